Source: an optimization exercise on an open RTL-to-GDS flow (aim: small area). Production flows keep margins and buffers that such runs may drop.
At most, simulation tests tie the RTL to the original design; equivalence was not proved.
Runs are listed by start time; runs that overlapped did not see each other's results, and the first one shown may already differ from the original design.
The series may have gaps, and a smaller design here may also do less where the tests do not look.
No functional check of the RTL was part of runs 2 to 13.
No activity file was given, so power comes from the tool's default toggle rates. The clock port is modelled as an ideal driver; clocking choices that lean on that would not hold on a real chip.

==> design.v <==
`default_nettype none
package rv32_pkg;
    localparam logic [6:0] OPC_OP     = 7'b0110011;
    localparam logic [6:0] OPC_OP_IMM = 7'b0010011;
    localparam logic [6:0] OPC_LUI    = 7'b0110111;
    localparam logic [6:0] OPC_AUIPC  = 7'b0010111;
    localparam logic [6:0] OPC_BRANCH = 7'b1100011;
    localparam logic [6:0] OPC_JAL    = 7'b1101111;
    localparam logic [6:0] OPC_JALR   = 7'b1100111;
endpackage
`default_nettype wire
`timescale 1ns/1ns
`default_nettype none
module rv32i_core #(
    parameter logic [31:0] RESET_PC = '0
) (
    input  logic             clk,
    input  logic             rst,
    output logic [31:0]      imem_addr,
    input  logic [31:0]      imem_data,
    output logic             wb_valid,
    output logic [4:0]       wb_rd,
    output logic [31:0]      wb_data
);
    logic [4:0] p;
    logic [1:0] fs;
    logic       clr;       
    logic       last;      
    assign last = &p;
    logic [31:0] ins;
    logic [2:0]  f3;
    logic [4:0]  rd;
    logic        is_op, is_opimm, is_lui, is_auipc, is_br, is_jal, is_jalr;
    logic        is_alu, is_shift, is_slt, writes, rdnz;
    assign ins      = imem_data;
    assign f3       = ins[14:12];
    assign rd       = ins[11:7];
    assign is_op    = ins[6:0] == rv32_pkg::OPC_OP;
    assign is_opimm = ins[6:0] == rv32_pkg::OPC_OP_IMM;
    assign is_lui   = ins[6:0] == rv32_pkg::OPC_LUI;
    assign is_auipc = ins[6:0] == rv32_pkg::OPC_AUIPC;
    assign is_br    = ins[6:0] == rv32_pkg::OPC_BRANCH;
    assign is_jal   = ins[6:0] == rv32_pkg::OPC_JAL;
    assign is_jalr  = ins[6:0] == rv32_pkg::OPC_JALR;
    assign is_alu   = is_op || is_opimm;
    assign is_shift = is_alu && f3[1:0] == 2'b01;
    assign is_slt   = is_alu && f3[2:1] == 2'b01;
    assign writes   = is_alu || is_lui || is_auipc || is_jal || is_jalr;
    assign rdnz     = rd != 5'd0;
    logic f_exec, f_cmp, f_copy, f_shift, f_wb, f_npc;
    always_comb begin
        f_exec  = 1'b0;
        f_cmp   = 1'b0;
        f_copy  = 1'b0;
        f_shift = 1'b0;
        f_wb    = 1'b0;
        f_npc   = 1'b0;
        if (!clr) begin
            if (is_shift) begin
                f_copy  = fs == 2'd0;
                f_shift = fs == 2'd1;
                f_wb    = fs == 2'd2;
                f_npc   = fs == 2'd3;
            end else if (is_slt) begin
                f_cmp   = fs == 2'd0;
                f_exec  = fs == 2'd1;
                f_npc   = fs == 2'd2;
            end else if (is_br) begin
                f_cmp   = fs == 2'd0;
                f_npc   = fs == 2'd1;
            end else begin
                f_exec  = fs == 2'd0;
                f_npc   = fs == 2'd1;
            end
        end
    end
    always_ff @(posedge clk) begin
        if (rst) begin
            p   <= 5'd0;
            fs  <= 2'd0;
            clr <= 1'b1;
        end else begin
            p <= p + 5'd1;
            if (last) begin
                clr <= 1'b0;
                fs  <= (clr || f_npc) ? 2'd0 : fs + 2'd1;
            end
        end
    end
    logic [31:0] rbit;        
    logic        rd_we;       
    logic        rd_in;       
    logic [3:0]  wsel_hi;     
    logic [7:0]  wsel_lo;     
    assign rbit[0] = 1'b0;
    always_comb begin
        for (int i = 0; i < 4; i++) wsel_hi[i] = clr || (rd_we && rd[4:3] == i[1:0]);
        for (int i = 0; i < 8; i++) wsel_lo[i] = clr || rd[2:0] == i[2:0];
    end
    for (genvar r = 1; r < 32; r++) begin : g_reg
        logic [31:0] ring;
        always_ff @(posedge clk) begin
            ring <= {(wsel_hi[r / 8] && wsel_lo[r % 8]) ? (rd_in && !clr) : ring[0],
                     ring[31:1]};
        end
        assign rbit[r] = ring[0];
    end
    logic [4:0] sel_a;
    logic       ra, rb;
    assign sel_a = (f_wb || (f_npc && is_jalr && rdnz)) ? rd : ins[19:15];
    assign ra    = rbit[sel_a];
    assign rb    = rbit[ins[24:20]];
    logic [31:1] pc;
    logic [31:0] pc_full;
    logic        pc_bit;
    logic        load;
    logic [31:0] bw;           
    logic        bw_in;
    logic [31:0] bw_next;
    assign pc_full = {pc, 1'b0};
    assign pc_bit  = pc_full[p];
    assign load    = (clr || f_npc) && last;
    assign bw_next = {bw_in, bw[31:1]};
    assign imem_addr = {load ? bw_next[31:1] : pc, 1'b0};
    always_ff @(posedge clk) begin
        pc <= imem_addr[31:1];
        bw <= bw_next;
    end
    logic fmt_i, fmt_u, fmt_b, fmt_j;
    logic imm;
    assign fmt_u = is_lui || is_auipc;
    assign fmt_b = is_br;
    assign fmt_j = is_jal;
    assign fmt_i = !(fmt_u || fmt_b || fmt_j);
    always_comb begin
        if (p == 5'd0) begin
            imm = fmt_i && ins[20];
        end else if (p <= 5'd4) begin
            imm = fmt_b ? ins[7 + p] : (!fmt_u && ins[20 + p]);
        end else if (p <= 5'd10) begin
            imm = !fmt_u && ins[20 + p];
        end else if (p == 5'd11) begin
            imm = fmt_b ? ins[7] : fmt_j ? ins[20] : (fmt_i && ins[31]);
        end else if (p <= 5'd19) begin
            imm = (fmt_u || fmt_j) ? ins[p] : ins[31];
        end else begin
            imm = fmt_u ? ins[p] : ins[31];
        end
    end
    logic use_pc, use_imm, sub;
    logic a, b, bx, cin, sum, cout;
    logic carry;
    logic neq;
    logic cond;
    logic take;
    assign use_pc  = is_auipc || (f_npc && (is_jal || is_br));
    assign use_imm = f_npc || !(is_op || is_br);
    assign sub     = f_cmp || (is_op && f3 == 3'b000 && ins[30]);
    assign a    = use_pc ? pc_bit : ra;
    assign b    = use_imm ? imm : rb;
    assign bx   = b ^ sub;
    assign cin  = (p == 5'd0) ? sub : carry;
    assign sum  = a ^ bx ^ cin;
    assign cout = (a & bx) | (a & cin) | (bx & cin);
    logic lt_s, lt_u, eq, cond_d;
    assign lt_u = !cout;
    assign lt_s = (a ^ b) ? a : !cout;
    assign eq   = !(neq || (a ^ b));
    always_comb begin
        case (f3)
            3'b000:  cond_d = is_br && eq;
            3'b001:  cond_d = is_br && !eq;
            3'b010:  cond_d = !is_br && lt_s;
            3'b011:  cond_d = !is_br && lt_u;
            3'b100:  cond_d = lt_s;
            3'b101:  cond_d = !lt_s;
            3'b110:  cond_d = lt_u;
            default: cond_d = !lt_u;
        endcase
    end
    always_ff @(posedge clk) begin
        carry <= cout;
        neq   <= (p != 5'd0 && neq) || (a ^ b);
        if (f_cmp && last) cond <= cond_d;
    end
    assign take = is_jal || is_jalr || (is_br && cond);
    logic icarry, icin, inc;
    assign icin = (p == 5'd2) || (p > 5'd2 && icarry);
    assign inc  = pc_bit ^ icin;
    always_ff @(posedge clk) icarry <= pc_bit && icin;
    logic [4:0] sh;
    logic       left, arith;
    logic [4:0] tap;
    logic       valid;
    logic       shres;
    logic       prev;
    assign left  = !f3[2];
    assign arith = ins[30];
    assign tap   = left ? (5'd0 - sh) : sh;
    assign valid = left ? (p >= sh) : ({1'b0, p} + {1'b0, sh} <= 6'd31);
    assign shres = valid ? bw[tap] : (!left && arith && prev);
    always_ff @(posedge clk) begin
        if (f_copy && p < 5'd5) sh <= {b, sh[4:1]};
        prev <= shres;
    end
    logic res;
    always_comb begin
        if (is_lui) begin
            res = b;
        end else if (is_auipc) begin
            res = sum;
        end else if (is_jal || is_jalr) begin
            res = inc;
        end else if (is_slt) begin
            res = (p == 5'd0) && cond;
        end else begin
            case (f3)
                3'b100:  res = a ^ b;
                3'b110:  res = a | b;
                3'b111:  res = a & b;
                default: res = sum;
            endcase
        end
    end
    always_comb begin
        rd_we = 1'b0;
        rd_in = res;
        bw_in = res;
        if (clr) begin
            bw_in = 1'b0;
        end else if (f_exec) begin
            rd_we = writes;
            if (is_jalr) rd_in = ra;
        end else if (f_copy) begin
            bw_in = ra;
        end else if (f_shift) begin
            rd_we = 1'b1;
            rd_in = shres;
            bw_in = bw[0];
        end else if (f_wb) begin
            bw_in = ra;
        end else if (f_npc) begin
            rd_we = is_jalr;
            rd_in = inc;
            bw_in = take ? sum : inc;
        end
    end
    assign wb_valid = (f_exec || f_wb) && last && writes && rdnz;
    assign wb_rd    = rd;
    assign wb_data  = bw_next;
endmodule
`default_nettype wire
==> run.sh <==
#!/bin/bash
# synth_recipe.tcl (not shown) runs the flow's synth.tcl, then flattens the netlist and writes it again
# the make line also repeats each setting of config.mk as NAME=value (left out here)
make -C /OpenROAD-flow-scripts/flow DESIGN_CONFIG=/design/flow/config.mk WORK_HOME=/design/flow/orfs CLKGATE_MAP_FILE= SYNTH_SCRIPT=/design/flow/synth_recipe.tcl finish
==> config.mk <==
export PLATFORM = sky130hd
export DESIGN_NAME = rv32i_core
export DESIGN_NICKNAME = rv32i_core
export VERILOG_FILES = /design/flow/design.v
export SDC_FILE = /design/flow/constraint.sdc
export NUM_CORES = 4
export LEC_CHECK = 0
export CAP_MARGIN = 20
export CORE_MARGIN = 2
export CORE_UTILIZATION = 40
export SLEW_MARGIN = 20
==> constraint.sdc <==
create_clock -name core_clock -period 8.5 [get_ports {clk}]
set_input_delay 1.7000 -clock core_clock [delete_from_list [all_inputs] [get_ports {clk}]]
set_output_delay 1.7000 -clock core_clock [all_outputs]
set_load 0.01 [all_outputs]
==> results.sh, run 1 <==
export IMPL_run_status="no timing/DRC/antenna violations"
export IMPL_p_int_mw=7.66
export IMPL_placementRows=94
export IMPL_timing_critical_path_cells="clkdlybuf4s50_1, nand4bb_2, nor3_4, buf_4, a21oi_4, mux2_2, mux2i_1, a22o_1, or4_4, a41oi_2, buf_6, fa_1, nor2b_1, o21bai_1, o221ai_1, mux2i_1, mux2i_1, a31oi_1, a21o_1, o211a_4, mux2_2, clkbuf_2"
export IMPL_final_antenna_net_count=0
export IMPL_p_comb_share_pct=2.6
export IMPL_final_core_utilization_pct=48.8
export IMPL_commonest_register_cell_after_synthesis="dfxtp_1"
export IMPL_buffer_ports_inserted=102
export IMPL_full_die_area_um2=68100
export IMPL_clkSlewWorstSetupHoldPaths_ns=0.06
export IMPL_critPathBufInv=4
export IMPL_p_sw_share_pct=19.8
export IMPL_slowest_stage="or4_4"
export IMPL_r2r_slack_ns=2.36
export IMPL_max_freq_mhz=122
export IMPL_fin_skew_ns=0.0168
export IMPL_p_leak_nw=12.8
export IMPL_cts_sinks=1073
export IMPL_layout_drive_gt1_share_pct=19.2
export IMPL_fin_nets=1950
export IMPL_finalWirelength_mm=46.2
export IMPL_via_per_inst=4.31
export IMPL_grt_antenna_before_repair=3
export IMPL_h_tree_depth=3
export IMPL_count_of_routing_violations_after_the_opening_detailed_route_iteration=518
export IMPL_clk_insertion_delay_late_ns=0.64
export IMPL_wire_length_of_the_first_global_routing_pass_mm=71.6
export IMPL_startpoint_type="primary input"
export IMPL_globalRoute_totalOverflow=0
export IMPL_max_clock_path_buffers=3
export IMPL_finalMaxSlewViolations=0
export IMPL_worstSetupEndpointType="output pin"
export IMPL_power_switching_mw=1.89
export IMPL_tritoncts_num_buffers=95
export IMPL_worst_path_largest_cell_delay_ns=0.53
export IMPL_detail_route_drc_violations=0
export IMPL_report_final_hold_viol_count=0
export IMPL_height_of_the_die_um=261
export IMPL_firstDrtPassIters=5
export IMPL_gp_routability_congestion=0.866
export IMPL_path_class="primary input to output pin"
export IMPL_timing_final_crit_share_pct=96.5
export IMPL_worst_slew_pin_transition_ns=0.999
export IMPL_required_ns=6.80
export IMPL_cell_count_after_synthesis=1690
export IMPL_register_area_share_after_synthesis_pct=81.6
export IMPL_sequentialPowerShare_pct=52.9
export IMPL_rsz_0062_raised_after_global_routing="no"
export IMPL_edff_count_synth=6
export IMPL_flip_flop_and_latch_count_after_synthesis=1073
export IMPL_worstHoldPathType="register to register"
export IMPL_clock_power_share_pct=44.5
export IMPL_wl_per_cell_um=16.3
export IMPL_min_period_ns=8.21
export IMPL_power_density_over_the_cells_nw_per_um2=298
export IMPL_die_width_um=261
export IMPL_hpwlAfterDp_mm=30.5
export IMPL_final_setup_violation_count=0
export IMPL_cts_tree="built"
export IMPL_totalNegativeSetupSlack_ns=0
export IMPL_cap_viol_max_count=0
export IMPL_worst_path_most_repeated_cell="mux2i_1"
export IMPL_slew_limit_headroom_pct=33.3
export IMPL_layout_area_overhead_vs_synth_pct=21.2
export IMPL_vias=12200
export IMPL_worst_path_max_fanout=5
export IMPL_clock_tree_root_cell="clkbuf_16"
export IMPL_first_global_vias=12400
export IMPL_asyncSetResetFlopFracSynth_pct=0
export IMPL_core_outline_area_um2=65500
export IMPL_synth_distinct_cells=90
export IMPL_combined_area_of_all_synthesized_cells_um2=26400
export IMPL_grt_max_degree=40
export IMPL_yosysWarningCount=1
export IMPL_io_pins=104
export IMPL_critPathArrivalTime_ns=6.51
export IMPL_vdd_ir_drop_worst_v=0.000166
export IMPL_postSynthAreaPerCell_um2=15.6
export IMPL_cpLargestDelayFamily="simple AND/OR/NAND/NOR gates"
export IMPL_track_usage_pct=13.8
export IMPL_initial_utilization_pct=40.3
## path summary, 6_finish.rpt
path,endpoint,depth (start not counted),from
worst max-delay path,imem_addr[31],22,imem_data[13]
worst min-delay path,g_reg[11].ring[21],0,g_reg[11].ring[22]
worst max register to register,g_reg[31].ring[31],25,fs[1]
worst min register to register,g_reg[11].ring[21],0,g_reg[11].ring[22]
## cells in the mapped netlist, types with 6 or more instances
cell type	n	area [um^2]
nand3_1	9	45.0
o21ai_0	34	170
mux4_2	31	698
nand2b_1	10	62.6
buf_4	39	293
o31ai_2	30	375
ha_1	21	263
mux2_2	42	473
inv_1	22	82.6
buf_2	9	45.0
clkbuf_1	15	56.3
edfxtp_1	6	180
o211ai_1	6	45.0
nor3_1	14	70.1
nor2b_1	7	43.8
a211oi_1	6	45.0
a31oi_1	13	81.3
nand2_1	77	289
dfxtp_1	1067	21400
a21oi_1	40	200
nor2_1	39	146
mux2i_1	26	260
nor3b_1	6	45.0
buf_1	10	37.5
a21o_1	6	45.0
## power groups by stage
stage,Clock (mW),Combinational [mW],Sequential [mW]
2_1_floorplan,0,0.147,5.15
3_5_place_dp,0,0.237,5.16
3_3_place_gp,0,0.239,5.16
5_1_grt,4.58,0.264,5.05
4_1_cts,4.38,0.242,5.05
6_report,4.25,0.246,5.05
## per-layer routing
metal	global-route usage, %	part of all wire (%)
met5	0	0
met4	5.56	3.0
met2	21.6	44
met1	18.5	48
met3	3.07	4.5
## sequential cells by signal, indices dropped and copies added, names as in the netlist
register,count
g.ring,992
fs,2
sh,5
carry,1
icarry,1
bw,32
prev,1
p,5
cond,1
pc,31
clr,1
neq,1
## placed cells by master, fill, tap and decap left out, types with 3 or more instances in the layout
| cell type | instances |
|---|---|
| nand2_1 | 76 |
| nand4_1 | 4 |
| clkbuf_1 | 22 |
| clkdlybuf4s50_1 | 93 |
| and2_1 | 4 |
| ha_1 | 21 |
| inv_2 | 3 |
| o31ai_1 | 4 |
| o211ai_1 | 6 |
| bufinv_16 | 7 |
| nor2_1 | 38 |
| nor3_1 | 14 |
| o21a_1 | 4 |
| clkinv_2 | 17 |
| nand3_1 | 9 |
| a211oi_1 | 5 |
| clkbuf_16 | 98 |
| dlymetal6s2s_1 | 7 |
| inv_6 | 3 |
| o21ai_0 | 34 |
| nor3b_1 | 5 |
| inv_1 | 22 |
| mux2i_1 | 26 |
| and3_1 | 3 |
| a21o_1 | 6 |
| a31oi_1 | 13 |
| edfxtp_1 | 6 |
| mux4_2 | 31 |
| nor2b_1 | 7 |
| clkinvlp_4 | 4 |
| clkbuf_8 | 19 |
| buf_4 | 80 |
| mux2_2 | 43 |
| dfxtp_1 | 1066 |
| a21oi_1 | 40 |
| nand2b_1 | 10 |
| nand4b_1 | 3 |
| xnor2_1 | 3 |
| o31ai_2 | 30 |
## timing repair
item | 4_1_cts | 5_1_grt
setup endpoints to repair | 2 | 2
pin swaps | 4 | 11
setup buffers | 2 | 5
hold buffers | 0 | 0
gates resized for setup | 7 | 20
## through the flow
| stage | worst slack (ns) | cells | cell area, um^2 | power [mW] | hold slack (ns) |
|---|---|---|---|---|---|
| floorplan | 0.968 | 1690 | 26400 | 5.30 | 0.310 |
| global placement | -0.293 | 2654 | 28600 | 5.40 | 0.310 |
| finish | 0.294 | 2838 | 32000 | 9.55 | 0.319 |
| detailed placement | -0.363 | 2654 | 28600 | 5.40 | 0.312 |
| CTS | -0.0372 | 2831 | 31900 | 9.67 | 0.320 |
| global route | 0.0827 | 2836 | 32000 | 9.89 | 0.326 |
## layout make-up
| class | count | area (um^2) |
|---|---|---|
| clock inverters | 36 | 432 |
| repair buffers | 185 | 1680 |
| multi-input cells | 514 | 4380 |
| clock buffers | 139 | 2800 |
| inverters | 25 | 93.8 |
| fillers | 5557 | 33500 |
| diodes | 2 | 5.00 |
| well taps | 864 | 1080 |
| flip-flops and latches | 1073 | 21500 |
## logic make-up after synthesis
logic type	after synthesis	share of synthesized area (%)
other cells	1	0.0142
xor+xnor	6	0.199
flops	1073	81.6
compound gates	183	5.30
mux	104	5.70
fa+ha+maj	23	1.11
simple gates	197	3.82
buf+inv	103	2.24
==> inputs of run 2 (changes only) <==
--- a/design.v
+++ b/design.v
@@ -25,3 +25,3 @@
     logic [4:0] p;
-    logic [1:0] fs;
+    logic [2:0] fs;
     logic       clr;       
@@ -59,16 +59,16 @@
             if (is_shift) begin
-                f_copy  = fs == 2'd0;
-                f_shift = fs == 2'd1;
-                f_wb    = fs == 2'd2;
-                f_npc   = fs == 2'd3;
+                f_copy  = fs == 3'd1;
+                f_shift = fs == 3'd2;
+                f_wb    = fs == 3'd3;
+                f_npc   = fs == 3'd4;
             end else if (is_slt) begin
-                f_cmp   = fs == 2'd0;
-                f_exec  = fs == 2'd1;
-                f_npc   = fs == 2'd2;
+                f_cmp   = fs == 3'd1;
+                f_exec  = fs == 3'd2;
+                f_npc   = fs == 3'd3;
             end else if (is_br) begin
-                f_cmp   = fs == 2'd0;
-                f_npc   = fs == 2'd1;
+                f_cmp   = fs == 3'd1;
+                f_npc   = fs == 3'd2;
             end else begin
-                f_exec  = fs == 2'd0;
-                f_npc   = fs == 2'd1;
+                f_exec  = fs == 3'd1;
+                f_npc   = fs == 3'd2;
             end
@@ -79,3 +79,3 @@
             p   <= 5'd0;
-            fs  <= 2'd0;
+            fs  <= 3'd0;
             clr <= 1'b1;
@@ -85,3 +85,3 @@
                 clr <= 1'b0;
-                fs  <= (clr || f_npc) ? 2'd0 : fs + 2'd1;
+                fs  <= (clr || f_npc) ? 3'd0 : fs + 3'd1;
             end
@@ -123,5 +123,5 @@
     assign bw_next = {bw_in, bw[31:1]};
-    assign imem_addr = {load ? bw_next[31:1] : pc, 1'b0};
-    always_ff @(posedge clk) begin
-        pc <= imem_addr[31:1];
+    assign imem_addr = {pc, 1'b0};
+    always_ff @(posedge clk) begin
+        if (load) pc <= bw_next[31:1];
         bw <= bw_next;
@@ -247,5 +247,5 @@
     end
-    assign wb_valid = (f_exec || f_wb) && last && writes && rdnz;
+    assign wb_valid = f_npc && p == 5'd0 && writes && rdnz;
     assign wb_rd    = rd;
-    assign wb_data  = bw_next;
+    assign wb_data  = bw;
 endmodule
--- a/config.mk
+++ b/config.mk
@@ -7,2 +7,3 @@
 export LEC_CHECK = 0
+export ABC_AREA = 1
 export CAP_MARGIN = 20
==> run 2 against run 1 <==
Still clean. Die area shrank 1.5%. Cell area fell by 2.5%. Routed wire length grew 1.5%. Sequential power hardly changed. Clock skew grew 0.0078 ns. Critical path depth grew 7.
==> results.sh, run 2 <==
export IMPL_vias=12800
export IMPL_firstDrtPassIters=5
export IMPL_cts_sinks=1074
export IMPL_fill_cells=5480
export IMPL_worst_path_largest_cell_delay_ns=0.55
export IMPL_layout_area_overhead_vs_synth_pct=20.0
export IMPL_hpwlAfterDp_mm=31.4
export IMPL_synth_top_cell_by_area="dfxtp_1"
export IMPL_via_per_inst=4.29
export IMPL_asyncSetResetFlopFracSynth_pct=0
export IMPL_full_die_area_um2=67000
export IMPL_finalMaxSlewViolations=0
export IMPL_cell_count_after_synthesis=1856
export IMPL_wl_per_cell_um=15.8
export IMPL_required_ns=9.00
export IMPL_combined_area_of_all_synthesized_cells_um2=26000
export IMPL_core_outline_area_um2=64300
export IMPL_whs_path_depth=0
export IMPL_flip_flop_and_latch_count_after_synthesis=1074
export IMPL_final_core_utilization_pct=48.5
export IMPL_crit_cells=29
export IMPL_worst_slew_pin_transition_ns=0.897
export IMPL_p_int_mw=7.54
export IMPL_initial_utilization_pct=40.4
export IMPL_die_width_um=259
export IMPL_count_of_routing_violations_after_the_opening_detailed_route_iteration=814
export IMPL_fin_nets=2094
export IMPL_synth_simple_gate_area_share_pct=7.15
export IMPL_top_register="g.ring"
export IMPL_r2r_slack_ns=2.63
export IMPL_clock_power_share_pct=44.5
export IMPL_cap_viol_max_count=0
export IMPL_synthXorXnorAreaFrac_pct=0.101
export IMPL_hold_path_startpoint="g_reg[31].ring[25]"
export IMPL_rsz_0062_raised_after_global_routing="no"
export IMPL_vdd_ir_drop_worst_v=0.000246
export IMPL_p_sw_share_pct=20.4
export IMPL_post_synth_top_count_cell="dfxtp_1"
export IMPL_wire_length_of_the_first_global_routing_pass_mm=72.1
export IMPL_finalWirelength_mm=46.8
export IMPL_cts_hold_buffers_added=0
export IMPL_final_antenna_net_count=0
export IMPL_worstSetupEndpointType="register"
export IMPL_synth_top_cells_by_area="dfxtp_1, edfxtp_1, nand2_1"
export IMPL_postCtsResizedCells=0
export IMPL_slew_limit_headroom_pct=39.7
export IMPL_grt_antenna_before_repair=2
export IMPL_timing_hold_worst_endpoint="g_reg[31].ring[24]"
export IMPL_power_switching_mw=1.93
export IMPL_final_setup_violation_count=0
export IMPL_gp_routability_congestion=0.882
export IMPL_compound_gate_fraction_of_synth_area_pct=5.05
export IMPL_clock_tree_root_cell="clkbuf_16"
export IMPL_worstHoldPathType="register to register"
export IMPL_min_period_ns=6.89
export IMPL_p_comb_share_pct=2.0
export IMPL_biggest_regs="g.ring: 992 flops, bw: 32 flops, pc: 31 flops"
export IMPL_detail_route_drc_violations=0
export IMPL_grt_max_degree=32
export IMPL_globalRoute_totalOverflow=0
export IMPL_first_global_vias=12700
export IMPL_run_status="no timing/DRC/antenna violations"
export IMPL_placementRows=93
export IMPL_h_tree_depth=3
export IMPL_clk_insertion_delay_late_ns=0.65
export IMPL_io_pins=104
export IMPL_adder_cell_share_of_the_synthesized_area_pct=1.14
export IMPL_mux_contribution_to_synthesized_area_pct=0.217
export IMPL_fin_skew_ns=0.0246
export IMPL_sequentialPowerShare_pct=53.5
export IMPL_timing_final_crit_share_pct=81.0
export IMPL_cts_tree="built"
export IMPL_track_usage_pct=14.1
export IMPL_final_common_cell="dfxtp_1"
export IMPL_commonest_register_cell_after_synthesis="dfxtp_1"
export IMPL_r2r_start="p[2]"
export IMPL_power_density_over_the_cells_nw_per_um2=304
export IMPL_path_class="primary input to register"
export IMPL_worst_path_max_fanout=19
export IMPL_synth_comb_area_leader="simple AND/OR/NAND/NOR gates"
export IMPL_synth_distinct_cells=54
export IMPL_clkSlewWorstSetupHoldPaths_ns=0.06
export IMPL_number_of_flip_flops_under_the_largest_register_name=992
export IMPL_postSynthAreaPerCell_um2=14.0
export IMPL_critical_path_reg2reg_endpoint="g_reg[31].ring[31]"
export IMPL_max_freq_mhz=145
export IMPL_buffer_ports_inserted=102
export IMPL_cpLargestDelayFamily="simple AND/OR/NAND/NOR gates"
export IMPL_startpoint_type="primary input"
export IMPL_antenna_diode_count=0
export IMPL_post_synth_most_frequent_cells="dfxtp_1, nand2_1, nor2_1"
export IMPL_cts_post_setup_buffers_inserted=0
export IMPL_yosysWarningCount=1
export IMPL_totalNegativeSetupSlack_ns=0
export IMPL_final_cell_mix="dfxtp_1, nand2_1, nor2_1"
export IMPL_slowest_stage="nand2_2"
export IMPL_tritoncts_num_buffers=93
export IMPL_r2r_worst_path_cells=27
export IMPL_height_of_the_die_um=259
export IMPL_register_area_share_after_synthesis_pct=84.1
export IMPL_critPathArrivalTime_ns=7.39
export IMPL_layout_drive_gt1_share_pct=10.8
export IMPL_max_clock_path_buffers=3
export IMPL_p_leak_nw=12.6
export IMPL_yosys_area_top_type_share_pct=79.9
export IMPL_edff_count_synth=37
export IMPL_critPathBufInv=5
export IMPL_report_final_hold_viol_count=0
[run 2: cell types whose count changed in the layout (fill, tap and decap cells not counted), moves of 31 or more]
| cell | previous run | this run |
|---|---|---|
| nand2_1 | 76 | 207 |
| nor2_1 | 38 | 117 |
| inv_1 | 22 | 95 |
| buf_4 | 80 | 14 |
| nand3_1 | 9 | 65 |
| mux2_2 | 43 | 5 |
| edfxtp_1 | 6 | 37 |
| mux4_2 | 31 | 0 |
[run 2: metal layers]
metal  vias up  GRT usage, %  part of all wire [%]
met1      6025          20.9                    51
met2       307          19.8                    41
met3        90          3.37                   5.7
met4         2          5.76                   2.8
li1       6330             -                     -
met5         -             0                 0.026
[run 2: area by class of cell]
| type | instances | area (um^2) | share of cell area [%] |
|---|---|---|---|
| inverters | 103 | 387 | 1.24 |
| clock inverters | 44 | 556 | 1.78 |
| clock buffers | 130 | 2630 | 8.42 |
| well taps | 855 | 1070 | 3.43 |
| multi-input cells | 649 | 3560 | 11.4 |
| repair buffers | 116 | 1130 | 3.61 |
| flip-flops and latches | 1074 | 21900 | 70.1 |
[run 2: worst max-delay path by stage]
stage | from | end
after floorplan | imem_data[13] | g_reg[19].ring[31]
after global placement | imem_data[13] | g_reg[31].ring[31]
after detailed placement | imem_data[13] | g_reg[31].ring[31]
after CTS | imem_data[13] | g_reg[31].ring[31]
after global routing | imem_data[13] | g_reg[31].ring[31]
final | imem_data[7] | g_reg[31].ring[31]
[run 2: cells by family after synthesis]
kind of cell    after synthesis
compound gates              186
xor+xnor                      3
fa+ha+maj                    23
buf+inv                     133
flops                      1074
mux                           5
other cells                   1
simple gates                431
[run 2: stage by stage]
stage                     std cells  hold WS [ns]  setup WS [ns]  area (um^2)  power (mW)
after floorplan                1856         0.310           3.23        26000        5.29
after global placement         2797         0.309           1.10        28000        5.37
after detailed placement       2797         0.312           1.00        28000        5.37
after CTS                      2971         0.321           1.68        31200        9.61
after global routing           2971         0.326           1.06        31200        9.82
final                          2971         0.317           1.61        31200        9.48
[run 2: power by group through the flow]
stage | Combinational, mW | Clock [mW] | Sequential (mW)
finish | 0.192 | 4.22 | 5.07
CTS | 0.190 | 4.35 | 5.06
global route | 0.209 | 4.55 | 5.06
global placement | 0.189 | 0 | 5.18
floorplan | 0.109 | 0 | 5.18
detailed placement | 0.189 | 0 | 5.18
==> inputs of run 3 (changes only) <==
--- a/config.mk
+++ b/config.mk
@@ -7,3 +7,2 @@
 export LEC_CHECK = 0
-export ABC_AREA = 1
 export CAP_MARGIN = 20
==> run 3 against run 2 <==
Still clean on timing, DRC and antenna. Sequential share of layout area down 1.2 points. Core utilization about the same. Clock skew up 0.020 ns. Clock power up 3%. Synthesized cell count down 9.0%. First-iteration DRC count down 4.7%. Register-to-register slack worse by 0.20 ns. Combinational power up 23%. Via count down 0.40%. Power up 2.0%. Critical path depth down 9. Critical endpoint is now g_reg[14].ring[31].
==> results.sh, run 3 <==
export IMPL_worstHoldPathType="register to register"
export IMPL_post_synth_most_frequent_cells="dfxtp_1, o21ai_0, nand2_1"
export IMPL_top_register="g.ring"
export IMPL_final_hold_worst_slack_ns=0.289
export IMPL_min_period_ns=7.28
export IMPL_hpwlAfterDp_mm=31.8
export IMPL_vdd_ir_drop_worst_v=0.000187
export IMPL_finalPower_mw=9.66
export IMPL_worst_path_most_repeated_cell="o311ai_4"
export IMPL_clock_tree_root_cell="clkbuf_16"
export IMPL_die_width_um=261
export IMPL_flip_flop_and_latch_count_after_synthesis=1074
export IMPL_first_global_vias=12800
export IMPL_p_leak_nw=12.3
export IMPL_globalRoute_totalOverflow=0
export IMPL_h_tree_depth=3
export IMPL_timing_critical_path_cells="clkdlybuf4s50_1, nand3b_1, a2111o_1, o311ai_4, nor2_1, a41o_1, o41ai_2, o32ai_2, mux2_2, fa_1, nor2b_1, o21ai_0, o2111ai_1, nand3_1, o211ai_1, o32ai_1, a21oi_1, o311ai_4, buf_4, o41ai_1"
export IMPL_postCtsResizedCells=0
export IMPL_required_ns=9.02
export IMPL_power_density_over_the_cells_nw_per_um2=304
export IMPL_totalNegativeSetupSlack_ns=0
export IMPL_tritoncts_num_buffers=97
export IMPL_grt_antenna_before_repair=0
export IMPL_place_ws_ns=0.598
export IMPL_height_of_the_die_um=261
export IMPL_path_class="primary input to register"
export IMPL_biggest_regs="g.ring: 992 flops, bw: 32 flops, pc: 31 flops"
export IMPL_clk_insertion_delay_late_ns=0.65
export IMPL_placementRows=94
export IMPL_combined_area_of_all_synthesized_cells_um2=26400
export IMPL_cts_hold_buffers_added=0
export IMPL_layout_area_overhead_vs_synth_pct=20.3
export IMPL_number_of_flip_flops_under_the_largest_register_name=992
export IMPL_worstSetupEndpointType="register"
export IMPL_edff_count_synth=37
export IMPL_yosysWarningCount=1
export IMPL_timing_final_crit_share_pct=85.7
export IMPL_detail_route_drc_violations=0
export IMPL_asyncSetResetFlopFracSynth_pct=0
export IMPL_max_clock_path_buffers=3
export IMPL_via_per_inst=4.53
export IMPL_fin_skew_ns=0.0449
export IMPL_finalMaxSlewViolations=0
export IMPL_slowest_stage="clkdlybuf4s50_1"
export IMPL_yosys_area_top_type_share_pct=78.7
export IMPL_final_cell_mix="dfxtp_1, clkdlybuf4s50_1, clkbuf_16"
export IMPL_critPathArrivalTime_ns=7.80
export IMPL_buffer_ports_inserted=102
export IMPL_run_status="no timing/DRC/antenna violations"
export IMPL_final_setup_violation_count=0
export IMPL_register_area_share_after_synthesis_pct=82.9
export IMPL_synth_distinct_cells=88
export IMPL_firstDrtPassIters=5
export IMPL_post_synth_top_count_cell="dfxtp_1"
export IMPL_worst_path_max_fanout=31
export IMPL_cts_post_setup_buffers_inserted=0
export IMPL_io_pins=104
export IMPL_core_outline_area_um2=65500
export IMPL_finalWirelength_mm=48.6
export IMPL_worst_slew_pin_transition_ns=0.990
export IMPL_startpoint_type="primary input"
export IMPL_report_final_hold_viol_count=0
export IMPL_final_common_cell="dfxtp_1"
export IMPL_cts_sinks=1074
export IMPL_synth_top_cell_by_area="dfxtp_1"
export IMPL_slew_limit_headroom_pct=33.8
export IMPL_synth_top_cells_by_area="dfxtp_1, edfxtp_1, mux4_2"
export IMPL_count_of_routing_violations_after_the_opening_detailed_route_iteration=776
export IMPL_commonest_register_cell_after_synthesis="dfxtp_1"
export IMPL_grt_max_degree=32
export IMPL_fin_nets=1914
export IMPL_clkSlewWorstSetupHoldPaths_ns=0.07
export IMPL_r2r_worst_path_cells=21
export IMPL_full_die_area_um2=68000
export IMPL_cap_viol_max_count=0
export IMPL_postSynthAreaPerCell_um2=15.6
export IMPL_cell_count_after_synthesis=1689
export IMPL_wire_length_of_the_first_global_routing_pass_mm=74.4
export IMPL_layout_setup_ws_ns=1.22
export IMPL_wl_per_cell_um=17.3
export IMPL_gp_routability_congestion=0.827
export IMPL_vias=12700
export IMPL_whs_path_depth=0
export IMPL_rsz_0062_raised_after_global_routing="no"
export IMPL_worst_path_largest_cell_delay_ns=0.74
export IMPL_layout_drive_gt1_share_pct=13.0
export IMPL_cts_tree="built"
export IMPL_max_freq_mhz=137
export IMPL_initial_utilization_pct=40.3
export IMPL_final_antenna_net_count=0
export IMPL_track_usage_pct=14.3
-- run 3: cell types whose count changed in the layout (fill, tap and decap cells not counted), moves of 10 or more --
cell     previous run  this run
a21oi_1            47        25
a21oi_4            18         0
inv_1              95        28
mux2i_1             0        25
mux4_2              0        25
nand2_1           207        48
nand3_1            65        38
nand4_1             5        15
nor2_1            117        46
nor2b_1             0        10
o41ai_1             0        17
o41ai_2             0        13
-- run 3: kinds of logic after synthesis --
logic type / share of synthesized area (%)
flops: 82.9
simple gates: 4.25
compound gates: 6.35
buf+inv: 1.53
mux: 3.68
fa+ha+maj: 1.12
xor+xnor: 0.166
other cells: 0.0142
-- run 3: path summary, 6_finish.rpt --
kind	start	to	slack [ns]
max	imem_data[5]	g_reg[14].ring[31]	1.22
min	g_reg[13].ring[14]	g_reg[13].ring[13]	0.29
max reg2reg	fs[0]	g_reg[14].ring[31]	2.43
min reg2reg	g_reg[13].ring[14]	g_reg[13].ring[13]	0.29
-- run 3: power by group --
group | leakage, nW | switching (mW) | internal (mW)
Clock | 1.64 | 1.80 | 2.56
Combinational | 1.95 | 0.146 | 0.0912
Sequential | 8.70 | 0.00253 | 5.06
-- run 3: worst max-delay path: cells and delay by family --
kind	cells	cell delay, ns
AOI/OAI and AO/OA	12	3.39
adders and majority gates	1	0.63
buffers and inverters	2	1.03
muxes	1	0.37
and+or+nand+nor	4	0.63
-- run 3: stage by stage --
step | cell area (um^2) | std cells | util, %
after floorplan | 26400 | 1689 | -
after global placement | 28400 | 2622 | 43.4
after detailed placement | 28400 | 2622 | 43.4
after CTS | 31700 | 2799 | 48.4
after global routing | 31700 | 2799 | 48.4
final | 31700 | 2802 | 48.5
-- run 3: final cells by class --
class	instances	area (um^2)
multi-input combinational	530	4150
inverter	29	109
tap	864	1080
timing repair buffer	125	1190
antenna	3	7.51
fill	5492	33800
clock inverter	42	554
clock buffer	135	2780
sequential	1074	21900
-- run 3: routing by layer --
layer	global-route usage, %	routed length (um)
met3	3.29	2340
met2	22.8	21700
met5	0	0
met1	19.4	23400
met4	4.67	1110
==> inputs of run 4 (changes only) <==
==> flow/run.sh (new file) <==
#!/bin/bash
# Standard layout, CTS without dummy loads and with smaller clock buffers
export CTS_ARGS="-sink_clustering_enable -repair_clock_nets -dont_use_dummy_load -buf_list {sky130_fd_sc_hd__clkbuf_4 sky130_fd_sc_hd__clkbuf_8}"
bash standard.sh > standard.log 2>&1
==> standard.sh (new file) <==
#!/bin/bash
# synth_recipe.tcl (not shown) runs the flow's synth.tcl, then flattens the netlist and writes it again
# the make line also repeats each setting of config.mk as NAME=value (left out here)
make -C /OpenROAD-flow-scripts/flow DESIGN_CONFIG=/design/flow/config.mk WORK_HOME=/design/flow/orfs CLKGATE_MAP_FILE= SYNTH_SCRIPT=/design/flow/synth_recipe.tcl "${@:-finish}"
--- a/config.mk
+++ b/config.mk
@@ -7,2 +7,3 @@
 export LEC_CHECK = 0
+export ABC_AREA = 1
 export CAP_MARGIN = 20
removed: run.sh
==> run 4 against run 3 <==
Still clean on timing, DRC and antenna. Synthesized cell count up 9.9%. Sequential share of layout area up 3.7 points. Clock skew up 0.020 ns. First-iteration DRC count up 5.0%.
==> results.sh, run 4 <==
export IMPL_worst_path_largest_cell_delay_ns=0.76
export IMPL_tritoncts_num_buffers=153
export IMPL_critPathBufInv=6
export IMPL_power_switching_mw=1.70
export IMPL_worst_slew_pin_transition_ns=0.860
export IMPL_synth_distinct_cells=54
export IMPL_slowest_stage="clkdlybuf4s50_1"
export IMPL_fill_cells=5627
export IMPL_clkSlewWorstSetupHoldPaths_ns=0.06
export IMPL_clock_tree_root_cell="clkbuf_8"
export IMPL_top_register="g.ring"
export IMPL_min_period_ns=6.82
export IMPL_fin_skew_ns=0.0654
export IMPL_placementRows=93
export IMPL_totalNegativeSetupSlack_ns=0
export IMPL_yosysWarningCount=1
export IMPL_rsz_0062_raised_after_global_routing="no"
export IMPL_edff_count_synth=37
export IMPL_post_synth_most_frequent_cells="dfxtp_1, nand2_1, nor2_1"
export IMPL_hpwlAfterDp_mm=31.4
export IMPL_grt_max_degree=32
export IMPL_max_freq_mhz=147
export IMPL_layout_area_overhead_vs_synth_pct=15.9
export IMPL_final_setup_violation_count=0
export IMPL_track_usage_pct=14.5
export IMPL_combined_area_of_all_synthesized_cells_um2=26000
export IMPL_first_global_vias=13100
export IMPL_report_final_hold_viol_count=0
export IMPL_required_ns=9.07
export IMPL_biggest_regs="g.ring: 992 flops, bw: 32 flops, pc: 31 flops"
export IMPL_core_outline_area_um2=64300
export IMPL_finalMaxSlewViolations=0
export IMPL_height_of_the_die_um=259
export IMPL_finalWirelength_mm=47.4
export IMPL_cts_post_setup_buffers_inserted=0
export IMPL_worst_path_max_fanout=19
export IMPL_final_hold_worst_slack_ns=0.271
export IMPL_worstHoldPathType="register to register"
export IMPL_flip_flop_and_latch_count_after_synthesis=1074
export IMPL_p_sw_share_pct=20.2
export IMPL_detail_route_drc_violations=0
export IMPL_layout_drive_gt1_share_pct=10.9
export IMPL_yosys_area_top_type_share_pct=79.9
export IMPL_finalPower_mw=8.41
export IMPL_clk_insertion_delay_late_ns=0.74
export IMPL_count_of_routing_violations_after_the_opening_detailed_route_iteration=815
export IMPL_startpoint_type="primary input"
export IMPL_final_antenna_net_count=0
export IMPL_final_cell_mix="dfxtp_1, nand2_1, clkbuf_8"
export IMPL_h_tree_depth=4
export IMPL_cts_sinks=1074
export IMPL_r2r_worst_path_cells=27
export IMPL_fin_nets=2154
export IMPL_gp_routability_congestion=0.882
export IMPL_vdd_ir_drop_worst_v=0.000202
export IMPL_synth_top_cells_by_area="dfxtp_1, edfxtp_1, nand2_1"
export IMPL_globalRoute_totalOverflow=0
export IMPL_synth_top_cell_by_area="dfxtp_1"
export IMPL_initial_utilization_pct=40.4
export IMPL_commonest_register_cell_after_synthesis="dfxtp_1"
export IMPL_post_synth_top_count_cell="dfxtp_1"
export IMPL_critPathArrivalTime_ns=7.39
export IMPL_finalNonFillerCells=2951
export IMPL_postSynthAreaPerCell_um2=14.0
export IMPL_max_clock_path_buffers=3
export IMPL_sequentialPowerShare_pct=60.3
export IMPL_die_width_um=259
export IMPL_cts_hold_buffers_added=0
export IMPL_cell_count_after_synthesis=1856
export IMPL_final_common_cell="dfxtp_1"
export IMPL_path_class="primary input to register"
export IMPL_worst_path_most_repeated_cell="nand3_1"
export IMPL_asyncSetResetFlopFracSynth_pct=0
export IMPL_dp_cells=2797
export IMPL_whs_path_depth=0
export IMPL_register_area_share_after_synthesis_pct=84.1
export IMPL_cts_tree="built"
export IMPL_timing_final_crit_share_pct=80.2
export IMPL_slew_limit_headroom_pct=42.2
export IMPL_p_comb_share_pct=2.3
export IMPL_run_status="no timing/DRC/antenna violations"
export IMPL_power_density_over_the_cells_nw_per_um2=279
export IMPL_wl_per_cell_um=16.1
export IMPL_buffer_ports_inserted=102
export IMPL_p_int_mw=6.72
export IMPL_p_leak_nw=12.1
export IMPL_via_per_inst=4.39
export IMPL_clock_power_share_pct=37.4
export IMPL_firstDrtPassIters=5
export IMPL_cap_viol_max_count=0
export IMPL_vias=12900
export IMPL_grt_antenna_before_repair=3
export IMPL_worstSetupEndpointType="register"
export IMPL_number_of_flip_flops_under_the_largest_register_name=992
export IMPL_io_pins=104
export IMPL_crit_cells=30
export IMPL_cpLargestDelayFamily="simple AND/OR/NAND/NOR gates"
export IMPL_postCtsResizedCells=0
export IMPL_wire_length_of_the_first_global_routing_pass_mm=73.1
export IMPL_full_die_area_um2=67000
## run 4: cell types whose count changed in the layout (fill, tap and decap cells not counted), sizes merged, moves of 18 or more
cell    delta
nand2    +166
clkbuf    +18
inv       +62
mux4      -25
nor2      +76
clkinv    -19
mux2i     -25
nand3     +31
o41ai     -30
a21oi     +49
## run 4: cell type report
| cell class | count | area, um^2 | area share (%) |
|---|---|---|---|
| well taps | 855 | 1070 | 3.55 |
| inverters | 103 | 387 | 1.28 |
| flip-flops and latches | 1074 | 21900 | 72.6 |
| multi-input cells | 649 | 3560 | 11.8 |
| diodes | 1 | 2.50 | 0.00831 |
| clock buffers | 153 | 2110 | 6.99 |
| repair buffers | 116 | 1130 | 3.74 |
## run 4: power groups by stage
| stage | combinational [mW] | clock (mW) | sequential, mW |
|---|---|---|---|
| floorplan | 0.109 | 0 | 5.18 |
| global placement | 0.189 | 0 | 5.18 |
| detailed placement | 0.189 | 0 | 5.18 |
| CTS | 0.190 | 3.30 | 5.07 |
| global route | 0.209 | 3.50 | 5.07 |
| finish | 0.192 | 3.15 | 5.07 |
## run 4: worst paths after layout
path | from | endpoint | slack, ns
worst min-delay path | g_reg[28].ring[8] | g_reg[28].ring[7] | 0.27
worst min register to register | g_reg[28].ring[8] | g_reg[28].ring[7] | 0.27
worst max register to register | p[2] | g_reg[31].ring[31] | 2.63
worst max-delay path | imem_data[13] | g_reg[31].ring[31] | 1.68
## run 4: worst reg2reg max path, stage by stage, from the launching register on
cell	delay, ns
dfxtp_1	0.53
inv_1	0.20
nand2_1	0.22
inv_1	0.09
nand2_1	0.07
buf_4	0.16
inv_1	0.13
a221oi_1	0.46
o221ai_1	0.26
nand3_1	0.12
o2111ai_1	0.25
or2_2	0.38
nand2_1	0.09
inv_1	0.07
fa_1	0.47
inv_1	0.11
nand2_1	0.06
o221ai_1	0.07
a31oi_1	0.11
o21bai_1	0.12
o21ai_0	0.08
o21ai_0	0.07
nand2_1	0.18
a21oi_1	0.20
a21oi_2	0.08
nand2_2	0.56
buf_4	0.44
a21oi_1	0.12
## run 4: logic make-up after synthesis
family | Yosys count | share of synthesized area [%]
flip-flops | 1074 | 84.1
AND/OR/NAND/NOR | 431 | 7.15
AO/OA/AOI/OAI | 186 | 5.05
buffers and inverters | 133 | 2.18
adder cells (fa/ha/maj) | 23 | 1.14
multiplexers | 5 | 0.217
XOR/XNOR | 3 | 0.101
other | 1 | 0.0144
## run 4: metrics by stage
| stage | util [%] | setup WS [ns] | instance area (um^2) |
|---|---|---|---|
| final | 46.8 | 1.68 | 30100 |
| after global routing | 46.8 | 1.15 | 30100 |
| after CTS | 46.8 | 1.79 | 30100 |
| after global placement | 43.5 | 1.10 | 28000 |
| after floorplan | - | 3.23 | 26000 |
| after detailed placement | 43.5 | 1.00 | 28000 |
## run 4: per-layer routing
metal | share of wire (%) | up-vias | wire length [um] | global-route usage [%]
met5 | 0.027 | - | 13 | 0
met4 | 3.0 | 2 | 1440 | 7.26
met3 | 6.3 | 103 | 2980 | 4.24
met2 | 41 | 355 | 19300 | 19.8
met1 | 50 | 6134 | 23700 | 20.7
li1 | - | 6352 | - | -
==> inputs of run 5 (changes only) <==
==> flow/run.sh (replaced) <==
#!/bin/bash
# Standard layout, with CTS told not to add dummy loads
cat standard.sh > standard_sh_copy.log
export CTS_ARGS="-sink_clustering_enable -repair_clock_nets -dont_use_dummy_load"
bash standard.sh > standard.log 2>&1
==> run 5 against run 4 <==
Via count decreased by 2.0%. Sequential share of layout area fell by 0.53 points. Critical path depth decreased by 1. Cell area up 0.74%. Combinational power barely moved. Routed wire length down 1.6%. Clock power up about 10%. Still clean. Critical endpoint unchanged. Worst hold slack better by 0.030 ns. Largest power group unchanged. Sequential power barely moved. Non-clock buffer count stayed put.
==> results.sh, run 5 <==
export IMPL_run_status="no timing/DRC/antenna violations"
export IMPL_cts_post_setup_buffers_inserted=0
export IMPL_layout_area_overhead_vs_synth_pct=16.7
export IMPL_adder_cell_share_of_the_synthesized_area_pct=1.14
export IMPL_track_usage_pct=14.1
export IMPL_path_class="primary input to register"
export IMPL_clk_insertion_delay_late_ns=0.65
export IMPL_height_of_the_die_um=259
export IMPL_count_of_routing_violations_after_the_opening_detailed_route_iteration=887
export IMPL_rsz_0062_raised_after_global_routing="no"
export IMPL_hpwlAfterDp_mm=31.4
export IMPL_report_final_hold_viol_count=0
export IMPL_synth_top_cell_by_area="dfxtp_1"
export IMPL_core_outline_area_um2=64300
export IMPL_biggest_regs="g.ring: 992 flops, bw: 32 flops, pc: 31 flops"
export IMPL_fin_skew_ns=0.0710
export IMPL_buffer_ports_inserted=102
export IMPL_startpoint_type="primary input"
export IMPL_gp_routability_congestion=0.882
export IMPL_register_area_share_after_synthesis_pct=84.1
export IMPL_tritoncts_num_buffers=93
export IMPL_cts_sinks=1074
export IMPL_grt_max_degree=32
export IMPL_slew_limit_headroom_pct=40.4
export IMPL_cts_tree="built"
export IMPL_synthXorXnorAreaFrac_pct=0.101
export IMPL_dp_cells=2797
export IMPL_grt_antenna_before_repair=2
export IMPL_placementRows=93
export IMPL_detail_route_drc_violations=0
export IMPL_r2r_slack_ns=2.63
export IMPL_flip_flop_and_latch_count_after_synthesis=1074
export IMPL_post_synth_top_count_cell="dfxtp_1"
export IMPL_postSynthAreaPerCell_um2=14.0
export IMPL_compound_gate_fraction_of_synth_area_pct=5.05
export IMPL_clock_tree_root_cell="clkbuf_16"
export IMPL_yosys_area_top_type_share_pct=79.9
export IMPL_max_freq_mhz=144
export IMPL_asyncSetResetFlopFracSynth_pct=0
export IMPL_min_period_ns=6.92
export IMPL_place_ws_ns=1.00
export IMPL_final_antenna_net_count=0
export IMPL_die_width_um=259
export IMPL_worst_slew_pin_transition_ns=0.888
export IMPL_wire_length_of_the_first_global_routing_pass_mm=71.6
export IMPL_slowest_stage="nand2_2"
export IMPL_power_density_over_the_cells_nw_per_um2=288
export IMPL_via_per_inst=4.39
export IMPL_p_leak_nw=12.2
export IMPL_full_die_area_um2=67000
export IMPL_required_ns=8.99
export IMPL_final_common_cell="dfxtp_1"
export IMPL_synth_distinct_cells=54
export IMPL_h_tree_depth=3
export IMPL_finalMaxSlewViolations=0
export IMPL_hold_path_startpoint="g_reg[29].ring[4]"
export IMPL_edff_count_synth=37
export IMPL_finalWirelength_mm=46.7
export IMPL_yosysWarningCount=1
export IMPL_placement_cell_area_um2=28000
export IMPL_number_of_flip_flops_under_the_largest_register_name=992
export IMPL_initial_utilization_pct=40.4
export IMPL_synth_simple_gate_area_share_pct=7.15
export IMPL_post_synth_most_frequent_cells="dfxtp_1, nand2_1, nor2_1"
export IMPL_post_route_cell_area_um2=30300
export IMPL_combined_area_of_all_synthesized_cells_um2=26000
export IMPL_wl_per_cell_um=16.1
export IMPL_finalNonFillerCells=2891
export IMPL_cts_hold_buffers_added=0
export IMPL_critPathArrivalTime_ns=7.41
export IMPL_worst_path_max_fanout=19
export IMPL_commonest_register_cell_after_synthesis="dfxtp_1"
export IMPL_timing_hold_worst_endpoint="g_reg[29].ring[3]"
export IMPL_top_register="g.ring"
export IMPL_worstHoldPathType="register to register"
export IMPL_r2r_start="p[2]"
export IMPL_totalNegativeSetupSlack_ns=0
export IMPL_fill_cells=5575
export IMPL_first_global_vias=12600
export IMPL_clkSlewWorstSetupHoldPaths_ns=0.06
export IMPL_r2r_worst_path_cells=27
export IMPL_firstDrtPassIters=5
export IMPL_cap_viol_max_count=0
export IMPL_timing_final_crit_share_pct=81.5
export IMPL_worstSetupEndpointType="register"
export IMPL_postCtsResizedCells=0
export IMPL_fin_nets=2094
export IMPL_final_setup_violation_count=0
export IMPL_layout_setup_ws_ns=1.58
export IMPL_vias=12700
export IMPL_synth_top_cells_by_area="dfxtp_1, edfxtp_1, nand2_1"
export IMPL_layout_drive_gt1_share_pct=8.30
export IMPL_synth_comb_area_leader="simple AND/OR/NAND/NOR gates"
export IMPL_globalRoute_totalOverflow=0
export IMPL_whs_path_depth=0
export IMPL_vdd_ir_drop_worst_v=0.000177
export IMPL_final_cell_mix="dfxtp_1, nand2_1, nor2_1"
export IMPL_max_clock_path_buffers=3
export IMPL_critical_path_reg2reg_endpoint="g_reg[31].ring[31]"
export IMPL_finalPower_mw=8.73
export IMPL_mux_contribution_to_synthesized_area_pct=0.217
export IMPL_worst_path_largest_cell_delay_ns=0.56
export IMPL_cell_count_after_synthesis=1856
export IMPL_io_pins=104
## run 5: cell counts after synthesis
No cell type changed its count.
## run 5: worst max-delay path, delay by kind of cell
family          cells  cell delay (ns)
simple gates       14             2.67
buf+inv             5             1.23
fa+ha+maj           1             0.47
compound gates      9             1.31
## run 5: metal layers
metal | part of all wire (%) | track usage, % | vias up
li1 | - | - | 6250
met1 | 51 | 20.8 | 6042
met2 | 41 | 19.7 | 290
met3 | 5.6 | 3.30 | 108
met4 | 3.1 | 5.76 | 2
met5 | 0.026 | 0 | -
## run 5: layout make-up
type | count | area (um^2) | share of cell area, %
Sequential cell | 1074 | 21900 | 72.1
Clock buffer | 93 | 2330 | 7.67
Inverter | 103 | 387 | 1.27
Antenna cell | 1 | 2.50 | 0.00825
Timing Repair Buffer | 116 | 1130 | 3.71
Multi-Input combinational cell | 649 | 3560 | 11.7
Tap cell | 855 | 1070 | 3.53
## run 5: worst max-delay path by stage
stage	to	slack, ns	cells past startpoint	from
after floorplan	g_reg[19].ring[31]	3.23	32	imem_data[13]
after global placement	g_reg[31].ring[31]	1.10	30	imem_data[13]
after detailed placement	g_reg[31].ring[31]	1.00	32	imem_data[13]
after CTS	g_reg[31].ring[31]	1.66	30	imem_data[13]
after global routing	g_reg[31].ring[31]	1.03	32	imem_data[13]
final	g_reg[31].ring[31]	1.58	29	imem_data[7]
## run 5: metrics by stage
stage | hold slack [ns] | utilization [%]
after floorplan | 0.310 | -
after global placement | 0.309 | 43.5
after detailed placement | 0.312 | 43.5
after CTS | 0.301 | 47.2
after global routing | 0.303 | 47.2
final | 0.301 | 47.2
## run 5: cells by family (layout without fill, tap and decap cells)
logic type | Yosys count | in the layout
XOR/XNOR | 3 | 3
other | 1 | 2
buffers and inverters | 133 | 312
adder cells (fa/ha/maj) | 23 | 23
multiplexers | 5 | 5
AO/OA/AOI/OAI | 186 | 186
flip-flops | 1074 | 1074
AND/OR/NAND/NOR | 431 | 431
## run 5: power breakdown
group,switching (mW),internal (mW)
Sequential,0.00446,5.06
Combinational,0.127,0.0651
Clock,1.56,1.91
==> inputs of run 6 (changes only) <==
==> flow/run.sh (replaced) <==
#!/bin/bash
# Standard layout, CTS without dummy loads, small clock buffers, small port buffers
export CTS_ARGS="-sink_clustering_enable -repair_clock_nets -dont_use_dummy_load -buf_list {sky130_fd_sc_hd__clkbuf_4 sky130_fd_sc_hd__clkbuf_8}"
export BUFFER_PORTS_ARGS="-buffer_cell sky130_fd_sc_hd__buf_1"
bash standard.sh > standard.log 2>&1
==> run 6 against run 5 <==
Sequential share of layout area grew 2.1 points. Global-route usage grew 0.37 points. Cell area shrank 2.8%. Routed wire length grew 0.33%. Still clean. Die area did not move. Critical path depth up 3. Worst hold slack got worse by 0.042 ns. Synthesized cell count stayed put. Flip-flop and latch count is the same. Synthesized area unchanged. Largest power group unchanged. Register-to-register slack improved by 0.22 ns. Clock power down 9.5%.
==> results.sh, run 6 <==
export IMPL_run_status="no timing/DRC/antenna violations"
export IMPL_final_antenna_net_count=0
export IMPL_tritoncts_num_buffers=153
export IMPL_post_synth_top_count_cell="dfxtp_1"
export IMPL_worst_path_max_fanout=23
export IMPL_min_period_ns=6.37
export IMPL_critPathArrivalTime_ns=7.03
export IMPL_totalNegativeSetupSlack_ns=0
export IMPL_cts_hold_buffers_added=0
export IMPL_max_freq_mhz=157
export IMPL_timing_hold_worst_endpoint="g_reg[27].ring[6]"
export IMPL_required_ns=9.16
export IMPL_globalRoute_totalOverflow=0
export IMPL_gp_routability_congestion=0.878
export IMPL_whs_path_depth=0
export IMPL_cts_post_setup_buffers_inserted=0
export IMPL_rsz_0062_raised_after_global_routing="no"
export IMPL_vias=12900
export IMPL_synth_top_cell_by_area="dfxtp_1"
export IMPL_synth_top_cells_by_area="dfxtp_1, edfxtp_1, nand2_1"
export IMPL_commonest_register_cell_after_synthesis="dfxtp_1"
export IMPL_met3_usage_pct=4.78
export IMPL_max_clock_path_buffers=3
export IMPL_final_common_cell="dfxtp_1"
export IMPL_postSynthAreaPerCell_um2=14.0
export IMPL_grt_antenna_before_repair=5
export IMPL_edff_count_synth=37
export IMPL_startpoint_type="primary input"
export IMPL_count_of_routing_violations_after_the_opening_detailed_route_iteration=777
export IMPL_timing_final_crit_share_pct=74.9
export IMPL_h_tree_depth=4
export IMPL_first_global_vias=13000
export IMPL_met1_track_demand_over_resource_in_global_routing_pct=20.5
export IMPL_met2_usage_pct=19.5
export IMPL_combined_area_of_all_synthesized_cells_um2=26000
export IMPL_asyncSetResetFlopFracSynth_pct=0
export IMPL_layout_drive_gt1_share_pct=10.8
export IMPL_r2r_slack_ns=2.85
export IMPL_worst_path_largest_cell_delay_ns=0.54
export IMPL_placement_cell_area_um2=27400
export IMPL_cts_tree="built"
export IMPL_worstHoldPathType="register to register"
export IMPL_wire_length_of_the_first_global_routing_pass_mm=72.9
export IMPL_buffer_ports_inserted=102
export IMPL_wl_per_cell_um=15.9
export IMPL_number_of_flip_flops_under_the_largest_register_name=992
export IMPL_hpwlAfterDp_mm=31.1
export IMPL_full_die_area_um2=67000
export IMPL_r2r_start="p[2]"
export IMPL_fill_cells=5731
export IMPL_grt_max_degree=30
export IMPL_postCtsResizedCells=0
export IMPL_cap_viol_max_count=0
export IMPL_worst_slew_pin_transition_ns=1.08
export IMPL_fin_skew_ns=0.0705
export IMPL_critical_path_reg2reg_endpoint="g_reg[31].ring[31]"
export IMPL_yosysWarningCount=1
export IMPL_report_final_hold_viol_count=0
export IMPL_worstSetupEndpointType="register"
export IMPL_worst_path_most_repeated_cell="nand2_1"
export IMPL_flip_flop_and_latch_count_after_synthesis=1074
export IMPL_biggest_regs="g.ring: 992 flops, bw: 32 flops, pc: 31 flops"
export IMPL_vdd_ir_drop_worst_v=0.000165
export IMPL_io_pins=104
export IMPL_finalMaxSlewViolations=0
export IMPL_via_per_inst=4.39
export IMPL_yosys_area_top_type_share_pct=79.9
export IMPL_post_synth_most_frequent_cells="dfxtp_1, nand2_1, nor2_1"
export IMPL_fin_nets=2151
export IMPL_core_outline_area_um2=64300
export IMPL_register_area_share_after_synthesis_pct=84.1
export IMPL_hold_path_startpoint="g_reg[27].ring[7]"
export IMPL_placementRows=93
export IMPL_power_density_over_the_cells_nw_per_um2=284
export IMPL_clkSlewWorstSetupHoldPaths_ns=0.06
export IMPL_cell_count_after_synthesis=1856
export IMPL_firstDrtPassIters=5
export IMPL_slew_limit_headroom_pct=27.7
export IMPL_path_class="primary input to register"
export IMPL_height_of_the_die_um=259
export IMPL_layout_area_overhead_vs_synth_pct=13.4
export IMPL_track_usage_pct=14.5
export IMPL_final_cell_mix="dfxtp_1, nand2_1, clkbuf_8"
export IMPL_finalWirelength_mm=46.8
export IMPL_post_route_cell_area_um2=29500
export IMPL_cts_sinks=1074
export IMPL_clock_tree_root_cell="clkbuf_8"
export IMPL_p_leak_nw=11.9
export IMPL_grt_most_used_layer="met1"
export IMPL_die_width_um=259
export IMPL_synth_distinct_cells=54
export IMPL_clk_insertion_delay_late_ns=0.78
export IMPL_detail_route_drc_violations=0
export IMPL_initial_utilization_pct=40.4
export IMPL_final_setup_violation_count=0
export IMPL_top_register="g.ring"
export IMPL_r2r_worst_path_cells=28
export IMPL_slowest_stage="fa_1"
==> run 6: cell counts after synthesis <==
No cell type changed its count.
==> run 6: final cells by class <==
class	count	area [um^2]	area share, %
timing repair buffer	113	485	1.65
inverter	103	387	1.31
multi-input combinational	649	3560	12.1
antenna	2	5.00	0.0170
tap	855	1070	3.63
clock buffer	153	2110	7.14
sequential	1074	21900	74.2
==> run 6: cell families (layout without fill, tap and decap cells) <==
| group | count (synthesis) | in the layout | synth area share, % |
|---|---|---|---|
| AO/OA/AOI/OAI | 186 | 186 | 5.05 |
| other | 1 | 3 | 0.0144 |
| XOR/XNOR | 3 | 3 | 0.101 |
| flip-flops | 1074 | 1074 | 84.1 |
| AND/OR/NAND/NOR | 431 | 431 | 7.15 |
| adder cells (fa/ha/maj) | 23 | 23 | 1.14 |
| multiplexers | 5 | 5 | 0.217 |
| buffers and inverters | 133 | 369 | 2.18 |
==> run 6: through the flow <==
| step | utilization, % | instances | power, mW | hold WS (ns) | setup WS, ns |
|---|---|---|---|---|---|
| finish | 45.8 | 2949 | 8.39 | 0.258 | 2.13 |
| global route | 45.8 | 2949 | 8.75 | 0.239 | 1.67 |
| CTS | 45.8 | 2947 | 8.53 | 0.249 | 2.23 |
| detailed placement | 42.5 | 2794 | 5.35 | 0.312 | 1.42 |
| global placement | 42.5 | 2793 | 5.35 | 0.310 | 1.54 |
| floorplan | - | 1856 | 5.29 | 0.310 | 3.23 |
==> run 6: how the worst max path moves through the flow <==
stage                         endpoint  cells past startpoint          start  slack (ns)
floorplan           g_reg[19].ring[31]                     32  imem_data[13]        3.23
global placement    g_reg[31].ring[31]                     32  imem_data[13]        1.54
detailed placement   g_reg[5].ring[31]                     32  imem_data[13]        1.42
CTS                  g_reg[1].ring[31]                     32  imem_data[13]        2.23
global route         g_reg[3].ring[31]                     32  imem_data[13]        1.67
finish              g_reg[31].ring[31]                     32  imem_data[13]        2.13
==> run 6: where the power goes <==
group / total [mW] / internal, mW / switching (mW)
Sequential: 5.07 / 5.07 / 0.00476
Clock: 3.14 / 1.58 / 1.56
Combinational: 0.170 / 0.0516 / 0.119
Total: 8.39 / 6.70 / 1.68
==> run 6: routing by layer <==
layer	wire length (um)	share of wire, %
met4	1540	3.3
met3	2960	6.3
met2	18900	40
met1	23400	50
met5	39	0.083
==> run 6: worst max-delay path, delay by kind of cell <==
family | cells | cell delay, ns
adders and majority gates | 1 | 0.54
AOI/OAI and AO/OA | 7 | 1.24
buffers and inverters | 6 | 1.25
and+or+nand+nor | 18 | 2.23
==> inputs of run 7 (changes only) <==
==> flow/run.sh (replaced) <==
#!/bin/bash
# Standard layout; CTS with large sink clusters, no dummy loads; small port buffers
export CTS_ARGS="-sink_clustering_enable -repair_clock_nets -dont_use_dummy_load -sink_clustering_size 32 -sink_clustering_max_diameter 60 -buf_list {sky130_fd_sc_hd__clkbuf_16}"
export BUFFER_PORTS_ARGS="-buffer_cell sky130_fd_sc_hd__buf_1"
bash standard.sh > standard.log 2>&1
==> run 7 against run 6 <==
Combinational power about the same. Clock-buffer cell count down 105. Largest cell class unchanged. Still clean on timing, DRC and antenna. Register-to-register slack worse by 0.05 ns. Die area unchanged. Synthesized cell count unchanged. Via count down 4.6%. Flip-flop and latch count unchanged.
==> results.sh, run 7 <==
export IMPL_finalMaxSlewViolations=0
export IMPL_grt_most_used_layer="met1"
export IMPL_layout_area_overhead_vs_synth_pct=9.95
export IMPL_io_pins=104
export IMPL_full_die_area_um2=67000
export IMPL_finalWirelength_mm=45.2
export IMPL_p_leak_nw=11.4
export IMPL_clock_tree_root_cell="clkbuf_16"
export IMPL_r2r_start="p[2]"
export IMPL_flip_flop_and_latch_count_after_synthesis=1074
export IMPL_max_freq_mhz=151
export IMPL_critPathArrivalTime_ns=7.10
export IMPL_fill_cells=5760
export IMPL_biggest_regs="g.ring: 992 flops, bw: 32 flops, pc: 31 flops"
export IMPL_worstSetupEndpointType="register"
export IMPL_worst_slew_pin_transition_ns=1.11
export IMPL_postCtsResizedCells=0
export IMPL_vdd_ir_drop_worst_v=0.000161
export IMPL_final_cell_mix="dfxtp_1, nand2_1, nor2_1"
export IMPL_yosys_area_top_type_share_pct=79.9
export IMPL_first_global_vias=11900
export IMPL_max_clock_path_buffers=3
export IMPL_required_ns=9.00
export IMPL_detail_route_drc_violations=0
export IMPL_grt_max_degree=33
export IMPL_top_register="g.ring"
export IMPL_worst_path_largest_cell_delay_ns=0.54
export IMPL_wire_length_of_the_first_global_routing_pass_mm=69.5
export IMPL_postSynthAreaPerCell_um2=14.0
export IMPL_clk_insertion_delay_late_ns=0.62
export IMPL_core_outline_area_um2=64300
export IMPL_vias=12300
export IMPL_wl_per_cell_um=15.9
export IMPL_post_synth_most_frequent_cells="dfxtp_1, nand2_1, nor2_1"
export IMPL_run_status="no timing/DRC/antenna violations"
export IMPL_whs_path_depth=0
export IMPL_worst_path_most_repeated_cell="nand2_1"
export IMPL_yosysWarningCount=1
export IMPL_rsz_0062_raised_after_global_routing="no"
export IMPL_placementRows=93
export IMPL_clkSlewWorstSetupHoldPaths_ns=0.10
export IMPL_post_synth_top_count_cell="dfxtp_1"
export IMPL_initial_utilization_pct=40.4
export IMPL_dp_cells=2794
export IMPL_timing_final_crit_share_pct=77.7
export IMPL_met1_track_demand_over_resource_in_global_routing_pct=20.6
export IMPL_min_period_ns=6.60
export IMPL_count_of_routing_violations_after_the_opening_detailed_route_iteration=810
export IMPL_hold_path_startpoint="g_reg[20].ring[19]"
export IMPL_startpoint_type="primary input"
export IMPL_finalNonFillerCells=2843
export IMPL_register_area_share_after_synthesis_pct=84.1
export IMPL_power_density_over_the_cells_nw_per_um2=267
export IMPL_cap_viol_max_count=0
export IMPL_h_tree_depth=2
export IMPL_fin_skew_ns=0.0944
export IMPL_tritoncts_num_buffers=48
export IMPL_cpLargestDelayFamily="simple AND/OR/NAND/NOR gates"
export IMPL_final_antenna_net_count=0
export IMPL_slowest_stage="fa_1"
export IMPL_via_per_inst=4.34
export IMPL_slew_limit_headroom_pct=25.6
export IMPL_firstDrtPassIters=5
export IMPL_met3_usage_pct=3.10
export IMPL_globalRoute_totalOverflow=0
export IMPL_cts_post_setup_buffers_inserted=0
export IMPL_met2_usage_pct=18.8
export IMPL_asyncSetResetFlopFracSynth_pct=0
export IMPL_worstHoldPathType="register to register"
export IMPL_path_class="primary input to register"
export IMPL_number_of_flip_flops_under_the_largest_register_name=992
export IMPL_report_final_hold_viol_count=0
export IMPL_grt_antenna_before_repair=3
export IMPL_commonest_register_cell_after_synthesis="dfxtp_1"
export IMPL_synth_top_cell_by_area="dfxtp_1"
export IMPL_fin_nets=2046
export IMPL_combined_area_of_all_synthesized_cells_um2=26000
export IMPL_final_setup_violation_count=0
export IMPL_cts_sinks=1074
export IMPL_totalNegativeSetupSlack_ns=0
export IMPL_buffer_ports_inserted=102
export IMPL_r2r_worst_path_cells=28
export IMPL_height_of_the_die_um=259
export IMPL_synth_top_cells_by_area="dfxtp_1, edfxtp_1, nand2_1"
export IMPL_layout_drive_gt1_share_pct=6.04
export IMPL_cell_count_after_synthesis=1856
export IMPL_critPathBufInv=6
export IMPL_critical_path_reg2reg_endpoint="g_reg[1].ring[31]"
export IMPL_edff_count_synth=37
export IMPL_die_width_um=259
export IMPL_cts_hold_buffers_added=0
export IMPL_crit_cells=32
export IMPL_r2r_slack_ns=2.80
export IMPL_gp_routability_congestion=0.878
export IMPL_track_usage_pct=13.5
export IMPL_hpwlAfterDp_mm=31.1
export IMPL_cts_tree="built"
export IMPL_synth_distinct_cells=54
export IMPL_final_common_cell="dfxtp_1"
export IMPL_worst_path_max_fanout=23
export IMPL_timing_hold_worst_endpoint="g_reg[20].ring[18]"
run 7: cell counts after synthesis:
Identical to the previous run, type by type.
run 7: final cells by class:
type | instances | area (um^2) | area share (%)
tap | 855 | 1070 | 3.74
timing repair buffer | 113 | 485 | 1.70
multi-input combinational | 649 | 3560 | 12.5
sequential | 1074 | 21900 | 76.5
inverter | 103 | 387 | 1.35
clock buffer | 48 | 1200 | 4.20
antenna | 1 | 2.50 | 0.00876
run 7: how the worst max path moves through the flow:
stage,start,to,slack [ns]
6_report,imem_data[13],g_reg[1].ring[31],1.90
5_1_grt,imem_data[13],g_reg[1].ring[31],1.47
4_1_cts,imem_data[13],g_reg[1].ring[31],1.99
3_5_place_dp,imem_data[13],g_reg[5].ring[31],1.42
3_3_place_gp,imem_data[13],g_reg[31].ring[31],1.54
2_1_floorplan,imem_data[13],g_reg[19].ring[31],3.23
run 7: kinds of logic after synthesis:
kind of cell,Yosys count,share of synthesized area [%]
xor gates and xnor gates,3,0.101
DFF,1074,84.1
and+or+nand+nor,431,7.15
buffers and inverters,133,2.18
muxes,5,0.217
other,1,0.0144
AOI/OAI and AO/OA,186,5.05
adders and majority gates,23,1.14
run 7: power by group:
group | leakage [nW] | internal (mW) | switching, mW
combinational | 2.09 | 0.0515 | 0.118
clock | 0.592 | 1.01 | 1.37
sequential | 8.68 | 5.06 | 0.00477
total | 11.4 | 6.12 | 1.50
run 7: through the flow:
stage	power [mW]	utilization, %	hold WS (ns)	area [um^2]	setup slack, ns
3_3_place_gp	5.35	42.5	0.310	27400	1.54
4_1_cts	7.70	44.4	0.277	28600	1.99
5_1_grt	7.91	44.4	0.272	28600	1.47
6_report	7.62	44.4	0.276	28600	1.90
3_5_place_dp	5.35	42.5	0.312	27400	1.42
2_1_floorplan	5.29	-	0.310	26000	3.23
run 7: layer usage:
metal	wire length, um	vias up
met1	23500	5854
met3	2390	84
met5	34	-
li1	-	6150
met4	1230	6
met2	18100	244
==> inputs of run 8 (changes only) <==
==> flow/run.sh (replaced) <==
#!/bin/bash
# Standard layout; CTS with large sink clusters, no dummy loads; small port buffers
export CTS_ARGS="-sink_clustering_enable -repair_clock_nets -dont_use_dummy_load -sink_clustering_size 28 -sink_clustering_max_diameter 100 -buf_list {sky130_fd_sc_hd__clkbuf_16}"
export BUFFER_PORTS_ARGS="-buffer_cell sky130_fd_sc_hd__buf_1"
bash standard.sh > standard.log 2>&1
==> run 8 against run 7 <==
Largest cell class unchanged. Global-route usage about the same. Worst hold slack improved by 0.0098 ns. Still clean on timing, DRC and antenna. Critical path depth unchanged. Synthesized cell count unchanged. Die area unchanged. Power decreased by 0.73%. Clock skew increased by 0.022 ns.
==> results.sh, run 8 <==
export IMPL_run_status="no timing/DRC/antenna violations"
export IMPL_sequentialPowerShare_pct=67.0
export IMPL_cts_post_setup_buffers_inserted=0
export IMPL_compound_gate_fraction_of_synth_area_pct=5.05
export IMPL_p_sw_share_pct=19.6
export IMPL_clock_tree_root_cell="clkbuf_16"
export IMPL_globalRoute_totalOverflow=0
export IMPL_worst_slew_pin_transition_ns=1.08
export IMPL_worstSetupEndpointType="register"
export IMPL_cts_hold_buffers_added=0
export IMPL_min_period_ns=6.58
export IMPL_p_comb_share_pct=2.2
export IMPL_power_switching_mw=1.48
export IMPL_timing_final_crit_share_pct=77.4
export IMPL_flip_flop_and_latch_count_after_synthesis=1074
export IMPL_clock_power_share_pct=30.8
export IMPL_yosys_area_top_type_share_pct=79.9
export IMPL_final_hold_worst_slack_ns=0.286
export IMPL_layout_setup_ws_ns=1.92
export IMPL_power_density_over_the_cells_nw_per_um2=265
export IMPL_vdd_ir_drop_worst_v=0.000195
export IMPL_firstDrtPassIters=5
export IMPL_synth_comb_area_leader="simple AND/OR/NAND/NOR gates"
export IMPL_layout_drive_gt1_share_pct=5.94
export IMPL_fill_cells=5781
export IMPL_final_setup_violation_count=0
export IMPL_cap_viol_max_count=0
export IMPL_seq_area_um2=21900
export IMPL_synth_simple_gate_area_share_pct=7.15
export IMPL_synth_distinct_cells=54
export IMPL_p_leak_nw=11.3
export IMPL_synth_top_cells_by_area="dfxtp_1, edfxtp_1, nand2_1"
export IMPL_detail_route_drc_violations=0
export IMPL_fin_skew_ns=0.116
export IMPL_via_per_inst=4.34
export IMPL_cts_tree="built"
export IMPL_post_synth_top_count_cell="dfxtp_1"
export IMPL_worst_path_largest_cell_delay_ns=0.54
export IMPL_worstHoldPathType="register to register"
export IMPL_mux_contribution_to_synthesized_area_pct=0.217
export IMPL_track_usage_pct=13.5
export IMPL_startpoint_type="primary input"
export IMPL_required_ns=9.00
export IMPL_first_global_vias=12000
export IMPL_die_width_um=259
export IMPL_grt_antenna_before_repair=3
export IMPL_finalPower_mw=7.56
export IMPL_post_route_cell_area_um2=28500
export IMPL_clk_insertion_delay_late_ns=0.63
export IMPL_cts_sinks=1074
export IMPL_top_register="g.ring"
export IMPL_h_tree_depth=2
export IMPL_count_of_routing_violations_after_the_opening_detailed_route_iteration=821
export IMPL_slew_limit_headroom_pct=27.4
export IMPL_worst_path_max_fanout=23
export IMPL_hpwlAfterDp_mm=31.1
export IMPL_synth_top_cell_by_area="dfxtp_1"
export IMPL_initial_utilization_pct=40.4
export IMPL_max_freq_mhz=152
export IMPL_biggest_regs="g.ring: 992 flops, bw: 32 flops, pc: 31 flops"
export IMPL_antenna_diode_count=0
export IMPL_wire_length_of_the_first_global_routing_pass_mm=69.7
export IMPL_place_ws_ns=1.42
export IMPL_placement_cell_area_um2=27400
export IMPL_gp_routability_congestion=0.878
export IMPL_fin_nets=2044
export IMPL_cell_count_after_synthesis=1856
export IMPL_postSynthAreaPerCell_um2=14.0
export IMPL_finalMaxSlewViolations=0
export IMPL_asyncSetResetFlopFracSynth_pct=0
export IMPL_multi_input_comb_area_um2=3560
export IMPL_full_die_area_um2=67000
export IMPL_max_clock_path_buffers=3
export IMPL_io_pins=104
export IMPL_buffer_ports_inserted=102
export IMPL_worst_path_most_repeated_cell="nand2_1"
export IMPL_grt_max_degree=30
export IMPL_tritoncts_num_buffers=46
export IMPL_rsz_0062_raised_after_global_routing="no"
export IMPL_adder_cell_share_of_the_synthesized_area_pct=1.14
export IMPL_final_common_cell="dfxtp_1"
export IMPL_layout_area_overhead_vs_synth_pct=9.74
export IMPL_final_antenna_net_count=0
export IMPL_final_cell_mix="dfxtp_1, nand2_1, nor2_1"
export IMPL_report_final_hold_viol_count=0
export IMPL_path_class="primary input to register"
export IMPL_synthXorXnorAreaFrac_pct=0.101
export IMPL_postCtsResizedCells=0
export IMPL_totalNegativeSetupSlack_ns=0
export IMPL_register_area_share_after_synthesis_pct=84.1
export IMPL_clkSlewWorstSetupHoldPaths_ns=0.10
export IMPL_p_int_mw=6.08
export IMPL_number_of_flip_flops_under_the_largest_register_name=992
export IMPL_core_outline_area_um2=64300
export IMPL_combined_area_of_all_synthesized_cells_um2=26000
export IMPL_commonest_register_cell_after_synthesis="dfxtp_1"
export IMPL_post_synth_most_frequent_cells="dfxtp_1, nand2_1, nor2_1"
export IMPL_vias=12300
export IMPL_yosysWarningCount=1
export IMPL_finalWirelength_mm=45.1
export IMPL_slowest_stage="fa_1"
export IMPL_critPathArrivalTime_ns=7.08
export IMPL_placementRows=93
export IMPL_edff_count_synth=37
export IMPL_height_of_the_die_um=259
export IMPL_wl_per_cell_um=15.9
-- run 8: cell types whose count changed in the layout (fill, tap and decap cells not counted), sizes merged --
cell	delta
clkbuf	-2
diode	-1
-- run 8: logic make-up after synthesis --
group / after synthesis
adders and majority gates: 23
and+or+nand+nor: 431
buffers and inverters: 133
AOI/OAI and AO/OA: 186
muxes: 5
xor gates and xnor gates: 3
DFF: 1074
other: 1
-- run 8: stage by stage --
stage	instances	utilization, %
2_1_floorplan	1856	-
3_3_place_gp	2793	42.5
5_1_grt	2840	44.3
4_1_cts	2840	44.3
6_report	2840	44.3
3_5_place_dp	2794	42.5
-- run 8: path summary, 6_finish.rpt --
check / from / to / slack, ns / cells after the start
setup / recovery: imem_data[13] / g_reg[1].ring[31] / 1.92 / 32
hold / removal: g_reg[22].ring[29] / g_reg[22].ring[28] / 0.29 / 0
setup reg to reg: p[2] / g_reg[1].ring[31] / 2.81 / 28
hold reg to reg: g_reg[22].ring[29] / g_reg[22].ring[28] / 0.29 / 0
-- run 8: critical path: cells and delay by family --
family	cells	cell delay [ns]
AO/OA/AOI/OAI	7	1.25
AND/OR/NAND/NOR	18	2.23
adder cells (fa/ha/maj)	1	0.54
buffers and inverters	6	1.29
-- run 8: power by group through the flow --
| stage | registers, mW | logic, mW | clock network, mW |
|---|---|---|---|
| 2_1_floorplan | 5.18 | 0.109 | 0 |
| 3_3_place_gp | 5.18 | 0.169 | 0 |
| 3_5_place_dp | 5.18 | 0.170 | 0 |
| 4_1_cts | 5.06 | 0.171 | 2.42 |
| 5_1_grt | 5.06 | 0.190 | 2.60 |
| 6_report | 5.06 | 0.170 | 2.33 |
-- run 8: area by class of cell --
type	count	area share (%)
timing repair buffer	113	1.70
tap	855	3.75
multi-input combinational	649	12.5
sequential	1074	76.7
inverter	103	1.36
clock buffer	46	4.04
-- run 8: layer usage --
metal  vias to the layer above  track usage [%]  wire length (um)
met5                         -                0                34
met4                         6             4.38              1140
li1                       6146                -                 -
met2                       243             19.1             18200
met3                        81             3.10              2400
met1                      5859             20.4             23300
==> inputs of run 9 (changes only) <==
--- a/design.v
+++ b/design.v
@@ -24,4 +24,10 @@
 );
+    localparam logic [2:0] S_FETCH = 3'd0;   
+    localparam logic [2:0] S_LD2   = 3'd1;   
+    localparam logic [2:0] S_K0    = 3'd2;   
+    localparam logic [2:0] S_K1    = 3'd3;
+    localparam logic [2:0] S_K2    = 3'd4;
+    localparam logic [2:0] S_K3    = 3'd5;
     logic [4:0] p;
-    logic [2:0] fs;
+    logic [2:0] st;
     logic       clr;       
@@ -33,3 +39,3 @@
     logic        is_op, is_opimm, is_lui, is_auipc, is_br, is_jal, is_jalr;
-    logic        is_alu, is_shift, is_slt, writes, rdnz;
+    logic        is_alu, is_shift, is_slt, is_jump, writes, rdnz, uses2;
     assign ins      = imem_data;
@@ -47,6 +53,9 @@
     assign is_slt   = is_alu && f3[2:1] == 2'b01;
-    assign writes   = is_alu || is_lui || is_auipc || is_jal || is_jalr;
+    assign is_jump  = is_jal || is_jalr;
+    assign writes   = is_alu || is_lui || is_auipc || is_jump;
     assign rdnz     = rd != 5'd0;
-    logic f_exec, f_cmp, f_copy, f_shift, f_wb, f_npc;
-    always_comb begin
+    assign uses2    = is_op || is_br;
+    logic f_ld2, f_exec, f_cmp, f_copy, f_shift, f_wb, f_npc;
+    always_comb begin
+        f_ld2   = 1'b0;
         f_exec  = 1'b0;
@@ -58,17 +67,18 @@
         if (!clr) begin
+            f_ld2 = st == S_LD2;
             if (is_shift) begin
-                f_copy  = fs == 3'd1;
-                f_shift = fs == 3'd2;
-                f_wb    = fs == 3'd3;
-                f_npc   = fs == 3'd4;
+                f_copy  = st == S_K0;
+                f_shift = st == S_K1;
+                f_wb    = st == S_K2;
+                f_npc   = st == S_K3;
             end else if (is_slt) begin
-                f_cmp   = fs == 3'd1;
-                f_exec  = fs == 3'd2;
-                f_npc   = fs == 3'd3;
+                f_cmp   = st == S_K0;
+                f_exec  = st == S_K1;
+                f_npc   = st == S_K2;
             end else if (is_br) begin
-                f_cmp   = fs == 3'd1;
-                f_npc   = fs == 3'd2;
+                f_cmp   = st == S_K0;
+                f_npc   = st == S_K1;
             end else begin
-                f_exec  = fs == 3'd1;
-                f_npc   = fs == 3'd2;
+                f_exec  = st == S_K0;
+                f_npc   = st == S_K1;
             end
@@ -79,3 +89,3 @@
             p   <= 5'd0;
-            fs  <= 3'd0;
+            st  <= S_FETCH;
             clr <= 1'b1;
@@ -85,3 +95,5 @@
                 clr <= 1'b0;
-                fs  <= (clr || f_npc) ? 3'd0 : fs + 3'd1;
+                if (clr || f_npc) st <= S_FETCH;
+                else if (st == S_FETCH) st <= uses2 ? S_LD2 : S_K0;
+                else st <= st + 3'd1;
             end
@@ -107,7 +119,10 @@
     end
-    logic [4:0] sel_a;
-    logic       ra, rb;
-    assign sel_a = (f_wb || (f_npc && is_jalr && rdnz)) ? rd : ins[19:15];
-    assign ra    = rbit[sel_a];
-    assign rb    = rbit[ins[24:20]];
+    logic [4:0] sel;
+    logic       ra;
+    always_comb begin
+        if (f_ld2) sel = ins[24:20];
+        else if (f_wb || (f_npc && is_jalr && rdnz)) sel = rd;
+        else sel = ins[19:15];
+    end
+    assign ra = rbit[sel];
     logic [31:1] pc;
@@ -119,6 +134,6 @@
     logic [31:0] bw_next;
-    assign pc_full = {pc, 1'b0};
-    assign pc_bit  = pc_full[p];
-    assign load    = (clr || f_npc) && last;
-    assign bw_next = {bw_in, bw[31:1]};
+    assign pc_full   = {pc, 1'b0};
+    assign pc_bit    = pc_full[p];
+    assign load      = (clr || f_npc) && last;
+    assign bw_next   = {bw_in, bw[31:1]};
     assign imem_addr = {pc, 1'b0};
@@ -149,3 +164,4 @@
     end
-    logic use_pc, use_imm, sub;
+    logic take;
+    logic use_pc, use_four, sub;
     logic a, b, bx, cin, sum, cout;
@@ -153,9 +169,9 @@
     logic neq;
-    logic cond;
-    logic take;
-    assign use_pc  = is_auipc || (f_npc && (is_jal || is_br));
-    assign use_imm = f_npc || !(is_op || is_br);
-    assign sub     = f_cmp || (is_op && f3 == 3'b000 && ins[30]);
+    logic cond;                
+    assign take = is_jump || (is_br && cond);
+    assign use_pc   = f_npc ? !(take && is_jalr) : (is_auipc || is_jump);
+    assign use_four = f_npc ? !take : is_jump;
+    assign sub      = f_cmp || (f_exec && is_op && f3 == 3'b000 && ins[30]);
     assign a    = use_pc ? pc_bit : ra;
-    assign b    = use_imm ? imm : rb;
+    assign b    = use_four ? (p == 5'd2) : (uses2 && !f_npc) ? bw[0] : imm;
     assign bx   = b ^ sub;
@@ -183,9 +199,5 @@
         neq   <= (p != 5'd0 && neq) || (a ^ b);
-        if (f_cmp && last) cond <= cond_d;
-    end
-    assign take = is_jal || is_jalr || (is_br && cond);
-    logic icarry, icin, inc;
-    assign icin = (p == 5'd2) || (p > 5'd2 && icarry);
-    assign inc  = pc_bit ^ icin;
-    always_ff @(posedge clk) icarry <= pc_bit && icin;
+        if (last && f_cmp) cond <= cond_d;
+        else if (last && f_copy) cond <= a;
+    end
     logic [4:0] sh;
@@ -195,3 +207,2 @@
     logic       shres;
-    logic       prev;
     assign left  = !f3[2];
@@ -200,6 +211,5 @@
     assign valid = left ? (p >= sh) : ({1'b0, p} + {1'b0, sh} <= 6'd31);
-    assign shres = valid ? bw[tap] : (!left && arith && prev);
+    assign shres = valid ? bw[tap] : (!left && arith && cond);
     always_ff @(posedge clk) begin
         if (f_copy && p < 5'd5) sh <= {b, sh[4:1]};
-        prev <= shres;
     end
@@ -209,9 +219,5 @@
             res = b;
-        end else if (is_auipc) begin
-            res = sum;
-        end else if (is_jal || is_jalr) begin
-            res = inc;
         end else if (is_slt) begin
             res = (p == 5'd0) && cond;
-        end else begin
+        end else if (is_alu) begin
             case (f3)
@@ -222,2 +228,4 @@
             endcase
+        end else begin
+            res = sum;
         end
@@ -230,2 +238,4 @@
             bw_in = 1'b0;
+        end else if (f_ld2) begin
+            bw_in = ra;
         end else if (f_exec) begin
@@ -243,4 +253,4 @@
             rd_we = is_jalr;
-            rd_in = inc;
-            bw_in = take ? sum : inc;
+            rd_in = bw[0];
+            bw_in = sum;
         end
==> flow/run.sh (replaced) <==
#!/bin/bash
# Standard layout; CTS with large sink clusters, no dummy loads; small port buffers
export CTS_ARGS="-sink_clustering_enable -repair_clock_nets -dont_use_dummy_load -sink_clustering_size 36 -sink_clustering_max_diameter 50 -buf_list {sky130_fd_sc_hd__clkbuf_16}"
export BUFFER_PORTS_ARGS="-buffer_cell sky130_fd_sc_hd__buf_1"
bash standard.sh > standard.log 2>&1
==> run 9 against run 8 <==
Synthesized area down 1.1%. Largest cell class unchanged. Core utilization up 0.59 points. Worst setup slack better by 0.84 ns. Final cell count down 0.32%. Critical path depth down 3. Synthesized cell count down 0.22%. Global-route usage down 0.87 points. Critical path type unchanged. Die area down 1.1%. Flip-flop and latch count down 2. Clock skew up 0.041 ns. Combinational power down 9%.
==> results.sh, run 9 <==
export IMPL_p_comb_share_pct=2.0
export IMPL_post_synth_most_frequent_cells="dfxtp_1, nand2_1, nor2_1"
export IMPL_final_setup_violation_count=0
export IMPL_timing_final_crit_share_pct=67.5
export IMPL_register_area_share_after_synthesis_pct=85.0
export IMPL_final_common_cell="dfxtp_1"
export IMPL_grt_antenna_before_repair=3
export IMPL_gp_routability_congestion=0.894
export IMPL_finalWirelength_mm=42.2
export IMPL_vias=12300
export IMPL_wl_per_cell_um=14.9
export IMPL_worst_slew_pin_transition_ns=0.788
export IMPL_asyncSetResetFlopFracSynth_pct=0
export IMPL_cpLargestDelayFamily="simple AND/OR/NAND/NOR gates"
export IMPL_grt_max_degree=39
export IMPL_biggest_regs="g.ring: 992 flops, bw: 32 flops, pc: 31 flops"
export IMPL_commonest_register_cell_after_synthesis="dfxtp_1"
export IMPL_globalRoute_totalOverflow=0
export IMPL_power_density_over_the_cells_nw_per_um2=274
export IMPL_combined_area_of_all_synthesized_cells_um2=25700
export IMPL_worst_path_largest_cell_delay_ns=0.58
export IMPL_worstHoldPathType="register to register"
export IMPL_io_pins=104
export IMPL_finalNonFillerCells=2831
export IMPL_synth_top_cell_by_area="dfxtp_1"
export IMPL_flip_flop_and_latch_count_after_synthesis=1072
export IMPL_worst_path_most_repeated_cell="nand2_1"
export IMPL_final_antenna_net_count=0
export IMPL_synth_top_cells_by_area="dfxtp_1, edfxtp_1, nand2_1"
export IMPL_track_usage_pct=12.7
export IMPL_worst_path_max_fanout=31
export IMPL_clock_tree_root_cell="clkbuf_16"
export IMPL_sequentialPowerShare_pct=64.8
export IMPL_dp_cells=2771
export IMPL_detail_route_drc_violations=0
export IMPL_startpoint_type="primary input"
export IMPL_cts_hold_buffers_added=0
export IMPL_fin_skew_ns=0.158
export IMPL_clk_insertion_delay_late_ns=0.68
export IMPL_buffer_ports_inserted=102
export IMPL_path_class="primary input to register"
export IMPL_slew_limit_headroom_pct=47.3
export IMPL_fin_nets=2042
export IMPL_count_of_routing_violations_after_the_opening_detailed_route_iteration=718
export IMPL_slowest_stage="fa_1"
export IMPL_layout_area_overhead_vs_synth_pct=10.7
export IMPL_die_width_um=257
export IMPL_edff_count_synth=37
export IMPL_cts_tree="built"
export IMPL_whs_path_depth=0
export IMPL_top_register="g.ring"
export IMPL_r2r_worst_path_cells=28
export IMPL_placementRows=92
export IMPL_initial_utilization_pct=40.6
export IMPL_clock_power_share_pct=33.2
export IMPL_first_global_vias=12100
export IMPL_h_tree_depth=2
export IMPL_postSynthAreaPerCell_um2=13.9
export IMPL_number_of_flip_flops_under_the_largest_register_name=992
export IMPL_rsz_0062_raised_after_global_routing="no"
export IMPL_cts_post_setup_buffers_inserted=0
export IMPL_via_per_inst=4.34
export IMPL_yosys_area_top_type_share_pct=80.6
export IMPL_post_synth_top_count_cell="dfxtp_1"
export IMPL_synth_distinct_cells=54
export IMPL_core_outline_area_um2=63300
export IMPL_p_int_mw=6.30
export IMPL_p_leak_nw=11.4
export IMPL_power_switching_mw=1.50
export IMPL_final_cell_mix="dfxtp_1, nand2_1, nor2_1"
export IMPL_totalNegativeSetupSlack_ns=0
export IMPL_worstSetupEndpointType="register"
export IMPL_wire_length_of_the_first_global_routing_pass_mm=66.3
export IMPL_critPathBufInv=4
export IMPL_p_sw_share_pct=19.2
export IMPL_finalMaxSlewViolations=0
export IMPL_required_ns=8.99
export IMPL_height_of_the_die_um=257
export IMPL_max_clock_path_buffers=3
export IMPL_critPathArrivalTime_ns=6.22
export IMPL_cell_count_after_synthesis=1852
export IMPL_min_period_ns=5.74
export IMPL_run_status="no timing/DRC/antenna violations"
export IMPL_hpwlAfterDp_mm=28.4
export IMPL_clkSlewWorstSetupHoldPaths_ns=0.10
export IMPL_cts_sinks=1072
export IMPL_tritoncts_num_buffers=58
export IMPL_crit_cells=29
export IMPL_yosysWarningCount=1
export IMPL_max_freq_mhz=174
export IMPL_firstDrtPassIters=7
export IMPL_full_die_area_um2=66300
export IMPL_report_final_hold_viol_count=0
export IMPL_layout_drive_gt1_share_pct=4.94
export IMPL_cap_viol_max_count=0
export IMPL_postCtsResizedCells=0
export IMPL_vdd_ir_drop_worst_v=0.000163
## run 9: path summary, 6_finish.rpt
| path | to | slack [ns] | startpoint |
|---|---|---|---|
| worst max-delay path | g_reg[9].ring[31] | 2.76 | imem_data[9] |
| worst min-delay path | g_reg[9].ring[26] | 0.25 | g_reg[9].ring[27] |
| worst max register to register | g_reg[9].ring[31] | 3.63 | p[2] |
| worst min register to register | g_reg[9].ring[26] | 0.25 | g_reg[9].ring[27] |
## run 9: cell type report
cell class                 count  area (um^2)
antenna                        2         5.00
clock buffer                  58         1450
fill                        5655        34900
inverter                     102          383
multi-input combinational    645         3290
sequential                  1072        21800
tap                          846         1060
timing repair buffer         106          413
## run 9: logic make-up (layout without fill, tap and decap cells)
logic type                 Yosys count  after routing  share of synthesized area (%)
DFF                               1072           1072                           85.0
AOI/OAI and AO/OA                  178            178                           4.11
other                                1              3                         0.0146
adders and majority gates           23             23                           1.15
xor gates and xnor gates             4              4                          0.136
and+or+nand+nor                    439            439                           7.41
buffers and inverters              135            266                           2.22
## run 9: through the flow
step,setup WS (ns),hold slack (ns),total power [mW],instance area [um^2],util [%]
after floorplan,3.44,0.310,5.27,25700,-
after global placement,2.35,0.310,5.32,27000,42.6
after detailed placement,2.22,0.312,5.32,27000,42.6
after CTS,2.81,0.247,7.89,28400,44.9
after global routing,2.32,0.259,8.08,28400,44.9
final,2.76,0.252,7.80,28400,44.9
## run 9: power groups by stage
stage | Sequential, mW | Combinational [mW] | Clock (mW)
2_1_floorplan | 5.17 | 0.102 | 0
3_3_place_gp | 5.17 | 0.153 | 0
4_1_cts | 5.05 | 0.154 | 2.68
6_report | 5.05 | 0.155 | 2.59
5_1_grt | 5.05 | 0.173 | 2.86
3_5_place_dp | 5.17 | 0.153 | 0
## run 9: per-layer routing
metal / share of wire (%) / vias to the layer above / global-route usage, % / wire, um
met1: 49 / 5783 / 17.9 / 20600
met3: 5.4 / 112 / 2.86 / 2280
met5: 0 / - / 0 / 0
met2: 42 / 260 / 18.4 / 17500
li1: - / 6126 / - / -
met4: 4.2 / 0 / 5.97 / 1760
==> inputs of run 10 (changes only) <==
==> flow/run.sh (replaced) <==
#!/bin/bash
# Standard layout; CTS with large sink clusters, no dummy loads; small port buffers
export CTS_ARGS="-sink_clustering_enable -repair_clock_nets -dont_use_dummy_load -sink_clustering_size 28 -sink_clustering_max_diameter 100 -buf_list {sky130_fd_sc_hd__clkbuf_16}"
export BUFFER_PORTS_ARGS="-buffer_cell sky130_fd_sc_hd__buf_1"
bash standard.sh > standard.log 2>&1
==> run 10 against run 9 <==
Still clean on timing, DRC and antenna. Critical path depth unchanged. Routed wire length down 1.1%. Clock skew decreased by 0.081 ns. Fmax increased by 0.10%. Non-clock buffer count stayed put. Flip-flop and latch count unchanged. Die area unchanged.
==> results.sh, run 10 <==
export IMPL_firstDrtPassIters=5
export IMPL_detail_route_drc_violations=0
export IMPL_top_register="g.ring"
export IMPL_hpwlAfterDp_mm=28.4
export IMPL_postCtsResizedCells=0
export IMPL_gp_routability_congestion=0.894
export IMPL_finalPower_mw=7.49
export IMPL_via_per_inst=4.34
export IMPL_cts_post_setup_buffers_inserted=0
export IMPL_post_synth_most_frequent_cells="dfxtp_1, nand2_1, nor2_1"
export IMPL_worst_slew_pin_transition_ns=0.807
export IMPL_placementRows=92
export IMPL_wl_per_cell_um=14.8
export IMPL_flip_flop_and_latch_count_after_synthesis=1072
export IMPL_slew_limit_headroom_pct=46.0
export IMPL_startpoint_type="primary input"
export IMPL_finalMaxSlewViolations=0
export IMPL_final_setup_violation_count=0
export IMPL_required_ns=9.00
export IMPL_worst_path_most_repeated_cell="nand2_1"
export IMPL_multi_input_comb_area_um2=3290
export IMPL_io_pins=104
export IMPL_run_status="no timing/DRC/antenna violations"
export IMPL_worstHoldPathType="register to register"
export IMPL_height_of_the_die_um=257
export IMPL_asyncSetResetFlopFracSynth_pct=0
export IMPL_clock_tree_root_cell="clkbuf_16"
export IMPL_register_area_share_after_synthesis_pct=85.0
export IMPL_count_of_routing_violations_after_the_opening_detailed_route_iteration=749
export IMPL_commonest_register_cell_after_synthesis="dfxtp_1"
export IMPL_place_ws_ns=2.22
export IMPL_grt_antenna_before_repair=2
export IMPL_die_width_um=257
export IMPL_critPathArrivalTime_ns=6.23
export IMPL_vias=12200
export IMPL_totalNegativeSetupSlack_ns=0
export IMPL_post_synth_top_count_cell="dfxtp_1"
export IMPL_track_usage_pct=12.6
export IMPL_power_density_over_the_cells_nw_per_um2=266
export IMPL_path_class="primary input to register"
export IMPL_fill_cells=5703
export IMPL_full_die_area_um2=66300
export IMPL_globalRoute_totalOverflow=0
export IMPL_synth_top_cells_by_area="dfxtp_1, edfxtp_1, nand2_1"
export IMPL_cts_sinks=1072
export IMPL_max_clock_path_buffers=3
export IMPL_postSynthAreaPerCell_um2=13.9
export IMPL_synth_top_cell_by_area="dfxtp_1"
export IMPL_grt_max_degree=39
export IMPL_clkSlewWorstSetupHoldPaths_ns=0.09
export IMPL_fin_skew_ns=0.0766
export IMPL_slowest_stage="fa_1"
export IMPL_fin_nets=2029
export IMPL_yosys_area_top_type_share_pct=80.6
export IMPL_seq_area_um2=21800
export IMPL_worstSetupEndpointType="register"
export IMPL_max_freq_mhz=175
export IMPL_buffer_ports_inserted=102
export IMPL_final_common_cell="dfxtp_1"
export IMPL_synth_distinct_cells=54
export IMPL_final_cell_mix="dfxtp_1, nand2_1, nor2_1"
export IMPL_worst_path_largest_cell_delay_ns=0.58
export IMPL_wire_length_of_the_first_global_routing_pass_mm=65.7
export IMPL_layout_area_overhead_vs_synth_pct=9.39
export IMPL_rsz_0062_raised_after_global_routing="no"
export IMPL_final_antenna_net_count=0
export IMPL_layout_setup_ws_ns=2.77
export IMPL_yosysWarningCount=1
export IMPL_number_of_flip_flops_under_the_largest_register_name=992
export IMPL_report_final_hold_viol_count=0
export IMPL_clk_insertion_delay_late_ns=0.60
export IMPL_cts_tree="built"
export IMPL_p_leak_nw=11.2
export IMPL_combined_area_of_all_synthesized_cells_um2=25700
export IMPL_layout_drive_gt1_share_pct=4.31
export IMPL_cts_hold_buffers_added=0
export IMPL_edff_count_synth=37
export IMPL_tritoncts_num_buffers=45
export IMPL_finalWirelength_mm=41.7
export IMPL_core_outline_area_um2=63300
export IMPL_cap_viol_max_count=0
export IMPL_h_tree_depth=2
export IMPL_vdd_ir_drop_worst_v=0.000161
export IMPL_timing_final_crit_share_pct=67.4
export IMPL_biggest_regs="g.ring: 992 flops, bw: 32 flops, pc: 31 flops"
export IMPL_worst_path_max_fanout=31
export IMPL_min_period_ns=5.73
export IMPL_cell_count_after_synthesis=1852
export IMPL_initial_utilization_pct=40.6
export IMPL_first_global_vias=11900
==> run 10: cell types whose count changed in the layout (fill, tap and decap cells not counted), sizes merged <==
cell and change:
diode -1, clkbuf -13
==> run 10: final timing paths <==
path | from | to | slack [ns] | cells past startpoint
setup / recovery | imem_data[9] | g_reg[9].ring[31] | 2.77 | 29
hold / removal | g_reg[12].ring[15] | g_reg[12].ring[14] | 0.29 | 0
setup reg to reg | st[1] | g_reg[9].ring[31] | 3.65 | 28
hold reg to reg | g_reg[12].ring[15] | g_reg[12].ring[14] | 0.29 | 0
==> run 10: report_power, final <==
| group | internal [mW] | switching [mW] |
|---|---|---|
| combinational | 0.0469 | 0.109 |
| sequential | 5.05 | 0.00511 |
| clock | 0.952 | 1.33 |
| total | 6.05 | 1.44 |
==> run 10: kinds of logic after synthesis <==
kind of cell               Yosys count  synth area share, %
buffers and inverters              135                 2.22
other                                1               0.0146
and+or+nand+nor                    439                 7.41
xor gates and xnor gates             4                0.136
DFF                               1072                 85.0
AOI/OAI and AO/OA                  178                 4.11
adders and majority gates           23                 1.15
==> run 10: critical path, delay by kind of cell <==
family          cells  cell delay [ns]
fa+ha+maj           1             0.58
simple gates       20             2.50
buf+inv             4             0.95
compound gates      4             0.49
==> run 10: cell type report <==
cell class	instances	area share [%]
inverters	102	1.36
flip-flops and latches	1072	77.7
well taps	846	3.77
diodes	1	0.00890
multi-input cells	645	11.7
repair buffers	106	1.47
clock buffers	45	4.01
==> run 10: metal layers <==
layer  routed length [um]  track usage [%]
met1                20700             17.9
met2                17300             18.3
met3                 2050             2.82
met4                 1650             5.20
met5                    0                0
==> run 10: per-stage QoR <==
stage / hold slack (ns) / util [%] / std cells / area [um^2]
3_3_place_gp: 0.310 / 42.6 / 2771 / 27000
6_report: 0.287 / 44.4 / 2817 / 28100
2_1_floorplan: 0.310 / - / 1852 / 25700
5_1_grt: 0.283 / 44.4 / 2816 / 28100
4_1_cts: 0.281 / 44.4 / 2816 / 28100
3_5_place_dp: 0.312 / 42.6 / 2771 / 27000
==> inputs of run 11 (changes only) <==
--- a/design.v
+++ b/design.v
@@ -127,3 +127,3 @@
     assign ra = rbit[sel];
-    logic [31:1] pc;
+    logic [13:2] pc;
     logic [31:0] pc_full;
@@ -134,3 +134,3 @@
     logic [31:0] bw_next;
-    assign pc_full   = {pc, 1'b0};
+    assign pc_full   = {18'd0, pc, 2'b00};
     assign pc_bit    = pc_full[p];
@@ -138,5 +138,5 @@
     assign bw_next   = {bw_in, bw[31:1]};
-    assign imem_addr = {pc, 1'b0};
-    always_ff @(posedge clk) begin
-        if (load) pc <= bw_next[31:1];
+    assign imem_addr = pc_full;
+    always_ff @(posedge clk) begin
+        if (load) pc <= bw_next[13:2];
         bw <= bw_next;
==> run 11 against run 10 <==
Still clean on timing, DRC and antenna. Flip-flop and latch count decreased by 19. Sequential share of layout area rose by 0.22 points. Global-route usage is 0.49 points lower. Synthesized cell count fell by 5.1%. Routed wire length shrank 8.0%. Cell area fell by 2.9%. Power is 2.4% lower. Non-clock buffer count decreased by 16. Largest power group unchanged.
==> results.sh, run 11 <==
export IMPL_run_status="no timing/DRC/antenna violations"
export IMPL_first_global_vias=11100
export IMPL_register_area_share_after_synthesis_pct=84.8
export IMPL_postCtsResizedCells=0
export IMPL_buffer_ports_inserted=83
export IMPL_seq_area_um2=21300
export IMPL_synth_top_cells_by_area="dfxtp_1, nand2_1, edfxtp_1"
export IMPL_sequentialPowerShare_pct=67.7
export IMPL_cts_post_setup_buffers_inserted=0
export IMPL_multi_input_comb_area_um2=3260
export IMPL_track_usage_pct=12.1
export IMPL_path_class="primary input to register"
export IMPL_report_final_hold_viol_count=0
export IMPL_top_register="g.ring"
export IMPL_dr_wl_met2_mm=16.1
export IMPL_vdd_ir_drop_worst_v=0.000186
export IMPL_power_switching_mw=1.41
export IMPL_layout_drive_gt1_share_pct=6.67
export IMPL_synth_comb_area_leader="simple AND/OR/NAND/NOR gates"
export IMPL_slowest_stage="nand2_4"
export IMPL_min_period_ns=5.75
export IMPL_mux_contribution_to_synthesized_area_pct=0.0399
export IMPL_slew_limit_headroom_pct=36.8
export IMPL_cts_tree="built"
export IMPL_asyncSetResetFlopFracSynth_pct=0
export IMPL_worst_path_max_fanout=31
export IMPL_dp_cells=2653
export IMPL_clock_tree_root_cell="clkbuf_16"
export IMPL_cts_hold_buffers_added=0
export IMPL_count_of_routing_violations_after_the_opening_detailed_route_iteration=638
export IMPL_synth_top_cell_by_area="dfxtp_1"
export IMPL_wl_per_cell_um=14.2
export IMPL_number_of_flip_flops_under_the_largest_register_name=992
export IMPL_die_width_um=254
export IMPL_compound_gate_fraction_of_synth_area_pct=4.54
export IMPL_grt_max_degree=40
export IMPL_gp_routability_congestion=0.860
export IMPL_globalRoute_totalOverflow=0
export IMPL_clock_power_share_pct=30.3
export IMPL_via_per_inst=4.23
export IMPL_layout_area_overhead_vs_synth_pct=8.82
export IMPL_hold_path_startpoint="g_reg[25].ring[3]"
export IMPL_detail_route_drc_violations=0
export IMPL_final_setup_violation_count=0
export IMPL_critical_path_reg2reg_endpoint="g_reg[31].ring[31]"
export IMPL_max_freq_mhz=174
export IMPL_firstDrtPassIters=5
export IMPL_fill_cells=5482
export IMPL_critPathBufInv=3
export IMPL_power_density_over_the_cells_nw_per_um2=268
export IMPL_hpwlAfterDp_mm=25.5
export IMPL_cap_viol_max_count=0
export IMPL_combined_area_of_all_synthesized_cells_um2=25100
export IMPL_whs_path_depth=0
export IMPL_synthXorXnorAreaFrac_pct=0.140
export IMPL_final_common_cell="dfxtp_1"
export IMPL_r2r_worst_path_cells=23
export IMPL_r2r_slack_ns=3.07
export IMPL_biggest_regs="g.ring: 992 flops, bw: 32 flops, pc: 12 flops"
export IMPL_edff_count_synth=18
export IMPL_top_signal_layer_used="met4"
export IMPL_max_clock_path_buffers=3
export IMPL_postSynthAreaPerCell_um2=14.3
export IMPL_synth_simple_gate_area_share_pct=6.78
export IMPL_core_outline_area_um2=61800
export IMPL_h_tree_depth=2
export IMPL_wl_met3_mm=1.51
export IMPL_wire_length_of_the_first_global_routing_pass_mm=60.8
export IMPL_startpoint_type="primary input"
export IMPL_finalNonFillerCells=2699
export IMPL_yosys_area_top_type_share_pct=82.6
export IMPL_initial_utilization_pct=40.6
export IMPL_yosysWarningCount=1
export IMPL_clk_insertion_delay_late_ns=0.59
export IMPL_critPathArrivalTime_ns=6.18
export IMPL_grt_antenna_before_repair=1
export IMPL_io_pins=104
export IMPL_cell_count_after_synthesis=1757
export IMPL_finalWirelength_mm=38.4
export IMPL_rsz_0062_raised_after_global_routing="no"
export IMPL_drt_met1_wl_mm=19.6
export IMPL_finalMaxSlewViolations=0
export IMPL_clkSlewWorstSetupHoldPaths_ns=0.10
export IMPL_cts_sinks=1053
export IMPL_final_antenna_net_count=0
export IMPL_p_leak_nw=11.0
export IMPL_totalNegativeSetupSlack_ns=0
export IMPL_required_ns=8.93
export IMPL_crit_cells=29
export IMPL_worstSetupEndpointType="register"
export IMPL_synth_distinct_cells=55
export IMPL_fin_nets=1918
export IMPL_adder_cell_share_of_the_synthesized_area_pct=1.18
export IMPL_post_synth_most_frequent_cells="dfxtp_1, nand2_1, nor2_1"
export IMPL_height_of_the_die_um=254
export IMPL_worst_path_most_repeated_cell="nand3_1"
export IMPL_commonest_register_cell_after_synthesis="dfxtp_1"
export IMPL_p_comb_share_pct=1.9
export IMPL_fin_skew_ns=0.0467
export IMPL_flip_flop_and_latch_count_after_synthesis=1053
export IMPL_worstHoldPathType="register to register"
export IMPL_full_die_area_um2=64700
export IMPL_worst_slew_pin_transition_ns=0.924
export IMPL_timing_hold_worst_endpoint="g_reg[25].ring[2]"
export IMPL_vias=11400
export IMPL_p_int_mw=5.90
export IMPL_timing_final_crit_share_pct=67.6
export IMPL_worst_path_largest_cell_delay_ns=0.42
export IMPL_r2r_start="clr"
export IMPL_cpLargestDelayFamily="simple AND/OR/NAND/NOR gates"
export IMPL_final_cell_mix="dfxtp_1, nand2_1, nor2_1"
export IMPL_placementRows=91
export IMPL_post_synth_top_count_cell="dfxtp_1"
export IMPL_tritoncts_num_buffers=43
export IMPL_p_sw_share_pct=19.3
==> run 11: changes by cell type after synthesis, sizes merged, moves of 5 or more <==
cell,before,now
clkbuf,16,10
nand3,71,85
a31oi,10,5
edfxtp,37,18
inv,101,75
nor2,145,92
buf,17,40
nand2,200,182
==> run 11: power by group through the flow <==
stage / Sequential, mW / Combinational, mW / Clock [mW]
after floorplan: 5.06 / 0.100 / 0
after global placement: 5.06 / 0.140 / 0
after detailed placement: 5.06 / 0.139 / 0
after CTS: 4.95 / 0.140 / 2.31
after global routing: 4.95 / 0.156 / 2.49
final: 4.95 / 0.140 / 2.22
==> run 11: logic make-up (layout without fill, tap and decap cells) <==
| family | Yosys count | count (layout) |
|---|---|---|
| buffers and inverters | 126 | 209 |
| DFF | 1053 | 1053 |
| AOI/OAI and AO/OA | 173 | 173 |
| adders and majority gates | 23 | 23 |
| muxes | 1 | 1 |
| xor gates and xnor gates | 4 | 4 |
| and+or+nand+nor | 376 | 376 |
| other | 1 | 23 |
==> run 11: per-stage QoR <==
stage | util (%) | setup slack, ns | hold WS, ns | area (um^2) | power [mW]
4_1_cts | 44.1 | 2.83 | 0.289 | 27300 | 7.40
5_1_grt | 44.1 | 2.30 | 0.300 | 27300 | 7.59
6_report | 44.2 | 2.75 | 0.291 | 27300 | 7.31
2_1_floorplan | - | 3.60 | 0.310 | 25200 | 5.16
3_5_place_dp | 42.4 | 2.22 | 0.312 | 26200 | 5.20
3_3_place_gp | 42.4 | 2.28 | 0.310 | 26200 | 5.20
==> run 11: final cells by class <==
class,count,area share (%)
timing repair buffer,90,1.33
sequential,1053,77.9
multi-input combinational,597,11.9
antenna,3,0.0275
inverter,76,1.05
clock buffer,43,3.94
tap,837,3.84
==> run 11: layer usage <==
metal  vias to the layer above  global-route usage, %
met5                         -                      0
met4                         0                   4.61
met3                        73                   2.33
met2                       180                   17.8
met1                      5421                   17.5
li1                       5747                      -
==> run 11: worst max-delay path by stage <==
stage	slack [ns]	startpoint	endpoint
2_1_floorplan	3.60	imem_data[14]	g_reg[10].ring[31]
3_3_place_gp	2.28	imem_data[12]	g_reg[31].ring[31]
3_5_place_dp	2.22	imem_data[12]	g_reg[31].ring[31]
4_1_cts	2.83	imem_data[12]	g_reg[31].ring[31]
5_1_grt	2.30	imem_data[12]	g_reg[31].ring[31]
6_report	2.75	imem_data[12]	g_reg[31].ring[31]
==> inputs of run 12 (changes only) <==
==> flow/run.sh (replaced) <==
#!/bin/bash
# Standard layout with three changes:
#  - ABC maps for area only (map -a) instead of the buffering/sizing area script;
#    registers are mapped before ABC runs, so they are the standard synthesis's
#  - CTS builds large sink clusters of clkbuf_16 and adds no dummy loads
#  - ports are buffered with buf_1
set -euo pipefail
cp -r "$FLOW_HOME/scripts" ./myscripts
printf 'strash\ndch\nmap -a\nstrash\ndch\nmap -a\ntopo\n' > ./myscripts/abc_area.script
export CTS_ARGS="-sink_clustering_enable -repair_clock_nets -dont_use_dummy_load -sink_clustering_size 28 -sink_clustering_max_diameter 100 -buf_list {sky130_fd_sc_hd__clkbuf_16}"
export BUFFER_PORTS_ARGS="-buffer_cell sky130_fd_sc_hd__buf_1"
bash standard.sh finish SCRIPTS_DIR="$PWD/myscripts" > standard.log 2>&1
==> run 12 against run 11 <==
Still clean. Routed wire length is 0.39% higher. Sequential power about the same. Via count is 2.4% lower. Combinational power up 3%. Critical path depth increased by 7. Worst setup slack lost 1.9 ns. Critical endpoint is now g_reg[22].ring[31]. Largest power group unchanged.
==> results.sh, run 12 <==
export IMPL_p_comb_share_pct=2.0
export IMPL_h_tree_depth=2
export IMPL_cts_tree="built"
export IMPL_yosys_area_top_type_share_pct=84.7
export IMPL_postCtsResizedCells=0
export IMPL_cell_count_after_synthesis=1686
export IMPL_hpwlAfterDp_mm=25.7
export IMPL_clock_tree_root_cell="clkbuf_16"
export IMPL_register_area_share_after_synthesis_pct=86.9
export IMPL_hold_path_startpoint="g_reg[13].ring[19]"
export IMPL_worst_slew_pin_transition_ns=1.02
export IMPL_placement_cell_area_um2=25700
export IMPL_startpoint_type="primary input"
export IMPL_grt_most_used_layer="met1"
export IMPL_slowest_stage="o31ai_1"
export IMPL_placementRows=90
export IMPL_final_cell_mix="dfxtp_1, nor2_1, clkinv_1"
export IMPL_top_register="g.ring"
export IMPL_synth_top_cells_by_area="dfxtp_1, nor2_1, edfxtp_1"
export IMPL_finalWirelength_mm=38.5
export IMPL_clk_insertion_delay_late_ns=0.61
export IMPL_globalRoute_totalOverflow=0
export IMPL_io_pins=104
export IMPL_r2r_worst_path_cells=35
export IMPL_first_global_vias=10900
export IMPL_timing_hold_worst_endpoint="g_reg[13].ring[18]"
export IMPL_post_synth_top_count_cell="dfxtp_1"
export IMPL_run_status="no timing/DRC/antenna violations"
export IMPL_gp_routability_congestion=0.915
export IMPL_critPathArrivalTime_ns=8.11
export IMPL_detail_route_drc_violations=0
export IMPL_vdd_ir_drop_worst_v=0.000192
export IMPL_worstSetupEndpointType="register"
export IMPL_layout_setup_ws_ns=0.812
export IMPL_die_width_um=251
export IMPL_count_of_routing_violations_after_the_opening_detailed_route_iteration=581
export IMPL_required_ns=8.92
export IMPL_max_clock_path_buffers=3
export IMPL_worstHoldPathType="register to register"
export IMPL_place_ws_ns=0.283
export IMPL_wire_length_of_the_first_global_routing_pass_mm=59.9
export IMPL_flip_flop_and_latch_count_after_synthesis=1053
export IMPL_core_outline_area_um2=60400
export IMPL_worst_path_largest_cell_delay_ns=0.37
export IMPL_fin_skew_ns=0.0484
export IMPL_report_final_hold_viol_count=0
export IMPL_final_setup_violation_count=0
export IMPL_p_int_mw=5.92
export IMPL_yosysWarningCount=1
export IMPL_critPathBufInv=6
export IMPL_full_die_area_um2=63200
export IMPL_sequentialPowerShare_pct=67.4
export IMPL_post_synth_most_frequent_cells="dfxtp_1, nor2_1, clkinv_1"
export IMPL_met3_usage_pct=2.62
export IMPL_buffer_ports_inserted=83
export IMPL_p_sw_share_pct=19.4
export IMPL_synth_distinct_cells=34
export IMPL_edff_count_synth=18
export IMPL_max_freq_mhz=130
export IMPL_initial_utilization_pct=40.5
export IMPL_clock_power_share_pct=30.6
export IMPL_r2r_slack_ns=1.90
export IMPL_cts_post_setup_buffers_inserted=0
export IMPL_power_density_over_the_cells_nw_per_um2=274
export IMPL_grt_max_degree=36
export IMPL_postSynthAreaPerCell_um2=14.5
export IMPL_asyncSetResetFlopFracSynth_pct=0
export IMPL_clkSlewWorstSetupHoldPaths_ns=0.09
export IMPL_p_leak_nw=10.5
export IMPL_power_switching_mw=1.42
export IMPL_final_hold_worst_slack_ns=0.292
export IMPL_r2r_start="st[0]"
export IMPL_post_route_cell_area_um2=26800
export IMPL_critical_path_reg2reg_endpoint="g_reg[22].ring[31]"
export IMPL_worst_path_most_repeated_cell="nand2_1"
export IMPL_finalMaxSlewViolations=0
export IMPL_timing_final_crit_share_pct=90.4
export IMPL_fin_nets=1874
export IMPL_vias=11100
export IMPL_cts_hold_buffers_added=0
export IMPL_height_of_the_die_um=251
export IMPL_totalNegativeSetupSlack_ns=0
export IMPL_tritoncts_num_buffers=44
export IMPL_final_antenna_net_count=0
export IMPL_synth_top_cell_by_area="dfxtp_1"
export IMPL_layout_area_overhead_vs_synth_pct=9.63
export IMPL_path_class="primary input to register"
export IMPL_met2_usage_pct=17.1
export IMPL_combined_area_of_all_synthesized_cells_um2=24500
export IMPL_firstDrtPassIters=5
export IMPL_wl_per_cell_um=14.8
export IMPL_biggest_regs="g.ring: 992 flops, bw: 32 flops, pc: 12 flops"
export IMPL_commonest_register_cell_after_synthesis="dfxtp_1"
export IMPL_met1_track_demand_over_resource_in_global_routing_pct=18.3
export IMPL_grt_antenna_before_repair=3
export IMPL_cpLargestDelayFamily="compound AO/OA/AOI/OAI gates"
export IMPL_whs_path_depth=0
export IMPL_cap_viol_max_count=0
export IMPL_worst_path_max_fanout=31
export IMPL_cts_sinks=1053
export IMPL_slew_limit_headroom_pct=31.8
export IMPL_antenna_diode_count=0
export IMPL_min_period_ns=7.69
export IMPL_track_usage_pct=12.1
export IMPL_via_per_inst=4.29
export IMPL_number_of_flip_flops_under_the_largest_register_name=992
export IMPL_rsz_0062_raised_after_global_routing="no"
export IMPL_layout_drive_gt1_share_pct=3.14
export IMPL_final_common_cell="dfxtp_1"
run 12: worst max-delay path by stage:
stage                             from            endpoint  cells past startpoint
after floorplan           imem_data[4]  g_reg[10].ring[31]                     34
after global placement    imem_data[1]  g_reg[26].ring[31]                     36
after detailed placement  imem_data[1]   g_reg[8].ring[31]                     36
after CTS                 imem_data[1]   g_reg[5].ring[31]                     36
after global routing      imem_data[1]  g_reg[14].ring[31]                     36
final                     imem_data[1]  g_reg[22].ring[31]                     36
run 12: layout make-up:
class / instances / area [um^2]
fillers: 5393 / 33500
inverters: 93 / 349
multi-input cells: 534 / 2760
clock buffers: 44 / 1100
repair buffers: 91 / 372
well taps: 782 / 978
flip-flops and latches: 1053 / 21300
run 12: power groups by stage:
stage	sequential, mW	clock [mW]	combinational (mW)
6_report	4.95	2.25	0.144
5_1_grt	4.95	2.50	0.159
4_1_cts	4.95	2.34	0.142
3_5_place_dp	5.07	0	0.141
3_3_place_gp	5.07	0	0.141
2_1_floorplan	5.07	0	0.0945
run 12: metal layers:
metal  share of wire (%)  vias up
li1                    -     5616
met1                  53     5227
met2                  39      233
met3                 4.8       72
met4                 2.9        0
met5                   0        -
run 12: logic make-up (layout without fill, tap and decap cells):
family / count (synthesis) / count (layout) / synth area share, %
AO/OA/AOI/OAI: 227 / 227 / 5.39
XOR/XNOR: 4 / 4 / 0.143
adder cells (fa/ha/maj): 23 / 23 / 1.21
buffers and inverters: 118 / 228 / 2.19
flip-flops: 1053 / 1053 / 86.9
other: 1 / 20 / 0.0153
AND/OR/NAND/NOR: 260 / 260 / 4.14
run 12: worst register-to-register path: cells and delay by family (launching register included):
| family | cells | cell delay (ns) |
|---|---|---|
| buffers and inverters | 6 | 1.01 |
| and+or+nand+nor | 9 | 1.23 |
| DFF | 1 | 0.35 |
| adders and majority gates | 2 | 0.48 |
| AOI/OAI and AO/OA | 18 | 3.34 |
run 12: through the flow:
step / util [%] / total power [mW] / std cells
finish: 44.4 / 7.35 / 2597
global route: 44.4 / 7.62 / 2597
CTS: 44.4 / 7.43 / 2597
detailed placement: 42.6 / 5.21 / 2553
global placement: 42.6 / 5.21 / 2553
floorplan: - / 5.16 / 1705
==> inputs of run 13 (changes only) <==
--- a/design.v
+++ b/design.v
@@ -30,7 +30,9 @@
     localparam logic [2:0] S_K3    = 3'd5;
+    localparam logic [2:0] S_CLR   = 3'd7;   
     logic [4:0] p;
     logic [2:0] st;
-    logic       clr;       
+    logic       clr;
     logic       last;      
     assign last = &p;
+    assign clr  = st == S_CLR;
     logic [31:0] ins;
@@ -89,4 +91,3 @@
             p   <= 5'd0;
-            st  <= S_FETCH;
-            clr <= 1'b1;
+            st  <= S_CLR;
         end else begin
@@ -94,3 +95,2 @@
             if (last) begin
-                clr <= 1'b0;
                 if (clr || f_npc) st <= S_FETCH;
@@ -168,3 +168,2 @@
     logic carry;
-    logic neq;
     logic cond;                
@@ -173,4 +172,5 @@
     assign use_four = f_npc ? !take : is_jump;
-    assign sub      = f_cmp || (f_exec && is_op && f3 == 3'b000 && ins[30]);
-    assign a    = use_pc ? pc_bit : ra;
+    assign sub      = f_cmp || (f_exec && is_op && f3 == 3'b000 && ins[30])
+                      || (f_copy && !f3[2]);
+    assign a    = use_pc ? pc_bit : (ra && !f_copy);
     assign b    = use_four ? (p == 5'd2) : (uses2 && !f_npc) ? bw[0] : imm;
@@ -183,3 +183,3 @@
     assign lt_s = (a ^ b) ? a : !cout;
-    assign eq   = !(neq || (a ^ b));
+    assign eq   = !(cond || (a ^ b));
     always_comb begin
@@ -198,18 +198,17 @@
         carry <= cout;
-        neq   <= (p != 5'd0 && neq) || (a ^ b);
-        if (last && f_cmp) cond <= cond_d;
-        else if (last && f_copy) cond <= a;
-    end
-    logic [4:0] sh;
+        if (f_cmp) cond <= last ? cond_d : ((p != 5'd0 && cond) || (a ^ b));
+        else if (last && f_copy) cond <= ra;
+    end
+    logic [4:0] tap;
     logic       left, arith;
-    logic [4:0] tap;
+    logic       in_range;    
     logic       valid;
     logic       shres;
-    assign left  = !f3[2];
-    assign arith = ins[30];
-    assign tap   = left ? (5'd0 - sh) : sh;
-    assign valid = left ? (p >= sh) : ({1'b0, p} + {1'b0, sh} <= 6'd31);
-    assign shres = valid ? bw[tap] : (!left && arith && cond);
-    always_ff @(posedge clk) begin
-        if (f_copy && p < 5'd5) sh <= {b, sh[4:1]};
+    assign left   = !f3[2];
+    assign arith  = ins[30];
+    assign in_range = p <= ~tap;
+    assign valid  = left ? (!in_range || tap == 5'd0) : in_range;
+    assign shres  = valid ? bw[tap] : (!left && arith && cond);
+    always_ff @(posedge clk) begin
+        if (f_copy && p < 5'd5) tap <= {sum, tap[4:1]};
     end
==> run 13 against run 12 <==
Still clean on timing, DRC and antenna. Register-to-register slack improved by 0.35 ns. Via count decreased by 0.46%. Final cell count decreased by 1.4%. Clock power about the same. Die area decreased by 0.85%. Critical path depth increased by 2. Cell area decreased by 0.90%. Critical path type unchanged. Largest power group unchanged. Highest routed layer unchanged.
==> results.sh, run 13 <==
export IMPL_final_core_utilization_pct=44.2
export IMPL_vdd_ir_drop_worst_v=0.000155
export IMPL_finalWirelength_mm=38.1
export IMPL_hpwlAfterDp_mm=25.0
export IMPL_layout_area_overhead_vs_synth_pct=9.58
export IMPL_yosysWarningCount=1
export IMPL_max_clock_path_buffers=3
export IMPL_min_period_ns=7.67
export IMPL_biggest_regs="g.ring: 992 flops, bw: 32 flops, pc: 12 flops"
export IMPL_final_antenna_net_count=0
export IMPL_post_synth_top_count_cell="dfxtp_1"
export IMPL_clkSlewWorstSetupHoldPaths_ns=0.10
export IMPL_h_tree_depth=2
export IMPL_power_density_over_the_cells_nw_per_um2=275
export IMPL_p_comb_share_pct=1.9
export IMPL_first_global_vias=10600
export IMPL_initial_utilization_pct=40.3
export IMPL_final_hold_worst_slack_ns=0.305
export IMPL_postSynthAreaPerCell_um2=14.7
export IMPL_height_of_the_die_um=250
export IMPL_globalRoute_totalOverflow=0
export IMPL_io_pins=104
export IMPL_cts_tree="built"
export IMPL_power_switching_mw=1.42
export IMPL_core_outline_area_um2=60100
export IMPL_critical_path_reg2reg_endpoint="bw[31]"
export IMPL_required_ns=9.00
export IMPL_placementRows=90
export IMPL_via_per_inst=4.33
export IMPL_sequentialPowerShare_pct=67.6
export IMPL_p_sw_share_pct=19.4
export IMPL_cts_sinks=1051
export IMPL_worst_setup_sp="imem_data[3]"
export IMPL_p_leak_nw=10.3
export IMPL_top_register="g.ring"
export IMPL_r2r_worst_path_cells=31
export IMPL_fill_cells=5396
export IMPL_cell_count_after_synthesis=1651
export IMPL_run_status="no timing/DRC/antenna violations"
export IMPL_grt_max_degree=32
export IMPL_register_area_share_after_synthesis_pct=87.5
export IMPL_cts_post_setup_buffers_inserted=0
export IMPL_r2r_slack_ns=2.25
export IMPL_clock_tree_root_cell="clkbuf_16"
export IMPL_placement_cell_area_um2=25500
export IMPL_rsz_0062_raised_after_global_routing="no"
export IMPL_clk_insertion_delay_late_ns=0.59
export IMPL_post_synth_most_frequent_cells="dfxtp_1, nor2_1, a21oi_1, nand2_1, clkinv_1"
export IMPL_synth_top_cell_by_area="dfxtp_1"
export IMPL_wire_length_of_the_first_global_routing_pass_mm=60.1
export IMPL_clock_power_share_pct=30.6
export IMPL_path_class="primary input to register"
export IMPL_worst_path_largest_cell_delay_ns=0.48
export IMPL_worstHoldPathType="register to register"
export IMPL_fin_nets=1829
export IMPL_combined_area_of_all_synthesized_cells_um2=24300
export IMPL_synth_top_cells_by_area="dfxtp_1, nor2_1, edfxtp_1"
export IMPL_asyncSetResetFlopFracSynth_pct=0
export IMPL_final_setup_violation_count=0
export IMPL_worst_setup_path_endpoint="bw[31]"
export IMPL_die_width_um=250
export IMPL_gp_routability_congestion=0.857
export IMPL_firstDrtPassIters=5
export IMPL_finalMaxSlewViolations=0
export IMPL_final_cell_mix="dfxtp_1, nor2_1, buf_1"
export IMPL_worst_slew_pin_transition_ns=0.983
export IMPL_wl_per_cell_um=14.9
export IMPL_worstSetupEndpointType="register"
export IMPL_number_of_flip_flops_under_the_largest_register_name=992
export IMPL_full_die_area_um2=62600
export IMPL_r2r_start="st[0]"
export IMPL_commonest_register_cell_after_synthesis="dfxtp_1"
export IMPL_report_final_hold_viol_count=0
export IMPL_fin_skew_ns=0.0300
export IMPL_edff_count_synth=18
export IMPL_layout_drive_gt1_share_pct=3.32
export IMPL_slowest_stage="fa_1"
export IMPL_max_freq_mhz=130
export IMPL_critPathArrivalTime_ns=8.17
export IMPL_worst_path_max_fanout=16
export IMPL_flip_flop_and_latch_count_after_synthesis=1051
export IMPL_detail_route_drc_violations=0
export IMPL_grt_antenna_before_repair=1
export IMPL_track_usage_pct=12.2
export IMPL_cap_viol_max_count=0
export IMPL_count_of_routing_violations_after_the_opening_detailed_route_iteration=535
export IMPL_buffer_ports_inserted=83
export IMPL_yosys_area_top_type_share_pct=85.3
export IMPL_post_route_cell_area_um2=26600
export IMPL_synth_distinct_cells=43
export IMPL_p_int_mw=5.89
export IMPL_final_common_cell="dfxtp_1"
export IMPL_tritoncts_num_buffers=43
export IMPL_timing_final_crit_share_pct=90.3
export IMPL_vias=11100
export IMPL_startpoint_type="primary input"
export IMPL_slew_limit_headroom_pct=34.1
[run 13: final cells by class]
type	instances	area (um^2)	share of cell area, %
multi-input combinational	525	2680	10.1
tap	782	978	3.68
sequential	1051	21200	79.8
inverter	69	263	0.989
timing repair buffer	89	357	1.34
clock buffer	43	1080	4.05
antenna	1	2.50	0.00942
[run 13: power groups by stage]
stage	clock [mW]	combinational, mW	sequential (mW)
2_1_floorplan	0	0.0916	5.05
3_3_place_gp	0	0.136	5.05
3_5_place_dp	0	0.135	5.05
4_1_cts	2.33	0.136	4.94
5_1_grt	2.51	0.153	4.94
6_report	2.23	0.137	4.94
[run 13: worst min-delay path by stage]
stage | from | end | slack [ns] | cells past startpoint
3_3_place_gp | g_reg[19].ring[15] | g_reg[19].ring[14] | 0.31 | 0
4_1_cts | g_reg[17].ring[13] | g_reg[17].ring[12] | 0.30 | 0
6_report | g_reg[17].ring[13] | g_reg[17].ring[12] | 0.30 | 0
2_1_floorplan | g_reg[10].ring[1] | g_reg[10].ring[0] | 0.31 | 0
3_5_place_dp | g_reg[11].ring[22] | g_reg[11].ring[21] | 0.31 | 0
5_1_grt | g_reg[30].ring[1] | g_reg[30].ring[0] | 0.31 | 0
[run 13: repair_timing]
item | 4_1_cts | 5_1_grt
endpoints found under the hold margin | 0 | 0
gates resized for setup | 0 | 2
hold buffers | 0 | 0
setup endpoints to repair | 0 | 32
[run 13: worst max-delay path: cells and delay by family]
family	cells	cell delay (ns)
adders and majority gates	1	0.48
and+or+nand+nor	12	1.95
buffers and inverters	9	1.51
AOI/OAI and AO/OA	16	2.52
[run 13: kinds of logic after synthesis]
logic type	synth area share, %
AOI/OAI and AO/OA	5.15
xor gates and xnor gates	0.0722
adders and majority gates	0.856
buffers and inverters	1.84
DFF	87.5
other	0.0155
and+or+nand+nor	4.57
[run 13: through the flow]
step | power (mW) | instances | setup WS, ns | setup TNS [ns]
CTS | 7.41 | 2559 | 0.560 | 0
finish | 7.31 | 2560 | 0.827 | 0
global placement | 5.19 | 2516 | 0.166 | 0
floorplan | 5.14 | 1670 | 0.601 | 0
detailed placement | 5.19 | 2516 | -0.0295 | -0.0295
global route | 7.60 | 2559 | 0.110 | 0
[run 13: metal layers]
metal / global-route usage (%) / routed length [um] / vias up
met4: 3.92 / 847 / 0
met2: 16.8 / 14800 / 222
met3: 2.39 / 1890 / 59
met5: 0 / 0 / -
li1: - / - / 5521
met1: 19.1 / 20600 / 5295
==> inputs of run 14 (changes only) <==
--- a/design.v
+++ b/design.v
@@ -149,9 +149,17 @@
     assign fmt_i = !(fmt_u || fmt_b || fmt_j);
+    logic [3:0]  k_hi;
+    logic        m_hi, m_mid, m_b;
+    logic [1:0]  k_b;
+    assign k_hi  = p[4] ? p[3:0] : {p[3] ^ p[2], !p[2], p[1:0]};
+    assign m_hi  = ins[16 + k_hi];
+    assign m_mid = p[2] ? ins[12 + p[1:0]] : ins[16 + p[1:0]];
+    assign k_b   = p[1:0] - 2'd1;
+    assign m_b   = ins[8 + k_b];
     always_comb begin
         if (p == 5'd0) begin
-            imm = fmt_i && ins[20];
+            imm = fmt_i && m_hi;
         end else if (p <= 5'd4) begin
-            imm = fmt_b ? ins[7 + p] : (!fmt_u && ins[20 + p]);
+            imm = fmt_b ? m_b : (!fmt_u && m_hi);
         end else if (p <= 5'd10) begin
-            imm = !fmt_u && ins[20 + p];
+            imm = !fmt_u && m_hi;
         end else if (p == 5'd11) begin
@@ -159,5 +167,7 @@
         end else if (p <= 5'd19) begin
-            imm = (fmt_u || fmt_j) ? ins[p] : ins[31];
+            imm = (fmt_u || fmt_j) ? m_mid : ins[31];
+        end else if (p <= 5'd30) begin
+            imm = fmt_u ? m_hi : ins[31];
         end else begin
-            imm = fmt_u ? ins[p] : ins[31];
+            imm = ins[31];
         end
==> run 14 against run 13 <==
Critical endpoint is now g_reg[16].ring[31]. Largest cell class unchanged. Sequential share of layout area increased by 0.17 points. Worst setup slack worse by 0.0019 ns. Non-clock buffer count rose by 3.
==> results.sh, run 14 <==
export IMPL_run_status="no timing/DRC/antenna violations"
export IMPL_final_setup_violation_count=0
export IMPL_slowest_stage="o21ai_0"
export IMPL_core_outline_area_um2=60000
export IMPL_biggest_regs="g.ring: 992 flops, bw: 32 flops, pc: 12 flops"
export IMPL_worst_path_most_repeated_cell="nand2_1"
export IMPL_count_of_routing_violations_after_the_opening_detailed_route_iteration=753
export IMPL_clock_tree_root_cell="clkbuf_16"
export IMPL_gp_routability_congestion=0.860
export IMPL_cts_sinks=1051
export IMPL_synth_distinct_cells=41
export IMPL_p_leak_nw=10.3
export IMPL_cts_hold_buffers_added=0
export IMPL_top_register="g.ring"
export IMPL_final_common_cell="dfxtp_1"
export IMPL_clock_power_share_pct=30.8
export IMPL_worst_slew_pin_transition_ns=1.01
export IMPL_critPathArrivalTime_ns=8.12
export IMPL_combined_area_of_all_synthesized_cells_um2=24200
export IMPL_clkSlewWorstSetupHoldPaths_ns=0.10
export IMPL_via_per_inst=4.27
export IMPL_min_period_ns=7.67
export IMPL_p_comb_share_pct=1.8
export IMPL_totalNegativeSetupSlack_ns=0
export IMPL_postSynthAreaPerCell_um2=14.9
export IMPL_r2r_worst_path_cells=28
export IMPL_worst_path_largest_cell_delay_ns=0.62
export IMPL_first_global_vias=10400
export IMPL_synth_top_cells_by_area="dfxtp_1, edfxtp_1, nor2_1"
export IMPL_post_synth_top_count_cell="dfxtp_1"
export IMPL_p_int_mw=5.91
export IMPL_worstSetupEndpointType="register"
export IMPL_critical_path_reg2reg_endpoint="g_reg[16].ring[31]"
export IMPL_timing_final_crit_share_pct=90.3
export IMPL_r2r_start="st[0]"
export IMPL_finalMaxSlewViolations=0
export IMPL_post_synth_most_frequent_cells="dfxtp_1, nor2_1, nand2_1"
export IMPL_rsz_0062_raised_after_global_routing="no"
export IMPL_finalPower_mw=7.32
export IMPL_report_final_hold_viol_count=0
export IMPL_placementRows=90
export IMPL_fill_cells=5346
export IMPL_clk_insertion_delay_late_ns=0.58
export IMPL_cell_count_after_synthesis=1624
export IMPL_full_die_area_um2=62400
export IMPL_h_tree_depth=2
export IMPL_height_of_the_die_um=250
export IMPL_cts_tree="built"
export IMPL_layout_drive_gt1_share_pct=3.48
export IMPL_worstHoldPathType="register to register"
export IMPL_postCtsResizedCells=0
export IMPL_post_route_cell_area_um2=26500
export IMPL_final_core_utilization_pct=44.2
export IMPL_final_cell_mix="dfxtp_1, nor2_1, buf_1"
export IMPL_worst_path_max_fanout=31
export IMPL_p_sw_share_pct=19.2
export IMPL_number_of_flip_flops_under_the_largest_register_name=992
export IMPL_globalRoute_totalOverflow=0
export IMPL_path_class="primary input to register"
export IMPL_placement_cell_area_um2=25400
export IMPL_multi_input_comb_area_um2=2590
export IMPL_wire_length_of_the_first_global_routing_pass_mm=56.8
export IMPL_buffer_ports_inserted=83
export IMPL_power_density_over_the_cells_nw_per_um2=276
export IMPL_fin_skew_ns=0.0380
export IMPL_layout_area_overhead_vs_synth_pct=9.72
export IMPL_slew_limit_headroom_pct=32.2
export IMPL_final_hold_worst_slack_ns=0.299
export IMPL_wl_per_cell_um=14.1
export IMPL_dp_cells=2492
export IMPL_tritoncts_num_buffers=44
export IMPL_die_width_um=250
export IMPL_sequentialPowerShare_pct=67.5
export IMPL_asyncSetResetFlopFracSynth_pct=0
export IMPL_finalWirelength_mm=35.7
export IMPL_cts_post_setup_buffers_inserted=0
export IMPL_critPathBufInv=8
export IMPL_hpwlAfterDp_mm=23.1
export IMPL_startpoint_type="primary input"
export IMPL_detail_route_drc_violations=0
export IMPL_fin_nets=1810
export IMPL_required_ns=8.94
export IMPL_vias=10800
export IMPL_hold_path_startpoint="g_reg[14].ring[14]"
export IMPL_r2r_slack_ns=1.81
export IMPL_power_switching_mw=1.41
export IMPL_final_antenna_net_count=0
export IMPL_flip_flop_and_latch_count_after_synthesis=1051
export IMPL_track_usage_pct=11.4
export IMPL_max_freq_mhz=130
export IMPL_cpLargestDelayFamily="compound AO/OA/AOI/OAI gates"
export IMPL_whs_path_depth=0
export IMPL_grt_max_degree=32
export IMPL_register_area_share_after_synthesis_pct=87.8
export IMPL_crit_cells=34
export IMPL_yosysWarningCount=1
export IMPL_io_pins=104
export IMPL_vdd_ir_drop_worst_v=0.000128
export IMPL_edff_count_synth=18
export IMPL_layout_setup_ws_ns=0.825
export IMPL_yosys_area_top_type_share_pct=85.6
export IMPL_place_ws_ns=0.371
export IMPL_cap_viol_max_count=0
export IMPL_finalNonFillerCells=2537
export IMPL_seq_area_um2=21200
export IMPL_timing_hold_worst_endpoint="g_reg[14].ring[13]"
export IMPL_max_clock_path_buffers=3
export IMPL_commonest_register_cell_after_synthesis="dfxtp_1"
export IMPL_initial_utilization_pct=40.3
export IMPL_firstDrtPassIters=5
export IMPL_grt_antenna_before_repair=1
export IMPL_synth_top_cell_by_area="dfxtp_1"
[run 14: area by class of cell]
cell class,count,share of cell area [%]
Sequential cell,1051,80.0
Tap cell,782,3.69
Multi-Input combinational cell,501,9.77
Timing Repair Buffer,92,1.43
Clock buffer,44,4.15
Inverter,66,0.934
Antenna cell,1,0.00944
[run 14: power by group through the flow]
stage	registers (mW)	clock network, mW	logic [mW]
finish	4.94	2.25	0.129
global route	4.94	2.52	0.144
CTS	4.94	2.35	0.127
detailed placement	5.05	0	0.126
global placement	5.05	0	0.127
floorplan	5.05	0	0.0917
[run 14: how the worst max path moves through the flow]
stage,slack [ns],end,from
after CTS,0.96,g_reg[8].ring[31],imem_data[4]
after floorplan,0.97,g_reg[10].ring[31],imem_data[4]
final,0.83,g_reg[16].ring[31],imem_data[4]
after global routing,0.25,bw[31],imem_data[4]
after global placement,0.57,g_reg[14].ring[31],imem_data[4]
after detailed placement,0.37,g_reg[8].ring[31],imem_data[4]
[run 14: worst reg2reg max path: cells and delay by family, from the launching register on]
kind / cells / cell delay (ns)
buffers and inverters: 6 / 1.33
AOI/OAI and AO/OA: 9 / 2.21
DFF: 1 / 0.35
and+or+nand+nor: 10 / 1.43
adders and majority gates: 3 / 1.23
[run 14: cell families after synthesis]
family          after synthesis  synth area share, %
compound gates              194                 4.80
xor+xnor                      2               0.0725
fa+ha+maj                    21                 1.11
buf+inv                      91                 1.80
flops                      1051                 87.8
other cells                   1               0.0155
simple gates                264                 4.41
[run 14: per-layer routing]
metal / vias up / track usage, % / routed length [um]
met5: - / 0 / 0
met4: 0 / 3.30 / 755
met3: 57 / 2.33 / 1610
met2: 232 / 16.5 / 14700
met1: 5106 / 17.2 / 18700
li1: 5436 / - / -
==> inputs of run 15 (changes only) <==
--- a/config.mk
+++ b/config.mk
@@ -10,3 +10,4 @@
 export CORE_MARGIN = 2
-export CORE_UTILIZATION = 40
+export CORE_UTILIZATION = 65
+export PLACE_DENSITY = 0.75
 export SLEW_MARGIN = 20
==> run 15 against run 14 <==
First-iteration DRC count shrank 25%. Synthesized cell count is the same. Largest cell class unchanged. Cell area shrank 1.7%. Power grew 0.46%. Still clean on timing, DRC and antenna. Highest routed layer is now met5. Die area shrank 38%. Synthesized area is the same. Clock power is essentially flat.
==> results.sh, run 15 <==
export IMPL_run_status="no timing/DRC/antenna violations"
export IMPL_p_sw_share_pct=19.9
export IMPL_cts_sinks=1051
export IMPL_cap_viol_max_count=0
export IMPL_initial_utilization_pct=66.0
export IMPL_cts_post_setup_buffers_inserted=0
export IMPL_worstHoldPathType="register to register"
export IMPL_critPathBufInv=8
export IMPL_commonest_register_cell_after_synthesis="dfxtp_1"
export IMPL_clkSlewWorstSetupHoldPaths_ns=0.11
export IMPL_placementRows=70
export IMPL_adder_cell_share_of_the_synthesized_area_pct=1.11
export IMPL_layout_drive_gt1_share_pct=3.15
export IMPL_power_switching_mw=1.46
export IMPL_timing_final_crit_share_pct=86.9
export IMPL_postCtsResizedCells=0
export IMPL_grt_max_degree=32
export IMPL_wl_per_cell_um=18.9
export IMPL_h_tree_depth=2
export IMPL_synthXorXnorAreaFrac_pct=0.0725
export IMPL_worstSetupEndpointType="register"
export IMPL_full_die_area_um2=38700
export IMPL_totalNegativeSetupSlack_ns=0
export IMPL_buffer_ports_inserted=83
export IMPL_edff_count_synth=18
export IMPL_report_final_hold_viol_count=0
export IMPL_number_of_flip_flops_under_the_largest_register_name=992
export IMPL_die_width_um=197
export IMPL_final_setup_violation_count=0
export IMPL_top_register="g.ring"
export IMPL_multi_input_comb_area_um2=2600
export IMPL_startpoint_type="primary input"
export IMPL_clk_insertion_delay_late_ns=0.61
export IMPL_worst_path_largest_cell_delay_ns=0.58
export IMPL_wire_length_of_the_first_global_routing_pass_mm=64.6
export IMPL_final_common_cell="dfxtp_1"
export IMPL_register_area_share_after_synthesis_pct=87.8
export IMPL_synth_top_cell_by_area="dfxtp_1"
export IMPL_post_route_cell_area_um2=26100
export IMPL_vdd_ir_drop_worst_v=0.000267
export IMPL_slew_limit_headroom_pct=27.0
export IMPL_layout_area_overhead_vs_synth_pct=7.87
export IMPL_final_cell_mix="dfxtp_1, nor2_1, buf_1"
export IMPL_path_class="primary input to register"
export IMPL_max_freq_mhz=135
export IMPL_postSynthAreaPerCell_um2=14.9
export IMPL_globalRoute_totalOverflow=0
export IMPL_p_leak_nw=10.3
export IMPL_finalMaxSlewViolations=0
export IMPL_synth_simple_gate_area_share_pct=4.41
export IMPL_vias=10900
export IMPL_synth_comb_area_leader="compound AO/OA/AOI/OAI gates"
export IMPL_min_period_ns=7.39
export IMPL_final_hold_worst_slack_ns=0.282
export IMPL_finalWirelength_mm=41.9
export IMPL_seq_area_um2=21200
export IMPL_first_global_vias=11400
export IMPL_power_density_over_the_cells_nw_per_um2=282
export IMPL_io_pins=104
export IMPL_p_comb_share_pct=1.8
export IMPL_asyncSetResetFlopFracSynth_pct=0
export IMPL_cell_count_after_synthesis=1624
export IMPL_sequentialPowerShare_pct=67.2
export IMPL_gp_routability_congestion=0.882
export IMPL_slowest_stage="fa_1"
export IMPL_synth_top_cells_by_area="dfxtp_1, edfxtp_1, nor2_1"
export IMPL_worst_path_max_fanout=31
export IMPL_via_per_inst=4.93
export IMPL_track_usage_pct=22.2
export IMPL_cpLargestDelayFamily="compound AO/OA/AOI/OAI gates"
export IMPL_placement_cell_area_um2=25000
export IMPL_compound_gate_fraction_of_synth_area_pct=4.80
export IMPL_yosysWarningCount=1
export IMPL_clock_tree_root_cell="clkbuf_16"
export IMPL_height_of_the_die_um=197
export IMPL_rsz_0062_raised_after_global_routing="no"
export IMPL_yosys_area_top_type_share_pct=85.6
export IMPL_synth_distinct_cells=41
export IMPL_worst_slew_pin_transition_ns=1.09
export IMPL_core_outline_area_um2=36600
export IMPL_flip_flop_and_latch_count_after_synthesis=1051
export IMPL_biggest_regs="g.ring: 992 flops, bw: 32 flops, pc: 12 flops"
export IMPL_hpwlAfterDp_mm=24.8
export IMPL_final_antenna_net_count=0
export IMPL_fill_cells=2273
export IMPL_post_synth_most_frequent_cells="dfxtp_1, nor2_1, nand2_1"
export IMPL_mux_contribution_to_synthesized_area_pct=0
export IMPL_p_int_mw=5.89
export IMPL_required_ns=8.92
export IMPL_clock_power_share_pct=31.0
export IMPL_finalPower_mw=7.35
export IMPL_place_ws_ns=0.637
export IMPL_combined_area_of_all_synthesized_cells_um2=24200
export IMPL_fin_skew_ns=0.0563
export IMPL_max_clock_path_buffers=3
export IMPL_cts_tree="built"
export IMPL_layout_setup_ws_ns=1.11
export IMPL_critPathArrivalTime_ns=7.80
export IMPL_post_synth_top_count_cell="dfxtp_1"
export IMPL_tritoncts_num_buffers=43
export IMPL_detail_route_drc_violations=0
export IMPL_fin_nets=1804
export IMPL_firstDrtPassIters=5
export IMPL_cts_hold_buffers_added=0
export IMPL_count_of_routing_violations_after_the_opening_detailed_route_iteration=561
export IMPL_grt_antenna_before_repair=2
-- run 15: cell counts after synthesis --
Identical to the previous run, type by type.
-- run 15: final cells by class --
| cell class | count | area share (%) |
|---|---|---|
| diodes | 2 | 0.0192 |
| clock buffers | 43 | 4.13 |
| inverters | 66 | 0.950 |
| multi-input cells | 501 | 9.96 |
| flip-flops and latches | 1051 | 81.4 |
| well taps | 468 | 2.25 |
| repair buffers | 87 | 1.31 |
-- run 15: worst register-to-register path: cells and delay by family, from the launching register on --
kind | cells | cell delay, ns
compound gates | 10 | 2.46
fa+ha+maj | 3 | 1.22
buf+inv | 6 | 1.17
simple gates | 8 | 1.02
flops | 1 | 0.34
-- run 15: final timing paths --
kind / start / to / slack [ns] / cells after the start
max: imem_data[4] / g_reg[21].ring[31] / 1.11 / 33
min: g_reg[9].ring[24] / g_reg[9].ring[23] / 0.28 / 0
min reg2reg: g_reg[9].ring[24] / g_reg[9].ring[23] / 0.28 / 0
max reg2reg: st[0] / g_reg[21].ring[31] / 2.13 / 27
-- run 15: power groups by stage --
stage          registers, mW  logic [mW]  clock network [mW]
2_1_floorplan           5.05      0.0917                   0
3_3_place_gp            5.06       0.125                   0
3_5_place_dp            5.06       0.126                   0
4_1_cts                 4.94       0.127                2.33
5_1_grt                 4.94       0.146                2.48
6_report                4.94       0.130                2.28
-- run 15: logic make-up (layout without fill, tap and decap cells) --
group,after synthesis,in the layout
AOI/OAI and AO/OA,194,194
xor gates and xnor gates,2,2
adders and majority gates,21,21
buffers and inverters,91,196
DFF,1051,1051
other,1,22
and+or+nand+nor,264,264
-- run 15: layer usage --
layer	part of all wire [%]	global-route usage (%)	wire, um	vias to the layer above
met1	47	30.8	19500	5225
met2	47	36.2	19600	198
met3	3.8	3.54	1590	83
li1	-	-	-	5431
met4	2.8	7.57	1160	2
met5	0.031	0	13	-
-- run 15: stage by stage --
step	instances	utilization [%]
floorplan	1643	-
global placement	2173	68.2
detailed placement	2173	68.3
CTS	2216	71.2
global route	2217	71.2
finish	2218	71.2
==> inputs of run 16 (changes only) <==
--- a/flow/run.sh
+++ b/flow/run.sh
@@ -9,3 +9,3 @@
 printf 'strash\ndch\nmap -a\nstrash\ndch\nmap -a\ntopo\n' > ./myscripts/abc_area.script
-export CTS_ARGS="-sink_clustering_enable -repair_clock_nets -dont_use_dummy_load -sink_clustering_size 28 -sink_clustering_max_diameter 100 -buf_list {sky130_fd_sc_hd__clkbuf_16}"
+export CTS_ARGS="-sink_clustering_enable -repair_clock_nets -dont_use_dummy_load -sink_clustering_size 34 -sink_clustering_max_diameter 120 -buf_list {sky130_fd_sc_hd__clkbuf_16}"
 export BUFFER_PORTS_ARGS="-buffer_cell sky130_fd_sc_hd__buf_1"
==> run 16 against run 15 <==
Still clean. Global-route usage is 0.59 points lower. Sequential power about the same. Worst setup slack got worse by 0.065 ns. Flip-flop and latch count stayed put. Non-clock buffer count unchanged. Register-to-register slack got worse by 0.09 ns. Synthesized area is the same. Clock-buffer cell count down 7. Worst hold slack improved by 0.032 ns. Core utilization decreased by 0.49 points. Routed wire length decreased by 2.7%. Clock power is 8% lower. Critical endpoint is now g_reg[13].ring[31].
==> results.sh, run 16 <==
export IMPL_io_pins=104
export IMPL_gp_routability_congestion=0.882
export IMPL_worstHoldPathType="register to register"
export IMPL_initial_utilization_pct=66.0
export IMPL_via_per_inst=4.93
export IMPL_layout_area_overhead_vs_synth_pct=7.14
export IMPL_p_sw_share_pct=19.7
export IMPL_cts_sinks=1051
export IMPL_detail_route_drc_violations=0
export IMPL_biggest_regs="g.ring: 992 flops, bw: 32 flops, pc: 12 flops"
export IMPL_startpoint_type="primary input"
export IMPL_finalMaxSlewViolations=0
export IMPL_clock_power_share_pct=29.2
export IMPL_top_register="g.ring"
export IMPL_track_usage_pct=21.7
export IMPL_final_setup_violation_count=0
export IMPL_critPathArrivalTime_ns=7.86
export IMPL_buffer_ports_inserted=83
export IMPL_globalRoute_totalOverflow=0
export IMPL_tritoncts_num_buffers=36
export IMPL_yosys_area_top_type_share_pct=85.6
export IMPL_clkSlewWorstSetupHoldPaths_ns=0.12
export IMPL_power_switching_mw=1.41
export IMPL_slowest_stage="fa_1"
export IMPL_totalNegativeSetupSlack_ns=0
export IMPL_worst_path_max_fanout=31
export IMPL_combined_area_of_all_synthesized_cells_um2=24200
export IMPL_min_period_ns=7.45
export IMPL_p_leak_nw=10.2
export IMPL_first_global_vias=11100
export IMPL_critical_path_reg2reg_endpoint="g_reg[13].ring[31]"
export IMPL_number_of_flip_flops_under_the_largest_register_name=992
export IMPL_vias=10900
export IMPL_synth_top_cells_by_area="dfxtp_1, edfxtp_1, nor2_1"
export IMPL_wl_per_cell_um=18.4
export IMPL_cts_hold_buffers_added=0
export IMPL_full_die_area_um2=38700
export IMPL_timing_final_crit_share_pct=87.6
export IMPL_clock_tree_root_cell="clkbuf_16"
export IMPL_rsz_0062_raised_after_global_routing="no"
export IMPL_grt_max_degree=35
export IMPL_cell_count_after_synthesis=1624
export IMPL_p_int_mw=5.76
export IMPL_h_tree_depth=2
export IMPL_flip_flop_and_latch_count_after_synthesis=1051
export IMPL_final_cell_mix="dfxtp_1, nor2_1, buf_1"
export IMPL_r2r_slack_ns=2.04
export IMPL_cts_post_setup_buffers_inserted=0
export IMPL_post_synth_top_count_cell="dfxtp_1"
export IMPL_firstDrtPassIters=6
export IMPL_worst_path_largest_cell_delay_ns=0.58
export IMPL_sequentialPowerShare_pct=69.0
export IMPL_fin_skew_ns=0.0361
export IMPL_final_hold_worst_slack_ns=0.314
export IMPL_edff_count_synth=18
export IMPL_max_freq_mhz=134
export IMPL_synth_distinct_cells=41
export IMPL_synth_top_cell_by_area="dfxtp_1"
export IMPL_hold_path_startpoint="g_reg[5].ring[8]"
export IMPL_run_status="no timing/DRC/antenna violations"
export IMPL_hpwlAfterDp_mm=24.8
export IMPL_vdd_ir_drop_worst_v=0.000282
export IMPL_placementRows=70
export IMPL_fin_nets=1797
export IMPL_cts_tree="built"
export IMPL_yosysWarningCount=1
export IMPL_register_area_share_after_synthesis_pct=87.8
export IMPL_final_common_cell="dfxtp_1"
export IMPL_core_outline_area_um2=36600
export IMPL_final_antenna_net_count=0
export IMPL_die_width_um=197
export IMPL_whs_path_depth=0
export IMPL_post_synth_most_frequent_cells="dfxtp_1, nor2_1, nand2_1"
export IMPL_timing_hold_worst_endpoint="g_reg[5].ring[7]"
export IMPL_wire_length_of_the_first_global_routing_pass_mm=63.0
export IMPL_postCtsResizedCells=0
export IMPL_required_ns=8.91
export IMPL_r2r_start="st[0]"
export IMPL_asyncSetResetFlopFracSynth_pct=0
export IMPL_height_of_the_die_um=197
export IMPL_path_class="primary input to register"
export IMPL_power_density_over_the_cells_nw_per_um2=277
export IMPL_worst_slew_pin_transition_ns=1.11
export IMPL_cap_viol_max_count=0
export IMPL_slew_limit_headroom_pct=25.3
export IMPL_worstSetupEndpointType="register"
export IMPL_clk_insertion_delay_late_ns=0.59
export IMPL_commonest_register_cell_after_synthesis="dfxtp_1"
export IMPL_grt_antenna_before_repair=3
export IMPL_r2r_worst_path_cells=27
export IMPL_max_clock_path_buffers=3
export IMPL_report_final_hold_viol_count=0
export IMPL_count_of_routing_violations_after_the_opening_detailed_route_iteration=632
export IMPL_layout_drive_gt1_share_pct=2.76
export IMPL_p_comb_share_pct=1.8
export IMPL_finalWirelength_mm=40.8
export IMPL_postSynthAreaPerCell_um2=14.9
run 16: cell types whose count changed in the layout (fill, tap and decap cells not counted), sizes merged:
cell,delta
diode,-1
clkbuf,-7
run 16: worst max-delay path, delay by kind of cell:
kind                       cells  cell delay [ns]
AOI/OAI and AO/OA             11             2.57
and+or+nand+nor               13             1.72
adders and majority gates      1             0.58
buffers and inverters          8             1.25
run 16: layout make-up:
class	instances	area, um^2
Antenna cell	1	2.50
Clock buffer	36	901
Fill cell	2323	10700
Inverter	66	248
Multi-Input combinational cell	501	2600
Sequential cell	1051	21200
Tap cell	468	586
Timing Repair Buffer	87	342
run 16: logic make-up after synthesis:
family,after synthesis,share of synthesized area [%]
AOI/OAI and AO/OA,194,4.80
xor gates and xnor gates,2,0.0725
adders and majority gates,21,1.11
buffers and inverters,91,1.80
DFF,1051,87.8
other,1,0.0155
and+or+nand+nor,264,4.41
run 16: power by group through the flow:
stage | clock, mW | combinational [mW] | sequential, mW
2_1_floorplan | 0 | 0.0917 | 5.05
6_report | 2.09 | 0.130 | 4.94
4_1_cts | 2.15 | 0.127 | 4.94
3_5_place_dp | 0 | 0.126 | 5.06
5_1_grt | 2.30 | 0.146 | 4.95
3_3_place_gp | 0 | 0.125 | 5.06
run 16: worst max path at each step:
stage	slack (ns)	cells after the start	startpoint	endpoint
floorplan	0.97	33	imem_data[4]	g_reg[10].ring[31]
global placement	0.63	33	imem_data[4]	g_reg[20].ring[31]
detailed placement	0.64	33	imem_data[4]	g_reg[21].ring[31]
CTS	1.17	35	imem_data[4]	g_reg[13].ring[31]
global route	0.25	35	imem_data[4]	g_reg[13].ring[31]
finish	1.05	33	imem_data[4]	g_reg[13].ring[31]
run 16: per-layer routing:
metal	share of wire (%)	GRT usage, %	routed length [um]	vias up
met5	0.032	0	13	-
met4	2.5	6.60	1030	2
met3	4.0	3.23	1630	67
met2	47	34.9	19000	211
met1	47	30.7	19100	5187
li1	-	-	-	5418
run 16: metrics by stage:
step	std cells	worst slack (ns)	area (um^2)	total power, mW	util (%)
after floorplan	1643	0.967	24200	5.15	-
after global placement	2173	0.626	25000	5.18	68.2
after detailed placement	2173	0.637	25000	5.18	68.3
after CTS	2209	1.17	25900	7.22	70.7
after global routing	2210	0.246	25900	7.39	70.7
final	2210	1.05	25900	7.17	70.7
==> inputs of run 17 (changes only) <==
--- a/design.v
+++ b/design.v
@@ -152,7 +152,13 @@
     logic [1:0]  k_b;
+    logic [15:0] ins_hi;
+    logic [3:0]  ins_12, ins_16, ins_8;
+    assign ins_hi = ins[31:16];
+    assign ins_12 = ins[15:12];
+    assign ins_16 = ins[19:16];
+    assign ins_8  = ins[11:8];
     assign k_hi  = p[4] ? p[3:0] : {p[3] ^ p[2], !p[2], p[1:0]};
-    assign m_hi  = ins[16 + k_hi];
-    assign m_mid = p[2] ? ins[12 + p[1:0]] : ins[16 + p[1:0]];
-    assign k_b   = p[1:0] - 2'd1;
-    assign m_b   = ins[8 + k_b];
+    assign m_hi  = ins_hi[k_hi];
+    assign m_mid = p[2] ? ins_12[p[1:0]] : ins_16[p[1:0]];
+    assign k_b   = {p[1] ~^ p[0], !p[0]};
+    assign m_b   = ins_8[k_b];
     always_comb begin
@@ -218,3 +224,8 @@
     assign arith  = ins[30];
-    assign in_range = p <= ~tap;
+    logic [5:0] cy;
+    assign cy[0] = 1'b0;
+    for (genvar i = 0; i < 5; i++) begin : g_cy
+        assign cy[i + 1] = (p[i] && tap[i]) || (cy[i] && (p[i] || tap[i]));
+    end
+    assign in_range = !cy[5];
     assign valid  = left ? (!in_range || tap == 5'd0) : in_range;
--- a/flow/run.sh
+++ b/flow/run.sh
@@ -9,3 +9,3 @@
 printf 'strash\ndch\nmap -a\nstrash\ndch\nmap -a\ntopo\n' > ./myscripts/abc_area.script
-export CTS_ARGS="-sink_clustering_enable -repair_clock_nets -dont_use_dummy_load -sink_clustering_size 34 -sink_clustering_max_diameter 120 -buf_list {sky130_fd_sc_hd__clkbuf_16}"
+export CTS_ARGS="-sink_clustering_enable -repair_clock_nets -dont_use_dummy_load -sink_clustering_size 28 -sink_clustering_max_diameter 100 -buf_list {sky130_fd_sc_hd__clkbuf_16}"
 export BUFFER_PORTS_ARGS="-buffer_cell sky130_fd_sc_hd__buf_1"
==> run 17 against run 16 <==
Still clean on timing, DRC and antenna. Worst hold slack got worse by 0.055 ns. Synthesized area decreased by 0.25%. Clock power grew 9.6%. Non-clock buffer count fell by 1. Critical path depth is 2 higher. Clock skew is 0.021 ns higher. Power rose by 2.5%. Combinational power fell by 11%. Sequential share of layout area down 0.42 points. Critical path type unchanged. Largest cell class unchanged.
==> results.sh, run 17 <==
export IMPL_synth_top_cell_by_area="dfxtp_1"
export IMPL_hpwlAfterDp_mm=23.7
export IMPL_synth_top_cells_by_area="dfxtp_1, edfxtp_1, nor2_1"
export IMPL_top_register="g.ring"
export IMPL_finalNonFillerCells=2215
export IMPL_tritoncts_num_buffers=44
export IMPL_rsz_0062_raised_after_global_routing="no"
export IMPL_synth_comb_area_leader="compound AO/OA/AOI/OAI gates"
export IMPL_asyncSetResetFlopFracSynth_pct=0
export IMPL_h_tree_depth=2
export IMPL_number_of_flip_flops_under_the_largest_register_name=992
export IMPL_yosysWarningCount=1
export IMPL_hold_path_startpoint="g_reg[31].ring[18]"
export IMPL_place_ws_ns=0.284
export IMPL_report_final_hold_viol_count=0
export IMPL_grt_max_degree=32
export IMPL_worstHoldPathType="register to register"
export IMPL_worst_path_largest_cell_delay_ns=0.66
export IMPL_final_cell_mix="dfxtp_1, nor2_1, buf_1"
export IMPL_final_hold_worst_slack_ns=0.259
export IMPL_vdd_ir_drop_worst_v=0.000233
export IMPL_gp_routability_congestion=0.852
export IMPL_path_class="primary input to register"
export IMPL_placement_cell_area_um2=24900
export IMPL_cts_sinks=1051
export IMPL_io_pins=104
export IMPL_dp_cells=2168
export IMPL_wl_per_cell_um=18.3
export IMPL_max_clock_path_buffers=3
export IMPL_r2r_start="st[0]"
export IMPL_count_of_routing_violations_after_the_opening_detailed_route_iteration=571
export IMPL_totalNegativeSetupSlack_ns=0
export IMPL_cap_viol_max_count=0
export IMPL_finalWirelength_mm=40.5
export IMPL_full_die_area_um2=38600
export IMPL_final_common_cell="dfxtp_1"
export IMPL_post_synth_most_frequent_cells="dfxtp_1, nor2_1, nand2_1"
export IMPL_p_comb_share_pct=1.6
export IMPL_die_width_um=197
export IMPL_run_status="no timing/DRC/antenna violations"
export IMPL_power_density_over_the_cells_nw_per_um2=282
export IMPL_cts_hold_buffers_added=0
export IMPL_synth_simple_gate_area_share_pct=4.21
export IMPL_worst_setup_sp="imem_data[3]"
export IMPL_r2r_slack_ns=2.01
export IMPL_p_sw_share_pct=19.6
export IMPL_compound_gate_fraction_of_synth_area_pct=4.95
export IMPL_clock_power_share_pct=31.1
export IMPL_vias=11000
export IMPL_timing_final_crit_share_pct=91.3
export IMPL_biggest_regs="g.ring: 992 flops, bw: 32 flops, pc: 12 flops"
export IMPL_finalPower_mw=7.34
export IMPL_firstDrtPassIters=5
export IMPL_initial_utilization_pct=65.9
export IMPL_final_setup_violation_count=0
export IMPL_track_usage_pct=21.4
export IMPL_fin_nets=1795
export IMPL_buffer_ports_inserted=83
export IMPL_power_switching_mw=1.44
export IMPL_p_leak_nw=10.3
export IMPL_layout_drive_gt1_share_pct=3.15
export IMPL_max_freq_mhz=129
export IMPL_combined_area_of_all_synthesized_cells_um2=24100
export IMPL_slowest_stage="a31oi_1"
export IMPL_layout_area_overhead_vs_synth_pct=7.96
export IMPL_clock_tree_root_cell="clkbuf_16"
export IMPL_slew_limit_headroom_pct=32.5
export IMPL_wire_length_of_the_first_global_routing_pass_mm=62.4
export IMPL_worst_path_max_fanout=31
export IMPL_grt_antenna_before_repair=5
export IMPL_cts_tree="built"
export IMPL_fin_skew_ns=0.0566
export IMPL_synthXorXnorAreaFrac_pct=0.109
export IMPL_via_per_inst=4.95
export IMPL_core_outline_area_um2=36600
export IMPL_final_core_utilization_pct=71.1
export IMPL_height_of_the_die_um=197
export IMPL_first_global_vias=11100
export IMPL_yosys_area_top_type_share_pct=85.8
export IMPL_flip_flop_and_latch_count_after_synthesis=1051
export IMPL_placementRows=70
export IMPL_final_antenna_net_count=0
export IMPL_mux_contribution_to_synthesized_area_pct=0.0415
export IMPL_globalRoute_totalOverflow=0
export IMPL_post_route_cell_area_um2=26000
export IMPL_clk_insertion_delay_late_ns=0.58
export IMPL_edff_count_synth=18
export IMPL_cts_post_setup_buffers_inserted=0
export IMPL_startpoint_type="primary input"
export IMPL_worst_path_most_repeated_cell="nand2_1"
export IMPL_adder_cell_share_of_the_synthesized_area_pct=0.810
export IMPL_critPathArrivalTime_ns=8.20
export IMPL_clkSlewWorstSetupHoldPaths_ns=0.10
export IMPL_p_int_mw=5.91
export IMPL_commonest_register_cell_after_synthesis="dfxtp_1"
export IMPL_layout_setup_ws_ns=0.742
export IMPL_postCtsResizedCells=0
export IMPL_synth_distinct_cells=38
export IMPL_detail_route_drc_violations=0
export IMPL_cell_count_after_synthesis=1620
export IMPL_required_ns=8.94
export IMPL_min_period_ns=7.76
export IMPL_finalMaxSlewViolations=0
export IMPL_sequentialPowerShare_pct=67.3
export IMPL_worstSetupEndpointType="register"
export IMPL_post_synth_top_count_cell="dfxtp_1"
export IMPL_worst_slew_pin_transition_ns=1.01
export IMPL_postSynthAreaPerCell_um2=14.9
export IMPL_register_area_share_after_synthesis_pct=88.0
-- run 17: cell types whose count changed in the layout (fill, tap and decap cells not counted), moves of 3 or more --
cell,before,now
clkinv_1,66,69
nor2_1,139,135
clkbuf_16,36,44
nand3_1,19,15
nand4_1,6,3
a221o_2,0,3
ha_1,19,14
o311ai_0,5,2
a31oi_1,18,22
nor3_1,12,18
-- run 17: metal layers --
metal  GRT usage [%]  vias to the layer above  wire length [um]
met3            3.90                       69              1720
met5               0                        -                11
met4            6.63                        2              1010
met2            35.2                      257             19200
met1            29.2                     5225             18500
li1                -                     5421                 -
-- run 17: logic make-up after synthesis --
family / count (synthesis)
AND/OR/NAND/NOR: 256
adder cells (fa/ha/maj): 15
XOR/XNOR: 3
multiplexers: 1
buffers and inverters: 94
other: 1
AO/OA/AOI/OAI: 199
flip-flops: 1051
-- run 17: worst max-delay path: cells and delay by family --
family | cells | cell delay [ns]
adder cells (fa/ha/maj) | 1 | 0.55
buffers and inverters | 9 | 1.59
AO/OA/AOI/OAI | 10 | 2.06
AND/OR/NAND/NOR | 15 | 2.27
-- run 17: cell type report --
| cell class | instances | area (um^2) |
|---|---|---|
| fillers | 2287 | 10600 |
| inverters | 69 | 259 |
| clock buffers | 44 | 1100 |
| diodes | 3 | 7.51 |
| repair buffers | 86 | 334 |
| multi-input cells | 494 | 2520 |
| flip-flops and latches | 1051 | 21200 |
| well taps | 468 | 586 |
-- run 17: worst paths after layout --
| check | end | cells past startpoint |
|---|---|---|
| setup / recovery | g_reg[13].ring[31] | 35 |
| hold / removal | g_reg[31].ring[17] | 0 |
| hold reg to reg | g_reg[31].ring[17] | 0 |
| setup reg to reg | g_reg[13].ring[31] | 33 |
-- run 17: power groups by stage --
stage          Combinational (mW)  Clock [mW]  Sequential [mW]
2_1_floorplan              0.0849           0             5.05
3_3_place_gp                0.114           0             5.06
3_5_place_dp                0.114           0             5.06
4_1_cts                     0.114        2.34             4.94
5_1_grt                     0.128        2.49             4.94
6_report                    0.116        2.29             4.94
==> inputs of run 18 (changes only) <==
--- a/flow/run.sh
+++ b/flow/run.sh
@@ -9,3 +9,3 @@
 printf 'strash\ndch\nmap -a\nstrash\ndch\nmap -a\ntopo\n' > ./myscripts/abc_area.script
-export CTS_ARGS="-sink_clustering_enable -repair_clock_nets -dont_use_dummy_load -sink_clustering_size 28 -sink_clustering_max_diameter 100 -buf_list {sky130_fd_sc_hd__clkbuf_16}"
+export CTS_ARGS="-sink_clustering_enable -repair_clock_nets -dont_use_dummy_load -sink_clustering_size 32 -sink_clustering_max_diameter 100 -buf_list {sky130_fd_sc_hd__clkbuf_16}"
 export BUFFER_PORTS_ARGS="-buffer_cell sky130_fd_sc_hd__buf_1"
--- a/config.mk
+++ b/config.mk
@@ -10,4 +10,4 @@
 export CORE_MARGIN = 2
-export CORE_UTILIZATION = 65
-export PLACE_DENSITY = 0.75
+export CORE_UTILIZATION = 50
+export PLACE_DENSITY = 0.65
 export SLEW_MARGIN = 20
==> run 18 against run 17 <==
Clock-buffer cell count is 5 lower. Largest power group unchanged. Final cell count is 6.3% higher. Still clean. Flip-flop and latch count stayed put. Synthesized area stayed put. Sequential share of layout area is 0.16 points lower. Largest cell class unchanged. Via count is 2.9% lower.
==> results.sh, run 18 <==
export IMPL_detail_route_drc_violations=0
export IMPL_seq_area_um2=21200
export IMPL_max_clock_path_buffers=3
export IMPL_via_per_inst=4.53
export IMPL_vias=10700
export IMPL_layout_setup_ws_ns=0.684
export IMPL_layout_area_overhead_vs_synth_pct=8.17
export IMPL_wire_length_of_the_first_global_routing_pass_mm=55.5
export IMPL_number_of_flip_flops_under_the_largest_register_name=992
export IMPL_edff_count_synth=18
export IMPL_track_usage_pct=14.2
export IMPL_finalMaxSlewViolations=0
export IMPL_clkSlewWorstSetupHoldPaths_ns=0.11
export IMPL_place_ws_ns=0.139
export IMPL_run_status="no timing/DRC/antenna violations"
export IMPL_postCtsResizedCells=0
export IMPL_worstHoldPathType="register to register"
export IMPL_buffer_ports_inserted=83
export IMPL_biggest_regs="g.ring: 992 flops, bw: 32 flops, pc: 12 flops"
export IMPL_final_core_utilization_pct=54.7
export IMPL_critPathArrivalTime_ns=8.26
export IMPL_tritoncts_num_buffers=39
export IMPL_worst_slew_pin_transition_ns=0.980
export IMPL_yosysWarningCount=1
export IMPL_path_class="primary input to register"
export IMPL_hpwlAfterDp_mm=22.7
export IMPL_slowest_stage="a31oi_1"
export IMPL_combined_area_of_all_synthesized_cells_um2=24100
export IMPL_die_width_um=224
export IMPL_post_synth_top_count_cell="dfxtp_1"
export IMPL_timing_final_crit_share_pct=92.0
export IMPL_fin_nets=1790
export IMPL_final_cell_mix="dfxtp_1, nor2_1, buf_1"
export IMPL_first_global_vias=10300
export IMPL_grt_max_degree=33
export IMPL_required_ns=8.94
export IMPL_cpLargestDelayFamily="simple AND/OR/NAND/NOR gates"
export IMPL_synth_top_cell_by_area="dfxtp_1"
export IMPL_final_antenna_net_count=0
export IMPL_initial_utilization_pct=50.6
export IMPL_layout_drive_gt1_share_pct=2.88
export IMPL_register_area_share_after_synthesis_pct=88.0
export IMPL_flip_flop_and_latch_count_after_synthesis=1051
export IMPL_height_of_the_die_um=224
export IMPL_placementRows=80
export IMPL_full_die_area_um2=50000
export IMPL_gp_routability_congestion=0.820
export IMPL_firstDrtPassIters=5
export IMPL_clk_insertion_delay_late_ns=0.60
export IMPL_synth_top_cells_by_area="dfxtp_1, edfxtp_1, nor2_1"
export IMPL_cell_count_after_synthesis=1620
export IMPL_post_synth_most_frequent_cells="dfxtp_1, nor2_1, nand2_1"
export IMPL_min_period_ns=7.82
export IMPL_cts_hold_buffers_added=0
export IMPL_worstSetupEndpointType="register"
export IMPL_finalPower_mw=7.18
export IMPL_power_density_over_the_cells_nw_per_um2=275
export IMPL_cap_viol_max_count=0
export IMPL_clock_tree_root_cell="clkbuf_16"
export IMPL_final_common_cell="dfxtp_1"
export IMPL_h_tree_depth=2
export IMPL_cts_post_setup_buffers_inserted=0
export IMPL_post_route_cell_area_um2=26100
export IMPL_max_freq_mhz=128
export IMPL_cts_tree="built"
export IMPL_count_of_routing_violations_after_the_opening_detailed_route_iteration=632
export IMPL_final_setup_violation_count=0
export IMPL_commonest_register_cell_after_synthesis="dfxtp_1"
export IMPL_worst_path_most_repeated_cell="clkinv_1"
export IMPL_p_leak_nw=10.2
export IMPL_top_register="g.ring"
export IMPL_rsz_0062_raised_after_global_routing="no"
export IMPL_asyncSetResetFlopFracSynth_pct=0
export IMPL_finalWirelength_mm=35.1
export IMPL_fin_skew_ns=0.0456
export IMPL_globalRoute_totalOverflow=0
export IMPL_cts_sinks=1051
export IMPL_startpoint_type="primary input"
export IMPL_grt_antenna_before_repair=0
export IMPL_worst_path_largest_cell_delay_ns=0.67
export IMPL_slew_limit_headroom_pct=34.3
export IMPL_core_outline_area_um2=47600
export IMPL_antenna_diode_count=0
export IMPL_fill_cells=3922
export IMPL_postSynthAreaPerCell_um2=14.9
export IMPL_io_pins=104
export IMPL_worst_path_max_fanout=31
export IMPL_report_final_hold_viol_count=0
export IMPL_critPathBufInv=11
export IMPL_yosys_area_top_type_share_pct=85.8
export IMPL_multi_input_comb_area_um2=2520
export IMPL_synth_distinct_cells=38
export IMPL_placement_cell_area_um2=25100
export IMPL_wl_per_cell_um=14.9
export IMPL_totalNegativeSetupSlack_ns=0
export IMPL_vdd_ir_drop_worst_v=0.000272
run 18: cell counts after synthesis:
Identical to the previous run, type by type.
run 18: per-layer routing:
layer	wire length, um	GRT usage, %	up-vias
li1	-	-	5392
met1	18400	21.2	5017
met2	14500	21.0	183
met3	1420	2.61	60
met4	873	4.49	0
met5	0	0	-
run 18: kinds of logic after synthesis:
| group | count (synthesis) | synth area share (%) |
|---|---|---|
| DFF | 1051 | 88.0 |
| and+or+nand+nor | 256 | 4.21 |
| AOI/OAI and AO/OA | 199 | 4.95 |
| buffers and inverters | 94 | 1.85 |
| adders and majority gates | 15 | 0.810 |
| xor gates and xnor gates | 3 | 0.109 |
| other | 1 | 0.0156 |
| muxes | 1 | 0.0415 |
run 18: through the flow:
| step | std cells | hold slack (ns) |
|---|---|---|
| 4_1_cts | 2354 | 0.292 |
| 5_1_grt | 2354 | 0.293 |
| 3_3_place_gp | 2315 | 0.310 |
| 6_report | 2354 | 0.289 |
| 3_5_place_dp | 2315 | 0.312 |
| 2_1_floorplan | 1639 | 0.310 |
run 18: path summary, 6_finish.rpt:
kind                           start                 end  slack, ns  cells past startpoint
hold / removal    g_reg[11].ring[21]  g_reg[11].ring[20]       0.29                      0
hold reg to reg   g_reg[11].ring[21]  g_reg[11].ring[20]       0.29                      0
setup reg to reg               st[0]  g_reg[24].ring[31]       1.99                     28
setup / recovery        imem_data[4]  g_reg[24].ring[31]       0.68                     36
run 18: cell type report:
class | instances | share of cell area (%)
flip-flops and latches | 1051 | 81.4
multi-input cells | 494 | 9.67
repair buffers | 86 | 1.28
inverters | 69 | 0.993
clock buffers | 39 | 3.74
well taps | 615 | 2.95
run 18: where the power goes:
part           switching [mW]  internal [mW]  leakage (nW)  total, mW
sequential            0.00577           4.94          8.49       4.94
combinational          0.0803         0.0371          1.24      0.117
clock                    1.29          0.833         0.481       2.12
total                    1.37           5.81          10.2       7.18
==> inputs of run 19 (changes only) <==
--- a/flow/run.sh
+++ b/flow/run.sh
@@ -8,3 +8,3 @@
 cp -r "$FLOW_HOME/scripts" ./myscripts
-printf 'strash\ndch\nmap -a\nstrash\ndch\nmap -a\ntopo\n' > ./myscripts/abc_area.script
+printf 'strash\ndch\nmap -a\nmfs2\nstrash\ndch\nmap -a\ntopo\n' > ./myscripts/abc_area.script
 export CTS_ARGS="-sink_clustering_enable -repair_clock_nets -dont_use_dummy_load -sink_clustering_size 32 -sink_clustering_max_diameter 100 -buf_list {sky130_fd_sc_hd__clkbuf_16}"
==> run 19 against run 18 <==
Worst hold slack better by 0.022 ns. Clock-buffer cell count down 1. Routed wire length up 0.30%. Synthesized cell count down 0.74%. First-iteration DRC count down 7.0%. Largest cell class unchanged. Non-clock buffer count up 3. Still clean on timing, DRC and antenna.
==> results.sh, run 19 <==
export IMPL_edff_count_synth=18
export IMPL_count_of_routing_violations_after_the_opening_detailed_route_iteration=588
export IMPL_slowest_stage="fa_1"
export IMPL_initial_utilization_pct=50.5
export IMPL_worst_path_max_fanout=31
export IMPL_vdd_ir_drop_worst_v=0.000215
export IMPL_compound_gate_fraction_of_synth_area_pct=5.02
export IMPL_io_pins=104
export IMPL_combined_area_of_all_synthesized_cells_um2=24100
export IMPL_fill_cells=3916
export IMPL_hpwlAfterDp_mm=23.1
export IMPL_number_of_flip_flops_under_the_largest_register_name=992
export IMPL_first_global_vias=10400
export IMPL_totalNegativeSetupSlack_ns=0
export IMPL_post_synth_top_count_cell="dfxtp_1"
export IMPL_asyncSetResetFlopFracSynth_pct=0
export IMPL_layout_area_overhead_vs_synth_pct=8.22
export IMPL_seq_area_um2=21200
export IMPL_flip_flop_and_latch_count_after_synthesis=1051
export IMPL_critPathArrivalTime_ns=8.22
export IMPL_final_setup_violation_count=0
export IMPL_tritoncts_num_buffers=38
export IMPL_die_width_um=223
export IMPL_mux_contribution_to_synthesized_area_pct=0
export IMPL_final_hold_worst_slack_ns=0.311
export IMPL_clk_insertion_delay_late_ns=0.59
export IMPL_register_area_share_after_synthesis_pct=88.1
export IMPL_synth_comb_area_leader="compound AO/OA/AOI/OAI gates"
export IMPL_biggest_regs="g.ring: 992 flops, bw: 32 flops, pc: 12 flops"
export IMPL_clock_tree_root_cell="clkbuf_16"
export IMPL_power_density_over_the_cells_nw_per_um2=274
export IMPL_cts_post_setup_buffers_inserted=0
export IMPL_layout_drive_gt1_share_pct=2.83
export IMPL_commonest_register_cell_after_synthesis="dfxtp_1"
export IMPL_yosys_area_top_type_share_pct=85.9
export IMPL_met3_usage_pct=2.75
export IMPL_wire_length_of_the_first_global_routing_pass_mm=55.3
export IMPL_detail_route_drc_violations=0
export IMPL_rsz_0062_raised_after_global_routing="no"
export IMPL_grt_max_degree=33
export IMPL_full_die_area_um2=49900
export IMPL_p_leak_nw=10.2
export IMPL_postCtsResizedCells=0
export IMPL_max_freq_mhz=129
export IMPL_gp_routability_congestion=0.856
export IMPL_top_register="g.ring"
export IMPL_finalNonFillerCells=2344
export IMPL_worst_path_most_repeated_cell="clkinv_1"
export IMPL_fin_nets=1780
export IMPL_run_status="no timing/DRC/antenna violations"
export IMPL_worstSetupEndpointType="register"
export IMPL_clkSlewWorstSetupHoldPaths_ns=0.10
export IMPL_core_outline_area_um2=47600
export IMPL_h_tree_depth=2
export IMPL_worst_path_largest_cell_delay_ns=0.60
export IMPL_place_ws_ns=0.144
export IMPL_grt_antenna_before_repair=1
export IMPL_multi_input_comb_area_um2=2490
export IMPL_final_core_utilization_pct=54.7
export IMPL_final_antenna_net_count=0
export IMPL_fin_skew_ns=0.0363
export IMPL_wl_per_cell_um=15.0
export IMPL_synth_top_cells_by_area="dfxtp_1, edfxtp_1, nor2_1"
export IMPL_min_period_ns=7.77
export IMPL_final_common_cell="dfxtp_1"
export IMPL_placementRows=80
export IMPL_met1_track_demand_over_resource_in_global_routing_pct=21.2
export IMPL_vias=10700
export IMPL_synth_distinct_cells=35
export IMPL_path_class="primary input to register"
export IMPL_layout_setup_ws_ns=0.734
export IMPL_cts_hold_buffers_added=0
export IMPL_report_final_hold_viol_count=0
export IMPL_worstHoldPathType="register to register"
export IMPL_finalMaxSlewViolations=0
export IMPL_cell_count_after_synthesis=1608
export IMPL_post_synth_most_frequent_cells="dfxtp_1, nor2_1, a21oi_1"
export IMPL_dp_cells=2306
export IMPL_required_ns=8.95
export IMPL_cap_viol_max_count=0
export IMPL_via_per_inst=4.58
export IMPL_postSynthAreaPerCell_um2=15.0
export IMPL_startpoint_type="primary input"
export IMPL_antenna_diode_count=0
export IMPL_synth_simple_gate_area_share_pct=4.05
export IMPL_height_of_the_die_um=223
export IMPL_cts_sinks=1051
export IMPL_synthXorXnorAreaFrac_pct=0.145
export IMPL_worst_slew_pin_transition_ns=1.05
export IMPL_grt_most_used_layer="met1"
export IMPL_adder_cell_share_of_the_synthesized_area_pct=0.811
export IMPL_slew_limit_headroom_pct=29.7
export IMPL_yosysWarningCount=1
export IMPL_final_cell_mix="dfxtp_1, nor2_1, buf_1"
export IMPL_synth_top_cell_by_area="dfxtp_1"
export IMPL_timing_final_crit_share_pct=91.4
export IMPL_buffer_ports_inserted=83
export IMPL_cts_tree="built"
export IMPL_met2_usage_pct=20.3
export IMPL_r2r_slack_ns=1.89
export IMPL_globalRoute_totalOverflow=0
export IMPL_track_usage_pct=14.2
export IMPL_firstDrtPassIters=5
export IMPL_finalWirelength_mm=35.3
export IMPL_max_clock_path_buffers=3
==> run 19: cell types whose count changed after synthesis, sizes merged, moves of 2 or more <==
cell	previous run	this run
a21oi	79	77
a22oi	4	9
a41oi	0	4
nand2	82	69
nor2	136	132
nor3	18	20
o211ai	5	1
o21ai	47	50
o22ai	7	5
o311ai	2	4
o31ai	3	1
xor2	1	3
==> run 19: where the power goes <==
group          switching (mW)  internal, mW  leakage [nW]  total, mW
logic                  0.0821        0.0388          1.21      0.121
registers             0.00569          4.94          8.48       4.94
clock network            1.27         0.813         0.468       2.08
total                    1.36          5.79          10.2       7.15
==> run 19: cell families (layout without fill, tap and decap cells) <==
family	after synthesis	count (layout)
AOI/OAI and AO/OA	201	201
other	1	20
adders and majority gates	15	15
xor gates and xnor gates	4	4
and+or+nand+nor	243	243
DFF	1051	1051
buffers and inverters	93	195
==> run 19: routing by layer <==
| layer | share of wire (%) | wire length, um |
|---|---|---|
| met5 | 0.037 | 13 |
| met1 | 52 | 18200 |
| met3 | 4.5 | 1580 |
| met2 | 41 | 14300 |
| met4 | 3.2 | 1130 |
==> run 19: through the flow <==
| stage | cell area [um^2] | total power [mW] |
|---|---|---|
| 2_1_floorplan | 24200 | 5.14 |
| 3_3_place_gp | 25100 | 5.18 |
| 3_5_place_dp | 25100 | 5.17 |
| 4_1_cts | 26100 | 7.23 |
| 5_1_grt | 26100 | 7.43 |
| 6_report | 26100 | 7.15 |
==> run 19: worst max-delay path: cells and delay by family <==
family | cells | cell delay, ns
AOI/OAI and AO/OA | 12 | 2.32
adders and majority gates | 1 | 0.60
buffers and inverters | 12 | 1.74
and+or+nand+nor | 13 | 1.83
==> run 19: worst paths after layout <==
kind	from	endpoint	cells after the start
worst min-delay path	g_reg[9].ring[7]	g_reg[9].ring[6]	0
worst min register to register	g_reg[9].ring[7]	g_reg[9].ring[6]	0
worst max-delay path	imem_data[4]	g_reg[23].ring[31]	38
worst max register to register	st[0]	g_reg[23].ring[31]	33
==> run 19: layout make-up <==
type                       instances  area share, %
clock buffer                      38           3.65
timing repair buffer              89           1.42
inverter                          68          0.979
tap                              615           2.95
sequential                      1051           81.4
multi-input combinational        483           9.57
==> inputs of run 20 (changes only) <==
--- a/design.v
+++ b/design.v
@@ -123,3 +123,3 @@
         if (f_ld2) sel = ins[24:20];
-        else if (f_wb || (f_npc && is_jalr && rdnz)) sel = rd;
+        else if (f_wb) sel = rd;
         else sel = ins[19:15];
@@ -261,4 +261,3 @@
         end else if (f_exec) begin
-            rd_we = writes;
-            if (is_jalr) rd_in = ra;
+            rd_we = writes && !is_jalr;
         end else if (f_copy) begin
==> run 20 against run 19 <==
Via count is 0.88% lower. Worst hold slack worse by 0.042 ns. Critical path type unchanged. Still clean on timing, DRC and antenna. Highest routed layer is now met4. Clock-buffer cell count is 1 higher. Flip-flop and latch count stayed put.
==> results.sh, run 20 <==
export IMPL_run_status="no timing/DRC/antenna violations"
export IMPL_placementRows=80
export IMPL_flip_flop_and_latch_count_after_synthesis=1051
export IMPL_io_pins=104
export IMPL_clk_insertion_delay_late_ns=0.60
export IMPL_layout_area_overhead_vs_synth_pct=8.21
export IMPL_h_tree_depth=2
export IMPL_timing_final_crit_share_pct=87.7
export IMPL_cap_viol_max_count=0
export IMPL_tritoncts_num_buffers=39
export IMPL_asyncSetResetFlopFracSynth_pct=0
export IMPL_final_core_utilization_pct=54.6
export IMPL_final_setup_violation_count=0
export IMPL_final_antenna_net_count=0
export IMPL_placement_cell_area_um2=25100
export IMPL_final_cell_mix="dfxtp_1, nor2_1, buf_1"
export IMPL_layout_drive_gt1_share_pct=2.65
export IMPL_register_area_share_after_synthesis_pct=88.2
export IMPL_cpLargestDelayFamily="buffers and inverters"
export IMPL_finalMaxSlewViolations=0
export IMPL_commonest_register_cell_after_synthesis="dfxtp_1"
export IMPL_clock_tree_root_cell="clkbuf_16"
export IMPL_worstSetupEndpointType="register"
export IMPL_final_hold_worst_slack_ns=0.269
export IMPL_dp_cells=2309
export IMPL_layout_setup_ws_ns=1.05
export IMPL_clkSlewWorstSetupHoldPaths_ns=0.11
export IMPL_cts_sinks=1051
export IMPL_track_usage_pct=14.5
export IMPL_cts_tree="built"
export IMPL_worst_path_max_fanout=31
export IMPL_max_clock_path_buffers=3
export IMPL_cts_post_setup_buffers_inserted=0
export IMPL_required_ns=8.94
export IMPL_final_common_cell="dfxtp_1"
export IMPL_power_density_over_the_cells_nw_per_um2=276
export IMPL_number_of_flip_flops_under_the_largest_register_name=992
export IMPL_worstHoldPathType="register to register"
export IMPL_postSynthAreaPerCell_um2=14.9
export IMPL_min_period_ns=7.45
export IMPL_place_ws_ns=0.627
export IMPL_yosys_area_top_type_share_pct=85.9
export IMPL_fin_nets=1784
export IMPL_critPathBufInv=12
export IMPL_globalRoute_totalOverflow=0
export IMPL_max_freq_mhz=134
export IMPL_full_die_area_um2=49900
export IMPL_hpwlAfterDp_mm=23.7
export IMPL_gp_routability_congestion=0.869
export IMPL_vdd_ir_drop_worst_v=0.000253
export IMPL_p_leak_nw=10.2
export IMPL_worst_slew_pin_transition_ns=1.07
export IMPL_slew_limit_headroom_pct=27.6
export IMPL_wl_per_cell_um=15.2
export IMPL_post_synth_most_frequent_cells="dfxtp_1, nor2_1, clkinv_1"
export IMPL_via_per_inst=4.53
export IMPL_synth_top_cells_by_area="dfxtp_1, nor2_1, edfxtp_1"
export IMPL_edff_count_synth=18
export IMPL_worst_path_most_repeated_cell="clkinv_1"
export IMPL_slowest_stage="fa_1"
export IMPL_postCtsResizedCells=0
export IMPL_detail_route_drc_violations=0
export IMPL_fin_skew_ns=0.0769
export IMPL_post_route_cell_area_um2=26000
export IMPL_worst_path_largest_cell_delay_ns=0.64
export IMPL_initial_utilization_pct=50.5
export IMPL_finalWirelength_mm=35.7
export IMPL_die_width_um=223
export IMPL_startpoint_type="primary input"
export IMPL_finalPower_mw=7.19
export IMPL_cell_count_after_synthesis=1613
export IMPL_finalNonFillerCells=2351
export IMPL_wire_length_of_the_first_global_routing_pass_mm=56.0
export IMPL_height_of_the_die_um=223
export IMPL_core_outline_area_um2=47600
export IMPL_report_final_hold_viol_count=0
export IMPL_biggest_regs="g.ring: 992 flops, bw: 32 flops, pc: 12 flops"
export IMPL_synth_top_cell_by_area="dfxtp_1"
export IMPL_buffer_ports_inserted=83
export IMPL_path_class="primary input to register"
export IMPL_count_of_routing_violations_after_the_opening_detailed_route_iteration=613
export IMPL_totalNegativeSetupSlack_ns=0
export IMPL_vias=10600
export IMPL_first_global_vias=10200
export IMPL_critPathArrivalTime_ns=7.89
export IMPL_post_synth_top_count_cell="dfxtp_1"
export IMPL_cts_hold_buffers_added=0
export IMPL_combined_area_of_all_synthesized_cells_um2=24100
export IMPL_top_register="g.ring"
export IMPL_fill_cells=3912
export IMPL_grt_antenna_before_repair=6
export IMPL_grt_max_degree=33
export IMPL_firstDrtPassIters=5
export IMPL_yosysWarningCount=1
export IMPL_synth_distinct_cells=36
export IMPL_rsz_0062_raised_after_global_routing="no"
run 20: changes by cell type in the layout (fill, tap and decap cells not counted), moves of 4 or more:
cell,before,now
nor2_1,131,165
nand2_1,69,46
o21ai_0,48,67
a21oi_1,77,62
nor3_1,20,14
o211ai_1,1,7
a221oi_1,9,5
run 20: worst paths after layout:
check / from / cells past startpoint / end / slack [ns]
setup / recovery: imem_data[4] / 36 / g_reg[9].ring[31] / 1.05
hold / removal: g_reg[19].ring[24] / 0 / g_reg[19].ring[23] / 0.27
setup reg to reg: st[0] / 30 / g_reg[9].ring[31] / 2.14
hold reg to reg: g_reg[19].ring[24] / 0 / g_reg[19].ring[23] / 0.27
run 20: worst register-to-register path, delay by kind of cell, from the launching register on:
kind / cells / cell delay, ns
AO/OA/AOI/OAI: 9 / 1.61
flip-flops: 1 / 0.35
buffers and inverters: 7 / 1.49
adder cells (fa/ha/maj): 3 / 1.28
AND/OR/NAND/NOR: 11 / 1.51
run 20: power breakdown:
group / total (mW) / internal (mW) / switching [mW]
sequential: 4.94 / 4.94 / 0.00413
clock: 2.12 / 0.832 / 1.29
combinational: 0.128 / 0.0417 / 0.0866
run 20: metal layers:
| layer | GRT usage, % | part of all wire (%) | vias to the layer above |
|---|---|---|---|
| met4 | 5.44 | 2.7 | 0 |
| met1 | 21.8 | 52 | 4999 |
| li1 | - | - | 5369 |
| met5 | 0 | 0 | - |
| met3 | 2.58 | 4.6 | 58 |
| met2 | 20.8 | 41 | 219 |
run 20: layout make-up:
cell class,instances,area (um^2),share of cell area [%]
diodes,3,7.51,0.0288
clock buffers,39,976,3.75
inverters,70,263,1.01
multi-input cells,486,2460,9.45
flip-flops and latches,1051,21200,81.5
well taps,615,769,2.96
repair buffers,87,339,1.30
run 20: logic make-up after synthesis:
kind of cell             Yosys count  share of synthesized area, %
AO/OA/AOI/OAI                    199                          4.87
XOR/XNOR                           3                         0.109
adder cells (fa/ha/maj)           15                         0.811
buffers and inverters             95                          1.87
flip-flops                      1051                          88.2
other                              1                        0.0156
AND/OR/NAND/NOR                  249                          4.12
==> inputs of run 21 (changes only) <==
--- a/flow/run.sh
+++ b/flow/run.sh
@@ -9,3 +9,3 @@
 printf 'strash\ndch\nmap -a\nmfs2\nstrash\ndch\nmap -a\ntopo\n' > ./myscripts/abc_area.script
-export CTS_ARGS="-sink_clustering_enable -repair_clock_nets -dont_use_dummy_load -sink_clustering_size 32 -sink_clustering_max_diameter 100 -buf_list {sky130_fd_sc_hd__clkbuf_16}"
+export CTS_ARGS="-sink_clustering_enable -repair_clock_nets -dont_use_dummy_load -sink_clustering_size 35 -sink_clustering_max_diameter 120 -buf_list {sky130_fd_sc_hd__clkbuf_16}"
 export BUFFER_PORTS_ARGS="-buffer_cell sky130_fd_sc_hd__buf_1"
==> run 21 against run 20 <==
Critical endpoint is now g_reg[23].ring[31]. Still clean. Largest power group unchanged. Final cell count shrank 0.13%. Non-clock buffer count is the same. Routed wire length shrank 0.62%. Via count shrank 0.29%. Power shrank 1.1%. Die area is the same. Clock skew shrank 0.029 ns. Largest cell class unchanged.
==> results.sh, run 21 <==
export IMPL_run_status="no timing/DRC/antenna violations"
export IMPL_fin_skew_ns=0.0480
export IMPL_cell_count_after_synthesis=1613
export IMPL_placementRows=80
export IMPL_wire_length_of_the_first_global_routing_pass_mm=55.7
export IMPL_count_of_routing_violations_after_the_opening_detailed_route_iteration=647
export IMPL_synth_simple_gate_area_share_pct=4.12
export IMPL_worst_path_max_fanout=31
export IMPL_p_comb_share_pct=1.8
export IMPL_biggest_regs="g.ring: 992 flops, bw: 32 flops, pc: 12 flops"
export IMPL_io_pins=104
export IMPL_cap_viol_max_count=0
export IMPL_commonest_register_cell_after_synthesis="dfxtp_1"
export IMPL_p_sw_share_pct=19.1
export IMPL_adder_cell_share_of_the_synthesized_area_pct=0.811
export IMPL_initial_utilization_pct=50.5
export IMPL_buffer_ports_inserted=83
export IMPL_height_of_the_die_um=223
export IMPL_r2r_worst_path_cells=30
export IMPL_worst_path_most_repeated_cell="clkinv_1"
export IMPL_cts_post_setup_buffers_inserted=0
export IMPL_top_register="g.ring"
export IMPL_worstSetupEndpointType="register"
export IMPL_edff_count_synth=18
export IMPL_p_int_mw=5.75
export IMPL_wl_per_cell_um=15.1
export IMPL_path_class="primary input to register"
export IMPL_place_ws_ns=0.627
export IMPL_compound_gate_fraction_of_synth_area_pct=4.87
export IMPL_number_of_flip_flops_under_the_largest_register_name=992
export IMPL_report_final_hold_viol_count=0
export IMPL_flip_flop_and_latch_count_after_synthesis=1051
export IMPL_hpwlAfterDp_mm=23.7
export IMPL_h_tree_depth=2
export IMPL_vdd_ir_drop_worst_v=0.000233
export IMPL_slowest_stage="fa_1"
export IMPL_layout_area_overhead_vs_synth_pct=7.90
export IMPL_final_setup_violation_count=0
export IMPL_worstHoldPathType="register to register"
export IMPL_layout_setup_ws_ns=1.04
export IMPL_die_width_um=223
export IMPL_fin_nets=1781
export IMPL_min_period_ns=7.46
export IMPL_slew_limit_headroom_pct=26.3
export IMPL_first_global_vias=10200
export IMPL_asyncSetResetFlopFracSynth_pct=0
export IMPL_power_density_over_the_cells_nw_per_um2=274
export IMPL_power_switching_mw=1.36
export IMPL_clock_tree_root_cell="clkbuf_16"
export IMPL_finalWirelength_mm=35.5
export IMPL_totalNegativeSetupSlack_ns=0
export IMPL_synth_comb_area_leader="compound AO/OA/AOI/OAI gates"
export IMPL_post_synth_top_count_cell="dfxtp_1"
export IMPL_worst_path_largest_cell_delay_ns=0.64
export IMPL_synthXorXnorAreaFrac_pct=0.109
export IMPL_register_area_share_after_synthesis_pct=88.2
export IMPL_critPathArrivalTime_ns=7.89
export IMPL_grt_max_degree=36
export IMPL_core_outline_area_um2=47600
export IMPL_mux_contribution_to_synthesized_area_pct=0
export IMPL_max_clock_path_buffers=3
export IMPL_final_common_cell="dfxtp_1"
export IMPL_firstDrtPassIters=5
export IMPL_multi_input_comb_area_um2=2460
export IMPL_r2r_slack_ns=2.11
export IMPL_fill_cells=3931
export IMPL_synth_top_cells_by_area="dfxtp_1, nor2_1, edfxtp_1"
export IMPL_worst_slew_pin_transition_ns=1.10
export IMPL_detail_route_drc_violations=0
export IMPL_max_freq_mhz=134
export IMPL_required_ns=8.93
export IMPL_via_per_inst=4.52
export IMPL_full_die_area_um2=49900
export IMPL_final_antenna_net_count=0
export IMPL_p_leak_nw=10.1
export IMPL_postCtsResizedCells=0
export IMPL_track_usage_pct=14.4
export IMPL_synth_top_cell_by_area="dfxtp_1"
export IMPL_clock_power_share_pct=28.7
export IMPL_grt_antenna_before_repair=5
export IMPL_seq_area_um2=21200
export IMPL_startpoint_type="primary input"
export IMPL_combined_area_of_all_synthesized_cells_um2=24100
export IMPL_rsz_0062_raised_after_global_routing="no"
export IMPL_layout_drive_gt1_share_pct=2.49
export IMPL_sequentialPowerShare_pct=69.5
export IMPL_yosysWarningCount=1
export IMPL_whs_path_depth=0
export IMPL_final_cell_mix="dfxtp_1, nor2_1, buf_1"
export IMPL_tritoncts_num_buffers=36
export IMPL_clkSlewWorstSetupHoldPaths_ns=0.11
export IMPL_cts_tree="built"
export IMPL_vias=10600
export IMPL_finalMaxSlewViolations=0
export IMPL_cts_hold_buffers_added=0
export IMPL_cts_sinks=1051
export IMPL_clk_insertion_delay_late_ns=0.60
export IMPL_yosys_area_top_type_share_pct=85.9
export IMPL_post_synth_most_frequent_cells="dfxtp_1, nor2_1, clkinv_1"
export IMPL_gp_routability_congestion=0.869
export IMPL_timing_final_crit_share_pct=87.8
export IMPL_globalRoute_totalOverflow=0
export IMPL_postSynthAreaPerCell_um2=14.9
export IMPL_synth_distinct_cells=36
-- run 21: cell counts after synthesis --
No cell type changed its count.
-- run 21: final timing paths --
check	endpoint	start
worst max-delay path	g_reg[23].ring[31]	imem_data[4]
worst min-delay path	g_reg[29].ring[21]	g_reg[29].ring[22]
worst max register to register	g_reg[23].ring[31]	st[0]
worst min register to register	g_reg[29].ring[21]	g_reg[29].ring[22]
-- run 21: critical path: cells and delay by family --
family	cells	cell delay, ns
compound gates	9	1.58
simple gates	14	1.96
buf+inv	12	1.99
fa+ha+maj	1	0.64
-- run 21: routing by layer --
metal / global-route usage (%) / vias up / part of all wire, %
li1: - / 5365 / -
met1: 21.9 / 4975 / 52
met2: 20.5 / 212 / 41
met3: 2.46 / 62 / 4.3
met4: 5.40 / 0 / 3.0
met5: 0 / - / 0
-- run 21: cell type report --
| cell class | count | share of cell area (%) |
|---|---|---|
| sequential | 1051 | 81.7 |
| multi-input combinational | 486 | 9.48 |
| clock buffer | 36 | 3.47 |
| tap | 615 | 2.96 |
| timing repair buffer | 87 | 1.31 |
| inverter | 70 | 1.01 |
| antenna | 3 | 0.0289 |
-- run 21: logic make-up after synthesis --
| kind of cell | after synthesis |
|---|---|
| other | 1 |
| buffers and inverters | 95 |
| AOI/OAI and AO/OA | 199 |
| xor gates and xnor gates | 3 |
| and+or+nand+nor | 249 |
| DFF | 1051 |
| adders and majority gates | 15 |
-- run 21: per-stage QoR --
| step | power, mW | hold slack, ns | cell area [um^2] | util (%) | std cells |
|---|---|---|---|---|---|
| 3_3_place_gp | 5.18 | 0.310 | 25000 | 52.6 | 2308 |
| 2_1_floorplan | 5.15 | 0.310 | 24100 | - | 1632 |
| 4_1_cts | 7.20 | 0.281 | 26000 | 54.5 | 2345 |
| 6_report | 7.11 | 0.277 | 26000 | 54.5 | 2348 |
| 3_5_place_dp | 5.18 | 0.312 | 25100 | 52.6 | 2309 |
| 5_1_grt | 7.39 | 0.281 | 26000 | 54.5 | 2347 |
-- run 21: power by group through the flow --
stage | logic [mW] | clock network [mW] | registers [mW]
finish | 0.128 | 2.04 | 4.94
global route | 0.143 | 2.30 | 4.94
CTS | 0.126 | 2.13 | 4.94
detailed placement | 0.125 | 0 | 5.05
global placement | 0.125 | 0 | 5.05
floorplan | 0.0932 | 0 | 5.05
==> inputs of run 22 (changes only) <==
--- a/config.mk
+++ b/config.mk
@@ -10,4 +10,4 @@
 export CORE_MARGIN = 2
-export CORE_UTILIZATION = 50
-export PLACE_DENSITY = 0.65
+export CORE_UTILIZATION = 45
+export PLACE_DENSITY = 0.6
 export SLEW_MARGIN = 20
==> run 22 against run 21 <==
Via count is 1.3% higher. Worst hold slack better by 0.018 ns. First-iteration DRC count is 12% higher. Critical path type unchanged. Register-to-register slack better by 0.37 ns. Clock skew is 0.034 ns higher. Die area is 11% higher. Fmax is 3.0% higher. Critical path depth is 1 lower. Synthesized area stayed put. Worst setup slack better by 0.22 ns. Combinational power hardly changed.
==> results.sh, run 22 <==
export IMPL_run_status="no timing/DRC/antenna violations"
export IMPL_yosys_area_top_type_share_pct=85.9
export IMPL_height_of_the_die_um=235
export IMPL_cts_post_setup_buffers_inserted=0
export IMPL_placement_cell_area_um2=25100
export IMPL_report_final_hold_viol_count=0
export IMPL_final_cell_mix="dfxtp_1, nor2_1, buf_1"
export IMPL_asyncSetResetFlopFracSynth_pct=0
export IMPL_layout_drive_gt1_share_pct=2.49
export IMPL_buffer_ports_inserted=83
export IMPL_finalWirelength_mm=35.7
export IMPL_fin_skew_ns=0.0816
export IMPL_startpoint_type="primary input"
export IMPL_placementRows=84
export IMPL_worst_path_largest_cell_delay_ns=0.65
export IMPL_tritoncts_num_buffers=36
export IMPL_combined_area_of_all_synthesized_cells_um2=24100
export IMPL_clk_insertion_delay_late_ns=0.60
export IMPL_edff_count_synth=18
export IMPL_p_leak_nw=10.1
export IMPL_register_area_share_after_synthesis_pct=88.2
export IMPL_postSynthAreaPerCell_um2=14.9
export IMPL_firstDrtPassIters=5
export IMPL_yosysWarningCount=1
export IMPL_count_of_routing_violations_after_the_opening_detailed_route_iteration=725
export IMPL_cts_hold_buffers_added=0
export IMPL_cap_viol_max_count=0
export IMPL_rsz_0062_raised_after_global_routing="no"
export IMPL_initial_utilization_pct=45.6
export IMPL_layout_area_overhead_vs_synth_pct=8.27
export IMPL_grt_antenna_before_repair=3
export IMPL_wl_per_cell_um=14.7
export IMPL_required_ns=8.94
export IMPL_finalNonFillerCells=2419
export IMPL_wire_length_of_the_first_global_routing_pass_mm=55.7
export IMPL_worstSetupEndpointType="register"
export IMPL_worst_path_most_repeated_cell="clkinv_1"
export IMPL_track_usage_pct=12.7
export IMPL_clkSlewWorstSetupHoldPaths_ns=0.11
export IMPL_first_global_vias=10200
export IMPL_post_synth_most_frequent_cells="dfxtp_1, nor2_1, clkinv_1"
export IMPL_number_of_flip_flops_under_the_largest_register_name=992
export IMPL_synth_top_cell_by_area="dfxtp_1"
export IMPL_dp_cells=2382
export IMPL_place_ws_ns=0.856
export IMPL_totalNegativeSetupSlack_ns=0
export IMPL_min_period_ns=7.24
export IMPL_critPathArrivalTime_ns=7.68
export IMPL_h_tree_depth=2
export IMPL_final_setup_violation_count=0
export IMPL_vdd_ir_drop_worst_v=0.000194
export IMPL_core_outline_area_um2=52800
export IMPL_globalRoute_totalOverflow=0
export IMPL_post_synth_top_count_cell="dfxtp_1"
export IMPL_max_freq_mhz=138
export IMPL_cts_tree="built"
export IMPL_final_antenna_net_count=0
export IMPL_commonest_register_cell_after_synthesis="dfxtp_1"
export IMPL_biggest_regs="g.ring: 992 flops, bw: 32 flops, pc: 12 flops"
export IMPL_synth_distinct_cells=36
export IMPL_final_hold_worst_slack_ns=0.295
export IMPL_post_route_cell_area_um2=26100
export IMPL_grt_max_degree=36
export IMPL_synth_top_cells_by_area="dfxtp_1, nor2_1, edfxtp_1"
export IMPL_full_die_area_um2=55300
export IMPL_io_pins=104
export IMPL_final_common_cell="dfxtp_1"
export IMPL_worst_slew_pin_transition_ns=1.05
export IMPL_flip_flop_and_latch_count_after_synthesis=1051
export IMPL_max_clock_path_buffers=3
export IMPL_die_width_um=235
export IMPL_slew_limit_headroom_pct=29.1
export IMPL_power_density_over_the_cells_nw_per_um2=274
export IMPL_timing_final_crit_share_pct=85.2
export IMPL_slowest_stage="fa_1"
export IMPL_path_class="primary input to register"
export IMPL_vias=10800
export IMPL_worstHoldPathType="register to register"
export IMPL_fin_nets=1781
export IMPL_detail_route_drc_violations=0
export IMPL_cts_sinks=1051
export IMPL_postCtsResizedCells=0
export IMPL_worst_path_max_fanout=31
export IMPL_finalMaxSlewViolations=0
export IMPL_top_register="g.ring"
export IMPL_layout_setup_ws_ns=1.26
export IMPL_via_per_inst=4.44
export IMPL_hpwlAfterDp_mm=23.3
export IMPL_gp_routability_congestion=0.843
export IMPL_cell_count_after_synthesis=1613
export IMPL_clock_tree_root_cell="clkbuf_16"
==> run 22: cell counts after synthesis <==
No cell type changed its count.
==> run 22: power breakdown <==
part / internal, mW / switching [mW]
Combinational: 0.0415 / 0.0859
Clock: 0.773 / 1.29
Sequential: 4.94 / 0.00335
Total: 5.75 / 1.38
==> run 22: path summary, 6_finish.rpt <==
kind / from / depth (start not counted) / endpoint / slack, ns
worst max register to register: st[0] / 31 / g_reg[16].ring[31] / 2.48
worst min-delay path: g_reg[9].ring[21] / 0 / g_reg[9].ring[20] / 0.30
worst min register to register: g_reg[9].ring[21] / 0 / g_reg[9].ring[20] / 0.30
worst max-delay path: imem_data[12] / 35 / g_reg[16].ring[31] / 1.26
==> run 22: cell type report <==
type / instances / area (um^2)
Antenna cell: 1 / 2.50
Tap cell: 688 / 861
Sequential cell: 1051 / 21200
Clock buffer: 36 / 901
Fill cell: 4610 / 26700
Timing Repair Buffer: 87 / 342
Inverter: 70 / 263
Multi-Input combinational cell: 486 / 2460
==> run 22: cell families after synthesis <==
logic type	after synthesis	synth area share, %
flip-flops	1051	88.2
AO/OA/AOI/OAI	199	4.87
other	1	0.0156
buffers and inverters	95	1.87
AND/OR/NAND/NOR	249	4.12
adder cells (fa/ha/maj)	15	0.811
XOR/XNOR	3	0.109
==> run 22: metal layers <==
metal / vias to the layer above / GRT usage [%] / part of all wire [%]
met5: - / 0 / 0
li1: 5373 / - / -
met4: 0 / 4.71 / 2.9
met2: 227 / 18.1 / 40
met1: 5088 / 19.3 / 52
met3: 63 / 2.51 / 4.6
==> run 22: worst max-delay path, delay by kind of cell <==
family	cells	cell delay, ns
AOI/OAI and AO/OA	9	1.63
adders and majority gates	1	0.65
buffers and inverters	12	2.24
and+or+nand+nor	13	1.43
==> run 22: through the flow <==
step	utilization, %	power (mW)
floorplan	-	5.15
global placement	47.7	5.18
detailed placement	47.7	5.18
CTS	49.4	7.21
global route	49.4	7.40
finish	49.4	7.13
==> inputs of run 23 (changes only) <==
--- a/config.mk
+++ b/config.mk
@@ -10,4 +10,4 @@
 export CORE_MARGIN = 2
-export CORE_UTILIZATION = 45
-export PLACE_DENSITY = 0.6
+export CORE_UTILIZATION = 55
+export PLACE_DENSITY = 0.7
 export SLEW_MARGIN = 20
==> run 23 against run 22 <==
Still clean on timing, DRC and antenna. Worst setup slack improved by 0.056 ns. Clock-buffer cell count stayed put. Final cell count is 4.2% lower. Combinational power barely moved. Critical endpoint is now g_reg[20].ring[31].
==> results.sh, run 23 <==
export IMPL_seq_area_um2=21200
export IMPL_critPathBufInv=11
export IMPL_vias=10600
export IMPL_final_common_cell="dfxtp_1"
export IMPL_startpoint_type="primary input"
export IMPL_multi_input_comb_area_um2=2460
export IMPL_placement_cell_area_um2=25000
export IMPL_slew_limit_headroom_pct=23.1
export IMPL_io_pins=104
export IMPL_synth_top_cell_by_area="dfxtp_1"
export IMPL_max_clock_path_buffers=3
export IMPL_post_synth_most_frequent_cells="dfxtp_1, nor2_1, clkinv_1"
export IMPL_totalNegativeSetupSlack_ns=0
export IMPL_critical_path_reg2reg_endpoint="g_reg[20].ring[31]"
export IMPL_report_final_hold_viol_count=0
export IMPL_wire_length_of_the_first_global_routing_pass_mm=57.7
export IMPL_hold_path_startpoint="g_reg[3].ring[17]"
export IMPL_r2r_worst_path_cells=26
export IMPL_cell_count_after_synthesis=1613
export IMPL_crit_cells=36
export IMPL_combined_area_of_all_synthesized_cells_um2=24100
export IMPL_worstSetupEndpointType="register"
export IMPL_full_die_area_um2=45400
export IMPL_grt_max_degree=36
export IMPL_cts_tree="built"
export IMPL_height_of_the_die_um=213
export IMPL_cts_post_setup_buffers_inserted=0
export IMPL_postCtsResizedCells=0
export IMPL_buffer_ports_inserted=83
export IMPL_fin_skew_ns=0.0698
export IMPL_h_tree_depth=2
export IMPL_post_route_cell_area_um2=25900
export IMPL_globalRoute_totalOverflow=0
export IMPL_flip_flop_and_latch_count_after_synthesis=1051
export IMPL_worst_setup_sp="imem_data[3]"
export IMPL_clkSlewWorstSetupHoldPaths_ns=0.12
export IMPL_synth_distinct_cells=36
export IMPL_r2r_slack_ns=2.35
export IMPL_commonest_register_cell_after_synthesis="dfxtp_1"
export IMPL_hpwlAfterDp_mm=23.6
export IMPL_power_density_over_the_cells_nw_per_um2=275
export IMPL_required_ns=8.94
export IMPL_finalPower_mw=7.13
export IMPL_final_antenna_net_count=0
export IMPL_cts_hold_buffers_added=0
export IMPL_final_cell_mix="dfxtp_1, nor2_1, buf_1"
export IMPL_core_outline_area_um2=43200
export IMPL_track_usage_pct=16.8
export IMPL_slowest_stage="fa_1"
export IMPL_first_global_vias=10400
export IMPL_die_width_um=213
export IMPL_asyncSetResetFlopFracSynth_pct=0
export IMPL_cpLargestDelayFamily="buffers and inverters"
export IMPL_gp_routability_congestion=0.850
export IMPL_clock_tree_root_cell="clkbuf_16"
export IMPL_initial_utilization_pct=55.7
export IMPL_path_class="primary input to register"
export IMPL_worst_path_max_fanout=31
export IMPL_top_register="g.ring"
export IMPL_edff_count_synth=18
export IMPL_register_area_share_after_synthesis_pct=88.2
export IMPL_cap_viol_max_count=0
export IMPL_clk_insertion_delay_late_ns=0.60
export IMPL_cts_sinks=1051
export IMPL_layout_drive_gt1_share_pct=2.49
export IMPL_tritoncts_num_buffers=36
export IMPL_run_status="no timing/DRC/antenna violations"
export IMPL_postSynthAreaPerCell_um2=14.9
export IMPL_synth_top_cells_by_area="dfxtp_1, nor2_1, edfxtp_1"
export IMPL_worst_slew_pin_transition_ns=1.15
export IMPL_wl_per_cell_um=16.2
export IMPL_count_of_routing_violations_after_the_opening_detailed_route_iteration=625
export IMPL_worstHoldPathType="register to register"
export IMPL_yosysWarningCount=1
export IMPL_vdd_ir_drop_worst_v=0.000300
export IMPL_yosys_area_top_type_share_pct=85.9
export IMPL_finalMaxSlewViolations=0
export IMPL_layout_area_overhead_vs_synth_pct=7.74
export IMPL_min_period_ns=7.18
export IMPL_rsz_0062_raised_after_global_routing="no"
export IMPL_final_core_utilization_pct=60.0
export IMPL_worst_path_largest_cell_delay_ns=0.64
export IMPL_detail_route_drc_violations=0
export IMPL_grt_antenna_before_repair=6
export IMPL_post_synth_top_count_cell="dfxtp_1"
export IMPL_firstDrtPassIters=5
export IMPL_number_of_flip_flops_under_the_largest_register_name=992
export IMPL_critPathArrivalTime_ns=7.63
export IMPL_fin_nets=1781
export IMPL_placementRows=76
export IMPL_worst_setup_path_endpoint="g_reg[20].ring[31]"
export IMPL_r2r_start="p[0]"
export IMPL_biggest_regs="g.ring: 992 flops, bw: 32 flops, pc: 12 flops"
export IMPL_fill_cells=3337
export IMPL_p_leak_nw=10.1
export IMPL_finalWirelength_mm=37.6
export IMPL_timing_final_crit_share_pct=84.5
export IMPL_max_freq_mhz=139
export IMPL_final_setup_violation_count=0
export IMPL_via_per_inst=4.57
-- run 23: final cells by class --
type | count | area share [%]
diodes | 2 | 0.0193
clock buffers | 36 | 3.48
well taps | 585 | 2.82
multi-input cells | 486 | 9.49
flip-flops and latches | 1051 | 81.9
inverters | 70 | 1.01
repair buffers | 87 | 1.32
-- run 23: cells by family (layout without fill, tap and decap cells) --
logic type	after synthesis	in the layout	share of synthesized area (%)
other cells	1	22	0.0156
flops	1051	1051	88.2
xor+xnor	3	3	0.109
simple gates	249	249	4.12
buf+inv	95	193	1.87
compound gates	199	199	4.87
fa+ha+maj	15	15	0.811
-- run 23: worst min path at each step --
stage / endpoint / slack (ns) / cells past startpoint
5_1_grt: g_reg[3].ring[16] / 0.28 / 0
6_report: g_reg[3].ring[16] / 0.28 / 0
4_1_cts: g_reg[3].ring[16] / 0.28 / 0
2_1_floorplan: g_reg[10].ring[0] / 0.31 / 0
3_5_place_dp: g_reg[10].ring[10] / 0.31 / 0
3_3_place_gp: g_reg[30].ring[3] / 0.31 / 0
-- run 23: report_power, final --
part | total (mW) | switching (mW) | internal [mW]
logic | 0.129 | 0.0876 | 0.0415
registers | 4.94 | 0.00340 | 4.94
clock network | 2.06 | 1.29 | 0.774
total | 7.13 | 1.38 | 5.75
-- run 23: stage by stage --
| step | setup WS (ns) | instances | hold WS (ns) |
|---|---|---|---|
| 3_5_place_dp | 0.872 | 2279 | 0.312 |
| 3_3_place_gp | 1.05 | 2279 | 0.310 |
| 2_1_floorplan | 1.37 | 1632 | 0.310 |
| 4_1_cts | 1.47 | 2315 | 0.276 |
| 5_1_grt | 0.732 | 2317 | 0.276 |
| 6_report | 1.32 | 2317 | 0.277 |
-- run 23: worst reg2reg max path, cell delays in order (launching register included) --
cell and delay [ns]:
dfxtp_1 0.70, clkinv_1 0.43, nor2_1 0.38, clkinv_1 0.23, nor2_1 0.30, clkinv_1 0.15, o2111ai_1 0.19, o21ai_0 0.10
o21ai_0 0.14, a21oi_1 0.05, o21ai_0 0.14, o311ai_0 0.14, nand3_1 0.11, a221oi_1 0.08, nor2_1 0.42, xnor2_1 0.18
fa_1 0.61, nand2_1 0.09, nand2_1 0.06, a31oi_1 0.06, o31ai_1 0.54, o21ai_0 0.16, nand2_1 0.08, nand4_1 0.08
nand3_1 0.10, buf_4 0.34, a21oi_1 0.14
-- run 23: routing by layer --
layer / track usage (%) / up-vias / part of all wire, %
li1: - / 5376 / -
met4: 6.13 / 0 / 2.8
met1: 24.7 / 5011 / 51
met2: 25.3 / 152 / 43
met5: 0 / - / 0
met3: 2.56 / 60 / 3.3
==> inputs of run 24 (changes only) <==
--- a/flow/run.sh
+++ b/flow/run.sh
@@ -9,3 +9,3 @@
 printf 'strash\ndch\nmap -a\nmfs2\nstrash\ndch\nmap -a\ntopo\n' > ./myscripts/abc_area.script
-export CTS_ARGS="-sink_clustering_enable -repair_clock_nets -dont_use_dummy_load -sink_clustering_size 35 -sink_clustering_max_diameter 120 -buf_list {sky130_fd_sc_hd__clkbuf_16}"
+export CTS_ARGS="-sink_clustering_enable -repair_clock_nets -dont_use_dummy_load -sink_clustering_size 37 -sink_clustering_max_diameter 90 -buf_list {sky130_fd_sc_hd__clkbuf_16}"
 export BUFFER_PORTS_ARGS="-buffer_cell sky130_fd_sc_hd__buf_1"
==> run 24 against run 23 <==
Still clean on timing, DRC and antenna. Worst setup slack lost 0.034 ns. Synthesized cell count is the same. Combinational power is essentially flat. Worst hold slack gained 0.033 ns. Synthesized area is the same. Critical path type unchanged. Highest routed layer unchanged.
==> results.sh, run 24 <==
export IMPL_run_status="no timing/DRC/antenna violations"
export IMPL_final_setup_violation_count=0
export IMPL_cts_hold_buffers_added=0
export IMPL_placementRows=76
export IMPL_startpoint_type="primary input"
export IMPL_synth_top_cell_by_area="dfxtp_1"
export IMPL_worst_path_max_fanout=31
export IMPL_firstDrtPassIters=5
export IMPL_wire_length_of_the_first_global_routing_pass_mm=57.0
export IMPL_edff_count_synth=18
export IMPL_fin_nets=1780
export IMPL_fin_skew_ns=0.0622
export IMPL_yosysWarningCount=1
export IMPL_biggest_regs="g.ring: 992 flops, bw: 32 flops, pc: 12 flops"
export IMPL_finalWirelength_mm=36.8
export IMPL_asyncSetResetFlopFracSynth_pct=0
export IMPL_hpwlAfterDp_mm=23.6
export IMPL_track_usage_pct=16.4
export IMPL_finalPower_mw=7.10
export IMPL_max_freq_mhz=139
export IMPL_seq_area_um2=21200
export IMPL_hold_path_startpoint="g_reg[15].ring[3]"
export IMPL_io_pins=104
export IMPL_full_die_area_um2=45400
export IMPL_timing_hold_worst_endpoint="g_reg[15].ring[2]"
export IMPL_layout_drive_gt1_share_pct=2.43
export IMPL_final_common_cell="dfxtp_1"
export IMPL_clk_insertion_delay_late_ns=0.60
export IMPL_postSynthAreaPerCell_um2=14.9
export IMPL_cap_viol_max_count=0
export IMPL_r2r_worst_path_cells=26
export IMPL_power_density_over_the_cells_nw_per_um2=274
export IMPL_globalRoute_totalOverflow=0
export IMPL_worst_path_largest_cell_delay_ns=0.64
export IMPL_multi_input_comb_area_um2=2460
export IMPL_die_width_um=213
export IMPL_slowest_stage="fa_1"
export IMPL_final_antenna_net_count=0
export IMPL_finalMaxSlewViolations=0
export IMPL_slew_limit_headroom_pct=22.3
export IMPL_first_global_vias=10300
export IMPL_number_of_flip_flops_under_the_largest_register_name=992
export IMPL_postCtsResizedCells=0
export IMPL_buffer_ports_inserted=83
export IMPL_p_comb_share_pct=1.8
export IMPL_register_area_share_after_synthesis_pct=88.2
export IMPL_combined_area_of_all_synthesized_cells_um2=24100
export IMPL_rsz_0062_raised_after_global_routing="no"
export IMPL_p_leak_nw=10.1
export IMPL_worst_slew_pin_transition_ns=1.16
export IMPL_worstHoldPathType="register to register"
export IMPL_r2r_start="p[0]"
export IMPL_core_outline_area_um2=43200
export IMPL_count_of_routing_violations_after_the_opening_detailed_route_iteration=607
export IMPL_synth_top_cells_by_area="dfxtp_1, nor2_1, edfxtp_1"
export IMPL_layout_area_overhead_vs_synth_pct=7.64
export IMPL_post_synth_most_frequent_cells="dfxtp_1, nor2_1, clkinv_1"
export IMPL_detail_route_drc_violations=0
export IMPL_critPathArrivalTime_ns=7.62
export IMPL_totalNegativeSetupSlack_ns=0
export IMPL_required_ns=8.90
export IMPL_post_synth_top_count_cell="dfxtp_1"
export IMPL_clock_power_share_pct=28.6
export IMPL_height_of_the_die_um=213
export IMPL_clock_tree_root_cell="clkbuf_16"
export IMPL_initial_utilization_pct=55.7
export IMPL_synth_distinct_cells=36
export IMPL_via_per_inst=4.57
export IMPL_max_clock_path_buffers=3
export IMPL_grt_max_degree=38
export IMPL_top_register="g.ring"
export IMPL_tritoncts_num_buffers=35
export IMPL_h_tree_depth=2
export IMPL_cts_sinks=1051
export IMPL_fill_cells=3339
export IMPL_worstSetupEndpointType="register"
export IMPL_commonest_register_cell_after_synthesis="dfxtp_1"
export IMPL_wl_per_cell_um=15.9
export IMPL_grt_antenna_before_repair=6
export IMPL_final_cell_mix="dfxtp_1, nor2_1, buf_1"
export IMPL_timing_final_crit_share_pct=84.9
export IMPL_cts_post_setup_buffers_inserted=0
export IMPL_path_class="primary input to register"
export IMPL_cell_count_after_synthesis=1613
export IMPL_cts_tree="built"
export IMPL_sequentialPowerShare_pct=69.6
export IMPL_critical_path_reg2reg_endpoint="g_reg[25].ring[31]"
export IMPL_vdd_ir_drop_worst_v=0.000237
export IMPL_p_int_mw=5.73
export IMPL_yosys_area_top_type_share_pct=85.9
export IMPL_whs_path_depth=0
export IMPL_report_final_hold_viol_count=0
export IMPL_vias=10600
export IMPL_min_period_ns=7.22
export IMPL_clkSlewWorstSetupHoldPaths_ns=0.12
export IMPL_power_switching_mw=1.37
export IMPL_gp_routability_congestion=0.850
export IMPL_p_sw_share_pct=19.3
export IMPL_r2r_slack_ns=2.37
export IMPL_flip_flop_and_latch_count_after_synthesis=1051
run 24: worst max path at each step:
| stage | start | to | depth (start not counted) |
|---|---|---|---|
| 3_5_place_dp | imem_data[4] | g_reg[25].ring[31] | 37 |
| 6_report | imem_data[3] | g_reg[25].ring[31] | 36 |
| 3_3_place_gp | imem_data[3] | g_reg[2].ring[31] | 35 |
| 5_1_grt | imem_data[3] | g_reg[25].ring[31] | 36 |
| 2_1_floorplan | imem_data[4] | g_reg[10].ring[31] | 34 |
| 4_1_cts | imem_data[4] | g_reg[25].ring[31] | 37 |
run 24: power groups by stage:
stage | registers [mW] | clock network (mW) | logic, mW
3_5_place_dp | 5.05 | 0 | 0.126
3_3_place_gp | 5.05 | 0 | 0.127
6_report | 4.94 | 2.03 | 0.129
4_1_cts | 4.94 | 2.11 | 0.127
5_1_grt | 4.95 | 2.26 | 0.144
2_1_floorplan | 5.05 | 0 | 0.0932
run 24: logic make-up after synthesis:
group                      share of synthesized area [%]
AOI/OAI and AO/OA                                   4.87
buffers and inverters                               1.87
adders and majority gates                          0.811
xor gates and xnor gates                           0.109
and+or+nand+nor                                     4.12
DFF                                                 88.2
other                                             0.0156
run 24: area by class of cell:
class | count | area share [%]
Tap cell | 585 | 2.83
Timing Repair Buffer | 87 | 1.32
Antenna cell | 2 | 0.0193
Sequential cell | 1051 | 81.9
Inverter | 70 | 1.01
Clock buffer | 35 | 3.38
Multi-Input combinational cell | 486 | 9.50
run 24: metal layers:
metal  track usage (%)  part of all wire (%)
met3              2.47                   3.5
met1              25.0                    52
met4              6.30                   2.9
met2              23.7                    42
met5                 0                     0
run 24: worst max-delay path: cells and delay by family:
kind | cells | cell delay, ns
buf+inv | 11 | 1.91
compound gates | 9 | 1.69
simple gates | 15 | 1.66
fa+ha+maj | 1 | 0.64
run 24: stage by stage:
stage               area, um^2  setup slack (ns)  util [%]  instances  hold slack [ns]
finish                   25900              1.28      60.0       2316            0.310
global route             25900             0.671      60.0       2316            0.312
CTS                      25900              1.41      60.0       2314            0.306
detailed placement       25000             0.872      57.9       2279            0.312
global placement         25000              1.05      57.9       2279            0.310
floorplan                24100              1.37         -       1632            0.310

[static timing again, ports no longer ideal]
The results above use ideal ports. As a check the final layouts listed here were re-extracted and re-timed, cells and wires unchanged. Step 1 assumes that a clkbuf_16 drives the clock port and a buf_2 every other input. Step 2 times the ports against the registers' clock, not the clock port: input delays grow and output delays shrink by t, the midpoint of the rising clock arrivals with the driver on. Three values: no drivers, after step 1, after step 2; two values: the first two.
| run | t (ns) | setup WS [ns] | clock arrival spread, ns |
|---|---|---|---|
| run 1 | 0.683 | 0.294 / 0.260 / 0.260 | 0.019 / 0.019 |
| run 2 | 0.697 | 1.614 / 1.627 / 0.930 | 0.030 / 0.030 |
| run 3 | 0.685 | 1.218 / 1.236 / 0.551 | 0.049 / 0.048 |
| run 4 | 0.775 | 1.684 / 1.674 / 0.899 | 0.081 / 0.081 |
| run 5 | 0.673 | 1.575 / 1.601 / 0.928 | 0.079 / 0.079 |
| run 6 | 0.786 | 2.131 / 2.133 / 1.347 | 0.107 / 0.106 |
| run 7 | 0.634 | 1.899 / 1.907 / 1.273 | 0.099 / 0.100 |
| run 8 | 0.627 | 1.920 / 1.926 / 1.299 | 0.117 / 0.116 |
| run 9 | 0.657 | 2.764 / 2.794 / 2.137 | 0.163 / 0.162 |
| run 10 | 0.623 | 2.770 / 2.798 / 2.175 | 0.078 / 0.078 |
| run 11 | 0.625 | 2.751 / 2.756 / 2.132 | 0.054 / 0.053 |
| run 12 | 0.637 | 0.812 / 0.846 / 0.209 | 0.052 / 0.052 |
| run 13 | 0.627 | 0.827 / 0.855 / 0.228 | 0.036 / 0.036 |
| run 14 | 0.612 | 0.825 / 0.832 / 0.220 | 0.038 / 0.038 |
| run 15 | 0.630 | 1.115 / 1.146 / 0.516 | 0.072 / 0.072 |
| run 16 | 0.622 | 1.050 / 1.082 / 0.460 | 0.037 / 0.036 |
| run 17 | 0.611 | 0.742 / 0.768 / 0.157 | 0.076 / 0.076 |
| run 18 | 0.621 | 0.684 / 0.710 / 0.090 | 0.048 / 0.049 |
| run 19 | 0.625 | 0.734 / 0.760 / 0.134 | 0.041 / 0.041 |
| run 20 | 0.617 | 1.048 / 1.077 / 0.459 | 0.078 / 0.077 |
| run 21 | 0.625 | 1.040 / 1.070 / 0.444 | 0.053 / 0.053 |
| run 22 | 0.617 | 1.259 / 1.283 / 0.666 | 0.082 / 0.082 |
| run 23 | 0.617 | 1.315 / 1.322 / 0.705 | 0.070 / 0.070 |
| run 24 | 0.616 | 1.281 / 1.288 / 0.672 | 0.064 / 0.064 |
After both steps every run listed still meets setup and hold. The setup slack of run 4, which loses most, moves by -0.010 ns with the drivers and by -0.785 ns with both steps.
